Source: an optimization exercise on an open RTL-to-GDS flow (aim: small area, a short achievable clock period and few clock cycles per item). Production flows keep margins and buffers that such runs may drop.
Only simulation tests tie the RTL to the original design; equivalence was not proved.
The runs stand in the order in which they began. Some may have run side by side, so a run need not build on the results above it, and the first need not be the original design.
Not every run is shown, and edits may drop behaviour that the tests do not exercise.

### flow/run.sh
#!/bin/bash
# synth_recipe.tcl (not shown) runs the flow's synth.tcl, then flattens the netlist and writes it again
# the make line also repeats each setting of config.mk as NAME=value (left out here)
make -C /OpenROAD-flow-scripts/flow DESIGN_CONFIG=/design/flow/config.mk WORK_HOME=/design/flow/orfs CLKGATE_MAP_FILE= SYNTH_SCRIPT=/design/flow/synth_recipe.tcl finish
### flow/config.mk
export PLATFORM = sky130hd
export DESIGN_NAME = filtro_fir_eq
export DESIGN_NICKNAME = filtro_fir_eq
export VERILOG_FILES = /design/flow/design.v
export SDC_FILE = /design/flow/constraint.sdc
export NUM_CORES = 4
export LEC_CHECK = 0
export CAP_MARGIN = 20
export CORE_MARGIN = 2
export CORE_UTILIZATION = 40
export SLEW_MARGIN = 20
### flow/constraint.sdc
create_clock -name core_clock -period 10.0 [get_ports {clock}]
set_input_delay 2.0000 -clock core_clock [delete_from_list [all_inputs] [get_ports {clock}]]
set_output_delay 2.0000 -clock core_clock [all_outputs]
set_load 0.01 [all_outputs]
### flow/design.v
package eq_pkg;
  localparam int SAMPLE_W = 12;
  localparam int COEF_W   = 16;
  localparam int FRAC     = COEF_W - 1;
  localparam int TAPS_DEF = 16;
  localparam int ACC_W    = SAMPLE_W + COEF_W + $clog2(TAPS_DEF);
  localparam logic signed [COEF_W-1:0] COEF_ONE  = 16'sh7FFF;
  localparam logic signed [COEF_W-1:0] COEF_ZERO = 16'sh0000;
  typedef enum logic [1:0] {
    IDLE,
    MAC,
    ROUND,
    OUT
  } state_t;
endpackage
import eq_pkg::*;
module fir_mac #(
  parameter int AW = ACC_W
) (
  input  logic                       clock,
  input  logic                       reset,
  input  logic                       i_clr,
  input  logic                       i_en,
  input  logic                       i_acc,
  input  logic signed [SAMPLE_W-1:0] i_x,
  input  logic signed [COEF_W-1:0]   i_c,
  output logic        [SAMPLE_W-1:0] o_y
);
  localparam int PW = SAMPLE_W + COEF_W;
  localparam logic [AW-1:0] HALF =
    {{(AW-FRAC){1'b0}}, 1'b1, {(FRAC-1){1'b0}}};
  localparam logic signed [AW-1:0] YMAX =
    AW'((1 << (SAMPLE_W-1)) - 1);
  localparam logic signed [AW-1:0] YMIN = ~YMAX;
  logic signed [PW-1:0]       r_prod;
  logic signed [AW-1:0]       r_acc;
  logic signed [PW-1:0]       w_x;
  logic signed [PW-1:0]       w_c;
  logic signed [AW-1:0]       w_prod;
  logic signed [AW-1:0]       w_rnd;
  logic signed [AW-1:0]       w_sh;
  logic        [SAMPLE_W-1:0] w_y;
  assign w_x    = PW'(i_x);
  assign w_c    = PW'(i_c);
  assign w_prod = AW'(r_prod);
  always_ff @(posedge clock or posedge reset) begin
    if (reset) begin
      r_prod <= '0;
      r_acc  <= '0;
    end else if (i_clr) begin
      r_prod <= '0;
      r_acc  <= '0;
    end else begin
      if (i_en)  r_prod <= w_x * w_c;
      if (i_acc) r_acc  <= r_acc + w_prod;
    end
  end
  assign w_rnd = r_acc + signed'(HALF);
  assign w_sh  = w_rnd >>> FRAC;
  always_comb begin
    w_y = w_sh[SAMPLE_W-1:0];
    if (w_sh > YMAX)      w_y = YMAX[SAMPLE_W-1:0];
    else if (w_sh < YMIN) w_y = YMIN[SAMPLE_W-1:0];
  end
  assign o_y = {~w_y[SAMPLE_W-1], w_y[SAMPLE_W-2:0]};
endmodule
import eq_pkg::*;
module filtro_fir_eq #(
  parameter int TAPS = TAPS_DEF
) (
  input  logic                       clock,
  input  logic                       reset,
  input  logic signed [SAMPLE_W-1:0] sample_in,
  input  logic                       sample_valid,
  input  logic                       coef_we,
  input  logic [$clog2(TAPS)-1:0]    coef_addr,
  input  logic signed [COEF_W-1:0]   coef_data,
  output logic [SAMPLE_W-1:0]        dac_out_data,
  output logic                       dac_out_valid,
  input  logic                       dac_out_ready,
  output logic                       busy,
  output logic                       overrun,
  output logic                       coef_err
);
  localparam int AB = $clog2(TAPS);
  localparam int AW = SAMPLE_W + COEF_W + AB;
  eq_pkg::state_t r_state;
  eq_pkg::state_t w_next;
  logic signed [SAMPLE_W-1:0] r_line [TAPS];
  logic signed [COEF_W-1:0]   r_coef [TAPS];
  logic [AB-1:0]              r_wr_ptr;
  logic [AB-1:0]              r_k;
  logic [AB-1:0]              w_rd_addr;
  logic                       r_out_valid;
  logic [SAMPLE_W-1:0]        r_out_data;
  logic                       r_overrun;
  logic                       r_coef_err;
  logic                       r_pend;
  logic [AB-1:0]              r_pend_addr;
  logic signed [COEF_W-1:0]   r_pend_data;
  logic                       w_clr, w_en, w_acc;
  logic                       w_idle, w_take, w_hs;
  logic [SAMPLE_W-1:0]        w_y;
  assign w_idle    = (r_state == IDLE);
  assign w_take    = w_idle && sample_valid;
  assign w_hs      = (r_state == OUT) && r_out_valid && dac_out_ready;
  assign w_rd_addr = r_wr_ptr - AB'(1) - r_k;
  always_comb begin
    w_next = r_state;
    w_clr  = 1'b0;
    w_en   = 1'b0;
    w_acc  = 1'b0;
    unique case (r_state)
      IDLE: if (sample_valid) begin
        w_next = MAC;
        w_clr  = 1'b1;
      end
      MAC: begin
        w_en  = 1'b1;
        w_acc = 1'b1;
        if (r_k == AB'(TAPS-1)) w_next = ROUND;
      end
      ROUND: begin
        w_acc  = 1'b1;
        w_next = OUT;
      end
      OUT: if (w_hs) w_next = IDLE;
      default: w_next = IDLE;
    endcase
  end
  always_ff @(posedge clock or posedge reset) begin
    if (reset) begin
      r_state     <= IDLE;
      r_wr_ptr    <= '0;
      r_k         <= '0;
      r_out_valid <= 1'b0;
      r_out_data  <= '0;
      r_overrun   <= 1'b0;
      r_coef_err  <= 1'b0;
      r_pend      <= 1'b0;
      r_pend_addr <= '0;
      r_pend_data <= '0;
      for (int i = 0; i < TAPS; i++) begin
        r_line[i] <= '0;
        r_coef[i] <= (i == 0) ? COEF_ONE : COEF_ZERO;
      end
    end else begin
      r_state    <= w_next;
      r_overrun  <= sample_valid && !w_idle;
      r_coef_err <= coef_we && !w_idle;
      r_k        <= (r_state == MAC) ? r_k + AB'(1) : '0;
      if (w_take) begin
        r_line[r_wr_ptr] <= sample_in;
        r_wr_ptr         <= r_wr_ptr + AB'(1);
      end
      if (w_idle && coef_we) begin
        if (sample_valid) begin
          r_pend      <= 1'b1;
          r_pend_addr <= coef_addr;
          r_pend_data <= coef_data;
        end else begin
          r_coef[coef_addr] <= coef_data;
        end
      end
      if (w_hs && r_pend) begin
        r_coef[r_pend_addr] <= r_pend_data;
        r_pend              <= 1'b0;
      end
      if (r_state == OUT) begin
        if (!r_out_valid) begin
          r_out_valid <= 1'b1;
          r_out_data  <= w_y;
        end else if (dac_out_ready) begin
          r_out_valid <= 1'b0;
        end
      end
    end
  end
  fir_mac #(.AW(AW)) u_mac (
    .clock (clock),
    .reset (reset),
    .i_clr (w_clr),
    .i_en  (w_en),
    .i_acc (w_acc),
    .i_x   (r_line[w_rd_addr]),
    .i_c   (r_coef[r_k]),
    .o_y   (w_y)
  );
  assign dac_out_data  = r_out_data;
  assign dac_out_valid = r_out_valid;
  assign busy          = !w_idle;
  assign overrun       = r_overrun;
  assign coef_err      = r_coef_err;
endmodule
==> results.tsv, run 1 <==
metric	value	unit
outcome	finished clean	
grt_pass1_wl	173000	µm
syn_avg_cell_area	9.89	µm²
rsz0062_at_grt	false	
cts_num_sinks	554	
row_count	110	
cpMostUsedCell	fa_1	
cp-end-kind	flop	
cts_tree	built	
yosys.area.top_type	dfrtp_1	
finalSetupViolations	0	
slew_headroom	22.2	%
cts_buffer_depth	3	
fmax	109	MHz
post_cts_buffers	0	
dieHeight	304	µm
cp-startpoint	r_k[0]$_DFF_PP0_	
yosys_warnings	6	
io_buffers	52	
synthTopCellsByCount	dfrtp_1, nand2_1, mux2i_1	
clock_latency	640	ps
ys.flop_type	dfrtp_1	
syn_nets	3963	
r2r_start	r_k[0]$_DFF_PP0_	
timing.setup.tns	0	ps
synth_edf_count	0	
hold_viol	0	
cp.required	10550	ps
tightestPinTransition	1170	ps
n_fill_cell	8502	
drv_slew	0	
cts_buffers	68	
vias_per_cell	5.77	
routed_wl	113000	µm
dieArea	0.0924	mm²
core_area	0.0896	mm²
globalplace.congestion	0.877	
syn2layout_area_growth	11.0	%
post-route-period-util	92.1	%
hold_class	flop to flop	
netlist_top_cells_area	dfrtp_1, fa_1, mux2i_1, mux2_2, nand2_1	
cpPeakStageDelay	690	ps
layout_min_cycle_time	9210	ps
ctsHtreeMaxLevel	3	
ys_async_sr_fraction	100	%
ys_types	84	
worst_path_max_delay_cell	o32a_1	
antenna_found_initial	5	
drive_gt1_share	13.7	%
hpwl	71700	µm
ys_seq_elements	554	
crit_arrival	9760	ps
root_buffer	clkbuf_16	
drt_iter0_markers	2643	
grt_pass1_vias	27307	
synth_top_area_share	37.5	%
diodes	0	
post_drt_wl_per_cell	23.6	µm
synth.most_common_cell	dfrtp_1	
ys_seq_area_share	38.6	%
cts-resized-gates	0	
track_usage	24.3	%
first_pass_iters	9	
syn-cell-area	0.0360	mm²
finalNetCount	3901	
clk_pin_slew	60	ps
r2r_cells	30	
grt_start_max_net_pins	186	
r2r_end	u_mac.r_prod[23]$_DFFE_PP0P_	
dr_total_vias	27724	
regToRegSetupSlack	790	ps
drc	0	
critPathLaunchType	flop	
ios	53	
overflow	0	
critPathKind	flop to flop	
ant_nets	0	
drv_cap	0	
finClkSkew	31.2	ps
cts.hold.buffers_added	0	
die_w	304	µm
synthCells	3639	
endpoint	u_mac.r_prod[23]$_DFFE_PP0P_	
start_util	40.2	%
path_max_fanout	23	
## how the worst min path moves through the flow
stage | end | slack, ps | start | cells past startpoint
floorplan | r_pend$_DFFE_PP0P_ | 460 | r_pend$_DFFE_PP0P_ | 2
global placement | r_pend$_DFFE_PP0P_ | 480 | r_pend$_DFFE_PP0P_ | 2
detailed placement | r_line[13][2]$_DFFE_PP0P_ | 490 | r_line[13][2]$_DFFE_PP0P_ | 1
CTS | r_line[13][2]$_DFFE_PP0P_ | 500 | r_line[13][2]$_DFFE_PP0P_ | 1
global route | r_line[14][10]$_DFFE_PP0P_ | 510 | r_line[14][10]$_DFFE_PP0P_ | 1
finish | r_out_data[3]$_DFFE_PP0P_ | 500 | r_out_data[3]$_DFFE_PP0P_ | 2
## kinds of logic after synthesis
logic type      after synthesis  share of synthesized area, %
compound gates              700                          12.3
xor+xnor                     68                          1.73
fa+ha+maj                   287                          13.8
buf+inv                     489                          5.36
flops                       554                          38.6
mux                         515                          15.2
simple gates               1026                          13.1
## per-stage QoR
stage | worst slack (ps) | util [%] | instance area [µm²] | instances | hold WS, ps
global placement | 1010 | 42.2 | 37800 | 4683 | 481
floorplan | 472 | - | 36000 | 3639 | 463
global route | 241 | 44.6 | 40000 | 4806 | 514
finish | 790 | 44.6 | 40000 | 4806 | 496
CTS | 884 | 44.6 | 40000 | 4806 | 500
detailed placement | 923 | 42.2 | 37800 | 4683 | 488
## critical path: cells and delay by family, from the launching register on
kind / cells / cell delay (ps)
fa+ha+maj: 8 / 3660
compound gates: 7 / 1870
simple gates: 8 / 1780
buf+inv: 6 / 730
xor+xnor: 1 / 630
flops: 1 / 420
## cells in the final DEF, fill, tap and decap left out, drive strengths merged, types with 11 or more instances in the layout
| master | count |
|---|---|
| a22oi | 58 |
| a22o | 29 |
| mux2i | 296 |
| and3 | 39 |
| o21a | 12 |
| dfrtp | 539 |
| and2 | 26 |
| buf | 96 |
| nand2 | 385 |
| a211oi | 26 |
| nand4 | 29 |
| clkbuf | 108 |
| a221oi | 29 |
| clkdlybuf4s50 | 52 |
| nand3 | 110 |
| a21oi | 162 |
| or3 | 11 |
| dfstp | 15 |
| a21o | 25 |
| nand2b | 27 |
| o21ai | 252 |
| xor2 | 20 |
| inv | 211 |
| fa | 181 |
| nor2b | 47 |
| mux2 | 216 |
| a222oi | 14 |
| ha | 106 |
| o211ai | 12 |
| or2 | 13 |
| nor2 | 260 |
| nor3 | 39 |
| xnor2 | 48 |
## sequential cells by signal (all words and copies together), names as in the netlist, 2 cells and up
| register | cells |
|---|---|
| r_coef | 256 |
| r_line | 192 |
| u_mac.r_acc | 32 |
| u_mac.r_prod | 28 |
| r_pend_data | 16 |
| r_out_data | 12 |
| r_k | 4 |
| r_pend_addr | 4 |
| r_wr_ptr | 4 |
| r_state | 2 |
## layout make-up
class	instances	area [µm²]	share of cell area, %
Clock buffer	108	2030	5.09
Clock inverter	15	158	0.395
Inverter	209	788	1.97
Multi-Input combinational cell	2596	20300	50.9
Sequential cell	554	13900	34.7
Tap cell	1176	1470	3.68
Timing Repair Buffer	148	1280	3.20
## layer usage
| layer | track usage [%] | vias up | wire (µm) |
|---|---|---|---|
| li1 | - | 12476 | - |
| met1 | 33.7 | 14001 | 49100 |
| met2 | 38.7 | 1009 | 52500 |
| met3 | 4.15 | 230 | 7810 |
| met4 | 8.13 | 8 | 3760 |
| met5 | 0 | - | 56 |
Testbench counts, summed over its fixed seeds: cycles 40,960, items 2,048.
Power of run 1 is left out: the tool's default activity adds up to more than one toggle a clock period on the data nets, which glitch-free logic cannot reach.
==> run 2: too many edits to list; what changed since run 1 <==
flow/design.v: 194 -> 12185 lines; modules unchanged: 0
  fir_mac: edited, 50 -> 12043 lines, shown in part
  filtro_fir_eq: edited, 127 -> 130 lines
  code outside the modules changed too, not shown
==> module fir_mac, changes in run 2, first 57 of 12090 lines <==
@@ -1,50 +1,12043 @@
-module fir_mac #(
-  parameter int AW = ACC_W
-) (
+module fir_mac (
   input  logic                       clock,
-  input  logic                       reset,
-  input  logic                       i_clr,
-  input  logic                       i_en,
-  input  logic                       i_acc,
-  input  logic signed [SAMPLE_W-1:0] i_x,
-  input  logic signed [COEF_W-1:0]   i_c,
-  output logic        [SAMPLE_W-1:0] o_y
+  input  logic [TAPS_DEF-1:0][BOOTH_W-1:0] i_x,
+  input  logic [TAPS_DEF-1:0][COEF_W-1:0]   i_c,
+  output logic [31:0]              o_sum
 );
-  localparam int PW = SAMPLE_W + COEF_W;
-  localparam logic [AW-1:0] HALF =
-    {{(AW-FRAC){1'b0}}, 1'b1, {(FRAC-1){1'b0}}};
-  localparam logic signed [AW-1:0] YMAX =
-    AW'((1 << (SAMPLE_W-1)) - 1);
-  localparam logic signed [AW-1:0] YMIN = ~YMAX;
-  logic signed [PW-1:0]       r_prod;
-  logic signed [AW-1:0]       r_acc;
-  logic signed [PW-1:0]       w_x;
-  logic signed [PW-1:0]       w_c;
-  logic signed [AW-1:0]       w_prod;
-  logic signed [AW-1:0]       w_rnd;
-  logic signed [AW-1:0]       w_sh;
-  logic        [SAMPLE_W-1:0] w_y;
-  assign w_x    = PW'(i_x);
-  assign w_c    = PW'(i_c);
-  assign w_prod = AW'(r_prod);
-  always_ff @(posedge clock or posedge reset) begin
-    if (reset) begin
-      r_prod <= '0;
-      r_acc  <= '0;
-    end else if (i_clr) begin
-      r_prod <= '0;
-      r_acc  <= '0;
-    end else begin
-      if (i_en)  r_prod <= w_x * w_c;
-      if (i_acc) r_acc  <= r_acc + w_prod;
-    end
+  logic b_one_0_0, b_two_0_0, b_neg_0_0;
+  logic pp_0_0_0;
+  logic pp_0_0_1;
+  logic pp_0_0_2;
+  logic pp_0_0_3;
+  logic pp_0_0_4;
+  logic pp_0_0_5;
+  logic pp_0_0_6;
+  logic pp_0_0_7;
+  logic pp_0_0_8;
+  logic pp_0_0_9;
+  logic pp_0_0_10;
==> module filtro_fir_eq as of run 2 <==
module filtro_fir_eq #(
  parameter int TAPS = TAPS_DEF,
  parameter int NSTG = 3             
) (
  input  logic                       clock,
  input  logic                       reset,
  input  logic signed [SAMPLE_W-1:0] sample_in,
  input  logic                       sample_valid,
  input  logic                       coef_we,
  input  logic [$clog2(TAPS)-1:0]    coef_addr,
  input  logic signed [COEF_W-1:0]   coef_data,
  output logic [SAMPLE_W-1:0]        dac_out_data,
  output logic                       dac_out_valid,
  input  logic                       dac_out_ready,
  output logic                       busy,
  output logic                       overrun,
  output logic                       coef_err
);
  localparam int AB = $clog2(TAPS);
  localparam int DEPTH = NSTG + 4;
  localparam int QD    = DEPTH - 1;           
  localparam int CB    = $clog2(DEPTH + 1);
  localparam int QB    = $clog2(QD);
  logic                          r_in_vld;
  logic [BOOTH_W-1:0]            r_in;
  logic [BOOTH_W-1:0]            w_enc;
  logic [TAPS-1:0][BOOTH_W-1:0]  r_line;
  logic [TAPS-1:0][COEF_W-1:0]   r_coef;
  logic [1:0]                    r_pend;
  logic [1:0][AB-1:0]            r_pend_addr;
  logic [1:0][COEF_W-1:0]        r_pend_data;
  logic [NSTG:0]                 r_vld;
  logic [CB-1:0]                 r_cnt;
  logic                          r_busy;
  logic                          r_overrun;
  logic                          r_coef_err;
  logic                          r_out_vld;
  logic [SAMPLE_W-1:0]           r_out;
  logic [SAMPLE_W-1:0]           r_q [QD];
  logic [QB-1:0]                 r_wp, r_rp;
  logic [CB-1:0]                 r_qcnt;
  logic                          w_take, w_we, w_hs, w_res, w_free, w_pop, w_push;
  logic [CB-1:0]                 w_cnt;
  logic [ACC_W-1:0]              w_sum;
  logic [SAMPLE_W-1:0]           w_y;
  assign w_take = sample_valid && !r_busy;
  assign w_we   = coef_we && !r_busy;
  assign w_hs   = r_out_vld && dac_out_ready;
  assign w_cnt  = r_cnt + CB'(w_take) - CB'(w_hs);
  assign w_res  = r_vld[NSTG];                  
  assign w_free = !r_out_vld || dac_out_ready;  
  assign w_pop  = w_free && (r_qcnt != '0);
  assign w_push = w_res && !(w_free && (r_qcnt == '0));
  always_comb begin
    for (int i = 0; i < SAMPLE_W / 2; i++) begin
      w_enc[i]              = sample_in[2*i] ^ ((i == 0) ? 1'b0 : sample_in[2*i-1]);
      w_enc[SAMPLE_W/2 + i] = (sample_in[2*i+1] ^ sample_in[2*i]) &
                              ~(sample_in[2*i] ^ ((i == 0) ? 1'b0 : sample_in[2*i-1]));
      w_enc[SAMPLE_W + i]   = sample_in[2*i+1];
    end
  end
  always_ff @(posedge clock or posedge reset) begin
    if (reset) begin
      r_in_vld   <= 1'b0;
      r_pend     <= '0;
      r_vld      <= '0;
      r_cnt      <= '0;
      r_busy     <= 1'b0;
      r_overrun  <= 1'b0;
      r_coef_err <= 1'b0;
      r_out_vld  <= 1'b0;
      r_wp       <= '0;
      r_rp       <= '0;
      r_qcnt     <= '0;
      for (int i = 0; i < TAPS; i++) begin
        r_line[i] <= '0;
        r_coef[i] <= (i == 0) ? COEF_ONE : COEF_ZERO;
      end
    end else begin
      r_overrun  <= sample_valid && r_busy;
      r_coef_err <= coef_we && r_busy;
      r_cnt      <= w_cnt;
      r_busy     <= (w_cnt >= CB'(DEPTH));
      r_in_vld   <= w_take;
      r_vld      <= {r_vld[NSTG-1:0], r_in_vld};
      r_pend     <= {r_pend[0], w_we};
      if (r_in_vld) begin
        r_line[0] <= r_in;
        for (int i = 1; i < TAPS; i++) r_line[i] <= r_line[i-1];
      end
      if (r_pend[1]) r_coef[r_pend_addr[1]] <= r_pend_data[1];
      if (w_free) r_out_vld <= w_res || (r_qcnt != '0);
      if (w_push) r_wp <= (r_wp == QB'(QD-1)) ? '0 : r_wp + QB'(1);
      if (w_pop)  r_rp <= (r_rp == QB'(QD-1)) ? '0 : r_rp + QB'(1);
      r_qcnt <= r_qcnt + CB'(w_push) - CB'(w_pop);
    end
  end
  always_ff @(posedge clock) begin
    if (w_take) r_in <= w_enc;
    if (w_we) begin
      r_pend_addr[0] <= coef_addr;
      r_pend_data[0] <= coef_data;
    end
    if (r_pend[0]) begin
      r_pend_addr[1] <= r_pend_addr[0];
      r_pend_data[1] <= r_pend_data[0];
    end
    if (w_push) r_q[r_wp] <= w_y;
    if (w_free) r_out <= (r_qcnt != '0) ? r_q[r_rp] : w_y;
  end
  fir_mac u_mac (
    .clock (clock),
    .i_x   (r_line),
    .i_c   (r_coef),
    .o_sum (w_sum)
  );
  logic w_ovf;
  assign w_ovf = !((&w_sum[ACC_W-1:FRAC+SAMPLE_W-1]) ||
                   !(|w_sum[ACC_W-1:FRAC+SAMPLE_W-1]));
  always_comb begin
    if (w_ovf) w_y = {w_sum[ACC_W-1], {(SAMPLE_W-1){~w_sum[ACC_W-1]}}};
    else       w_y = w_sum[FRAC+SAMPLE_W-1:FRAC];
    w_y[SAMPLE_W-1] = ~w_y[SAMPLE_W-1];    
  end
  assign dac_out_data  = r_out;
  assign dac_out_valid = r_out_vld;
  assign busy          = r_busy;
  assign overrun       = r_overrun;
  assign coef_err      = r_coef_err;
endmodule
removed: flow/run.sh
==> flow/flow/run.sh (new file) <==
#!/bin/bash
# Own flow: the standard layout, with Yosys's early "abc -fast" skipped
# in synthesis (synth -noabc) so that the carry-save tree written in the RTL
# reaches extract_fa unchanged and maps to full-adder cells without
# inverters, and timing repaired towards a shorter period. Registers, flattening and renaming are those of synth_recipe.tcl.
set -euo pipefail
W=$PWD
sed 's/yosys synth -nofsm -noshare/yosys synth -nofsm -noshare -noabc/' synth_recipe.tcl > flow_synth.tcl
grep -q -- '-noabc' flow_synth.tcl
sed "s#SYNTH_SCRIPT=[^ ]*synth_recipe.tcl#SYNTH_SCRIPT=$W/flow_synth.tcl#" standard.sh > flow_standard.sh
grep -q flow_synth.tcl flow_standard.sh
bash flow_standard.sh SETUP_SLACK_MARGIN=6.6 finish > flow_standard.log 2>&1
==> flow/standard.sh (new file) <==
#!/bin/bash
# synth_recipe.tcl (not shown) runs the flow's synth.tcl, then flattens the netlist and writes it again
# the make line also repeats each setting of config.mk as NAME=value (left out here)
make -C /OpenROAD-flow-scripts/flow DESIGN_CONFIG=/design/flow/config.mk WORK_HOME=/design/flow/orfs CLKGATE_MAP_FILE= SYNTH_SCRIPT=/design/flow/synth_recipe.tcl "${@:-finish}"
--- a/flow/config.mk
+++ b/flow/config.mk
@@ -5,7 +5,9 @@
 export SDC_FILE = /design/flow/constraint.sdc
 export NUM_CORES = 4
 export LEC_CHECK = 0
+export ABC_AREA = 1
 export CAP_MARGIN = 20
 export CORE_MARGIN = 2
-export CORE_UTILIZATION = 40
+export CORE_UTILIZATION = 45
+export SETUP_SLACK_MARGIN = 5
 export SLEW_MARGIN = 20
==> run 2 against run 1 <==
Net effect: global-route usage is 24 points higher; die area grew to 2.6 times the previous value; sequential cell count is 954 higher; final area grew to 3.1 times the previous value; still clean on timing, DRC and antenna; synthesized area grew to 3.0 times the previous value; synthesized cell count grew to 2.7 times the previous value; clock skew is 31 ps higher; highest routed layer unchanged; utilization is 7.5 points higher; largest cell class unchanged.
==> results.tsv, run 2 <==
metric	value	unit	change
outcome	finished clean		unchanged
n_fill_cell	21005		was 8,502
synth.most_common_cell	fa_1		was dfrtp_1
timing.setup.tns	0	ps	unchanged
grt_pass1_vias	83448		was 27,307
dieHeight	491	µm	was 304 µm
grt_start_max_net_pins	205		was 186
synth_edf_count	142		was 0
post-route-period-util	36.3	%	was 92.1%
io_buffers	52		unchanged
cts_tree	built		unchanged
track_usage	48.7	%	was 24.3%
layout_min_cycle_time	3630	ps	was 9210 ps
vias_per_cell	6.51		was 5.77
cp-end-kind	flop		unchanged
clk_pin_slew	60	ps	about the same
synthCells	9734		was 3,639
syn2layout_area_growth	15.1	%	was 11.0%
cp.required	10700	ps	was 10,550 ps
critPathKind	flop to flop		unchanged
largest_reg_flops	288		was 256
drv_slew	0		unchanged
slew_headroom	22.4	%	was 22.2%
multi_input_area	0.0677	mm²	was 0.0203 mm²
cts_buffer_depth	3		unchanged
ys.flop_type	dfxtp_1		was dfrtp_1
ios	53		unchanged
start_util	45.3	%	was 40.2%
regMostFlops	r_line		was r_coef
hpwl	476000	µm	was 71,700 µm
regArea	0.0346	mm²	was 0.0139 mm²
core_area	0.236	mm²	was 0.0896 mm²
critPathLaunchType	flop		unchanged
root_buffer	clkbuf_16		unchanged
rsz0062_at_grt	true		was false
cts_buffers	174		was 68
hold_class	flop to flop		unchanged
synth_top_area_share	31.3	%	was 37.5%
largestRegisters	r_line (288), r_coef (256), r_q (72)		was r_coef (256), r_line (192), u_mac.r_acc (32)
first_pass_iters	6		was 9
syn-cell-area	0.107	mm²	was 0.0360 mm²
drive_gt1_share	15.7	%	was 13.7%
ctsHtreeMaxLevel	4		was 3
cts_num_sinks	1508		was 554
ant_nets	0		unchanged
clock_latency	910	ps	was 640 ps
globalplace.congestion	1.14		was 0.877
drc	0		unchanged
drv_cap	0		unchanged
synthTopCellsByCount	fa_1, o22ai_1, xor2_1		was dfrtp_1, nand2_1, mux2i_1
tightestPinTransition	1160	ps	was 1170 ps
ys_seq_elements	1508		was 554
antenna_found_initial	101		was 5
syn_nets	11509		was 3,963
ys_types	44		was 84
overflow	0		unchanged
fmax	276	MHz	was 109 MHz
yosys.area.top_type	fa_1		was dfrtp_1
dieArea	0.241	mm²	was 0.0924 mm²
hold_viol	0		unchanged
path_max_fanout	5		was 23
dr_total_vias	85580		was 27,724
finalNetCount	11530		was 3,901
finClkSkew	62.4	ps	was 31.2 ps
ys_async_sr_fraction	37.6	%	was 100%
routed_wl	595000	µm	was 113,000 µm
ys_seq_area_share	32.3	%	was 38.6%
row_count	178		was 110
netlist_top_cells_area	fa_1, dfxtp_1, xor2_1, dfrtp_1, o22ai_1		was dfrtp_1, fa_1, mux2i_1, mux2_2, nand2_1
cts.hold.buffers_added	0		unchanged
final_common_cell	o22ai_1		was dfrtp_1
die_w	491	µm	was 304 µm
drt_iter0_markers	13126		was 2,643
layout_common_cells	o22ai_1, xor2_1, fa_1, dfxtp_1, nand2_1		was dfrtp_1, nand2_1, mux2i_1, o21ai_0, nor2_1
crit_arrival	4330	ps	was 9760 ps
yosys_warnings	2		was 6
post_drt_wl_per_cell	45.2	µm	was 23.6 µm
finalSetupViolations	0		unchanged
syn_avg_cell_area	11.0	µm²	was 9.89 µm²
grt_pass1_wl	780000	µm	was 173,000 µm
## run 2: cell types whose count changed after synthesis, moves of 116 or more
cell,delta
a21oi_1,-116
o21ai_0,+152
mux2i_1,-296
clkbuf_1,+449
dfxtp_1,+799
mux2_2,-198
edfxtp_1,+142
o22ai_1,+1650
xor2_1,+1620
inv_1,+654
nand2_1,+367
fa_1,+1489
## run 2: worst paths after layout
path	from	endpoint	slack [ps]	depth (start not counted)
max	r_coef[9]$_DFFE_PP1P_	u_mac.r_p0_417$_DFF_P_	6370	7
min	u_mac.r_p1_1$_DFF_P_	u_mac.r_p2_1$_DFF_P_	330	0
max reg2reg	r_coef[9]$_DFFE_PP1P_	u_mac.r_p0_417$_DFF_P_	6370	7
min reg2reg	u_mac.r_p1_1$_DFF_P_	u_mac.r_p2_1$_DFF_P_	330	0
max in group asynchronous	reset	r_coef[193]$_DFFE_PP0P_	6650	4
min in group asynchronous	reset	r_line[78]$_DFFE_PP0P_	1560	2
## run 2: cell type report
type	instances	area share, %
inverter	888	3.42
antenna	95	0.193
sequential	1508	28.2
tap	3150	3.21
clock inverter	86	0.902
clock buffer	242	4.10
multi-input combinational	6590	55.1
timing repair buffer	591	4.90
timing repair inverter	2	0.0102
## run 2: cells by family after synthesis
family / Yosys count / synth area share (%)
AO/OA/AOI/OAI: 2151 / 12.2
XOR/XNOR: 1651 / 13.6
adder cells (fa/ha/maj): 1738 / 32.1
buffers and inverters: 1639 / 5.81
flip-flops: 1508 / 32.3
multiplexers: 17 / 0.179
AND/OR/NAND/NOR: 1030 / 3.89
## run 2: metrics by stage
step | hold WS (ps) | setup WS, ps | utilization [%] | std cells | instance area (µm²)
6_report | 326 | 6370 | 52.1 | 13152 | 123000
5_1_grt | 331 | 6480 | 52.1 | 13110 | 123000
4_1_cts | 326 | 6450 | 50.7 | 12851 | 119000
3_5_place_dp | 312 | 5160 | 46.4 | 12274 | 109000
3_3_place_gp | 312 | 5130 | 46.3 | 12273 | 109000
2_1_floorplan | 310 | 291 | - | 9734 | 107000
## run 2: timing repair
| item | in CTS | in global routing |
|---|---|---|
| gates resized for setup | 480 | 277 |
| gates cloned | 4 | 2 |
| setup buffers | 245 | 204 |
| pin swaps | 25 | 59 |
| setup endpoints to repair | 901 | 655 |
## run 2: critical path: stages (launching register included)
cell and delay, ps:
dfstp_2 550, clkinvlp_4 240, buf_4 220, o22ai_2 180
xor2_2 280, fa_1 560, fa_2 800, fa_1 590
## run 2: routing by layer
| layer | vias to the layer above | track usage (%) | part of all wire, % |
|---|---|---|---|
| li1 | 32312 | - | - |
| met1 | 44571 | 59.3 | 35 |
| met2 | 6870 | 66.3 | 40 |
| met3 | 1763 | 21.5 | 14 |
| met4 | 64 | 39.7 | 11 |
| met5 | - | 0 | 0.081 |
Testbench counts for the RTL of run 2, summed over its fixed seeds: cycles 2,096, items 2,048.
Power of run 2 is left out for the same reason.
==> run 3: changes to the inputs <==
--- a/flow/design.v
+++ b/flow/design.v
@@ -5390,6 +5390,104 @@
   logic k3110;
   logic s3111;
   logic k3112;
+  logic s3113;
+  logic k3114;
+  logic s3115;
+  logic k3116;
+  logic s3117;
+  logic k3118;
+  logic s3119;
+  logic k3120;
+  logic s3121;
+  logic k3122;
+  logic s3123;
+  logic k3124;
+  logic s3125;
+  logic k3126;
+  logic s3127;
+  logic k3128;
+  logic s3129;
+  logic k3130;
+  logic s3131;
+  logic k3132;
+  logic s3133;
+  logic k3134;
+  logic s3135;
+  logic k3136;
+  logic s3137;
+  logic k3138;
+  logic s3139;
+  logic k3140;
+  logic s3141;
+  logic k3142;
+  logic s3143;
+  logic k3144;
+  logic s3145;
+  logic k3146;
+  logic s3147;
+  logic k3148;
+  logic s3149;
+  logic k3150;
+  logic s3151;
+  logic k3152;
+  logic s3153;
+  logic k3154;
+  logic s3155;
+  logic k3156;
+  logic s3157;
+  logic k3158;
+  logic s3159;
+  logic k3160;
+  logic s3161;
+  logic k3162;
+  logic s3163;
+  logic k3164;
+  logic s3165;
+  logic k3166;
+  logic s3167;
+  logic k3168;
+  logic s3169;
+  logic k3170;
+  logic s3171;
+  logic k3172;
+  logic s3173;
+  logic k3174;
+  logic s3175;
+  logic k3176;
+  logic s3177;
+  logic k3178;
+  logic s3179;
+  logic k3180;
+  logic s3181;
+  logic k3182;
+  logic s3183;
+  logic k3184;
+  logic s3185;
+  logic k3186;
+  logic s3187;
+  logic k3188;
+  logic s3189;
+  logic k3190;
+  logic s3191;
+  logic k3192;
+  logic s3193;
+  logic k3194;
+  logic s3195;
+  logic k3196;
+  logic s3197;
+  logic k3198;
+  logic s3199;
+  logic k3200;
+  logic s3201;
+  logic k3202;
+  logic s3203;
+  logic k3204;
+  logic s3205;
+  logic k3206;
+  logic s3207;
+  logic k3208;
+  logic s3209;
+  logic k3210;
   logic r_p1_0;
   logic r_p1_1;
   logic r_p1_2;
@@ -5520,153 +5618,6 @@
   logic r_p1_127;
   logic r_p1_128;
   logic r_p1_129;
-  logic r_p1_130;
-  logic r_p1_131;
-  logic r_p1_132;
-  logic r_p1_133;
-  logic r_p1_134;
-  logic r_p1_135;
-  logic r_p1_136;
-  logic r_p1_137;
-  logic r_p1_138;
-  logic r_p1_139;
-  logic r_p1_140;
-  logic r_p1_141;
-  logic r_p1_142;
-  logic r_p1_143;
-  logic r_p1_144;
-  logic r_p1_145;
-  logic r_p1_146;
-  logic r_p1_147;
-  logic r_p1_148;
-  logic r_p1_149;
-  logic r_p1_150;
-  logic r_p1_151;
-  logic r_p1_152;
-  logic r_p1_153;
-  logic r_p1_154;
-  logic r_p1_155;
-  logic r_p1_156;
-  logic r_p1_157;
-  logic r_p1_158;
-  logic r_p1_159;
-  logic r_p1_160;
-  logic r_p1_161;
-  logic r_p1_162;
-  logic r_p1_163;
-  logic r_p1_164;
-  logic r_p1_165;
-  logic r_p1_166;
-  logic r_p1_167;
-  logic r_p1_168;
-  logic r_p1_169;
-  logic r_p1_170;
-  logic r_p1_171;
-  logic r_p1_172;
-  logic r_p1_173;
-  logic r_p1_174;
-  logic r_p1_175;
-  logic r_p1_176;
-  logic r_p1_177;
-  logic r_p1_178;
-  logic s3113;
-  logic k3114;
-  logic s3115;
-  logic k3116;
-  logic s3117;
-  logic k3118;
-  logic s3119;
-  logic k3120;
-  logic s3121;
-  logic k3122;
-  logic s3123;
-  logic k3124;
-  logic s3125;
-  logic k3126;
-  logic s3127;
-  logic k3128;
-  logic s3129;
-  logic k3130;
-  logic s3131;
-  logic k3132;
-  logic s3133;
-  logic k3134;
-  logic s3135;
-  logic k3136;
-  logic s3137;
-  logic k3138;
-  logic s3139;
-  logic k3140;
-  logic s3141;
-  logic k3142;
-  logic s3143;
-  logic k3144;
-  logic s3145;
-  logic k3146;
-  logic s3147;
-  logic k3148;
-  logic s3149;
-  logic k3150;
-  logic s3151;
-  logic k3152;
-  logic s3153;
-  logic k3154;
-  logic s3155;
-  logic k3156;
-  logic s3157;
-  logic k3158;
-  logic s3159;
-  logic k3160;
-  logic s3161;
-  logic k3162;
-  logic s3163;
-  logic k3164;
-  logic s3165;
-  logic k3166;
-  logic s3167;
-  logic k3168;
-  logic s3169;
-  logic k3170;
-  logic s3171;
-  logic k3172;
-  logic s3173;
-  logic k3174;
-  logic s3175;
-  logic k3176;
-  logic s3177;
-  logic k3178;
-  logic s3179;
-  logic k3180;
-  logic s3181;
-  logic k3182;
-  logic s3183;
-  logic k3184;
-  logic s3185;
-  logic k3186;
-  logic s3187;
-  logic k3188;
-  logic s3189;
-  logic k3190;
-  logic s3191;
-  logic k3192;
-  logic s3193;
-  logic k3194;
-  logic s3195;
-  logic k3196;
-  logic s3197;
-  logic k3198;
-  logic s3199;
-  logic k3200;
-  logic s3201;
-  logic k3202;
-  logic s3203;
-  logic k3204;
-  logic s3205;
-  logic k3206;
-  logic s3207;
-  logic k3208;
-  logic s3209;
-  logic k3210;
   logic s3211;
   logic k3212;
   logic s3213;
@@ -5795,6 +5746,8 @@
   logic k3336;
   logic s3337;
   logic k3338;
+  logic s3339;
+  logic k3340;
   logic r_p2_0;
   logic r_p2_1;
   logic r_p2_2;
@@ -5877,11 +5830,6 @@
   logic r_p2_79;
   logic r_p2_80;
   logic r_p2_81;
-  logic r_p2_82;
-  logic r_p2_83;
-  logic r_p2_84;
-  logic s3339;
-  logic k3340;
   logic s3341;
   logic k3342;
   logic s3343;
@@ -10966,286 +10914,286 @@
   assign k3110 = (s2731 & k2956) | (s2731 & k2958) | (k2956 & k2958);
   assign s3111 = 1'b1 ^ k2734 ^ k2962;
   assign k3112 = (1'b1 & k2734) | (1'b1 & k2962) | (k2734 & k2962);
-  assign s3113 = r_p1_61 ^ r_p1_62;
-  assign k3114 = r_p1_61 & r_p1_62;
-  assign s3115 = r_p1_71 ^ r_p1_72 ^ r_p1_73;
-  assign k3116 = (r_p1_71 & r_p1_72) | (r_p1_71 & r_p1_73) | (r_p1_72 & r_p1_73);
-  assign s3117 = r_p1_81 ^ r_p1_82;
-  assign k3118 = r_p1_81 & r_p1_82;
-  assign s3119 = r_p1_90 ^ r_p1_91;
-  assign k3120 = r_p1_90 & r_p1_91;
-  assign s3121 = r_p1_99 ^ r_p1_100 ^ r_p1_101;
-  assign k3122 = (r_p1_99 & r_p1_100) | (r_p1_99 & r_p1_101) | (r_p1_100 & r_p1_101);
-  assign s3123 = r_p1_102 ^ r_p1_103;
-  assign k3124 = r_p1_102 & r_p1_103;
-  assign s3125 = r_p1_110 ^ r_p1_111;
-  assign k3126 = r_p1_110 & r_p1_111;
-  assign s3127 = r_p1_118 ^ r_p1_119;
-  assign k3128 = r_p1_118 & r_p1_119;
-  assign s3129 = r_p1_30 ^ r_p1_31;
-  assign k3130 = r_p1_30 & r_p1_31;
-  assign s3131 = r_p1_37 ^ r_p1_38 ^ r_p1_39;
-  assign k3132 = (r_p1_37 & r_p1_38) | (r_p1_37 & r_p1_39) | (r_p1_38 & r_p1_39);
-  assign s3133 = r_p1_40 ^ r_p1_41;
-  assign k3134 = r_p1_40 & r_p1_41;
-  assign s3135 = r_p1_45 ^ r_p1_46 ^ r_p1_47;
-  assign k3136 = (r_p1_45 & r_p1_46) | (r_p1_45 & r_p1_47) | (r_p1_46 & r_p1_47);
-  assign s3137 = r_p1_48 ^ r_p1_49;
-  assign k3138 = r_p1_48 & r_p1_49;
-  assign s3139 = r_p1_52 ^ r_p1_53 ^ r_p1_54;
-  assign k3140 = (r_p1_52 & r_p1_53) | (r_p1_52 & r_p1_54) | (r_p1_53 & r_p1_54);
-  assign s3141 = r_p1_55 ^ r_p1_56 ^ r_p1_57;
-  assign k3142 = (r_p1_55 & r_p1_56) | (r_p1_55 & r_p1_57) | (r_p1_56 & r_p1_57);
-  assign s3143 = r_p1_58 ^ r_p1_59;
-  assign k3144 = r_p1_58 & r_p1_59;
-  assign s3145 = r_p1_63 ^ r_p1_64 ^ r_p1_65;
-  assign k3146 = (r_p1_63 & r_p1_64) | (r_p1_63 & r_p1_65) | (r_p1_64 & r_p1_65);
-  assign s3147 = r_p1_66 ^ r_p1_67 ^ r_p1_68;
-  assign k3148 = (r_p1_66 & r_p1_67) | (r_p1_66 & r_p1_68) | (r_p1_67 & r_p1_68);
-  assign s3149 = r_p1_69 ^ r_p1_70 ^ s3113;
-  assign k3150 = (r_p1_69 & r_p1_70) | (r_p1_69 & s3113) | (r_p1_70 & s3113);
-  assign s3151 = r_p1_74 ^ r_p1_75 ^ r_p1_76;
-  assign k3152 = (r_p1_74 & r_p1_75) | (r_p1_74 & r_p1_76) | (r_p1_75 & r_p1_76);
-  assign s3153 = r_p1_77 ^ r_p1_78 ^ r_p1_79;
-  assign k3154 = (r_p1_77 & r_p1_78) | (r_p1_77 & r_p1_79) | (r_p1_78 & r_p1_79);
-  assign s3155 = r_p1_80 ^ k3114 ^ s3115;
-  assign k3156 = (r_p1_80 & k3114) | (r_p1_80 & s3115) | (k3114 & s3115);
-  assign s3157 = r_p1_83 ^ r_p1_84 ^ r_p1_85;
-  assign k3158 = (r_p1_83 & r_p1_84) | (r_p1_83 & r_p1_85) | (r_p1_84 & r_p1_85);
-  assign s3159 = r_p1_86 ^ r_p1_87 ^ r_p1_88;
-  assign k3160 = (r_p1_86 & r_p1_87) | (r_p1_86 & r_p1_88) | (r_p1_87 & r_p1_88);
-  assign s3161 = r_p1_89 ^ s3117 ^ k3116;
-  assign k3162 = (r_p1_89 & s3117) | (r_p1_89 & k3116) | (s3117 & k3116);
-  assign s3163 = r_p1_92 ^ r_p1_93 ^ r_p1_94;
-  assign k3164 = (r_p1_92 & r_p1_93) | (r_p1_92 & r_p1_94) | (r_p1_93 & r_p1_94);
-  assign s3165 = r_p1_95 ^ r_p1_96 ^ r_p1_97;
-  assign k3166 = (r_p1_95 & r_p1_96) | (r_p1_95 & r_p1_97) | (r_p1_96 & r_p1_97);
-  assign s3167 = r_p1_98 ^ k3118 ^ s3119;
-  assign k3168 = (r_p1_98 & k3118) | (r_p1_98 & s3119) | (k3118 & s3119);
-  assign s3169 = r_p1_104 ^ r_p1_105 ^ r_p1_106;
-  assign k3170 = (r_p1_104 & r_p1_105) | (r_p1_104 & r_p1_106) | (r_p1_105 & r_p1_106);
-  assign s3171 = r_p1_107 ^ r_p1_108 ^ r_p1_109;
-  assign k3172 = (r_p1_107 & r_p1_108) | (r_p1_107 & r_p1_109) | (r_p1_108 & r_p1_109);
-  assign s3173 = k3120 ^ s3123 ^ s3121;
-  assign k3174 = (k3120 & s3123) | (k3120 & s3121) | (s3123 & s3121);
-  assign s3175 = r_p1_112 ^ r_p1_113 ^ r_p1_114;
-  assign k3176 = (r_p1_112 & r_p1_113) | (r_p1_112 & r_p1_114) | (r_p1_113 & r_p1_114);
-  assign s3177 = r_p1_115 ^ r_p1_116 ^ r_p1_117;
-  assign k3178 = (r_p1_115 & r_p1_116) | (r_p1_115 & r_p1_117) | (r_p1_116 & r_p1_117);
-  assign s3179 = k3124 ^ s3125 ^ k3122;
-  assign k3180 = (k3124 & s3125) | (k3124 & k3122) | (s3125 & k3122);
-  assign s3181 = r_p1_120 ^ r_p1_121 ^ r_p1_122;
-  assign k3182 = (r_p1_120 & r_p1_121) | (r_p1_120 & r_p1_122) | (r_p1_121 & r_p1_122);
-  assign s3183 = r_p1_123 ^ r_p1_124 ^ r_p1_125;
-  assign k3184 = (r_p1_123 & r_p1_124) | (r_p1_123 & r_p1_125) | (r_p1_124 & r_p1_125);
-  assign s3185 = r_p1_126 ^ k3126 ^ s3127;
-  assign k3186 = (r_p1_126 & k3126) | (r_p1_126 & s3127) | (k3126 & s3127);
-  assign s3187 = r_p1_127 ^ r_p1_128 ^ r_p1_129;
-  assign k3188 = (r_p1_127 & r_p1_128) | (r_p1_127 & r_p1_129) | (r_p1_128 & r_p1_129);
-  assign s3189 = r_p1_130 ^ r_p1_131 ^ r_p1_132;
-  assign k3190 = (r_p1_130 & r_p1_131) | (r_p1_130 & r_p1_132) | (r_p1_131 & r_p1_132);
-  assign s3191 = r_p1_133 ^ r_p1_134 ^ k3128;
-  assign k3192 = (r_p1_133 & r_p1_134) | (r_p1_133 & k3128) | (r_p1_134 & k3128);
-  assign s3193 = r_p1_135 ^ r_p1_136 ^ r_p1_137;
-  assign k3194 = (r_p1_135 & r_p1_136) | (r_p1_135 & r_p1_137) | (r_p1_136 & r_p1_137);
-  assign s3195 = r_p1_138 ^ r_p1_139 ^ r_p1_140;
-  assign k3196 = (r_p1_138 & r_p1_139) | (r_p1_138 & r_p1_140) | (r_p1_139 & r_p1_140);
-  assign s3197 = r_p1_141 ^ r_p1_142;
-  assign k3198 = r_p1_141 & r_p1_142;
-  assign s3199 = r_p1_143 ^ r_p1_144 ^ r_p1_145;
-  assign k3200 = (r_p1_143 & r_p1_144) | (r_p1_143 & r_p1_145) | (r_p1_144 & r_p1_145);
-  assign s3201 = r_p1_146 ^ r_p1_147 ^ r_p1_148;
-  assign k3202 = (r_p1_146 & r_p1_147) | (r_p1_146 & r_p1_148) | (r_p1_147 & r_p1_148);
-  assign s3203 = r_p1_150 ^ r_p1_151 ^ r_p1_152;
-  assign k3204 = (r_p1_150 & r_p1_151) | (r_p1_150 & r_p1_152) | (r_p1_151 & r_p1_152);
-  assign s3205 = r_p1_153 ^ r_p1_154;
-  assign k3206 = r_p1_153 & r_p1_154;
-  assign s3207 = r_p1_14 ^ r_p1_15;
-  assign k3208 = r_p1_14 & r_p1_15;
-  assign s3209 = r_p1_19 ^ r_p1_20 ^ r_p1_21;
-  assign k3210 = (r_p1_19 & r_p1_20) | (r_p1_19 & r_p1_21) | (r_p1_20 & r_p1_21);
-  assign s3211 = r_p1_22 ^ r_p1_23;
-  assign k3212 = r_p1_22 & r_p1_23;
-  assign s3213 = r_p1_25 ^ r_p1_26 ^ r_p1_27;
-  assign k3214 = (r_p1_25 & r_p1_26) | (r_p1_25 & r_p1_27) | (r_p1_26 & r_p1_27);
-  assign s3215 = r_p1_28 ^ r_p1_29;
-  assign k3216 = r_p1_28 & r_p1_29;
-  assign s3217 = r_p1_32 ^ r_p1_33 ^ r_p1_34;
-  assign k3218 = (r_p1_32 & r_p1_33) | (r_p1_32 & r_p1_34) | (r_p1_33 & r_p1_34);
-  assign s3219 = r_p1_35 ^ r_p1_36 ^ s3129;
-  assign k3220 = (r_p1_35 & r_p1_36) | (r_p1_35 & s3129) | (r_p1_36 & s3129);
-  assign s3221 = r_p1_42 ^ r_p1_43 ^ r_p1_44;
-  assign k3222 = (r_p1_42 & r_p1_43) | (r_p1_42 & r_p1_44) | (r_p1_43 & r_p1_44);
-  assign s3223 = k3130 ^ s3133 ^ s3131;
-  assign k3224 = (k3130 & s3133) | (k3130 & s3131) | (s3133 & s3131);
-  assign s3225 = r_p1_50 ^ r_p1_51 ^ k3134;
-  assign k3226 = (r_p1_50 & r_p1_51) | (r_p1_50 & k3134) | (r_p1_51 & k3134);
-  assign s3227 = s3137 ^ k3132 ^ s3135;
-  assign k3228 = (s3137 & k3132) | (s3137 & s3135) | (k3132 & s3135);
-  assign s3229 = r_p1_60 ^ k3138 ^ s3143;
-  assign k3230 = (r_p1_60 & k3138) | (r_p1_60 & s3143) | (k3138 & s3143);
-  assign s3231 = k3136 ^ s3139 ^ s3141;
-  assign k3232 = (k3136 & s3139) | (k3136 & s3141) | (s3139 & s3141);
-  assign s3233 = k3144 ^ k3140 ^ k3142;
-  assign k3234 = (k3144 & k3140) | (k3144 & k3142) | (k3140 & k3142);
-  assign s3235 = s3145 ^ s3147 ^ s3149;
-  assign k3236 = (s3145 & s3147) | (s3145 & s3149) | (s3147 & s3149);
-  assign s3237 = k3146 ^ k3148 ^ s3151;
-  assign k3238 = (k3146 & k3148) | (k3146 & s3151) | (k3148 & s3151);
-  assign s3239 = s3153 ^ k3150 ^ s3155;
-  assign k3240 = (s3153 & k3150) | (s3153 & s3155) | (k3150 & s3155);
-  assign s3241 = k3152 ^ k3154 ^ s3157;
-  assign k3242 = (k3152 & k3154) | (k3152 & s3157) | (k3154 & s3157);
-  assign s3243 = s3159 ^ k3156 ^ s3161;
-  assign k3244 = (s3159 & k3156) | (s3159 & s3161) | (k3156 & s3161);
-  assign s3245 = k3158 ^ k3160 ^ s3163;
-  assign k3246 = (k3158 & k3160) | (k3158 & s3163) | (k3160 & s3163);
-  assign s3247 = s3165 ^ k3162 ^ s3167;
-  assign k3248 = (s3165 & k3162) | (s3165 & s3167) | (k3162 & s3167);
-  assign s3249 = k3164 ^ k3166 ^ s3169;
-  assign k3250 = (k3164 & k3166) | (k3164 & s3169) | (k3166 & s3169);
-  assign s3251 = s3171 ^ k3168 ^ s3173;
-  assign k3252 = (s3171 & k3168) | (s3171 & s3173) | (k3168 & s3173);
-  assign s3253 = k3170 ^ k3172 ^ s3175;
-  assign k3254 = (k3170 & k3172) | (k3170 & s3175) | (k3172 & s3175);
-  assign s3255 = s3177 ^ k3174 ^ s3179;
-  assign k3256 = (s3177 & k3174) | (s3177 & s3179) | (k3174 & s3179);
-  assign s3257 = k3176 ^ k3178 ^ s3181;
-  assign k3258 = (k3176 & k3178) | (k3176 & s3181) | (k3178 & s3181);
-  assign s3259 = s3183 ^ k3180 ^ s3185;
-  assign k3260 = (s3183 & k3180) | (s3183 & s3185) | (k3180 & s3185);
-  assign s3261 = k3182 ^ k3184 ^ s3187;
-  assign k3262 = (k3182 & k3184) | (k3182 & s3187) | (k3184 & s3187);
-  assign s3263 = s3189 ^ k3186 ^ s3191;
-  assign k3264 = (s3189 & k3186) | (s3189 & s3191) | (k3186 & s3191);
-  assign s3265 = s3197 ^ k3188 ^ k3190;
-  assign k3266 = (s3197 & k3188) | (s3197 & k3190) | (k3188 & k3190);
-  assign s3267 = s3193 ^ s3195 ^ k3192;
-  assign k3268 = (s3193 & s3195) | (s3193 & k3192) | (s3195 & k3192);
-  assign s3269 = r_p1_149 ^ k3198 ^ k3194;
-  assign k3270 = (r_p1_149 & k3198) | (r_p1_149 & k3194) | (k3198 & k3194);
-  assign s3271 = k3196 ^ s3199 ^ s3201;
-  assign k3272 = (k3196 & s3199) | (k3196 & s3201) | (s3199 & s3201);
-  assign s3273 = r_p1_155 ^ r_p1_156 ^ s3205;
-  assign k3274 = (r_p1_155 & r_p1_156) | (r_p1_155 & s3205) | (r_p1_156 & s3205);
-  assign s3275 = k3200 ^ k3202 ^ s3203;
-  assign k3276 = (k3200 & k3202) | (k3200 & s3203) | (k3202 & s3203);
-  assign s3277 = r_p1_157 ^ r_p1_158 ^ r_p1_159;
-  assign k3278 = (r_p1_157 & r_p1_158) | (r_p1_157 & r_p1_159) | (r_p1_158 & r_p1_159);
-  assign s3279 = r_p1_160 ^ k3206 ^ k3204;
-  assign k3280 = (r_p1_160 & k3206) | (r_p1_160 & k3204) | (k3206 & k3204);
-  assign s3281 = r_p1_161 ^ r_p1_162 ^ r_p1_163;
-  assign k3282 = (r_p1_161 & r_p1_162) | (r_p1_161 & r_p1_163) | (r_p1_162 & r_p1_163);
-  assign s3283 = r_p1_164 ^ r_p1_165;
-  assign k3284 = r_p1_164 & r_p1_165;
-  assign s3285 = r_p1_166 ^ r_p1_167 ^ r_p1_168;
-  assign k3286 = (r_p1_166 & r_p1_167) | (r_p1_166 & r_p1_168) | (r_p1_167 & r_p1_168);
-  assign s3287 = r_p1_170 ^ r_p1_171;
-  assign k3288 = r_p1_170 & r_p1_171;
-  assign s3289 = r_p1_7 ^ r_p1_8;
-  assign k3290 = r_p1_7 & r_p1_8;
-  assign s3291 = r_p1_11 ^ r_p1_12;
-  assign k3292 = r_p1_11 & r_p1_12;
-  assign s3293 = r_p1_16 ^ r_p1_17 ^ r_p1_18;
-  assign k3294 = (r_p1_16 & r_p1_17) | (r_p1_16 & r_p1_18) | (r_p1_17 & r_p1_18);
-  assign s3295 = r_p1_24 ^ k3208 ^ s3211;
-  assign k3296 = (r_p1_24 & k3208) | (r_p1_24 & s3211) | (k3208 & s3211);
-  assign s3297 = k3212 ^ s3215 ^ k3210;
-  assign k3298 = (k3212 & s3215) | (k3212 & k3210) | (s3215 & k3210);
-  assign s3299 = k3216 ^ k3214 ^ s3217;
-  assign k3300 = (k3216 & k3214) | (k3216 & s3217) | (k3214 & s3217);
-  assign s3301 = k3218 ^ s3221 ^ k3220;
-  assign k3302 = (k3218 & s3221) | (k3218 & k3220) | (s3221 & k3220);
-  assign s3303 = k3222 ^ s3225 ^ k3224;
-  assign k3304 = (k3222 & s3225) | (k3222 & k3224) | (s3225 & k3224);
-  assign s3305 = k3226 ^ s3229 ^ k3228;
-  assign k3306 = (k3226 & s3229) | (k3226 & k3228) | (s3229 & k3228);
-  assign s3307 = k3230 ^ k3232 ^ s3233;
-  assign k3308 = (k3230 & k3232) | (k3230 & s3233) | (k3232 & s3233);
-  assign s3309 = k3234 ^ s3237 ^ k3236;
-  assign k3310 = (k3234 & s3237) | (k3234 & k3236) | (s3237 & k3236);
-  assign s3311 = k3238 ^ s3241 ^ k3240;
-  assign k3312 = (k3238 & s3241) | (k3238 & k3240) | (s3241 & k3240);
-  assign s3313 = k3242 ^ s3245 ^ k3244;
-  assign k3314 = (k3242 & s3245) | (k3242 & k3244) | (s3245 & k3244);
-  assign s3315 = k3246 ^ s3249 ^ k3248;
-  assign k3316 = (k3246 & s3249) | (k3246 & k3248) | (s3249 & k3248);
-  assign s3317 = k3250 ^ s3253 ^ k3252;
-  assign k3318 = (k3250 & s3253) | (k3250 & k3252) | (s3253 & k3252);
-  assign s3319 = k3254 ^ s3257 ^ k3256;
-  assign k3320 = (k3254 & s3257) | (k3254 & k3256) | (s3257 & k3256);
-  assign s3321 = k3258 ^ s3261 ^ k3260;
-  assign k3322 = (k3258 & s3261) | (k3258 & k3260) | (s3261 & k3260);
-  assign s3323 = k3262 ^ s3265 ^ k3264;
-  assign k3324 = (k3262 & s3265) | (k3262 & k3264) | (s3265 & k3264);
-  assign s3325 = k3266 ^ s3269 ^ s3271;
-  assign k3326 = (k3266 & s3269) | (k3266 & s3271) | (s3269 & s3271);
-  assign s3327 = k3270 ^ s3273 ^ k3272;
-  assign k3328 = (k3270 & s3273) | (k3270 & k3272) | (s3273 & k3272);
-  assign s3329 = s3277 ^ k3274 ^ k3276;
-  assign k3330 = (s3277 & k3274) | (s3277 & k3276) | (k3274 & k3276);
-  assign s3331 = s3283 ^ k3278 ^ s3281;
-  assign k3332 = (s3283 & k3278) | (s3283 & s3281) | (k3278 & s3281);
-  assign s3333 = r_p1_169 ^ k3284 ^ k3282;
-  assign k3334 = (r_p1_169 & k3284) | (r_p1_169 & k3282) | (k3284 & k3282);
-  assign s3335 = r_p1_172 ^ r_p1_173 ^ s3287;
-  assign k3336 = (r_p1_172 & r_p1_173) | (r_p1_172 & s3287) | (r_p1_173 & s3287);
-  assign s3337 = r_p1_174 ^ r_p1_175 ^ r_p1_176;
-  assign k3338 = (r_p1_174 & r_p1_175) | (r_p1_174 & r_p1_176) | (r_p1_175 & r_p1_176);
-  assign s3339 = r_p2_4 ^ r_p2_5;
-  assign k3340 = r_p2_4 & r_p2_5;
-  assign s3341 = r_p2_7 ^ r_p2_8 ^ r_p2_9;
-  assign k3342 = (r_p2_7 & r_p2_8) | (r_p2_7 & r_p2_9) | (r_p2_8 & r_p2_9);
-  assign s3343 = r_p2_10 ^ r_p2_11 ^ r_p2_12;
-  assign k3344 = (r_p2_10 & r_p2_11) | (r_p2_10 & r_p2_12) | (r_p2_11 & r_p2_12);
-  assign s3345 = r_p2_13 ^ r_p2_14 ^ r_p2_15;
-  assign k3346 = (r_p2_13 & r_p2_14) | (r_p2_13 & r_p2_15) | (r_p2_14 & r_p2_15);
-  assign s3347 = r_p2_16 ^ r_p2_17 ^ r_p2_18;
-  assign k3348 = (r_p2_16 & r_p2_17) | (r_p2_16 & r_p2_18) | (r_p2_17 & r_p2_18);
-  assign s3349 = r_p2_19 ^ r_p2_20 ^ r_p2_21;
-  assign k3350 = (r_p2_19 & r_p2_20) | (r_p2_19 & r_p2_21) | (r_p2_20 & r_p2_21);
-  assign s3351 = r_p2_22 ^ r_p2_23 ^ r_p2_24;
-  assign k3352 = (r_p2_22 & r_p2_23) | (r_p2_22 & r_p2_24) | (r_p2_23 & r_p2_24);
-  assign s3353 = r_p2_25 ^ r_p2_26 ^ r_p2_27;
-  assign k3354 = (r_p2_25 & r_p2_26) | (r_p2_25 & r_p2_27) | (r_p2_26 & r_p2_27);
-  assign s3355 = r_p2_28 ^ r_p2_29 ^ r_p2_30;
-  assign k3356 = (r_p2_28 & r_p2_29) | (r_p2_28 & r_p2_30) | (r_p2_29 & r_p2_30);
-  assign s3357 = r_p2_31 ^ r_p2_32 ^ r_p2_33;
-  assign k3358 = (r_p2_31 & r_p2_32) | (r_p2_31 & r_p2_33) | (r_p2_32 & r_p2_33);
-  assign s3359 = r_p2_34 ^ r_p2_35 ^ r_p2_36;
-  assign k3360 = (r_p2_34 & r_p2_35) | (r_p2_34 & r_p2_36) | (r_p2_35 & r_p2_36);
-  assign s3361 = r_p2_37 ^ r_p2_38 ^ r_p2_39;
-  assign k3362 = (r_p2_37 & r_p2_38) | (r_p2_37 & r_p2_39) | (r_p2_38 & r_p2_39);
-  assign s3363 = r_p2_40 ^ r_p2_41 ^ r_p2_42;
-  assign k3364 = (r_p2_40 & r_p2_41) | (r_p2_40 & r_p2_42) | (r_p2_41 & r_p2_42);
-  assign s3365 = r_p2_43 ^ r_p2_44 ^ r_p2_45;
-  assign k3366 = (r_p2_43 & r_p2_44) | (r_p2_43 & r_p2_45) | (r_p2_44 & r_p2_45);
-  assign s3367 = r_p2_46 ^ r_p2_47 ^ r_p2_48;
-  assign k3368 = (r_p2_46 & r_p2_47) | (r_p2_46 & r_p2_48) | (r_p2_47 & r_p2_48);
-  assign s3369 = r_p2_49 ^ r_p2_50 ^ r_p2_51;
-  assign k3370 = (r_p2_49 & r_p2_50) | (r_p2_49 & r_p2_51) | (r_p2_50 & r_p2_51);
-  assign s3371 = r_p2_52 ^ r_p2_53 ^ r_p2_54;
-  assign k3372 = (r_p2_52 & r_p2_53) | (r_p2_52 & r_p2_54) | (r_p2_53 & r_p2_54);
-  assign s3373 = r_p2_55 ^ r_p2_56 ^ r_p2_57;
-  assign k3374 = (r_p2_55 & r_p2_56) | (r_p2_55 & r_p2_57) | (r_p2_56 & r_p2_57);
-  assign s3375 = r_p2_58 ^ r_p2_59 ^ r_p2_60;
-  assign k3376 = (r_p2_58 & r_p2_59) | (r_p2_58 & r_p2_60) | (r_p2_59 & r_p2_60);
-  assign s3377 = r_p2_61 ^ r_p2_62 ^ r_p2_63;
-  assign k3378 = (r_p2_61 & r_p2_62) | (r_p2_61 & r_p2_63) | (r_p2_62 & r_p2_63);
-  assign s3379 = r_p2_64 ^ r_p2_65 ^ r_p2_66;
-  assign k3380 = (r_p2_64 & r_p2_65) | (r_p2_64 & r_p2_66) | (r_p2_65 & r_p2_66);
-  assign s3381 = r_p2_67 ^ r_p2_68 ^ r_p2_69;
-  assign k3382 = (r_p2_67 & r_p2_68) | (r_p2_67 & r_p2_69) | (r_p2_68 & r_p2_69);
-  assign s3383 = r_p2_70 ^ r_p2_71 ^ r_p2_72;
-  assign k3384 = (r_p2_70 & r_p2_71) | (r_p2_70 & r_p2_72) | (r_p2_71 & r_p2_72);
-  assign s3385 = r_p2_73 ^ r_p2_74 ^ r_p2_75;
-  assign k3386 = (r_p2_73 & r_p2_74) | (r_p2_73 & r_p2_75) | (r_p2_74 & r_p2_75);
-  assign s3387 = r_p2_76 ^ r_p2_77 ^ r_p2_78;
-  assign k3388 = (r_p2_76 & r_p2_77) | (r_p2_76 & r_p2_78) | (r_p2_77 & r_p2_78);
-  assign s3389 = r_p2_79 ^ r_p2_80 ^ r_p2_81;
-  assign k3390 = (r_p2_79 & r_p2_80) | (r_p2_79 & r_p2_81) | (r_p2_80 & r_p2_81);
-  assign s3391 = r_p2_82 ^ r_p2_83;
-  assign k3392 = r_p2_82 & r_p2_83;
+  assign s3113 = s2741 ^ k2964 ^ s2965;
+  assign k3114 = (s2741 & k2964) | (s2741 & s2965) | (k2964 & s2965);
+  assign s3115 = s2743 ^ s2745 ^ k2966;
+  assign k3116 = (s2743 & s2745) | (s2743 & k2966) | (s2745 & k2966);
+  assign s3117 = k2968 ^ s2969 ^ s2971;
+  assign k3118 = (k2968 & s2969) | (k2968 & s2971) | (s2969 & s2971);
+  assign s3119 = s2759 ^ k2970 ^ k2972;
+  assign k3120 = (s2759 & k2970) | (s2759 & k2972) | (k2970 & k2972);
+  assign s3121 = s2765 ^ s2767 ^ k2974;
+  assign k3122 = (s2765 & s2767) | (s2765 & k2974) | (s2767 & k2974);
+  assign s3123 = k2976 ^ s2977 ^ s2979;
+  assign k3124 = (k2976 & s2977) | (k2976 & s2979) | (s2977 & s2979);
+  assign s3125 = k2978 ^ k2980 ^ s2981;
+  assign k3126 = (k2978 & k2980) | (k2978 & s2981) | (k2980 & s2981);
+  assign s3127 = s2787 ^ k2982 ^ k2984;
+  assign k3128 = (s2787 & k2982) | (s2787 & k2984) | (k2982 & k2984);
+  assign s3129 = k2986 ^ s2987 ^ s2989;
+  assign k3130 = (k2986 & s2987) | (k2986 & s2989) | (s2987 & s2989);
+  assign s3131 = s2797 ^ s2799 ^ k2988;
+  assign k3132 = (s2797 & s2799) | (s2797 & k2988) | (s2799 & k2988);
+  assign s3133 = k2990 ^ k2992 ^ s2993;
+  assign k3134 = (k2990 & k2992) | (k2990 & s2993) | (k2992 & s2993);
+  assign s3135 = k2994 ^ k2996 ^ s2999;
+  assign k3136 = (k2994 & k2996) | (k2994 & s2999) | (k2996 & s2999);
+  assign s3137 = k2998 ^ s3001 ^ s3003;
+  assign k3138 = (k2998 & s3001) | (k2998 & s3003) | (s3001 & s3003);
+  assign s3139 = s2825 ^ k3000 ^ k3002;
+  assign k3140 = (s2825 & k3000) | (s2825 & k3002) | (k3000 & k3002);
+  assign s3141 = k3004 ^ k3006 ^ s3007;
+  assign k3142 = (k3004 & k3006) | (k3004 & s3007) | (k3006 & s3007);
+  assign s3143 = s3009 ^ s3011 ^ s3013;
+  assign k3144 = (s3009 & s3011) | (s3009 & s3013) | (s3011 & s3013);
+  assign s3145 = s2835 ^ s2837 ^ k3008;
+  assign k3146 = (s2835 & s2837) | (s2835 & k3008) | (s2837 & k3008);
+  assign s3147 = k3010 ^ k3012 ^ s3015;
+  assign k3148 = (k3010 & k3012) | (k3010 & s3015) | (k3012 & s3015);
+  assign s3149 = k3014 ^ s3017 ^ s3019;
+  assign k3150 = (k3014 & s3017) | (k3014 & s3019) | (s3017 & s3019);
+  assign s3151 = s2847 ^ s2849 ^ k3016;
+  assign k3152 = (s2847 & s2849) | (s2847 & k3016) | (s2849 & k3016);
+  assign s3153 = k3018 ^ k3020 ^ s3023;
+  assign k3154 = (k3018 & k3020) | (k3018 & s3023) | (k3020 & s3023);
+  assign s3155 = k3022 ^ s3025 ^ s3027;
+  assign k3156 = (k3022 & s3025) | (k3022 & s3027) | (s3025 & s3027);
+  assign s3157 = s2863 ^ k3024 ^ k3026;
+  assign k3158 = (s2863 & k3024) | (s2863 & k3026) | (k3024 & k3026);
+  assign s3159 = k3028 ^ s3031 ^ k3030;
+  assign k3160 = (k3028 & s3031) | (k3028 & k3030) | (s3031 & k3030);
+  assign s3161 = s3033 ^ s3035 ^ s3037;
+  assign k3162 = (s3033 & s3035) | (s3033 & s3037) | (s3035 & s3037);
+  assign s3163 = k3032 ^ k3034 ^ k3036;
+  assign k3164 = (k3032 & k3034) | (k3032 & k3036) | (k3034 & k3036);
+  assign s3165 = s3039 ^ s3041 ^ k3038;
+  assign k3166 = (s3039 & s3041) | (s3039 & k3038) | (s3041 & k3038);
+  assign s3167 = s3043 ^ s3045 ^ s3047;
+  assign k3168 = (s3043 & s3045) | (s3043 & s3047) | (s3045 & s3047);
+  assign s3169 = s2885 ^ s2887 ^ k3040;
+  assign k3170 = (s2885 & s2887) | (s2885 & k3040) | (s2887 & k3040);
+  assign s3171 = k3042 ^ k3044 ^ k3046;
+  assign k3172 = (k3042 & k3044) | (k3042 & k3046) | (k3044 & k3046);
+  assign s3173 = s3049 ^ k3048 ^ s3051;
+  assign k3174 = (s3049 & k3048) | (s3049 & s3051) | (k3048 & s3051);
+  assign s3175 = k3050 ^ k3052 ^ k3054;
+  assign k3176 = (k3050 & k3052) | (k3050 & k3054) | (k3052 & k3054);
+  assign s3177 = s3057 ^ k3056 ^ s3059;
+  assign k3178 = (s3057 & k3056) | (s3057 & s3059) | (k3056 & s3059);
+  assign s3179 = s2909 ^ k3058 ^ k3060;
+  assign k3180 = (s2909 & k3058) | (s2909 & k3060) | (k3058 & k3060);
+  assign s3181 = k3062 ^ s3065 ^ k3064;
+  assign k3182 = (k3062 & s3065) | (k3062 & k3064) | (s3065 & k3064);
+  assign s3183 = s3067 ^ s3069 ^ s3071;
+  assign k3184 = (s3067 & s3069) | (s3067 & s3071) | (s3069 & s3071);
+  assign s3185 = k3066 ^ k3068 ^ k3070;
+  assign k3186 = (k3066 & k3068) | (k3066 & k3070) | (k3068 & k3070);
+  assign s3187 = s3073 ^ k3072 ^ s3075;
+  assign k3188 = (s3073 & k3072) | (s3073 & s3075) | (k3072 & s3075);
+  assign s3189 = s2929 ^ k3074 ^ k3076;
+  assign k3190 = (s2929 & k3074) | (s2929 & k3076) | (k3074 & k3076);
+  assign s3191 = k3078 ^ s3081 ^ k3080;
+  assign k3192 = (k3078 & s3081) | (k3078 & k3080) | (s3081 & k3080);
+  assign s3193 = s2937 ^ k3082 ^ k3084;
+  assign k3194 = (s2937 & k3082) | (s2937 & k3084) | (k3082 & k3084);
+  assign s3195 = s3087 ^ k3086 ^ s3089;
+  assign k3196 = (s3087 & k3086) | (s3087 & s3089) | (k3086 & s3089);
+  assign s3197 = s2941 ^ s2943 ^ k3088;
+  assign k3198 = (s2941 & s2943) | (s2941 & k3088) | (s2943 & k3088);
+  assign s3199 = k3090 ^ s3093 ^ k3092;
+  assign k3200 = (k3090 & s3093) | (k3090 & k3092) | (s3093 & k3092);
+  assign s3201 = k3094 ^ k3096 ^ s3097;
+  assign k3202 = (k3094 & k3096) | (k3094 & s3097) | (k3096 & s3097);
+  assign s3203 = s2953 ^ k3098 ^ s3101;
+  assign k3204 = (s2953 & k3098) | (s2953 & s3101) | (k3098 & s3101);
+  assign s3205 = k3102 ^ k3104 ^ s3105;
+  assign k3206 = (k3102 & k3104) | (k3102 & s3105) | (k3104 & s3105);
+  assign s3207 = s2959 ^ k3106 ^ k3108;
+  assign k3208 = (s2959 & k3106) | (s2959 & k3108) | (k3106 & k3108);
+  assign s3209 = k2960 ^ s2961 ^ k3110;
+  assign k3210 = (k2960 & s2961) | (k2960 & k3110) | (s2961 & k3110);
+  assign s3211 = r_p1_42 ^ r_p1_43;
+  assign k3212 = r_p1_42 & r_p1_43;
+  assign s3213 = r_p1_49 ^ r_p1_50 ^ r_p1_51;
+  assign k3214 = (r_p1_49 & r_p1_50) | (r_p1_49 & r_p1_51) | (r_p1_50 & r_p1_51);
+  assign s3215 = r_p1_56 ^ r_p1_57;
+  assign k3216 = r_p1_56 & r_p1_57;
+  assign s3217 = r_p1_62 ^ r_p1_63;
+  assign k3218 = r_p1_62 & r_p1_63;
+  assign s3219 = r_p1_68 ^ r_p1_69 ^ r_p1_70;
+  assign k3220 = (r_p1_68 & r_p1_69) | (r_p1_68 & r_p1_70) | (r_p1_69 & r_p1_70);
+  assign s3221 = r_p1_71 ^ r_p1_72;
+  assign k3222 = r_p1_71 & r_p1_72;
+  assign s3223 = r_p1_76 ^ r_p1_77 ^ r_p1_78;
+  assign k3224 = (r_p1_76 & r_p1_77) | (r_p1_76 & r_p1_78) | (r_p1_77 & r_p1_78);
+  assign s3225 = r_p1_79 ^ r_p1_80;
+  assign k3226 = r_p1_79 & r_p1_80;
+  assign s3227 = r_p1_83 ^ r_p1_84;
+  assign k3228 = r_p1_83 & r_p1_84;
+  assign s3229 = r_p1_88 ^ r_p1_89 ^ r_p1_90;
+  assign k3230 = (r_p1_88 & r_p1_89) | (r_p1_88 & r_p1_90) | (r_p1_89 & r_p1_90);
+  assign s3231 = r_p1_95 ^ r_p1_96;
+  assign k3232 = r_p1_95 & r_p1_96;
+  assign s3233 = r_p1_17 ^ r_p1_18;
+  assign k3234 = r_p1_17 & r_p1_18;
+  assign s3235 = r_p1_22 ^ r_p1_23;
+  assign k3236 = r_p1_22 & r_p1_23;
+  assign s3237 = r_p1_26 ^ r_p1_27 ^ r_p1_28;
+  assign k3238 = (r_p1_26 & r_p1_27) | (r_p1_26 & r_p1_28) | (r_p1_27 & r_p1_28);
+  assign s3239 = r_p1_29 ^ r_p1_30;
+  assign k3240 = r_p1_29 & r_p1_30;
+  assign s3241 = r_p1_32 ^ r_p1_33 ^ r_p1_34;
+  assign k3242 = (r_p1_32 & r_p1_33) | (r_p1_32 & r_p1_34) | (r_p1_33 & r_p1_34);
+  assign s3243 = r_p1_35 ^ r_p1_36;
+  assign k3244 = r_p1_35 & r_p1_36;
+  assign s3245 = r_p1_37 ^ r_p1_38 ^ r_p1_39;
+  assign k3246 = (r_p1_37 & r_p1_38) | (r_p1_37 & r_p1_39) | (r_p1_38 & r_p1_39);
+  assign s3247 = r_p1_40 ^ r_p1_41;
+  assign k3248 = r_p1_40 & r_p1_41;
+  assign s3249 = r_p1_44 ^ r_p1_45 ^ r_p1_46;
+  assign k3250 = (r_p1_44 & r_p1_45) | (r_p1_44 & r_p1_46) | (r_p1_45 & r_p1_46);
+  assign s3251 = r_p1_47 ^ r_p1_48 ^ s3211;
+  assign k3252 = (r_p1_47 & r_p1_48) | (r_p1_47 & s3211) | (r_p1_48 & s3211);
+  assign s3253 = r_p1_52 ^ r_p1_53 ^ r_p1_54;
+  assign k3254 = (r_p1_52 & r_p1_53) | (r_p1_52 & r_p1_54) | (r_p1_53 & r_p1_54);
+  assign s3255 = r_p1_55 ^ k3212 ^ s3213;
+  assign k3256 = (r_p1_55 & k3212) | (r_p1_55 & s3213) | (k3212 & s3213);
+  assign s3257 = r_p1_58 ^ r_p1_59 ^ r_p1_60;
+  assign k3258 = (r_p1_58 & r_p1_59) | (r_p1_58 & r_p1_60) | (r_p1_59 & r_p1_60);
+  assign s3259 = r_p1_61 ^ s3215 ^ k3214;
+  assign k3260 = (r_p1_61 & s3215) | (r_p1_61 & k3214) | (s3215 & k3214);
+  assign s3261 = r_p1_64 ^ r_p1_65 ^ r_p1_66;
+  assign k3262 = (r_p1_64 & r_p1_65) | (r_p1_64 & r_p1_66) | (r_p1_65 & r_p1_66);
+  assign s3263 = r_p1_67 ^ k3216 ^ s3217;
+  assign k3264 = (r_p1_67 & k3216) | (r_p1_67 & s3217) | (k3216 & s3217);
+  assign s3265 = r_p1_73 ^ r_p1_74 ^ r_p1_75;
+  assign k3266 = (r_p1_73 & r_p1_74) | (r_p1_73 & r_p1_75) | (r_p1_74 & r_p1_75);
+  assign s3267 = k3218 ^ s3221 ^ s3219;
+  assign k3268 = (k3218 & s3221) | (k3218 & s3219) | (s3221 & s3219);
+  assign s3269 = r_p1_81 ^ r_p1_82 ^ k3222;
+  assign k3270 = (r_p1_81 & r_p1_82) | (r_p1_81 & k3222) | (r_p1_82 & k3222);
+  assign s3271 = s3225 ^ k3220 ^ s3223;
+  assign k3272 = (s3225 & k3220) | (s3225 & s3223) | (k3220 & s3223);
+  assign s3273 = r_p1_85 ^ r_p1_86 ^ r_p1_87;
+  assign k3274 = (r_p1_85 & r_p1_86) | (r_p1_85 & r_p1_87) | (r_p1_86 & r_p1_87);
+  assign s3275 = k3226 ^ s3227 ^ k3224;
+  assign k3276 = (k3226 & s3227) | (k3226 & k3224) | (s3227 & k3224);
+  assign s3277 = r_p1_91 ^ r_p1_92 ^ r_p1_93;
+  assign k3278 = (r_p1_91 & r_p1_92) | (r_p1_91 & r_p1_93) | (r_p1_92 & r_p1_93);
+  assign s3279 = r_p1_94 ^ k3228 ^ s3229;
+  assign k3280 = (r_p1_94 & k3228) | (r_p1_94 & s3229) | (k3228 & s3229);
+  assign s3281 = r_p1_97 ^ r_p1_98 ^ r_p1_99;
+  assign k3282 = (r_p1_97 & r_p1_98) | (r_p1_97 & r_p1_99) | (r_p1_98 & r_p1_99);
+  assign s3283 = r_p1_100 ^ s3231 ^ k3230;
+  assign k3284 = (r_p1_100 & s3231) | (r_p1_100 & k3230) | (s3231 & k3230);
+  assign s3285 = r_p1_101 ^ r_p1_102 ^ r_p1_103;
+  assign k3286 = (r_p1_101 & r_p1_102) | (r_p1_101 & r_p1_103) | (r_p1_102 & r_p1_103);
+  assign s3287 = r_p1_104 ^ r_p1_105 ^ k3232;
+  assign k3288 = (r_p1_104 & r_p1_105) | (r_p1_104 & k3232) | (r_p1_105 & k3232);
+  assign s3289 = r_p1_106 ^ r_p1_107 ^ r_p1_108;
+  assign k3290 = (r_p1_106 & r_p1_107) | (r_p1_106 & r_p1_108) | (r_p1_107 & r_p1_108);
+  assign s3291 = r_p1_109 ^ r_p1_110;
+  assign k3292 = r_p1_109 & r_p1_110;
+  assign s3293 = r_p1_111 ^ r_p1_112 ^ r_p1_113;
+  assign k3294 = (r_p1_111 & r_p1_112) | (r_p1_111 & r_p1_113) | (r_p1_112 & r_p1_113);
+  assign s3295 = r_p1_115 ^ r_p1_116;
+  assign k3296 = r_p1_115 & r_p1_116;
+  assign s3297 = r_p1_10 ^ r_p1_11;
+  assign k3298 = r_p1_10 & r_p1_11;
+  assign s3299 = r_p1_14 ^ r_p1_15;
+  assign k3300 = r_p1_14 & r_p1_15;
+  assign s3301 = r_p1_19 ^ r_p1_20 ^ r_p1_21;
+  assign k3302 = (r_p1_19 & r_p1_20) | (r_p1_19 & r_p1_21) | (r_p1_20 & r_p1_21);
+  assign s3303 = r_p1_24 ^ r_p1_25 ^ k3234;
+  assign k3304 = (r_p1_24 & r_p1_25) | (r_p1_24 & k3234) | (r_p1_25 & k3234);
+  assign s3305 = r_p1_31 ^ k3236 ^ s3239;
+  assign k3306 = (r_p1_31 & k3236) | (r_p1_31 & s3239) | (k3236 & s3239);
+  assign s3307 = k3240 ^ s3243 ^ k3238;
+  assign k3308 = (k3240 & s3243) | (k3240 & k3238) | (s3243 & k3238);
+  assign s3309 = k3244 ^ s3247 ^ k3242;
+  assign k3310 = (k3244 & s3247) | (k3244 & k3242) | (s3247 & k3242);
+  assign s3311 = k3248 ^ k3246 ^ s3249;
+  assign k3312 = (k3248 & k3246) | (k3248 & s3249) | (k3246 & s3249);
+  assign s3313 = k3250 ^ s3253 ^ k3252;
+  assign k3314 = (k3250 & s3253) | (k3250 & k3252) | (s3253 & k3252);
+  assign s3315 = k3254 ^ s3257 ^ k3256;
+  assign k3316 = (k3254 & s3257) | (k3254 & k3256) | (s3257 & k3256);
+  assign s3317 = k3258 ^ s3261 ^ k3260;
+  assign k3318 = (k3258 & s3261) | (k3258 & k3260) | (s3261 & k3260);
+  assign s3319 = k3262 ^ s3265 ^ k3264;
+  assign k3320 = (k3262 & s3265) | (k3262 & k3264) | (s3265 & k3264);
+  assign s3321 = k3266 ^ s3269 ^ k3268;
+  assign k3322 = (k3266 & s3269) | (k3266 & k3268) | (s3269 & k3268);
+  assign s3323 = s3273 ^ k3270 ^ k3272;
+  assign k3324 = (s3273 & k3270) | (s3273 & k3272) | (k3270 & k3272);
+  assign s3325 = k3274 ^ s3277 ^ k3276;
+  assign k3326 = (k3274 & s3277) | (k3274 & k3276) | (s3277 & k3276);
+  assign s3327 = k3278 ^ s3281 ^ k3280;
+  assign k3328 = (k3278 & s3281) | (k3278 & k3280) | (s3281 & k3280);
+  assign s3329 = k3282 ^ s3285 ^ s3287;
+  assign k3330 = (k3282 & s3285) | (k3282 & s3287) | (s3285 & s3287);
+  assign s3331 = s3291 ^ k3286 ^ s3289;
+  assign k3332 = (s3291 & k3286) | (s3291 & s3289) | (k3286 & s3289);
+  assign s3333 = r_p1_114 ^ k3292 ^ k3290;
+  assign k3334 = (r_p1_114 & k3292) | (r_p1_114 & k3290) | (k3292 & k3290);
+  assign s3335 = r_p1_117 ^ r_p1_118 ^ s3295;
+  assign k3336 = (r_p1_117 & r_p1_118) | (r_p1_117 & s3295) | (r_p1_118 & s3295);
+  assign s3337 = r_p1_119 ^ r_p1_120 ^ r_p1_121;
+  assign k3338 = (r_p1_119 & r_p1_120) | (r_p1_119 & r_p1_121) | (r_p1_120 & r_p1_121);
+  assign s3339 = r_p1_122 ^ r_p1_123;
+  assign k3340 = r_p1_122 & r_p1_123;
+  assign s3341 = r_p2_5 ^ r_p2_6;
+  assign k3342 = r_p2_5 & r_p2_6;
+  assign s3343 = r_p2_8 ^ r_p2_9;
+  assign k3344 = r_p2_8 & r_p2_9;
+  assign s3345 = r_p2_10 ^ r_p2_11 ^ r_p2_12;
+  assign k3346 = (r_p2_10 & r_p2_11) | (r_p2_10 & r_p2_12) | (r_p2_11 & r_p2_12);
+  assign s3347 = r_p2_13 ^ r_p2_14 ^ r_p2_15;
+  assign k3348 = (r_p2_13 & r_p2_14) | (r_p2_13 & r_p2_15) | (r_p2_14 & r_p2_15);
+  assign s3349 = r_p2_16 ^ r_p2_17 ^ r_p2_18;
+  assign k3350 = (r_p2_16 & r_p2_17) | (r_p2_16 & r_p2_18) | (r_p2_17 & r_p2_18);
+  assign s3351 = r_p2_19 ^ r_p2_20 ^ r_p2_21;
+  assign k3352 = (r_p2_19 & r_p2_20) | (r_p2_19 & r_p2_21) | (r_p2_20 & r_p2_21);
+  assign s3353 = r_p2_22 ^ r_p2_23 ^ r_p2_24;
+  assign k3354 = (r_p2_22 & r_p2_23) | (r_p2_22 & r_p2_24) | (r_p2_23 & r_p2_24);
+  assign s3355 = r_p2_25 ^ r_p2_26 ^ r_p2_27;
+  assign k3356 = (r_p2_25 & r_p2_26) | (r_p2_25 & r_p2_27) | (r_p2_26 & r_p2_27);
+  assign s3357 = r_p2_28 ^ r_p2_29 ^ r_p2_30;
+  assign k3358 = (r_p2_28 & r_p2_29) | (r_p2_28 & r_p2_30) | (r_p2_29 & r_p2_30);
+  assign s3359 = r_p2_31 ^ r_p2_32 ^ r_p2_33;
+  assign k3360 = (r_p2_31 & r_p2_32) | (r_p2_31 & r_p2_33) | (r_p2_32 & r_p2_33);
+  assign s3361 = r_p2_34 ^ r_p2_35 ^ r_p2_36;
+  assign k3362 = (r_p2_34 & r_p2_35) | (r_p2_34 & r_p2_36) | (r_p2_35 & r_p2_36);
+  assign s3363 = r_p2_37 ^ r_p2_38 ^ r_p2_39;
+  assign k3364 = (r_p2_37 & r_p2_38) | (r_p2_37 & r_p2_39) | (r_p2_38 & r_p2_39);
+  assign s3365 = r_p2_40 ^ r_p2_41 ^ r_p2_42;
+  assign k3366 = (r_p2_40 & r_p2_41) | (r_p2_40 & r_p2_42) | (r_p2_41 & r_p2_42);
+  assign s3367 = r_p2_43 ^ r_p2_44 ^ r_p2_45;
+  assign k3368 = (r_p2_43 & r_p2_44) | (r_p2_43 & r_p2_45) | (r_p2_44 & r_p2_45);
+  assign s3369 = r_p2_46 ^ r_p2_47 ^ r_p2_48;
+  assign k3370 = (r_p2_46 & r_p2_47) | (r_p2_46 & r_p2_48) | (r_p2_47 & r_p2_48);
+  assign s3371 = r_p2_49 ^ r_p2_50 ^ r_p2_51;
+  assign k3372 = (r_p2_49 & r_p2_50) | (r_p2_49 & r_p2_51) | (r_p2_50 & r_p2_51);
+  assign s3373 = r_p2_52 ^ r_p2_53 ^ r_p2_54;
+  assign k3374 = (r_p2_52 & r_p2_53) | (r_p2_52 & r_p2_54) | (r_p2_53 & r_p2_54);
+  assign s3375 = r_p2_55 ^ r_p2_56 ^ r_p2_57;
+  assign k3376 = (r_p2_55 & r_p2_56) | (r_p2_55 & r_p2_57) | (r_p2_56 & r_p2_57);
+  assign s3377 = r_p2_58 ^ r_p2_59 ^ r_p2_60;
+  assign k3378 = (r_p2_58 & r_p2_59) | (r_p2_58 & r_p2_60) | (r_p2_59 & r_p2_60);
+  assign s3379 = r_p2_61 ^ r_p2_62 ^ r_p2_63;
+  assign k3380 = (r_p2_61 & r_p2_62) | (r_p2_61 & r_p2_63) | (r_p2_62 & r_p2_63);
+  assign s3381 = r_p2_64 ^ r_p2_65 ^ r_p2_66;
+  assign k3382 = (r_p2_64 & r_p2_65) | (r_p2_64 & r_p2_66) | (r_p2_65 & r_p2_66);
+  assign s3383 = r_p2_67 ^ r_p2_68 ^ r_p2_69;
+  assign k3384 = (r_p2_67 & r_p2_68) | (r_p2_67 & r_p2_69) | (r_p2_68 & r_p2_69);
+  assign s3385 = r_p2_70 ^ r_p2_71 ^ r_p2_72;
+  assign k3386 = (r_p2_70 & r_p2_71) | (r_p2_70 & r_p2_72) | (r_p2_71 & r_p2_72);
+  assign s3387 = r_p2_73 ^ r_p2_74 ^ r_p2_75;
+  assign k3388 = (r_p2_73 & r_p2_74) | (r_p2_73 & r_p2_75) | (r_p2_74 & r_p2_75);
+  assign s3389 = r_p2_76 ^ r_p2_77 ^ r_p2_78;
+  assign k3390 = (r_p2_76 & r_p2_77) | (r_p2_76 & r_p2_78) | (r_p2_77 & r_p2_78);
+  assign s3391 = r_p2_79 ^ r_p2_80;
+  assign k3392 = r_p2_79 & r_p2_80;
   always_ff @(posedge clock) begin
     r_p0_0 <= s1145;
     r_p0_1 <= s1897;
@@ -11786,181 +11734,132 @@
     r_p1_1 <= r_p0_1;
     r_p1_2 <= s2735;
     r_p1_3 <= s2963;
-    r_p1_4 <= s2741;
-    r_p1_5 <= k2964;
-    r_p1_6 <= s2965;
-    r_p1_7 <= s2743;
-    r_p1_8 <= s2745;
-    r_p1_9 <= k2966;
-    r_p1_10 <= s2967;
-    r_p1_11 <= k2968;
-    r_p1_12 <= s2969;
-    r_p1_13 <= s2971;
-    r_p1_14 <= s2759;
-    r_p1_15 <= k2970;
-    r_p1_16 <= k2972;
-    r_p1_17 <= s2973;
-    r_p1_18 <= s2975;
-    r_p1_19 <= s2765;
-    r_p1_20 <= s2767;
-    r_p1_21 <= k2974;
-    r_p1_22 <= k2976;
-    r_p1_23 <= s2977;
-    r_p1_24 <= s2979;
-    r_p1_25 <= k2978;
-    r_p1_26 <= k2980;
-    r_p1_27 <= s2981;
-    r_p1_28 <= s2983;
-    r_p1_29 <= s2985;
-    r_p1_30 <= s2787;
-    r_p1_31 <= k2982;
-    r_p1_32 <= k2984;
-    r_p1_33 <= k2986;
-    r_p1_34 <= s2987;
-    r_p1_35 <= s2989;
-    r_p1_36 <= s2991;
-    r_p1_37 <= s2797;
-    r_p1_38 <= s2799;
-    r_p1_39 <= k2988;
-    r_p1_40 <= k2990;
-    r_p1_41 <= k2992;
-    r_p1_42 <= s2993;
-    r_p1_43 <= s2995;
-    r_p1_44 <= s2997;
-    r_p1_45 <= k2994;
-    r_p1_46 <= k2996;
-    r_p1_47 <= k2998;
-    r_p1_48 <= s2999;
-    r_p1_49 <= s3001;
-    r_p1_50 <= s3003;
-    r_p1_51 <= s3005;
-    r_p1_52 <= s2825;
-    r_p1_53 <= k3000;
-    r_p1_54 <= k3002;
-    r_p1_55 <= k3004;
-    r_p1_56 <= k3006;
-    r_p1_57 <= s3007;
-    r_p1_58 <= s3009;
-    r_p1_59 <= s3011;
-    r_p1_60 <= s3013;
-    r_p1_61 <= s2835;
-    r_p1_62 <= s2837;
-    r_p1_63 <= k3008;
-    r_p1_64 <= k3010;
-    r_p1_65 <= k3012;
-    r_p1_66 <= k3014;
-    r_p1_67 <= s3015;
-    r_p1_68 <= s3017;
-    r_p1_69 <= s3019;
-    r_p1_70 <= s3021;
-    r_p1_71 <= s2847;
-    r_p1_72 <= s2849;
-    r_p1_73 <= k3016;
-    r_p1_74 <= k3018;
-    r_p1_75 <= k3020;
-    r_p1_76 <= k3022;
-    r_p1_77 <= s3023;
-    r_p1_78 <= s3025;
-    r_p1_79 <= s3027;
-    r_p1_80 <= s3029;
-    r_p1_81 <= s2863;
-    r_p1_82 <= k3024;
-    r_p1_83 <= k3026;
-    r_p1_84 <= k3028;
-    r_p1_85 <= k3030;
-    r_p1_86 <= s3031;
-    r_p1_87 <= s3033;
-    r_p1_88 <= s3035;
-    r_p1_89 <= s3037;
-    r_p1_90 <= k3032;
-    r_p1_91 <= k3034;
-    r_p1_92 <= k3036;
-    r_p1_93 <= k3038;
-    r_p1_94 <= s3039;
-    r_p1_95 <= s3041;
-    r_p1_96 <= s3043;
-    r_p1_97 <= s3045;
-    r_p1_98 <= s3047;
-    r_p1_99 <= s2885;
-    r_p1_100 <= s2887;
-    r_p1_101 <= k3040;
-    r_p1_102 <= k3042;
-    r_p1_103 <= k3044;
-    r_p1_104 <= k3046;
-    r_p1_105 <= k3048;
-    r_p1_106 <= s3049;
-    r_p1_107 <= s3051;
-    r_p1_108 <= s3053;
-    r_p1_109 <= s3055;
-    r_p1_110 <= k3050;
-    r_p1_111 <= k3052;
-    r_p1_112 <= k3054;
-    r_p1_113 <= k3056;
-    r_p1_114 <= s3057;
-    r_p1_115 <= s3059;
-    r_p1_116 <= s3061;
-    r_p1_117 <= s3063;
-    r_p1_118 <= s2909;
-    r_p1_119 <= k3058;
-    r_p1_120 <= k3060;
-    r_p1_121 <= k3062;
-    r_p1_122 <= k3064;
-    r_p1_123 <= s3065;
-    r_p1_124 <= s3067;
-    r_p1_125 <= s3069;
-    r_p1_126 <= s3071;
-    r_p1_127 <= k3066;
-    r_p1_128 <= k3068;
-    r_p1_129 <= k3070;
-    r_p1_130 <= k3072;
-    r_p1_131 <= s3073;
-    r_p1_132 <= s3075;
-    r_p1_133 <= s3077;
-    r_p1_134 <= s3079;
-    r_p1_135 <= s2929;
-    r_p1_136 <= k3074;
-    r_p1_137 <= k3076;
-    r_p1_138 <= k3078;
-    r_p1_139 <= k3080;
-    r_p1_140 <= s3081;
-    r_p1_141 <= s3083;
-    r_p1_142 <= s3085;
-    r_p1_143 <= s2937;
-    r_p1_144 <= k3082;
-    r_p1_145 <= k3084;
-    r_p1_146 <= k3086;
-    r_p1_147 <= s3087;
-    r_p1_148 <= s3089;
-    r_p1_149 <= s3091;
-    r_p1_150 <= s2941;
-    r_p1_151 <= s2943;
-    r_p1_152 <= k3088;
-    r_p1_153 <= k3090;
-    r_p1_154 <= k3092;
-    r_p1_155 <= s3093;
-    r_p1_156 <= s3095;
-    r_p1_157 <= k3094;
-    r_p1_158 <= k3096;
-    r_p1_159 <= s3097;
-    r_p1_160 <= s3099;
-    r_p1_161 <= s2953;
-    r_p1_162 <= k3098;
-    r_p1_163 <= k3100;
-    r_p1_164 <= s3101;
-    r_p1_165 <= s3103;
-    r_p1_166 <= k3102;
-    r_p1_167 <= k3104;
-    r_p1_168 <= s3105;
-    r_p1_169 <= s3107;
-    r_p1_170 <= s2959;
-    r_p1_171 <= k3106;
-    r_p1_172 <= k3108;
-    r_p1_173 <= s3109;
-    r_p1_174 <= k2960;
-    r_p1_175 <= s2961;
-    r_p1_176 <= k3110;
-    r_p1_177 <= s3111;
-    r_p1_178 <= k3112;
+    r_p1_4 <= s3113;
+    r_p1_5 <= s2967;
+    r_p1_6 <= k3114;
+    r_p1_7 <= s3115;
+    r_p1_8 <= k3116;
+    r_p1_9 <= s3117;
+    r_p1_10 <= s2973;
+    r_p1_11 <= s2975;
+    r_p1_12 <= k3118;
+    r_p1_13 <= s3119;
+    r_p1_14 <= k3120;
+    r_p1_15 <= s3121;
+    r_p1_16 <= s3123;
+    r_p1_17 <= s2983;
+    r_p1_18 <= s2985;
+    r_p1_19 <= k3122;
+    r_p1_20 <= k3124;
+    r_p1_21 <= s3125;
+    r_p1_22 <= s2991;
+    r_p1_23 <= k3126;
+    r_p1_24 <= s3127;
+    r_p1_25 <= s3129;
+    r_p1_26 <= s2995;
+    r_p1_27 <= s2997;
+    r_p1_28 <= k3128;
+    r_p1_29 <= k3130;
+    r_p1_30 <= s3131;
+    r_p1_31 <= s3133;
+    r_p1_32 <= s3005;
+    r_p1_33 <= k3132;
+    r_p1_34 <= k3134;
+    r_p1_35 <= s3135;
+    r_p1_36 <= s3137;
+    r_p1_37 <= k3136;
+    r_p1_38 <= k3138;
+    r_p1_39 <= s3139;
+    r_p1_40 <= s3141;
+    r_p1_41 <= s3143;
+    r_p1_42 <= s3021;
+    r_p1_43 <= k3140;
+    r_p1_44 <= k3142;
+    r_p1_45 <= k3144;
+    r_p1_46 <= s3145;
+    r_p1_47 <= s3147;
+    r_p1_48 <= s3149;
+    r_p1_49 <= s3029;
+    r_p1_50 <= k3146;
+    r_p1_51 <= k3148;
+    r_p1_52 <= k3150;
+    r_p1_53 <= s3151;
+    r_p1_54 <= s3153;
+    r_p1_55 <= s3155;
+    r_p1_56 <= k3152;
+    r_p1_57 <= k3154;
+    r_p1_58 <= k3156;
+    r_p1_59 <= s3157;
+    r_p1_60 <= s3159;
+    r_p1_61 <= s3161;
+    r_p1_62 <= k3158;
+    r_p1_63 <= k3160;
+    r_p1_64 <= k3162;
+    r_p1_65 <= s3163;
+    r_p1_66 <= s3165;
+    r_p1_67 <= s3167;
+    r_p1_68 <= s3053;
+    r_p1_69 <= s3055;
+    r_p1_70 <= k3164;
+    r_p1_71 <= k3166;
+    r_p1_72 <= k3168;
+    r_p1_73 <= s3169;
+    r_p1_74 <= s3171;
+    r_p1_75 <= s3173;
+    r_p1_76 <= s3061;
+    r_p1_77 <= s3063;
+    r_p1_78 <= k3170;
+    r_p1_79 <= k3172;
+    r_p1_80 <= k3174;
+    r_p1_81 <= s3175;
+    r_p1_82 <= s3177;
+    r_p1_83 <= k3176;
+    r_p1_84 <= k3178;
+    r_p1_85 <= s3179;
+    r_p1_86 <= s3181;
+    r_p1_87 <= s3183;
+    r_p1_88 <= s3077;
+    r_p1_89 <= s3079;
+    r_p1_90 <= k3180;
+    r_p1_91 <= k3182;
+    r_p1_92 <= k3184;
+    r_p1_93 <= s3185;
+    r_p1_94 <= s3187;
+    r_p1_95 <= s3083;
+    r_p1_96 <= s3085;
+    r_p1_97 <= k3186;
+    r_p1_98 <= k3188;
+    r_p1_99 <= s3189;
+    r_p1_100 <= s3191;
+    r_p1_101 <= s3091;
+    r_p1_102 <= k3190;
+    r_p1_103 <= k3192;
+    r_p1_104 <= s3193;
+    r_p1_105 <= s3195;
+    r_p1_106 <= s3095;
+    r_p1_107 <= k3194;
+    r_p1_108 <= k3196;
+    r_p1_109 <= s3197;
+    r_p1_110 <= s3199;
+    r_p1_111 <= s3099;
+    r_p1_112 <= k3198;
+    r_p1_113 <= k3200;
+    r_p1_114 <= s3201;
+    r_p1_115 <= k3100;
+    r_p1_116 <= s3103;
+    r_p1_117 <= k3202;
+    r_p1_118 <= s3203;
+    r_p1_119 <= s3107;
+    r_p1_120 <= k3204;
+    r_p1_121 <= s3205;
+    r_p1_122 <= s3109;
+    r_p1_123 <= k3206;
+    r_p1_124 <= s3207;
+    r_p1_125 <= k3208;
+    r_p1_126 <= s3209;
+    r_p1_127 <= s3111;
+    r_p1_128 <= k3210;
+    r_p1_129 <= k3112;
     r_p2_0 <= r_p1_0;
     r_p2_1 <= r_p1_1;
     r_p2_2 <= r_p1_2;
@@ -11968,88 +11867,85 @@
     r_p2_4 <= r_p1_4;
     r_p2_5 <= r_p1_5;
     r_p2_6 <= r_p1_6;
-    r_p2_7 <= r_p1_9;
-    r_p2_8 <= r_p1_10;
-    r_p2_9 <= s3289;
-    r_p2_10 <= r_p1_13;
-    r_p2_11 <= k3290;
-    r_p2_12 <= s3291;
-    r_p2_13 <= s3207;
-    r_p2_14 <= k3292;
-    r_p2_15 <= s3293;
-    r_p2_16 <= s3209;
-    r_p2_17 <= k3294;
-    r_p2_18 <= s3295;
-    r_p2_19 <= s3213;
-    r_p2_20 <= k3296;
-    r_p2_21 <= s3297;
-    r_p2_22 <= s3219;
-    r_p2_23 <= k3298;
-    r_p2_24 <= s3299;
-    r_p2_25 <= s3223;
-    r_p2_26 <= k3300;
-    r_p2_27 <= s3301;
-    r_p2_28 <= s3227;
-    r_p2_29 <= k3302;
-    r_p2_30 <= s3303;
-    r_p2_31 <= s3231;
-    r_p2_32 <= k3304;
-    r_p2_33 <= s3305;
-    r_p2_34 <= s3235;
-    r_p2_35 <= k3306;
-    r_p2_36 <= s3307;
-    r_p2_37 <= s3239;
-    r_p2_38 <= k3308;
-    r_p2_39 <= s3309;
-    r_p2_40 <= s3243;
-    r_p2_41 <= k3310;
-    r_p2_42 <= s3311;
-    r_p2_43 <= s3247;
-    r_p2_44 <= k3312;
-    r_p2_45 <= s3313;
-    r_p2_46 <= s3251;
-    r_p2_47 <= k3314;
-    r_p2_48 <= s3315;
-    r_p2_49 <= s3255;
-    r_p2_50 <= k3316;
-    r_p2_51 <= s3317;
-    r_p2_52 <= s3259;
-    r_p2_53 <= k3318;
-    r_p2_54 <= s3319;
-    r_p2_55 <= s3263;
-    r_p2_56 <= k3320;
-    r_p2_57 <= s3321;
-    r_p2_58 <= s3267;
-    r_p2_59 <= k3322;
-    r_p2_60 <= s3323;
-    r_p2_61 <= k3268;
-    r_p2_62 <= k3324;
-    r_p2_63 <= s3325;
-    r_p2_64 <= s3275;
-    r_p2_65 <= k3326;
-    r_p2_66 <= s3327;
-    r_p2_67 <= s3279;
-    r_p2_68 <= k3328;
-    r_p2_69 <= s3329;
-    r_p2_70 <= k3280;
-    r_p2_71 <= k3330;
-    r_p2_72 <= s3331;
-    r_p2_73 <= s3285;
-    r_p2_74 <= k3332;
-    r_p2_75 <= s3333;
-    r_p2_76 <= k3286;
-    r_p2_77 <= k3334;
-    r_p2_78 <= s3335;
-    r_p2_79 <= k3288;
-    r_p2_80 <= k3336;
-    r_p2_81 <= s3337;
-    r_p2_82 <= r_p1_177;
-    r_p2_83 <= k3338;
-    r_p2_84 <= r_p1_178;
+    r_p2_7 <= r_p1_7;
+    r_p2_8 <= r_p1_8;
+    r_p2_9 <= r_p1_9;
+    r_p2_10 <= r_p1_12;
+    r_p2_11 <= r_p1_13;
+    r_p2_12 <= s3297;
+    r_p2_13 <= r_p1_16;
+    r_p2_14 <= k3298;
+    r_p2_15 <= s3299;
+    r_p2_16 <= s3233;
+    r_p2_17 <= k3300;
+    r_p2_18 <= s3301;
+    r_p2_19 <= s3235;
+    r_p2_20 <= k3302;
+    r_p2_21 <= s3303;
+    r_p2_22 <= s3237;
+    r_p2_23 <= k3304;
+    r_p2_24 <= s3305;
+    r_p2_25 <= s3241;
+    r_p2_26 <= k3306;
+    r_p2_27 <= s3307;
+    r_p2_28 <= s3245;
+    r_p2_29 <= k3308;
+    r_p2_30 <= s3309;
+    r_p2_31 <= s3251;
+    r_p2_32 <= k3310;
+    r_p2_33 <= s3311;
+    r_p2_34 <= s3255;
+    r_p2_35 <= k3312;
+    r_p2_36 <= s3313;
+    r_p2_37 <= s3259;
+    r_p2_38 <= k3314;
+    r_p2_39 <= s3315;
+    r_p2_40 <= s3263;
+    r_p2_41 <= k3316;
+    r_p2_42 <= s3317;
+    r_p2_43 <= s3267;
+    r_p2_44 <= k3318;
+    r_p2_45 <= s3319;
+    r_p2_46 <= s3271;
+    r_p2_47 <= k3320;
+    r_p2_48 <= s3321;
+    r_p2_49 <= s3275;
+    r_p2_50 <= k3322;
+    r_p2_51 <= s3323;
+    r_p2_52 <= s3279;
+    r_p2_53 <= k3324;
+    r_p2_54 <= s3325;
+    r_p2_55 <= s3283;
+    r_p2_56 <= k3326;
+    r_p2_57 <= s3327;
+    r_p2_58 <= k3284;
+    r_p2_59 <= k3328;
+    r_p2_60 <= s3329;
+    r_p2_61 <= k3288;
+    r_p2_62 <= k3330;
+    r_p2_63 <= s3331;
+    r_p2_64 <= s3293;
+    r_p2_65 <= k3332;
+    r_p2_66 <= s3333;
+    r_p2_67 <= k3294;
+    r_p2_68 <= k3334;
+    r_p2_69 <= s3335;
+    r_p2_70 <= k3296;
+    r_p2_71 <= k3336;
+    r_p2_72 <= s3337;
+    r_p2_73 <= r_p1_124;
+    r_p2_74 <= k3338;
+    r_p2_75 <= s3339;
+    r_p2_76 <= r_p1_125;
+    r_p2_77 <= r_p1_126;
+    r_p2_78 <= k3340;
+    r_p2_79 <= r_p1_127;
+    r_p2_80 <= r_p1_128;
+    r_p2_81 <= r_p1_129;
   end
   logic [31:0] w_a, w_b;
-  assign w_a = {1'b1, r_p2_84, k3390, k3388, k3386, k3384, k3382, k3380, k3378, k3376, k3374, k3372, k3370, k3368, k3366, k3364, k3362, k3360, k3358, k3356, k3354, k3352, k3350, k3348, k3346, k3344, k3342, k3340, r_p2_6, r_p2_3, r_p2_2, r_p2_0};
-  assign w_b = {1'b0, k3392, s3391, s3389, s3387, s3385, s3383, s3381, s3379, s3377, s3375, s3373, s3371, s3369, s3367, s3365, s3363, s3361, s3359, s3357, s3355, s3353, s3351, s3349, s3347, s3345, s3343, s3341, s3339, 1'b0, 1'b0, r_p2_1};
+  assign w_a = {1'b1, r_p2_81, k3390, k3388, k3386, k3384, k3382, k3380, k3378, k3376, k3374, k3372, k3370, k3368, k3366, k3364, k3362, k3360, k3358, k3356, k3354, k3352, k3350, k3348, k3346, k3344, k3342, r_p2_7, r_p2_4, r_p2_3, r_p2_2, r_p2_0};
+  assign w_b = {1'b0, k3392, s3391, s3389, s3387, s3385, s3383, s3381, s3379, s3377, s3375, s3373, s3371, s3369, s3367, s3365, s3363, s3361, s3359, s3357, s3355, s3353, s3351, s3349, s3347, s3345, s3343, s3341, 1'b0, 1'b0, 1'b0, r_p2_1};
   assign o_sum = w_a + w_b;
 endmodule
 import eq_pkg::*;
@@ -12080,10 +11976,11 @@
   logic [BOOTH_W-1:0]            r_in;
   logic [BOOTH_W-1:0]            w_enc;
   logic [TAPS-1:0][BOOTH_W-1:0]  r_line;
-  logic [TAPS-1:0][COEF_W-1:0]   r_coef;
+  logic [TAPS-1:0][COEF_W-1:0]   r_coef_x;
+  logic [TAPS-1:0][COEF_W-1:0]   w_coef;
   logic [1:0]                    r_pend;
-  logic [1:0][AB-1:0]            r_pend_addr;
-  logic [1:0][COEF_W-1:0]        r_pend_data;
+  logic [AB-1:0]                 r_pend_addr;
+  logic [COEF_W-1:0]             r_pend_data;
   logic [NSTG:0]                 r_vld;
   logic [CB-1:0]                 r_cnt;
   logic                          r_busy;
@@ -12129,13 +12026,13 @@
       r_qcnt     <= '0;
       for (int i = 0; i < TAPS; i++) begin
         r_line[i] <= '0;
-        r_coef[i] <= (i == 0) ? COEF_ONE : COEF_ZERO;
+        r_coef_x[i] <= '0;
       end
     end else begin
       r_overrun  <= sample_valid && r_busy;
       r_coef_err <= coef_we && r_busy;
       r_cnt      <= w_cnt;
-      r_busy     <= (w_cnt >= CB'(DEPTH));
+      r_busy     <= (w_cnt >= CB'(DEPTH)) || w_we;
       r_in_vld   <= w_take;
       r_vld      <= {r_vld[NSTG-1:0], r_in_vld};
       r_pend     <= {r_pend[0], w_we};
@@ -12143,7 +12040,9 @@
         r_line[0] <= r_in;
         for (int i = 1; i < TAPS; i++) r_line[i] <= r_line[i-1];
       end
-      if (r_pend[1]) r_coef[r_pend_addr[1]] <= r_pend_data[1];
+      if (r_pend[1])
+        r_coef_x[r_pend_addr] <= r_pend_data ^
+                                 ((r_pend_addr == '0) ? COEF_ONE : COEF_ZERO);
       if (w_free) r_out_vld <= w_res || (r_qcnt != '0);
       if (w_push) r_wp <= (r_wp == QB'(QD-1)) ? '0 : r_wp + QB'(1);
       if (w_pop)  r_rp <= (r_rp == QB'(QD-1)) ? '0 : r_rp + QB'(1);
@@ -12151,22 +12050,22 @@
     end
   end
   always_ff @(posedge clock) begin
-    if (w_take) r_in <= w_enc;
+    r_in <= w_enc;    
     if (w_we) begin
-      r_pend_addr[0] <= coef_addr;
-      r_pend_data[0] <= coef_data;
-    end
-    if (r_pend[0]) begin
-      r_pend_addr[1] <= r_pend_addr[0];
-      r_pend_data[1] <= r_pend_data[0];
+      r_pend_addr <= coef_addr;
+      r_pend_data <= coef_data;
     end
     if (w_push) r_q[r_wp] <= w_y;
     if (w_free) r_out <= (r_qcnt != '0) ? r_q[r_rp] : w_y;
   end
+  always_comb begin
+    for (int i = 0; i < TAPS; i++)
+      w_coef[i] = r_coef_x[i] ^ ((i == 0) ? COEF_ONE : COEF_ZERO);
+  end
   fir_mac u_mac (
     .clock (clock),
     .i_x   (r_line),
-    .i_c   (r_coef),
+    .i_c   (w_coef),
     .o_sum (w_sum)
   );
   logic w_ovf;
--- a/flow/flow/run.sh
+++ b/flow/flow/run.sh
@@ -9,4 +9,4 @@
 grep -q -- '-noabc' flow_synth.tcl
 sed "s#SYNTH_SCRIPT=[^ ]*synth_recipe.tcl#SYNTH_SCRIPT=$W/flow_synth.tcl#" standard.sh > flow_standard.sh
 grep -q flow_synth.tcl flow_standard.sh
-bash flow_standard.sh SETUP_SLACK_MARGIN=6.6 finish > flow_standard.log 2>&1
+bash flow_standard.sh SETUP_SLACK_MARGIN=6.5 finish > flow_standard.log 2>&1
==> run 3 against run 2 <==
Net effect: utilization decreased by 2.9 points; non-clock buffer count decreased by 422; synthesized area down 1.6%; final area shrank 6.9%; first-iteration DRC count rose by 3.3%; clock skew rose by 14 ps; sequential cell count is 72 lower; global-route usage decreased by 4.2 points; via count fell by 3.1%; register-to-register slack got worse by 70 ps; setup slack got worse by 70 ps; largest cell class unchanged.
==> results.tsv, run 3 <==
metric	value	unit	change
cpMostUsedCell	fa_1		unchanged
syn_nets	11503		was 11,509
first_pass_iters	6		unchanged
outcome	finished clean		unchanged
crit_family	adder cells		unchanged
final_common_cell	fa_1		was o22ai_1
finalNonFillerCells	12559		was 13,152
finish.utilization	49.3	%	was 52.1%
drc	0		unchanged
rsz0062_at_grt	false		was true
routed_wl	531000	µm	was 595,000 µm
regArea	0.0327	mm²	was 0.0346 mm²
grt_start_max_net_pins	211		was 205
ys_seq_area_share	31.1	%	was 32.3%
regMostFlops	r_line		unchanged
track_usage	44.5	%	was 48.7%
antenna_found_initial	56		was 101
largestRegisters	r_line (288), r_coef_x (256), r_q (72)		was r_line (288), r_coef (256), r_q (72)
yosys.area.top_type	fa_1		unchanged
hold_class	flop to flop		unchanged
syn_avg_cell_area	10.8	µm²	was 11.0 µm²
io_buffers	52		unchanged
finClkSkew	76.7	ps	was 62.4 ps
ys_types	47		was 44
path_buf_inv	1		was 2
clock_latency	900	ps	was 910 ps
start_util	45.2	%	was 45.3%
timing.hold.ws	321	ps	was 326 ps
cpPeakStageDelay	740	ps	was 800 ps
drv_slew	0		unchanged
tightestPinTransition	1220	ps	was 1160 ps
post_drt_wl_per_cell	42.3	µm	was 45.2 µm
synth_top_area_share	31.8	%	was 31.3%
synth.most_common_cell	fa_1		unchanged
timing.setup.tns	0	ps	unchanged
drive_gt1_share	7.05	%	was 15.7%
critPathKind	flop to flop		unchanged
core_area	0.232	mm²	was 0.236 mm²
ys_async_sr_fraction	39.5	%	was 37.6%
n_fill_cell	20980		was 21,005
critPathLaunchType	flop		unchanged
cts_buffers	170		was 174
root_buffer	clkbuf_16		unchanged
dieArea	0.237	mm²	was 0.241 mm²
cp-end-kind	flop		unchanged
hpwl	420000	µm	was 476,000 µm
fmax	270	MHz	was 276 MHz
layout_min_cycle_time	3700	ps	was 3630 ps
synthCells	9728		was 9,734
ctsHtreeMaxLevel	4		unchanged
post-route-period-util	37.0	%	was 36.3%
grt_pass1_vias	80265		was 83,448
dieHeight	487	µm	was 491 µm
worst_path_max_delay_cell	dfrtp_1		was fa_2
worstPathCellList	inv_1, o22ai_1, xor2_1, fa_1, fa_1, fa_1		was clkinvlp_4, buf_4, o22ai_2, xor2_2, fa_1, fa_2, fa_1
clk_pin_slew	70	ps	was 60 ps
die_w	487	µm	was 491 µm
finalSetupViolations	0		unchanged
dp_cells	12162		was 12,274
globalplace.congestion	1.13		was 1.14
ys.flop_type	dfxtp_1		unchanged
grt_pass1_wl	709000	µm	was 780,000 µm
synthTopCellsByCount	fa_1, xor2_1, o22ai_1		was fa_1, o22ai_1, xor2_1
drv_cap	0		unchanged
crit_arrival	4460	ps	was 4330 ps
row_count	177		was 178
cts_buffer_depth	3		unchanged
slew_headroom	18.7	%	was 22.4%
drt_iter0_markers	13558		was 13,126
finalNetCount	11100		was 11,530
dr_total_vias	82928		was 85,580
cp.required	10760	ps	was 10,700 ps
syn-cell-area	0.105	mm²	was 0.107 mm²
cts_num_sinks	1436		was 1,508
regToRegSetupSlack	6300	ps	was 6370 ps
overflow	0		unchanged
cts_tree	built		unchanged
path_max_fanout	8		was 5
hold_viol	0		unchanged
yosys_warnings	2		unchanged
synth_edf_count	104		was 142
vias_per_cell	6.60		was 6.51
ant_nets	0		unchanged
cts.hold.buffers_added	0		unchanged
layout_common_cells	fa_1, xor2_1, o22ai_1, nand2_1, inv_1		was o22ai_1, xor2_1, fa_1, dfxtp_1, nand2_1
netlist_top_cells_area	fa_1, dfxtp_1, xor2_1, dfrtp_1, o22ai_1		unchanged
largest_reg_flops	288		unchanged
ios	53		unchanged
multi_input_area	0.0667	mm²	was 0.0677 mm²
ys_seq_elements	1436		was 1,508
syn2layout_area_growth	8.93	%	was 15.1%
run 3: timing repair:
action,in CTS,in global routing
cloned,0,1
pin swaps,1,2
resized for setup,136,90
setup endpoints to repair,267,325
setup buffers,9,23
run 3: worst paths after layout:
check	from	endpoint	depth (start not counted)
max reg2reg	r_coef_x[223]$_DFFE_PP0P_	u_mac.r_p0_525$_DFF_P_	6
max in group asynchronous	reset	r_in_vld$_DFF_PP0_	4
min reg2reg	u_mac.r_p1_5$_DFF_P_	u_mac.r_p2_5$_DFF_P_	0
min in group asynchronous	reset	r_line[146]$_DFFE_PP0P_	2
min	u_mac.r_p1_5$_DFF_P_	u_mac.r_p2_5$_DFF_P_	0
max	r_coef_x[223]$_DFFE_PP0P_	u_mac.r_p0_525$_DFF_P_	6
run 3: worst reg2reg max path: stages (launching register included):
cell and delay, ps:
dfrtp_1 740, inv_1 330, o22ai_1 270, xor2_1 460, fa_1 560, fa_1 510
fa_1 740
run 3: layout make-up:
class | instances | share of cell area (%)
clock buffer | 213 | 4.07
clock inverter | 106 | 1.29
tap | 3043 | 3.33
antenna | 44 | 0.0962
timing repair buffer | 169 | 1.31
inverter | 899 | 3.06
sequential | 1436 | 28.6
multi-input combinational | 6649 | 58.3
run 3: metal layers:
metal | up-vias | global-route usage (%) | share of wire [%]
li1 | 31177 | - | -
met1 | 43021 | 56.2 | 36
met2 | 7070 | 61.3 | 40
met3 | 1642 | 16.1 | 14
met4 | 18 | 35.2 | 10
met5 | - | 0 | 0.022
run 3: cell families after synthesis:
kind of cell | Yosys count | synth area share (%)
muxes | 15 | 0.161
adders and majority gates | 1738 | 32.6
and+or+nand+nor | 1066 | 4.07
xor gates and xnor gates | 1667 | 13.9
DFF | 1436 | 31.1
buffers and inverters | 1644 | 5.96
AOI/OAI and AO/OA | 2162 | 12.2
run 3: metrics by stage:
step	cell area (µm²)	worst slack [ps]
finish	114000	6300
global route	114000	6470
CTS	114000	6310
detailed placement	107000	5530
global placement	107000	5580
floorplan	105000	278
Testbench counts for the RTL of run 3, summed over its fixed seeds: cycles 2,096, items 2,048.
Power of run 3 is left out for the same reason.
## Run 4: large edit since run 3, in outline
flow/design.v: 12084 -> 12102 lines; modules unchanged: 1
  fir_mac: edited, 11939 -> 11939 lines, shown in part
  booth_sel: new, 6 lines
  booth_sel0: new, 6 lines
  booth_seln: new, 6 lines
==> module fir_mac, changes in run 4, first 23 of 3556 lines <==
@@ -5874,1923 +5874,1923 @@
   assign b_one_0_0 = i_x[0][0];
   assign b_two_0_0 = i_x[0][6];
   assign b_neg_0_0 = i_x[0][12];
-  assign pp_0_0_0 = ((b_one_0_0 & i_c[0][0])) ^ b_neg_0_0;
-  assign pp_0_0_1 = ((b_one_0_0 & i_c[0][1]) | (b_two_0_0 & i_c[0][0])) ^ b_neg_0_0;
-  assign pp_0_0_2 = ((b_one_0_0 & i_c[0][2]) | (b_two_0_0 & i_c[0][1])) ^ b_neg_0_0;
-  assign pp_0_0_3 = ((b_one_0_0 & i_c[0][3]) | (b_two_0_0 & i_c[0][2])) ^ b_neg_0_0;
-  assign pp_0_0_4 = ((b_one_0_0 & i_c[0][4]) | (b_two_0_0 & i_c[0][3])) ^ b_neg_0_0;
-  assign pp_0_0_5 = ((b_one_0_0 & i_c[0][5]) | (b_two_0_0 & i_c[0][4])) ^ b_neg_0_0;
-  assign pp_0_0_6 = ((b_one_0_0 & i_c[0][6]) | (b_two_0_0 & i_c[0][5])) ^ b_neg_0_0;
-  assign pp_0_0_7 = ((b_one_0_0 & i_c[0][7]) | (b_two_0_0 & i_c[0][6])) ^ b_neg_0_0;
-  assign pp_0_0_8 = ((b_one_0_0 & i_c[0][8]) | (b_two_0_0 & i_c[0][7])) ^ b_neg_0_0;
-  assign pp_0_0_9 = ((b_one_0_0 & i_c[0][9]) | (b_two_0_0 & i_c[0][8])) ^ b_neg_0_0;
-  assign pp_0_0_10 = ((b_one_0_0 & i_c[0][10]) | (b_two_0_0 & i_c[0][9])) ^ b_neg_0_0;
-  assign pp_0_0_11 = ((b_one_0_0 & i_c[0][11]) | (b_two_0_0 & i_c[0][10])) ^ b_neg_0_0;
-  assign pp_0_0_12 = ((b_one_0_0 & i_c[0][12]) | (b_two_0_0 & i_c[0][11])) ^ b_neg_0_0;
-  assign pp_0_0_13 = ((b_one_0_0 & i_c[0][13]) | (b_two_0_0 & i_c[0][12])) ^ b_neg_0_0;
-  assign pp_0_0_14 = ((b_one_0_0 & i_c[0][14]) | (b_two_0_0 & i_c[0][13])) ^ b_neg_0_0;
-  assign pp_0_0_15 = ((b_one_0_0 & i_c[0][15]) | (b_two_0_0 & i_c[0][14])) ^ b_neg_0_0;
-  assign pp_0_0_16 = ~(((b_one_0_0 & i_c[0][15]) | (b_two_0_0 & i_c[0][15])) ^ b_neg_0_0);
+  booth_sel0 u_pp_0_0_0 (.one(b_one_0_0), .neg(b_neg_0_0), .a(i_c[0][0]), .p(pp_0_0_0));
+  booth_sel u_pp_0_0_1 (.one(b_one_0_0), .two(b_two_0_0), .neg(b_neg_0_0), .a(i_c[0][1]), .b(i_c[0][0]), .p(pp_0_0_1));
==> module booth_sel as of run 4 <==
module booth_sel (
  input  logic one, two, neg, a, b,
  output logic p
);
  assign p = ((one & a) | (two & b)) ^ neg;
endmodule
==> module booth_sel0 as of run 4 <==
module booth_sel0 (
  input  logic one, neg, a,
  output logic p
);
  assign p = (one & a) ^ neg;
endmodule
==> module booth_seln as of run 4 <==
module booth_seln (
  input  logic one, two, neg, a, b,
  output logic p
);
  assign p = ~(((one & a) | (two & b)) ^ neg);
endmodule
==> flow/flow/run.sh (replaced) <==
#!/bin/bash
# Own flow: the standard layout with three changes.
# Synthesis: synth_recipe.tcl with Yosys's early "abc -fast" skipped
# (synth -noabc) so that the carry-save tree written in the RTL reaches
# extract_fa unchanged and maps to full-adder cells without inverters, and
# the Booth selector modules mapped to cells (flow/booth_map.v) before
# flattening. Registers, flattening and renaming are those of
# synth_recipe.tcl. Layout: timing repaired towards a 3.5 ns period (slack
# margin 6.5 ns at the design's 10 ns clock; the constraints are
# unchanged), and CTS without dummy loads.
set -euo pipefail
W=$PWD
head -1 synth_recipe.tcl | grep -q '^proc synth {args} { yosys synth -nofsm -noshare {\*}$args }$'
{ echo "set ::booth_map {$W/flow/booth_map.v}"
  cat flow/synth_head.tcl
  tail -n +2 synth_recipe.tcl; } > flow_synth.tcl
sed "s#SYNTH_SCRIPT=[^ ]*synth_recipe.tcl#SYNTH_SCRIPT=$W/flow_synth.tcl#" standard.sh > flow_standard.sh
grep -q flow_synth.tcl flow_standard.sh
bash flow_standard.sh SETUP_SLACK_MARGIN=6.5 \
  CTS_ARGS="-sink_clustering_enable -repair_clock_nets -dont_use_dummy_load" \
  finish > flow_standard.log 2>&1
==> flow/flow/booth_map.v (new file) <==
module booth_sel (input one, two, neg, a, b, output p);
  wire n;  // ~((one & a) | (two & b))
  sky130_fd_sc_hd__a22oi_1 g_sel (.A1(one), .A2(a), .B1(two), .B2(b), .Y(n));
  sky130_fd_sc_hd__xnor2_1 g_neg (.A(n), .B(neg), .Y(p));
endmodule

module booth_sel0 (input one, neg, a, output p);
  wire n;  // ~(one & a)
  sky130_fd_sc_hd__nand2_1 g_sel (.A(one), .B(a), .Y(n));
  sky130_fd_sc_hd__xnor2_1 g_neg (.A(n), .B(neg), .Y(p));
endmodule

module booth_seln (input one, two, neg, a, b, output p);
  wire n;  // ~((one & a) | (two & b))
  sky130_fd_sc_hd__a22oi_1 g_sel (.A1(one), .A2(a), .B1(two), .B2(b), .Y(n));
  sky130_fd_sc_hd__xor2_1 g_neg (.A(n), .B(neg), .X(p));
endmodule
==> flow/flow/synth_head.tcl (new file) <==
# Replaces the first line of synth_recipe.tcl (its synth wrapper): the same
# -nofsm -noshare, plus -noabc (no early "abc -fast", so the carry-save tree
# reaches extract_fa as written), and, once before the first synth call
# (design still hierarchical), the Booth selector modules mapped to cells.
set ::booth_mapped 0
proc synth {args} {
  if {!$::booth_mapped} {
    set ::booth_mapped 1
    yosys techmap -map $::booth_map
  }
  yosys synth -nofsm -noshare -noabc {*}$args
}
--- a/flow/config.mk
+++ b/flow/config.mk
@@ -8,6 +8,6 @@
 export ABC_AREA = 1
 export CAP_MARGIN = 20
 export CORE_MARGIN = 2
-export CORE_UTILIZATION = 45
+export CORE_UTILIZATION = 55
 export SETUP_SLACK_MARGIN = 5
 export SLEW_MARGIN = 20
==> run 4 against run 3 <==
Net effect: register-to-register slack better by 70 ps; setup slack improved by 75 ps; routed wire length down 7.4%; global-route usage is 6.9 points higher; critical path depth decreased by 1; utilization is 11 points higher; via count is 4.0% lower; die area is 19% lower; clock-buffer cell count fell by 54; fmax grew 2.1%; critical endpoint is now u_mac.r_p0_12$_DFF_P_; largest cell class unchanged.
==> results.tsv, run 4 <==
metric	value	unit	change
outcome	finished clean		unchanged
drv_cap	0		unchanged
timing.hold.ws	313	ps	was 321 ps
layout_min_cycle_time	3620	ps	was 3700 ps
dieArea	0.191	mm²	was 0.237 mm²
root_buffer	clkbuf_16		unchanged
ios	53		unchanged
met3_length	78700	µm	was 72,900 µm
syn2layout_area_growth	8.41	%	was 8.93%
hold_path_end	u_mac.r_p2_81$_DFF_P_		was u_mac.r_p2_5$_DFF_P_
layout_common_cells	fa_1, xnor2_1, a22oi_1, dfxtp_1, nand2_1		was fa_1, xor2_1, o22ai_1, nand2_1, inv_1
ant_nets	0		unchanged
slew_headroom	21.1	%	was 18.7%
worstHoldStart	u_mac.r_p1_129$_DFF_P_		was u_mac.r_p1_5$_DFF_P_
syn_avg_cell_area	12.1	µm²	was 10.8 µm²
synth_edf_count	104		unchanged
grt_start_max_net_pins	176		was 211
row_count	159		was 177
dr_wl_met2	196000	µm	was 215,000 µm
r2r_end	u_mac.r_p0_12$_DFF_P_		was u_mac.r_p0_525$_DFF_P_
grt_pass1_vias	78274		was 80,265
finClkSkew	110	ps	was 76.7 ps
cts_tree	built		unchanged
clock_latency	880	ps	was 900 ps
regMostFlops	r_line		unchanged
synth.most_common_cell	fa_1		unchanged
finalSetupViolations	0		unchanged
dr_total_vias	79652		was 82,928
syn_nets	10310		was 11,503
drv_slew	0		unchanged
yosys_warnings	2		unchanged
drive_gt1_share	6.21	%	was 7.05%
wl_met1	172000	µm	was 190,000 µm
post_drt_wl_per_cell	43.5	µm	was 42.3 µm
r2r_start	r_line[42]$_DFFE_PP0P_		was r_coef_x[223]$_DFFE_PP0P_
globalplace.congestion	1.10		was 1.13
overflow	0		unchanged
critPathKind	flop to flop		unchanged
first_pass_iters	9		was 6
routed.top_layer	met5		unchanged
rsz0062_at_grt	true		was false
cts_buffers	159		was 170
io_buffers	52		unchanged
dieHeight	437	µm	was 487 µm
path_max_fanout	17		was 8
crit_arrival	4350	ps	was 4460 ps
ys_async_sr_fraction	39.5	%	unchanged
post-route-period-util	36.2	%	was 37.0%
cts.hold.buffers_added	0		unchanged
syn-cell-area	0.103	mm²	was 0.105 mm²
fmax	276	MHz	was 270 MHz
synth_top_area_share	32.4	%	was 31.8%
finalNonFillerCells	11301		was 12,559
cts_buffer_depth	3		unchanged
synthCells	8536		was 9,728
ys_seq_elements	1436		unchanged
dp_cells	11092		was 12,162
cts_num_sinks	1436		unchanged
drc	0		unchanged
hpwl	371000	µm	was 420,000 µm
ctsHtreeMaxLevel	4		unchanged
cp-end-kind	flop		unchanged
hold_viol	0		unchanged
tightestPinTransition	1180	ps	was 1220 ps
finalNetCount	10537		was 11,100
final_common_cell	fa_1		unchanged
ys_seq_area_share	31.6	%	was 31.1%
drt_iter0_markers	14788		was 13,558
hold_class	flop to flop		unchanged
r2r_cells	5		was 6
largestRegisters	r_line (288), r_coef_x (256), r_q (72)		unchanged
timing.setup.tns	0	ps	unchanged
cp.required	10730	ps	was 10,760 ps
core_area	0.187	mm²	was 0.232 mm²
netlist_top_cells_area	fa_1, dfxtp_1, dfrtp_1, xnor2_1, a22oi_1		was fa_1, dfxtp_1, xor2_1, dfrtp_1, o22ai_1
largest_reg_flops	288		unchanged
yosys.area.top_type	fa_1		unchanged
die_w	437	µm	was 487 µm
min_path_cells	0		unchanged
antenna_found_initial	39		was 56
ys.flop_type	dfxtp_1		unchanged
start_util	55.2	%	was 45.2%
regToRegSetupSlack	6380	ps	was 6300 ps
grt_pass1_wl	666000	µm	was 709,000 µm
track_usage	51.4	%	was 44.5%
ys_types	46		was 47
synthTopCellsByCount	fa_1, xnor2_1, a22oi_1		was fa_1, xor2_1, o22ai_1
critPathLaunchType	flop		unchanged
vias_per_cell	7.05		was 6.60
clk_pin_slew	60	ps	was 70 ps
routed_wl	492000	µm	was 531,000 µm
run 4: cell count changes after synthesis, moves of 112 or more:
| cell | delta |
|---|---|
| xor2_1 | -1552 |
| xnor2_1 | +1551 |
| a22oi_1 | +1536 |
| o22ai_1 | -1479 |
| clkbuf_1 | -564 |
| inv_1 | -495 |
| o21ai_0 | -261 |
| nor2_1 | +112 |
run 4: kinds of logic (layout without fill, tap and decap cells):
| logic type | Yosys count | in the layout | share of synthesized area [%] |
|---|---|---|---|
| simple gates | 1048 | 1050 | 4.08 |
| compound gates | 1997 | 1997 | 13.5 |
| mux | 133 | 133 | 1.44 |
| other cells | 0 | 45 | 0 |
| buf+inv | 518 | 741 | 2.01 |
| xor+xnor | 1667 | 1667 | 14.1 |
| fa+ha+maj | 1737 | 1737 | 33.2 |
| flops | 1436 | 1436 | 31.6 |
run 4: worst max-delay path by stage:
stage | from | endpoint | slack, ps | cells after the start
6_report | r_line[42]$_DFFE_PP0P_ | u_mac.r_p0_12$_DFF_P_ | 6380 | 5
4_1_cts | r_busy$_DFF_PP0_ | busy | 6430 | 1
3_5_place_dp | dac_out_ready | r_q[5][6]$_DFFE_PP_ | 5490 | 8
2_1_floorplan | reset | r_busy$_DFF_PP0_ | 280 | 1
3_3_place_gp | dac_out_ready | r_q[3][6]$_DFFE_PP_ | 5540 | 8
5_1_grt | reset | r_in_vld$_DFF_PP0_ | 6490 | 4
run 4: stage by stage:
| stage | worst slack, ps | area, µm² | util, % |
|---|---|---|---|
| 2_1_floorplan | 278 | 103000 | - |
| 3_3_place_gp | 5540 | 108000 | 57.5 |
| 3_5_place_dp | 5490 | 108000 | 57.5 |
| 4_1_cts | 6430 | 112000 | 59.6 |
| 5_1_grt | 6490 | 112000 | 59.8 |
| 6_report | 6380 | 112000 | 59.8 |
run 4: what timing repair did:
item | in CTS | in global routing
setup endpoints to repair | 117 | 114
gates cloned | 0 | 2
gates resized for setup | 49 | 63
setup buffers | 2 | 0
pin swaps | 0 | 4
run 4: cell type report:
cell class                      count  area, µm²
Fill cell                       15529      75300
Multi-Input combinational cell   6584      68900
Sequential cell                  1436      32700
Clock buffer                      159       3980
Tap cell                         2495       3120
Timing Repair Buffer              192       1650
Inverter                          390       1470
Antenna cell                       45        113
run 4: critical path, cell delays in order (launching register included):
cell and delay (ps):
dfrtp_1 670, a22oi_1 780, xnor2_1 210, fa_1 850
fa_1 520, fa_1 500
run 4: per-layer routing:
| metal | GRT usage [%] | up-vias |
|---|---|---|
| met2 | 68.9 | 7288 |
| met5 | 0.277 | - |
| met3 | 21.9 | 1499 |
| met1 | 66.6 | 41092 |
| met4 | 36.3 | 30 |
| li1 | - | 29743 |
Testbench counts for the RTL of run 4, summed over its fixed seeds: cycles 2,096, items 2,048.
Power of run 4 is left out for the same reason.
==> run 5: changes to the inputs <==
--- a/flow/flow/run.sh
+++ b/flow/flow/run.sh
@@ -5,8 +5,8 @@
 # extract_fa unchanged and maps to full-adder cells without inverters, and
 # the Booth selector modules mapped to cells (flow/booth_map.v) before
 # flattening. Registers, flattening and renaming are those of
-# synth_recipe.tcl. Layout: timing repaired towards a 3.5 ns period (slack
-# margin 6.5 ns at the design's 10 ns clock; the constraints are
+# synth_recipe.tcl. Layout: timing repaired towards a 3.25 ns period (slack
+# margin 6.75 ns at the design's 10 ns clock; the constraints are
 # unchanged), and CTS without dummy loads.
 set -euo pipefail
 W=$PWD
@@ -16,6 +16,6 @@
   tail -n +2 synth_recipe.tcl; } > flow_synth.tcl
 sed "s#SYNTH_SCRIPT=[^ ]*synth_recipe.tcl#SYNTH_SCRIPT=$W/flow_synth.tcl#" standard.sh > flow_standard.sh
 grep -q flow_synth.tcl flow_standard.sh
-bash flow_standard.sh SETUP_SLACK_MARGIN=6.5 \
+bash flow_standard.sh SETUP_SLACK_MARGIN=6.75 \
   CTS_ARGS="-sink_clustering_enable -repair_clock_nets -dont_use_dummy_load" \
   finish > flow_standard.log 2>&1
--- a/flow/config.mk
+++ b/flow/config.mk
@@ -8,6 +8,6 @@
 export ABC_AREA = 1
 export CAP_MARGIN = 20
 export CORE_MARGIN = 2
-export CORE_UTILIZATION = 55
+export CORE_UTILIZATION = 50
 export SETUP_SLACK_MARGIN = 5
 export SLEW_MARGIN = 20
==> run 5 against run 4 <==
Net effect: sequential share of layout area fell by 0.070 points; highest routed layer unchanged; non-clock buffer count rose by 20; critical endpoint is now dac_out_valid; die area rose by 9.9%.
==> results.tsv, run 5 <==
metric	value	unit	change
outcome	finished clean		unchanged
fmax	292	MHz	was 276 MHz
synth.most_common_cell	fa_1		unchanged
synthCells	8536		unchanged
largestRegisters	r_line (288), r_coef_x (256), r_q (72)		unchanged
drive_gt1_share	10.0	%	was 6.21%
r2r_cells	5		unchanged
drc	0		unchanged
crit_family	flip-flops		was adder cells
root_buffer	clkbuf_16		unchanged
netlist_top_cells_area	fa_1, dfxtp_1, dfrtp_1, xnor2_1, a22oi_1		unchanged
cts_buffers	163		was 159
track_usage	48.0	%	was 51.4%
overflow	0		unchanged
ys_seq_area_share	31.6	%	unchanged
post-route-period-util	34.2	%	was 36.2%
yosys.area.top_type	fa_1		unchanged
cts_tree	built		unchanged
worstHoldStart	u_mac.r_p1_124$_DFF_P_		was u_mac.r_p1_129$_DFF_P_
finClkSkew	82.6	ps	was 110 ps
ys.flop_type	dfxtp_1		unchanged
largest_reg_flops	288		unchanged
post_drt_wl_per_cell	44.2	µm	was 43.5 µm
tightestPinTransition	982	ps	was 1180 ps
drv_slew	0		unchanged
syn2layout_area_growth	9.63	%	was 8.41%
grt_start_max_net_pins	179		was 176
cpPeakStageDelay	450	ps	was 850 ps
r2r_start	r_coef_x[21]$_DFFE_PP0P_		was r_line[42]$_DFFE_PP0P_
r2r_end	u_mac.r_p0_133$_DFF_P_		was u_mac.r_p0_12$_DFF_P_
hold_viol	0		unchanged
clk_pin_slew	60	ps	about the same
syn_nets	10310		unchanged
core_area	0.205	mm²	was 0.187 mm²
syn-cell-area	0.103	mm²	unchanged
syn_avg_cell_area	12.1	µm²	unchanged
hpwl	385000	µm	was 371,000 µm
ys_types	46		unchanged
critPathKind	flop to primary output		was flop to flop
path_max_fanout	3		was 17
cts.hold.buffers_added	0		unchanged
ys_async_sr_fraction	39.5	%	unchanged
antenna_found_initial	37		was 39
clock_latency	840	ps	was 880 ps
min_path_cells	0		unchanged
ant_nets	0		unchanged
globalplace.congestion	1.08		was 1.10
row_count	166		was 159
regArea	0.0330	mm²	was 0.0327 mm²
ios	53		unchanged
yosys_warnings	2		unchanged
io_buffers	52		unchanged
grt_pass1_vias	77455		was 78,274
ys_seq_elements	1436		unchanged
drv_cap	0		unchanged
rsz0062_at_grt	true		unchanged
start_util	50.4	%	was 55.2%
n_fill_cell	17408		was 15,529
final_common_cell	fa_1		unchanged
finalNetCount	10562		was 10,537
routed_wl	508000	µm	was 492,000 µm
layout_common_cells	fa_1, xnor2_1, a22oi_1, dfxtp_1, nand2_1		unchanged
dieHeight	458	µm	was 437 µm
timing.setup.tns	0	ps	unchanged
drt_iter0_markers	14689		was 14,788
hold_class	flop to flop		unchanged
path_buf_inv	1		was 0
hold_path_end	u_mac.r_p2_73$_DFF_P_		was u_mac.r_p2_81$_DFF_P_
dr_total_vias	79643		was 79,652
first_pass_iters	9		unchanged
cp-end-kind	primary output		was flop
die_w	458	µm	was 437 µm
vias_per_cell	6.92		was 7.05
multi_input_area	0.0694	mm²	was 0.0689 mm²
cts_buffer_depth	3		unchanged
worstPathCellList	buf_6		was a22oi_1, xnor2_1, fa_1, fa_1, fa_1
grt_pass1_wl	680000	µm	was 666,000 µm
cp.required	8000	ps	was 10,730 ps
regMostFlops	r_line		unchanged
crit_arrival	1420	ps	was 4350 ps
synth_edf_count	104		unchanged
ctsHtreeMaxLevel	4		unchanged
synthTopCellsByCount	fa_1, xnor2_1, a22oi_1		unchanged
synth_top_area_share	32.4	%	unchanged
critPathLaunchType	flop		unchanged
regToRegSetupSlack	6680	ps	was 6380 ps
worst_path_max_delay_cell	dfrtp_2		was fa_1
layout_min_cycle_time	3420	ps	was 3620 ps
finalSetupViolations	0		unchanged
dieArea	0.210	mm²	was 0.191 mm²
slew_headroom	34.5	%	was 21.1%
cts_num_sinks	1436		unchanged
-- run 5: cell types whose count changed in the layout (fill, tap and decap cells not counted), moves of 10 or more --
cell,previous run,this run
inv_1,373,362
diode_2,45,28
nor2_1,207,192
buf_4,131,145
buf_2,4,14
ha_1,61,46
fa_1,1669,1654
fa_2,2,17
dfrtp_1,531,312
dfrtp_2,35,248
ha_4,1,12
nand2_1,747,733
-- run 5: per-layer routing --
layer / GRT usage [%] / share of wire (%) / wire (µm) / vias to the layer above
li1: - / - / - / 29795
met5: 0 / 0.041 / 208 / -
met1: 64.2 / 37 / 187000 / 41698
met2: 65.6 / 40 / 205000 / 6843
met4: 30.6 / 8.2 / 41400 / 30
met3: 17.6 / 15 / 74300 / 1277
-- run 5: final cells by class --
class	count	area share, %
Multi-Input combinational cell	6585	61.3
Tap cell	2688	2.97
Clock buffer	163	3.60
Inverter	390	1.34
Sequential cell	1436	29.1
Antenna cell	28	0.0619
Timing Repair Buffer	212	1.63
-- run 5: cell families after synthesis --
kind of cell	after synthesis	synth area share [%]
muxes	133	1.44
xor gates and xnor gates	1667	14.1
buffers and inverters	518	2.01
and+or+nand+nor	1048	4.08
AOI/OAI and AO/OA	1997	13.5
DFF	1436	31.6
adders and majority gates	1737	33.2
-- run 5: per-stage QoR --
| step | utilization (%) | worst slack (ps) | hold WS [ps] | cells | instance area (µm²) |
|---|---|---|---|---|---|
| floorplan | - | 278 | 310 | 8536 | 103000 |
| global placement | 52.7 | 5680 | 312 | 11288 | 108000 |
| detailed placement | 52.7 | 5740 | 312 | 11290 | 108000 |
| CTS | 54.8 | 6500 | 292 | 11461 | 112000 |
| global route | 55.2 | 6520 | 306 | 11483 | 113000 |
| finish | 55.2 | 6580 | 306 | 11502 | 113000 |
-- run 5: worst max path at each step --
stage	from	to	slack, ps	depth (start not counted)
floorplan	reset	r_busy$_DFF_PP0_	280	1
global route	r_out_vld$_DFFE_PP0P_	dac_out_valid	6520	1
global placement	sample_valid	r_busy$_DFF_PP0_	5680	11
finish	r_out_vld$_DFFE_PP0P_	dac_out_valid	6580	1
detailed placement	sample_valid	r_busy$_DFF_PP0_	5740	11
CTS	r_out_vld$_DFFE_PP0P_	dac_out_valid	6500	1
-- run 5: timing repair --
item                                    CTS  global route
pin swaps                                 5            11
setup buffers                             7             9
endpoints found under the setup margin  346           434
hold endpoints to repair                  0             0
cloned                                    1             4
gates resized for setup                 253           207
Power of run 5 is left out for the same reason.
==> run 6: changes to the inputs <==
--- a/flow/flow/run.sh
+++ b/flow/flow/run.sh
@@ -5,8 +5,8 @@
 # extract_fa unchanged and maps to full-adder cells without inverters, and
 # the Booth selector modules mapped to cells (flow/booth_map.v) before
 # flattening. Registers, flattening and renaming are those of
-# synth_recipe.tcl. Layout: timing repaired towards a 3.25 ns period (slack
-# margin 6.75 ns at the design's 10 ns clock; the constraints are
+# synth_recipe.tcl. Layout: timing repaired towards a 3.15 ns period (slack
+# margin 6.85 ns at the design's 10 ns clock; the constraints are
 # unchanged), and CTS without dummy loads.
 set -euo pipefail
 W=$PWD
@@ -16,6 +16,6 @@
   tail -n +2 synth_recipe.tcl; } > flow_synth.tcl
 sed "s#SYNTH_SCRIPT=[^ ]*synth_recipe.tcl#SYNTH_SCRIPT=$W/flow_synth.tcl#" standard.sh > flow_standard.sh
 grep -q flow_synth.tcl flow_standard.sh
-bash flow_standard.sh SETUP_SLACK_MARGIN=6.75 \
+bash flow_standard.sh SETUP_SLACK_MARGIN=6.85 \
   CTS_ARGS="-sink_clustering_enable -repair_clock_nets -dont_use_dummy_load" \
   finish > flow_standard.log 2>&1
--- a/flow/config.mk
+++ b/flow/config.mk
@@ -8,6 +8,6 @@
 export ABC_AREA = 1
 export CAP_MARGIN = 20
 export CORE_MARGIN = 2
-export CORE_UTILIZATION = 50
+export CORE_UTILIZATION = 55
 export SETUP_SLACK_MARGIN = 5
 export SLEW_MARGIN = 20
==> run 6 against run 5 <==
Net effect: fmax increased by 1.8%; utilization increased by 5.6 points; routed wire length decreased by 2.3%; clock skew increased by 8.6 ps; critical path depth unchanged; global-route usage increased by 3.6 points; setup slack improved by 59 ps; sequential share of layout area decreased by 0.057 points; synthesized cell count unchanged; clock-buffer cell count increased by 1; sequential cell count unchanged; first-iteration DRC count decreased by 0.12%.
==> results.tsv, run 6 <==
metric	value	unit	change
root_buffer	clkbuf_16		unchanged
rsz0062_at_grt	true		unchanged
crit_arrival	1360	ps	was 1420 ps
hold_class	flop to flop		unchanged
cts_num_sinks	1436		unchanged
worst_path_max_delay_cell	edfxtp_1		was dfrtp_2
ys_seq_area_share	31.6	%	unchanged
syn2layout_area_growth	10.2	%	was 9.63%
worstPathCellList	buf_2		was buf_6
vias_per_cell	7.10		was 6.92
ys.flop_type	dfxtp_1		unchanged
layout_min_cycle_time	3360	ps	was 3420 ps
crit_cells	1		unchanged
synthTopCellsByCount	fa_1, xnor2_1, a22oi_1		unchanged
drive_gt1_share	12.0	%	was 10.0%
routed_wl	496000	µm	was 508,000 µm
yosys_warnings	2		unchanged
clock_latency	850	ps	was 840 ps
yosys.area.top_type	fa_1		unchanged
cp-startpoint	r_out[4]$_DFFE_PP_		was r_out_vld$_DFFE_PP0P_
ys_types	46		unchanged
start_util	55.2	%	was 50.4%
ys_async_sr_fraction	39.5	%	unchanged
synth.most_common_cell	fa_1		unchanged
ys_seq_elements	1436		unchanged
timing.setup.tns	0	ps	unchanged
drc	0		unchanged
cp-end-kind	primary output		unchanged
cts_tree	built		unchanged
ctsHtreeMaxLevel	4		unchanged
critPathKind	flop to primary output		unchanged
synth_edf_count	104		unchanged
antenna_found_initial	36		was 37
cpPeakStageDelay	360	ps	was 450 ps
post-route-period-util	33.6	%	was 34.2%
crit_family	flip-flops		unchanged
hold_viol	0		unchanged
grt_start_max_net_pins	175		was 179
final_common_cell	fa_1		unchanged
synth_top_area_share	32.4	%	unchanged
dieHeight	437	µm	was 458 µm
grt_pass1_vias	79131		was 77,455
gr-usage-met1	66.0	%	was 64.2%
grt_pass1_wl	669000	µm	was 680,000 µm
hpwl	376000	µm	was 385,000 µm
ant_nets	0		unchanged
dr_total_vias	80485		was 79,643
layout_common_cells	fa_1, xnor2_1, a22oi_1, dfxtp_1, nand2_1		unchanged
drt_iter0_markers	14672		was 14,689
cp.required	8000	ps	about the same
critPathLaunchType	flop		unchanged
regToRegSetupSlack	6740	ps	was 6680 ps
r2r_start	r_coef_x[156]$_DFFE_PP0P_		was r_coef_x[21]$_DFFE_PP0P_
fmax	297	MHz	was 292 MHz
outcome	finished clean		unchanged
largestRegisters	r_line (288), r_coef_x (256), r_q (72)		unchanged
path_max_fanout	1		was 3
netlist_top_cells_area	fa_1, dfxtp_1, dfrtp_1, xnor2_1, a22oi_1		unchanged
cts_buffers	164		was 163
track_usage	51.6	%	was 48.0%
slew_headroom	23.3	%	was 34.5%
finalNetCount	10576		was 10,562
io_buffers	52		unchanged
overflow	0		unchanged
synthCells	8536		unchanged
syn-cell-area	0.103	mm²	unchanged
syn_avg_cell_area	12.1	µm²	unchanged
busiest_layer	met2		unchanged
finalSetupViolations	0		unchanged
finClkSkew	91.2	ps	was 82.6 ps
syn_nets	10310		unchanged
met2_usage	68.8	%	was 65.6%
r2r_end	u_mac.r_p0_492$_DFF_P_		was u_mac.r_p0_133$_DFF_P_
first_pass_iters	10		was 9
path_buf_inv	1		unchanged
r2r_cells	5		unchanged
use_met3	22.9	%	was 17.6%
tightestPinTransition	1140	ps	was 982 ps
endpoint	dac_out_data[4]		was dac_out_valid
drv_cap	0		unchanged
ios	53		unchanged
core_area	0.187	mm²	was 0.205 mm²
post_drt_wl_per_cell	43.8	µm	was 44.2 µm
row_count	159		was 166
largest_reg_flops	288		unchanged
cts_buffer_depth	3		unchanged
globalplace.congestion	1.12		was 1.08
die_w	437	µm	was 458 µm
regMostFlops	r_line		unchanged
clk_pin_slew	60	ps	about the same
drv_slew	0		unchanged
dieArea	0.191	mm²	was 0.210 mm²
run 6: what timing repair did:
action,CTS,global route
setup buffers,10,21
hold buffers,0,0
gates cloned,5,3
setup endpoints to repair,733,504
pin swaps,9,51
resized for setup,367,301
run 6: kinds of logic (layout without fill, tap and decap cells):
kind of cell	after synthesis	in the layout	share of synthesized area, %
compound gates	1997	1997	13.5
fa+ha+maj	1737	1737	33.2
xor+xnor	1667	1667	14.1
flops	1436	1436	31.6
simple gates	1048	1051	4.08
buf+inv	518	779	2.01
mux	133	133	1.44
other cells	0	34	0
run 6: cell type report:
cell class | instances | area, µm²
Fill cell | 15196 | 73400
Multi-Input combinational cell | 6585 | 69900
Sequential cell | 1436 | 33100
Clock buffer | 164 | 4100
Tap cell | 2495 | 3120
Timing Repair Buffer | 224 | 2030
Inverter | 390 | 1520
Antenna cell | 34 | 85.1
Timing Repair inverter | 1 | 5.00
run 6: worst min-delay path by stage:
stage | slack [ps] | to | cells after the start | start
3_3_place_gp | 310 | u_mac.r_p2_73$_DFF_P_ | 0 | u_mac.r_p1_124$_DFF_P_
6_report | 310 | u_mac.r_p2_6$_DFF_P_ | 0 | u_mac.r_p1_6$_DFF_P_
4_1_cts | 300 | u_mac.r_p2_77$_DFF_P_ | 0 | u_mac.r_p1_126$_DFF_P_
5_1_grt | 310 | u_mac.r_p2_77$_DFF_P_ | 0 | u_mac.r_p1_126$_DFF_P_
2_1_floorplan | 310 | u_mac.r_p1_0$_DFF_P_ | 0 | u_mac.r_p0_0$_DFF_P_
3_5_place_dp | 310 | u_mac.r_p2_73$_DFF_P_ | 0 | u_mac.r_p1_124$_DFF_P_
run 6: layer usage:
metal | up-vias | part of all wire, %
li1 | 29828 | -
met1 | 41482 | 35
met2 | 7480 | 39
met3 | 1661 | 16
met4 | 34 | 9.6
met5 | - | 0.052
run 6: metrics by stage:
stage / instance area [µm²] / setup slack, ps / hold WS [ps] / instances / util (%)
after global routing: 114000 / 6570 / 311 / 11305 / 60.8
after detailed placement: 108000 / 5460 / 312 / 11091 / 57.5
after global placement: 108000 / 5390 / 312 / 11090 / 57.5
final: 114000 / 6640 / 313 / 11329 / 60.8
after floorplan: 103000 / 278 / 310 / 8536 / -
after CTS: 113000 / 6570 / 299 / 11270 / 60.1
Power of run 6 is left out for the same reason.

==> re-timing with driven ports <==
The flow's constraints put no driver on any port. The routed layouts listed below were extracted and timed again, unchanged, in two steps.
Step 1 sets driving cells, clkbuf_16 on the clock port and buf_2 on the other inputs (assumed; they add their load-dependent delay and slew).
Step 2 also shifts input and output timing later by t, the mid clock arrival at the registers, as if the neighbouring blocks saw the same clock.
a / b / c = no drivers / after step 1 / after step 2; a / b = the first two.
run | shift t [ns] | setup slack, ns | worst hold slack (ns) | worst register clock-pin slew, ns
run 1 | 0.699 | 0.790 / 0.790 / 0.790 | 0.496 / 0.496 / 0.496 | 0.07 / 0.07
run 2 | 0.993 | 6.372 / 6.372 / 5.748 | 0.326 / 0.326 / 0.326 | 0.07 / 0.07
run 3 | 0.968 | 6.302 / 6.302 / 5.765 | 0.321 / 0.321 / 0.321 | 0.07 / 0.07
run 4 | 0.918 | 6.377 / 6.377 / 5.783 | 0.313 / 0.313 / 0.313 | 0.07 / 0.07
run 5 | 0.894 | 6.577 / 6.484 / 6.052 | 0.306 / 0.306 / 0.306 | 0.07 / 0.07
run 6 | 0.903 | 6.637 / 6.536 / 6.169 | 0.313 / 0.313 / 0.313 | 0.07 / 0.07
After both steps setup and hold are still met in every run listed. The setup slack of run 2, which loses most, moves by 0.000 ns with the drivers and by -0.624 ns with both steps. The worst setup slack also covers recovery checks on asynchronous resets.
